This design comes from an exercise in tuning for small area on the open sky130 flow, not from production work. Where RTL was checked, it was by simulation tests only, not by an equivalence proof against the original. Runs are listed by start time; runs that overlapped did not see each other's results, and the first one shown may already differ from the original design. Not every run is shown, and edits may drop behaviour that the tests do not exercise. The RTL of runs 2, 8 to 14 and 22 was laid out without a check of its function. No driver is modelled on the clock port, so clocking that relies on it looks cheaper here than on a real chip. Power is estimated from default activity; no workload was simulated.

[flow/config.mk]
export PLATFORM = sky130hd
export DESIGN_NAME = pool_core_mc
export DESIGN_NICKNAME = pool_core_mc
export VERILOG_FILES = /design/flow/design.v
export SDC_FILE = /design/flow/constraint.sdc
export NUM_CORES = 4
export LEC_CHECK = 0
export CAP_MARGIN = 20
export CORE_MARGIN = 2
export CORE_UTILIZATION = 40
export SLEW_MARGIN = 20
[flow/constraint.sdc]
create_clock -name core_clock -period 6.5 [get_ports {clk}]
set_input_delay 1.3000 -clock core_clock [delete_from_list [all_inputs] [get_ports {clk}]]
set_output_delay 1.3000 -clock core_clock [all_outputs]
set_load 0.01 [all_outputs]
[flow/design.v]
package pool_pkg;
    typedef enum logic [0:0] {
        POOL_MAX = 1'b0,
        POOL_AVG = 1'b1
    } pool_mode_t;
endpackage
import pool_pkg::*;
module pool_lane
#(
    parameter int DATA_WIDTH  = 8,
    parameter int WIN_H       = 3,
    parameter int WIN_W       = 3,
    parameter int RECIP_SHIFT = 16
) (
    input  logic                                  clk,
    input  logic                                  reset,
    input  logic                                  en,
    input  logic [$clog2(WIN_H*WIN_W):0]          mode_line,
    input  logic [WIN_H*WIN_W*DATA_WIDTH-1:0]     win,
    output logic [DATA_WIDTH-1:0]                 result
);
    localparam int N         = WIN_H * WIN_W;
    localparam int STAGE_NUM = $clog2(N);
    localparam int SUM_W     = DATA_WIDTH + $clog2(N);
    localparam int P_W       = SUM_W + RECIP_SHIFT + 2;
    localparam logic signed [P_W-1:0] RECIP_P = P_W'(((1 << RECIP_SHIFT) + N / 2) / N);
    localparam logic signed [P_W-1:0] ROUND_P = P_W'(2 ** (RECIP_SHIFT - 1));
    localparam logic signed [P_W-1:0] SAT_MAX = P_W'(2 ** (DATA_WIDTH - 1) - 1);
    localparam logic signed [P_W-1:0] SAT_MIN = P_W'(-(2 ** (DATA_WIDTH - 1)));
    genvar gs, gi;
    logic [(STAGE_NUM+1)*N*SUM_W-1:0] lvl;
    for (gi = 0; gi < N; gi++) begin : g_elem
        assign lvl[gi*SUM_W +: SUM_W] = {{(SUM_W - DATA_WIDTH){win[gi*DATA_WIDTH + DATA_WIDTH - 1]}},
                                         win[gi*DATA_WIDTH +: DATA_WIDTH]};
    end
    for (gs = 0; gs < STAGE_NUM; gs++) begin : g_stage
        localparam int IN_N  = (N + (1 << gs) - 1) >> gs;
        localparam int OUT_N = (N + (1 << (gs + 1)) - 1) >> (gs + 1);
        for (gi = 0; gi < OUT_N; gi++) begin : g_node
            logic signed [SUM_W-1:0] a;
            logic signed [SUM_W-1:0] b;
            logic signed [SUM_W-1:0] node_next;
            logic signed [SUM_W-1:0] node_reg;
            assign a = lvl[(gs*N + 2*gi)*SUM_W +: SUM_W];
            if (2 * gi + 1 < IN_N) begin : g_pair
                assign b = lvl[(gs*N + 2*gi + 1)*SUM_W +: SUM_W];
                assign node_next = (mode_line[gs] == POOL_AVG)
                                 ? a + b
                                 : ((a > b) ? a : b);
            end else begin : g_odd
                assign b = '0;
                assign node_next = a;
            end
            always_ff @(posedge clk or posedge reset) begin
                if (reset) begin
                    node_reg <= '0;
                end else if (en) begin
                    node_reg <= node_next;
                end
            end
            assign lvl[((gs+1)*N + gi)*SUM_W +: SUM_W] = node_reg;
        end
        if (OUT_N < N) begin : g_fill
            assign lvl[((gs+1)*N + OUT_N)*SUM_W +: (N - OUT_N)*SUM_W] = '0;
        end
    end
    logic signed [SUM_W-1:0]  tree_sum;
    logic signed [P_W-1:0]    prod;
    logic signed [P_W-1:0]    shifted;
    logic [DATA_WIDTH-1:0]    result_next;
    logic [DATA_WIDTH-1:0]    result_reg;
    assign tree_sum = lvl[STAGE_NUM*N*SUM_W +: SUM_W];
    always_comb begin
        prod    = P_W'(tree_sum) * RECIP_P;
        shifted = (prod + ROUND_P) >>> RECIP_SHIFT;
        if (mode_line[STAGE_NUM] == POOL_AVG) begin
            if (shifted > SAT_MAX) begin
                result_next = SAT_MAX[DATA_WIDTH-1:0];
            end else if (shifted < SAT_MIN) begin
                result_next = SAT_MIN[DATA_WIDTH-1:0];
            end else begin
                result_next = shifted[DATA_WIDTH-1:0];
            end
        end else begin
            result_next = tree_sum[DATA_WIDTH-1:0];
        end
    end
    always_ff @(posedge clk or posedge reset) begin
        if (reset) begin
            result_reg <= '0;
        end else if (en) begin
            result_reg <= result_next;
        end
    end
    assign result = result_reg;
endmodule
import pool_pkg::*;
module pool_core_mc
#(
    parameter int DATA_WIDTH  = 8,
    parameter int WIN_H       = 3,
    parameter int WIN_W       = 3,
    parameter int CH_NUM      = 4,
    parameter int RECIP_SHIFT = 16
) (
    input  logic                                     clk,
    input  logic                                     reset,
    input  logic                                     din_vld,
    output logic                                     din_rdy,
    input  logic                                     din_mode,
    input  logic [CH_NUM*WIN_H*WIN_W*DATA_WIDTH-1:0] din,
    output logic                                     dout_vld,
    input  logic                                     dout_rdy,
    output logic [CH_NUM*DATA_WIDTH-1:0]             dout
);
    localparam int N         = WIN_H * WIN_W;
    localparam int STAGE_NUM = $clog2(N);
    localparam int L         = STAGE_NUM + 1;
    logic                 en;
    logic [L-1:0]         vld_reg;
    logic [STAGE_NUM-1:0] mode_reg;
    logic [STAGE_NUM:0]   mode_line;
    assign en        = !vld_reg[L-1] || dout_rdy;
    assign din_rdy   = en;
    assign dout_vld  = vld_reg[L-1];
    assign mode_line = {mode_reg, din_mode};
    always_ff @(posedge clk or posedge reset) begin
        if (reset) begin
            vld_reg  <= '0;
            mode_reg <= '0;
        end else if (en) begin
            vld_reg  <= {vld_reg[L-2:0], din_vld && din_rdy};
            mode_reg[0] <= din_mode;
            for (int i = 1; i < STAGE_NUM; i++) begin
                mode_reg[i] <= mode_reg[i-1];
            end
        end
    end
    genvar gi;
    for (gi = 0; gi < CH_NUM; gi++) begin : g_lane
        pool_lane #(
            .DATA_WIDTH  (DATA_WIDTH),
            .WIN_H       (WIN_H),
            .WIN_W       (WIN_W),
            .RECIP_SHIFT (RECIP_SHIFT)
        ) u_lane (
            .clk       (clk),
            .reset     (reset),
            .en        (en),
            .mode_line (mode_line),
            .win       (din[gi*N*DATA_WIDTH +: N*DATA_WIDTH]),
            .result    (dout[gi*DATA_WIDTH +: DATA_WIDTH])
        );
    end
endmodule
[flow/run.sh]
#!/bin/bash
# synth_recipe.tcl (not shown) runs the flow's synth.tcl, then flattens the netlist and writes it again
# the make line also repeats each setting of config.mk as NAME=value (left out here)
make -C /OpenROAD-flow-scripts/flow DESIGN_CONFIG=/design/flow/config.mk WORK_HOME=/design/flow/orfs CLKGATE_MAP_FILE= SYNTH_SCRIPT=/design/flow/synth_recipe.tcl finish
==> impl_metrics.json, run 1 <==
{
  "outcome": "timing/DRC/antenna clean",
  "ys_ff_latch": 473,
  "drive_above_1_share_pct": 5.58,
  "die_y_um": 365,
  "grt_pass1_vias": 42700,
  "place_congestion": 0.897,
  "max-cap-violations": 0,
  "cp-end-kind": "register",
  "clock.fmax_mhz": 161,
  "synth_edf_count": 0,
  "grt_max_degree": 150,
  "dp_hpwl_um": 108000,
  "postCtsHoldBufs": 0,
  "fin_skew_ns": 0.0273,
  "clock_sinks": 473,
  "firstDrtPassIters": 7,
  "worstSkewPairLatency_ns": 0.68,
  "dp_cells": 8122,
  "track_usage_pct": 20.2,
  "dieArea_mm2": 0.133,
  "wl_met2_um": 62600,
  "routed_wl_um": 136000,
  "drt_iter0_markers": 2224,
  "regToRegEndpoint": "g_lane[0].u_lane.result_reg[0]",
  "h-tree-depth": 2,
  "synth_area_mm2": 0.0522,
  "finalCriticalPeriod_ns": 6.20,
  "met3_length_um": 4250,
  "diodes": 0,
  "multi_input_area_mm2": 0.0364,
  "floorplan.initialDensity_pct": 40.3,
  "ys_types": 95,
  "maxSlewHeadroom_pct": 29.5,
  "hold_viol": 0,
  "ys.flop_type": "dfrtp_1",
  "crit_path_max_fanout": 7,
  "period_share_pct": 95.4,
  "syn_area_per_cell_um2": 8.40,
  "grt_pass1_wl_um": 223000,
  "core_area_mm2": 0.129,
  "hold_path_end": "vld_reg[0]",
  "viasPerCell": 5.19,
  "cts_buffer_depth": 3,
  "vias": 42700,
  "fillers": 12700,
  "seq_area_mm2": 0.0118,
  "rrSetupSlack_ns": 0.30,
  "min_path_type": "reg2reg",
  "path_clk_slew_ns": 0.06,
  "m1WireLength_um": 66400,
  "antenna_found_initial": 3,
  "die_x_um": 365,
  "cts_buffers": 57,
  "synthCells": 6218,
  "final_antenna_net_count": 0,
  "highest_layer": "met5",
  "worst_slew_pin_slew_ns": 1.05,
  "r2r_cells": 18,
  "cp-start-kind": "register",
  "num_rows": 132,
  "cts_tree": "done",
  "yosysTopAreaCell": "dfrtp_1",
  "ys.warnings.count": 2,
  "wire_per_inst_um": 16.5,
  "nets": 7802,
  "drv_slew": 0,
  "synthTopCellsByCount": "888 x ha_1, 868 x inv_1, 612 x a21oi_1",
  "largest_reg_flops": 432,
  "min_from": "vld_reg[0]",
  "whs_path_depth": 2,
  "yosys.area.top_type_share_pct": 22.7,
  "io_pins": 327,
  "setup_viol": 0,
  "cp.arrival_ns": 6.80,
  "ys_seq_area_share_pct": 22.7,
  "drc": 0,
  "root_buffer": "clkbuf_16",
  "required_ns": 7.10,
  "synthTopCellsByArea": "dfrtp_1 23%, ha_1 21%, fa_1 6.9%, inv_1 6.2%, a21oi_1 5.9%",
  "async_reset_ff_share_pct": 100,
  "holdWs_ns": 0.463,
  "fin_cells": 8229,
  "io_buffers": 326,
  "grt_overflow_total": 0,
  "area_growth_pct": 13.9,
  "yosysMostFrequentCell": "ha_1",
  "critPathKind": "reg2reg"
}
-- per-stage QoR --
| step | worst slack, ns | instance area [um2] | TNS, ns | util [%] |
|---|---|---|---|---|
| global route | -0.00709 | 59500 | -0.0137 | 45.9 |
| CTS | 0.186 | 59400 | 0 | 45.9 |
| global placement | 0.236 | 57300 | 0 | 44.3 |
| finish | 0.296 | 59500 | 0 | 45.9 |
| floorplan | -1.21 | 52200 | -570.83 | - |
| detailed placement | 0.178 | 57300 | 0 | 44.3 |
-- what timing repair did --
item	CTS	global route
endpoints found under the setup margin	0	22
gates resized for setup	0	10
setup buffers	0	1
-- cell type report --
class | count | area share [%]
Multi-Input combinational cell | 4671 | 61.3
Sequential cell | 473 | 19.9
Timing Repair Buffer | 369 | 6.18
Inverter | 869 | 5.50
Tap cell | 1742 | 3.67
Clock buffer | 74 | 2.67
Clock inverter | 31 | 0.810
-- critical path: stages, from the launching register on --
cell and delay (ns):
dfrtp_1 0.49, fa_1 0.54, fa_1 0.52, inv_1 0.08, fa_1 0.45, fa_1 0.50
fa_1 0.55, inv_1 0.04, ha_1 0.38, a211o_1 0.29, a21oi_2 0.23, a211o_1 0.20
o2111a_1 0.23, nand4_2 0.15, or2_1 0.27, or4b_4 0.51, maj3_2 0.32, a221oi_2 0.21
a211o_1 0.14
-- worst max-delay path by stage --
stage              from                        endpoint  slack (ns)  cells past startpoint
6_report       register  g_lane[0].u_lane.result_reg[0]        0.30                     18
5_1_grt        register  g_lane[1].u_lane.result_reg[4]      -0.007                     22
4_1_cts        register  g_lane[2].u_lane.result_reg[0]        0.19                     18
3_5_place_dp   register  g_lane[2].u_lane.result_reg[0]        0.18                     18
3_3_place_gp   register  g_lane[1].u_lane.result_reg[4]        0.24                     23
2_1_floorplan     reset                       async pin       -1.21                      1
-- per-layer routing --
metal / vias to the layer above / GRT usage, %
li1: 21700 / -
met3: 122 / 1.72
met1: 20300 / 28.6
met4: 4 / 4.27
met5: - / 0
met2: 573 / 33.6
-- cells by family after synthesis --
group	share of synthesized area (%)
buf+inv	7.73
fa+ha+maj	28.2
compound gates	19.6
flops	22.7
mux	5.46
xor+xnor	4.55
simple gates	11.8
-- cell usage in the layout, fill, tap and decap left out, types with 74 or more instances in the layout --
master           instances
fa_1                   180
xnor2_1                191
mux2_2                 135
dfrtp_1                469
nor2_1                 340
inv_1                  866
xor2_1                  75
mux2i_1                132
o21bai_1               107
a21oi_1                610
nand2_1                584
ha_1                   887
nand3_1                 74
clkdlybuf4s50_1        325
o21ai_0                516
Power of run 1 is left out: the tool's default activity adds up to more than one toggle a clock period on the data nets, which glitch-free logic cannot reach.
==> inputs of run 2 (changes only) <==
==> flow/design.v (replaced) <==
package pool_pkg;
    typedef enum logic [0:0] {
        POOL_MAX = 1'b0,
        POOL_AVG = 1'b1
    } pool_mode_t;
endpackage
import pool_pkg::*;
module pool_lane
#(
    parameter int DATA_WIDTH = 8,
    parameter int WIN_H      = 3,
    parameter int WIN_W      = 3
) (
    input  logic                              mode,
    input  logic [WIN_H*WIN_W*DATA_WIDTH-1:0] win,
    output logic [DATA_WIDTH-1:0]             result
);
    localparam int N = WIN_H * WIN_W;
    logic [DATA_WIDTH-1:0] u [N];
    for (genvar gi = 0; gi < N; gi++) begin : g_u
        assign u[gi] = win[gi*DATA_WIDTH +: DATA_WIDTH] ^ {1'b1, {(DATA_WIDTH-1){1'b0}}};
    end
    logic [7:0] m01, m23, m45, m67, m03, m47, m07, mx;
    assign m01 = (u[0] > u[1]) ? u[0] : u[1];
    assign m23 = (u[2] > u[3]) ? u[2] : u[3];
    assign m45 = (u[4] > u[5]) ? u[4] : u[5];
    assign m67 = (u[6] > u[7]) ? u[6] : u[7];
    assign m03 = (m01 > m23) ? m01 : m23;
    assign m47 = (m45 > m67) ? m45 : m67;
    assign m07 = (m03 > m47) ? m03 : m47;
    assign mx  = (m07 > u[8]) ? m07 : u[8];
    logic [11:0] usum;
    assign usum = 12'(u[0]) + 12'(u[1]) + 12'(u[2]) + 12'(u[3]) + 12'(u[4])
                + 12'(u[5]) + 12'(u[6]) + 12'(u[7]) + 12'(u[8]);
    logic [14:0] w7;
    logic [20:0] p;
    assign w7 = {usum, 3'b000} - 15'(usum);
    assign p  = {w7, 6'b000000} + 21'(w7) + 21'd2176;
    assign result = (mode == POOL_AVG) ? {~p[19], p[18:12]} : {~mx[7], mx[6:0]};
endmodule
import pool_pkg::*;
module pool_core_mc
#(
    parameter int DATA_WIDTH  = 8,
    parameter int WIN_H       = 3,
    parameter int WIN_W       = 3,
    parameter int CH_NUM      = 4,
    parameter int RECIP_SHIFT = 16
) (
    input  logic                                     clk,
    input  logic                                     reset,
    input  logic                                     din_vld,
    output logic                                     din_rdy,
    input  logic                                     din_mode,
    input  logic [CH_NUM*WIN_H*WIN_W*DATA_WIDTH-1:0] din,
    output logic                                     dout_vld,
    input  logic                                     dout_rdy,
    output logic [CH_NUM*DATA_WIDTH-1:0]             dout
);
    localparam int N     = WIN_H * WIN_W;
    localparam int DEPTH = 5;
    localparam int OW    = CH_NUM * DATA_WIDTH;
    logic              en;
    logic [DEPTH-1:0]  vld_reg;
    logic [OW-1:0]     res;
    logic [DEPTH-1:0][OW-1:0] data_reg;
    assign en       = !vld_reg[DEPTH-1] || dout_rdy;
    assign din_rdy  = en;
    assign dout_vld = vld_reg[DEPTH-1];
    always_ff @(posedge clk or posedge reset) begin
        if (reset) begin
            vld_reg <= '0;
        end else if (en) begin
            vld_reg <= {vld_reg[DEPTH-2:0], din_vld};
        end
    end
    genvar gi;
    for (gi = 0; gi < CH_NUM; gi++) begin : g_lane
        pool_lane #(
            .DATA_WIDTH (DATA_WIDTH),
            .WIN_H      (WIN_H),
            .WIN_W      (WIN_W)
        ) u_lane (
            .mode   (din_mode),
            .win    (din[gi*N*DATA_WIDTH +: N*DATA_WIDTH]),
            .result (res[gi*DATA_WIDTH +: DATA_WIDTH])
        );
    end
    always_ff @(posedge clk) begin
        if (en) begin
            data_reg[0] <= res;
            for (int i = 1; i < DEPTH; i++) begin
                data_reg[i] <= data_reg[i-1];
            end
        end
    end
    assign dout = data_reg[DEPTH-1];
endmodule
==> impl_metrics.json, run 2 <==
{
  "outcome": "failed layout checks",
  "check-failures": "negative setup slack",
  "critPathKind": "in2reg",
  "cp-start-kind": "input port",
  "io_pins": 327,
  "die_x_um": 259,
  "drive_above_1_share_pct": 33.2,
  "max-cap-violations": 0,
  "root_buffer": "clkbuf_16",
  "fin_setup_tns_ns": -74.21,
  "fillers": 5310,
  "final_cell_mix": "897 x buf_4, 541 x inv_1, 387 x ha_1",
  "final_common_cell": "buf_4",
  "synth_compound_area_share_pct": 12.2,
  "synth_comb_area_leader": "adder cells",
  "cp-end-kind": "register",
  "setup_viol": 32,
  "synth_area_mm2": 0.0259,
  "multi_input_area_mm2": 0.0201,
  "io_buffers": 326,
  "synthXorXnorAreaFrac_pct": 4.36,
  "dp_hpwl_um": 67000,
  "core_area_mm2": 0.0642,
  "worst_slack_ns": -2.54,
  "ys_seq_area_share_pct": 19.0,
  "synthTopCellsByArea": "ha_1 21%, edfxtp_1 19%, fa_1 15%, inv_1 8.4%, mux2i_1 8.1%",
  "largest_reg_flops": 160,
  "critPathBufInv": 5,
  "grt_max_degree": 77,
  "cts_tree": "done",
  "synth_edf_count": 160,
  "grt_overflow_total": 0,
  "ys_types": 98,
  "ys_ff_latch": 165,
  "final_antenna_net_count": 0,
  "cts_buffer_depth": 2,
  "finalCriticalPeriod_ns": 9.04,
  "synthCells": 2709,
  "synth-simple-area-share_pct": 8.66,
  "period_share_pct": 139,
  "viasPerCell": 4.81,
  "place_ws_ns": -3.64,
  "synth_mux_area_share_pct": 9.75,
  "clock_sinks": 165,
  "required_ns": 6.65,
  "wire_per_inst_um": 16.0,
  "num_rows": 93,
  "cp.arrival_ns": 9.19,
  "antenna_found_initial": 5,
  "routed_wl_um": 76700,
  "min_path_type": "reg2reg",
  "maxSlewHeadroom_pct": 35.5,
  "slowest_stage": "fa_1",
  "seq_area_mm2": 0.00493,
  "async_reset_ff_share_pct": 3.03,
  "ys.flop_type": "edfxtp_1",
  "worst_slew_pin_slew_ns": 0.955,
  "ys.warnings.count": 3,
  "syn_area_per_cell_um2": 9.58,
  "firstDrtPassIters": 5,
  "dp_cells": 4674,
  "clock.fmax_mhz": 111,
  "area_growth_pct": 50.7,
  "fin_skew_ns": 0.00987,
  "nets": 4840,
  "fin_cells": 4785,
  "die_y_um": 259,
  "place_congestion": 0.935,
  "rsz0062_at_grt": "true",
  "synthTopCellsByCount": "580 x inv_1, 444 x ha_1, 211 x mux2i_1",
  "yosys.area.top_type_share_pct": 21.4,
  "path_clk_slew_ns": 0.07,
  "slowest_delay_ns": 0.62,
  "drv_slew": 0,
  "crit_top_cell": "fa_1",
  "vias": 23000,
  "drt_iter0_markers": 854,
  "grt_pass1_vias": 24700,
  "grt_pass1_wl_um": 123000,
  "h-tree-depth": 4,
  "hold_viol": 0,
  "floorplan.initialDensity_pct": 40.4,
  "yosysMostFrequentCell": "inv_1",
  "track_usage_pct": 22.8,
  "yosysTopAreaCell": "ha_1",
  "synthAdderAreaFrac_pct": 36.3,
  "drc": 0,
  "crit_path_max_fanout": 4,
  "dieArea_mm2": 0.0669,
  "worstSkewPairLatency_ns": 0.42,
  "crit_family": "adder cells",
  "cts_buffers": 17
}
run 2: path summary, 6_finish.rpt:
| kind | startpoint | end | slack [ns] | depth (start not counted) |
|---|---|---|---|---|
| setup / recovery | din[217] | data_reg[31] | -2.54 | 33 |
| hold / removal | data_reg[57] | data_reg[89] | 0.41 | 0 |
| setup reg to reg | vld_reg[4] | vld_reg[3] | 4.45 | 3 |
| hold reg to reg | data_reg[57] | data_reg[89] | 0.41 | 0 |
| max in group asynchronous | reset | vld_reg[2] | 5.26 | 2 |
| min in group asynchronous | reset | vld_reg[0] | 1.07 | 2 |
run 2: repair_timing:
| item | 4_1_cts | 5_1_grt |
|---|---|---|
| hold buffers | 0 | 0 |
| setup buffers | 54 | 26 |
| pin swaps | 185 | 201 |
| endpoints found under the setup margin | 32 | 32 |
| resized for setup | 268 | 116 |
run 2: area by class of cell:
type,instances,area share [%]
multi-input cells,1909,51.5
clock inverters,15,0.515
diodes,6,0.0384
clock buffers,17,1.09
repair buffers,1237,25.9
well taps,855,2.74
inverters,581,5.61
flip-flops and latches,165,12.6
run 2: through the flow:
step,util [%],instance area (um2),hold WS (ns)
6_report,60.9,39100,0.409
5_1_grt,60.9,39100,0.416
4_1_cts,59.8,38400,0.409
3_5_place_dp,57.1,36700,0.405
3_3_place_gp,57.1,36700,0.402
2_1_floorplan,-,26400,0.400
run 2: layer usage:
layer	track usage, %	vias up	share of wire (%)
li1	-	11600	-
met1	28.1	11000	43
met2	43.1	325	52
met3	1.68	86	2.1
met4	4.62	0	2.0
met5	0	-	0
run 2: cell families after synthesis:
group	count (synthesis)
muxes	248
adders and majority gates	637
xor gates and xnor gates	123
AOI/OAI and AO/OA	469
buffers and inverters	635
DFF	165
and+or+nand+nor	432
run 2: worst register-to-register path, cell delays in order, from the launching register on:
cell and delay [ns]:
dfrtp_1 0.41, nand2b_4 0.30, buf_4 0.78, mux2_2 0.44
Power of run 2 is left out for the same reason.
==> inputs of run 3 (changes only) <==
==> flow/design.v (replaced) <==
package pool_pkg;
    typedef enum logic [0:0] {
        POOL_MAX = 1'b0,
        POOL_AVG = 1'b1
    } pool_mode_t;
endpackage
import pool_pkg::*;
module pool_lane_a
#(
    parameter int DATA_WIDTH = 8,
    parameter int WIN_H      = 3,
    parameter int WIN_W      = 3
) (
    input  logic                              mode,
    input  logic [WIN_H*WIN_W*DATA_WIDTH-1:0] win,
    output logic [11:0]                       word
);
    localparam int N = WIN_H * WIN_W;
    logic [7:0] u [N];
    for (genvar gi = 0; gi < N; gi++) begin : g_u
        assign u[gi] = win[gi*DATA_WIDTH +: DATA_WIDTH] ^ 8'h80;
    end
    logic [7:0] mx;
    always_comb begin
        logic [N-1:0] alive;
        alive = '1;
        for (int b = 7; b >= 0; b--) begin
            mx[b] = 1'b0;
            for (int i = 0; i < N; i++) mx[b] = mx[b] | (alive[i] & u[i][b]);
            for (int i = 0; i < N; i++) alive[i] = alive[i] & (u[i][b] | ~mx[b]);
        end
    end
    logic [11:0] usum;
    assign usum = 12'(u[0]) + 12'(u[1]) + 12'(u[2]) + 12'(u[3]) + 12'(u[4])
                + 12'(u[5]) + 12'(u[6]) + 12'(u[7]) + 12'(u[8]);
    assign word = {usum[11:8], (mode == POOL_AVG) ? usum[7:0] : mx};
endmodule
module pool_lane_b
(
    input  logic        mode,
    input  logic [11:0] word,
    output logic [7:0]  result
);
    logic [14:0] w7;
    logic [14:0] q;
    assign w7 = {word, 3'b000} - 15'(word);
    assign q  = w7 + 15'(w7[14:6]) + 15'd34;
    assign result = (mode == POOL_AVG) ? {~q[13], q[12:6]} : {~word[7], word[6:0]};
endmodule
import pool_pkg::*;
module pool_core_mc
#(
    parameter int DATA_WIDTH  = 8,
    parameter int WIN_H       = 3,
    parameter int WIN_W       = 3,
    parameter int CH_NUM      = 4,
    parameter int RECIP_SHIFT = 16
) (
    input  logic                                     clk,
    input  logic                                     reset,
    input  logic                                     din_vld,
    output logic                                     din_rdy,
    input  logic                                     din_mode,
    input  logic [CH_NUM*WIN_H*WIN_W*DATA_WIDTH-1:0] din,
    output logic                                     dout_vld,
    input  logic                                     dout_rdy,
    output logic [CH_NUM*DATA_WIDTH-1:0]             dout
);
    localparam int N     = WIN_H * WIN_W;
    localparam int DEPTH = 5;
    localparam int OW    = CH_NUM * DATA_WIDTH;
    logic                    en;
    logic [DEPTH-1:0]        vld_reg;
    logic                    mode_reg;
    logic [CH_NUM*12-1:0]    word, word_reg;
    logic [OW-1:0]           res;
    logic [DEPTH-2:0][OW-1:0] data_reg;
    assign en       = !vld_reg[DEPTH-1] || dout_rdy;
    assign din_rdy  = en;
    assign dout_vld = vld_reg[DEPTH-1];
    always_ff @(posedge clk or posedge reset) begin
        if (reset) begin
            vld_reg <= '0;
        end else if (en) begin
            vld_reg <= {vld_reg[DEPTH-2:0], din_vld};
        end
    end
    genvar gi;
    for (gi = 0; gi < CH_NUM; gi++) begin : g_lane
        pool_lane_a #(
            .DATA_WIDTH (DATA_WIDTH),
            .WIN_H      (WIN_H),
            .WIN_W      (WIN_W)
        ) u_a (
            .mode (din_mode),
            .win  (din[gi*N*DATA_WIDTH +: N*DATA_WIDTH]),
            .word (word[gi*12 +: 12])
        );
        pool_lane_b u_b (
            .mode   (mode_reg),
            .word   (word_reg[gi*12 +: 12]),
            .result (res[gi*DATA_WIDTH +: DATA_WIDTH])
        );
    end
    always_ff @(posedge clk) begin
        if (en) begin
            mode_reg    <= din_mode;
            word_reg    <= word;
            data_reg[0] <= res;
            for (int i = 1; i < DEPTH-1; i++) begin
                data_reg[i] <= data_reg[i-1];
            end
        end
    end
    assign dout = data_reg[DEPTH-2];
endmodule
--- a/flow/config.mk
+++ b/flow/config.mk
@@ -6,4 +6,5 @@
 export NUM_CORES = 4
 export LEC_CHECK = 0
+export ABC_AREA = 1
 export CAP_MARGIN = 20
 export CORE_MARGIN = 2
==> impl_metrics.json, run 3 <==
{
  "worstSkewPairLatency_ns": 0.43,
  "setup_viol": 0,
  "die_y_um": 234,
  "viasPerCell": 4.74,
  "power_density_mw_per_mm2": 537,
  "cts_tree": "done",
  "swShare_pct": 46.2,
  "synth_area_mm2": 0.0212,
  "nets": 3543,
  "final_common_cell": "nand2_1",
  "worst_slack_ns": 0.553,
  "period_share_pct": 91.5,
  "drive_above_1_share_pct": 5.19,
  "grt_overflow_total": 0,
  "ys.flop_type": "edfxtp_1",
  "floorplan.initialDensity_pct": 40.4,
  "critPathLaunch": "din[103]",
  "rrSetupSlack_ns": 1.77,
  "syn_area_per_cell_um2": 8.28,
  "clock.fmax_mhz": 168,
  "yosys.area.top_type_share_pct": 25.0,
  "antenna_found_initial": 0,
  "cp-start-kind": "input port",
  "ys.warnings.count": 3,
  "drc": 0,
  "grt_max_degree": 112,
  "min_from": "data_reg[90]",
  "seqPwrFrac_pct": 18.9,
  "min_path_type": "reg2reg",
  "num_rows": 84,
  "clkPwrFrac_pct": 6.9,
  "io_pins": 327,
  "dieArea_mm2": 0.0550,
  "synth_edf_count": 177,
  "ir_worst_vdd_v": 0.000410,
  "final_antenna_net_count": 0,
  "fin_skew_ns": 0.0121,
  "cts_buffers": 17,
  "place_congestion": 0.928,
  "p_sw_w": 0.00640,
  "fin_setup_tns_ns": 0,
  "ys_ff_latch": 182,
  "synthTopCellsByCount": "655 x nand2_1, 561 x inv_1, 216 x fa_1",
  "drt_iter0_markers": 828,
  "postCtsHoldBufs": 0,
  "path_clk_slew_ns": 0.06,
  "crit_top_cell": "nand2_1",
  "max-cap-violations": 0,
  "async_reset_ff_share_pct": 2.75,
  "root_buffer": "clkbuf_16",
  "ys_seq_area_share_pct": 25.6,
  "clock_sinks": 182,
  "firstDrtPassIters": 5,
  "cp-end-kind": "register",
  "drv_slew": 0,
  "slowest_stage": "clkdlybuf4s50_1",
  "track_usage_pct": 20.3,
  "io_buffers": 326,
  "cts_buffer_depth": 2,
  "timing.rr.start": "word_reg[0]",
  "required_ns": 6.68,
  "final_cell_mix": "654 x nand2_1, 560 x inv_1, 325 x clkdlybuf4s50_1",
  "grt_pass1_vias": 17700,
  "grt_pass1_wl_um": 89000,
  "combPwrFrac_pct": 74.2,
  "worst_slew_pin_slew_ns": 0.931,
  "crit_path_max_fanout": 17,
  "area_growth_pct": 21.3,
  "finalCriticalPeriod_ns": 5.95,
  "yosysTopAreaCell": "edfxtp_1",
  "synthTopCellsByArea": "edfxtp_1 25%, fa_1 20%, nand2_1 12%, inv_1 9.9%, ha_1 9.2%",
  "outcome": "timing/DRC/antenna clean",
  "wire_per_inst_um": 15.2,
  "maxSlewHeadroom_pct": 37.9,
  "dp_hpwl_um": 47400,
  "vias": 17000,
  "h-tree-depth": 4,
  "core_area_mm2": 0.0526,
  "p_leak_nw": 12.9,
  "hold_viol": 0,
  "holdWs_ns": 0.418,
  "die_x_um": 234,
  "cp.arrival_ns": 6.13,
  "largest_reg_flops": 128,
  "diodes": 0,
  "synthCells": 2565,
  "place_ws_ns": 0.0264,
  "routed_wl_um": 54300,
  "ys_types": 41,
  "critPathKind": "in2reg",
  "slowest_delay_ns": 0.48,
  "yosysMostFrequentCell": "nand2_1",
  "p_int_w": 0.00744
}
-- run 3: worst max-delay path, delay by kind of cell --
kind            cells  cell delay (ns)
compound gates      4             0.79
buf+inv             2             0.51
simple gates       35             3.51
-- run 3: path summary, 6_finish.rpt --
| path | cells past startpoint | end |
|---|---|---|
| setup / recovery | 41 | word_reg[12] |
| hold / removal | 0 | data_reg[122] |
| setup reg to reg | 26 | data_reg[6] |
| hold reg to reg | 0 | data_reg[122] |
| max in group asynchronous | 2 | vld_reg[4] |
| min in group asynchronous | 2 | vld_reg[0] |
-- run 3: cell type report --
| cell class | count | area (um2) |
|---|---|---|
| clock buffers | 17 | 425 |
| inverters | 561 | 2110 |
| multi-input cells | 1772 | 13400 |
| fillers | 5144 | 26800 |
| flip-flops and latches | 182 | 5440 |
| well taps | 688 | 861 |
| clock inverters | 15 | 120 |
| repair buffers | 344 | 3400 |
-- run 3: per-stage QoR --
step           area (um2)  power [W]  util (%)  cells
2_1_floorplan       21300     0.0106         -   2565
6_report            25800     0.0138      49.0   3579
3_5_place_dp        25200     0.0129      47.9   3546
5_1_grt             25800     0.0157      49.0   3579
3_3_place_gp        25200     0.0126      47.9   3546
4_1_cts             25700     0.0140      48.9   3578
-- run 3: routing by layer --
layer / global-route usage (%) / wire [um]
met5: 0 / 0
met4: 4.56 / 973
met3: 1.82 / 1580
met2: 36.3 / 27700
met1: 26.7 / 24100
-- run 3: cell families after synthesis --
logic type                 share of synthesized area (%)
AOI/OAI and AO/OA                                   7.16
xor gates and xnor gates                            3.92
adders and majority gates                           29.5
buffers and inverters                               11.6
DFF                                                 25.6
muxes                                             0.0530
and+or+nand+nor                                     22.2
-- run 3: repair_timing --
item                                    in CTS  in global routing
endpoints found under the setup margin       0                  2
hold endpoints to repair                     0                  0
setup buffers                                0                  1
resized for setup                            0                 10
-- run 3: power by group through the flow --
| stage | clock network [W] | registers (W) | logic, W |
|---|---|---|---|
| floorplan | 0 | 0.00255 | 0.00804 |
| global placement | 0 | 0.00263 | 0.0100 |
| detailed placement | 0 | 0.00265 | 0.0103 |
| CTS | 0.00100 | 0.00262 | 0.0104 |
| global route | 0.00105 | 0.00269 | 0.0119 |
| finish | 0.000960 | 0.00261 | 0.0103 |
==> inputs of run 4 (changes only) <==
--- a/flow/design.v
+++ b/flow/design.v
@@ -32,6 +32,272 @@
     end
     logic [11:0] usum;
-    assign usum = 12'(u[0]) + 12'(u[1]) + 12'(u[2]) + 12'(u[3]) + 12'(u[4])
-                + 12'(u[5]) + 12'(u[6]) + 12'(u[7]) + 12'(u[8]);
+    logic s1;
+    logic s2;
+    logic s3;
+    logic s4;
+    logic s5;
+    logic s6;
+    logic s7;
+    logic s8;
+    logic s9;
+    logic s10;
+    logic s11;
+    logic s12;
+    logic s13;
+    logic s14;
+    logic s15;
+    logic s16;
+    logic s17;
+    logic s18;
+    logic s19;
+    logic s20;
+    logic s21;
+    logic s22;
+    logic s23;
+    logic s24;
+    logic s25;
+    logic s26;
+    logic s27;
+    logic s28;
+    logic s29;
+    logic s30;
+    logic s31;
+    logic s32;
+    logic s33;
+    logic s34;
+    logic s35;
+    logic s36;
+    logic s37;
+    logic s38;
+    logic s39;
+    logic s40;
+    logic s41;
+    logic s42;
+    logic s43;
+    logic s44;
+    logic s45;
+    logic s46;
+    logic s47;
+    logic s48;
+    logic s49;
+    logic s50;
+    logic s51;
+    logic s52;
+    logic s53;
+    logic s54;
+    logic s55;
+    logic s56;
+    logic s57;
+    logic s58;
+    logic s59;
+    logic s60;
+    logic s61;
+    logic s62;
+    logic s63;
+    logic s64;
+    logic s65;
+    logic s66;
+    logic s67;
+    logic s68;
+    logic s69;
+    logic s70;
+    logic s71;
+    logic s72;
+    logic s73;
+    logic s74;
+    logic s75;
+    logic s76;
+    logic s77;
+    logic s78;
+    logic s79;
+    logic s80;
+    logic s81;
+    logic s82;
+    logic s83;
+    logic s84;
+    logic s85;
+    logic s86;
+    logic s87;
+    logic s88;
+    logic s89;
+    logic s90;
+    logic s91;
+    logic s92;
+    logic s93;
+    logic s94;
+    logic s95;
+    logic s96;
+    logic s97;
+    logic s98;
+    logic s99;
+    logic s100;
+    logic s101;
+    logic s102;
+    logic s103;
+    logic s104;
+    logic s105;
+    logic s106;
+    logic s107;
+    logic s108;
+    logic s109;
+    logic s110;
+    logic s111;
+    logic s112;
+    logic s113;
+    logic s114;
+    logic s115;
+    logic s116;
+    logic s117;
+    logic s118;
+    logic s119;
+    logic s120;
+    logic s121;
+    logic s122;
+    logic s123;
+    logic s124;
+    logic s125;
+    logic s126;
+    logic s127;
+    logic s128;
+    assign s1 = u[0][0] ^ u[1][0] ^ u[2][0];
+    assign s2 = (u[0][0] & u[1][0]) | (u[0][0] & u[2][0]) | (u[1][0] & u[2][0]);
+    assign s3 = u[3][0] ^ u[4][0] ^ u[5][0];
+    assign s4 = (u[3][0] & u[4][0]) | (u[3][0] & u[5][0]) | (u[4][0] & u[5][0]);
+    assign s5 = u[6][0] ^ u[7][0] ^ u[8][0];
+    assign s6 = (u[6][0] & u[7][0]) | (u[6][0] & u[8][0]) | (u[7][0] & u[8][0]);
+    assign s7 = s1 ^ s3 ^ s5;
+    assign s8 = (s1 & s3) | (s1 & s5) | (s3 & s5);
+    assign s9 = u[0][1] ^ u[1][1] ^ u[2][1];
+    assign s10 = (u[0][1] & u[1][1]) | (u[0][1] & u[2][1]) | (u[1][1] & u[2][1]);
+    assign s11 = u[3][1] ^ u[4][1] ^ u[5][1];
+    assign s12 = (u[3][1] & u[4][1]) | (u[3][1] & u[5][1]) | (u[4][1] & u[5][1]);
+    assign s13 = u[6][1] ^ u[7][1] ^ u[8][1];
+    assign s14 = (u[6][1] & u[7][1]) | (u[6][1] & u[8][1]) | (u[7][1] & u[8][1]);
+    assign s15 = s2 ^ s4 ^ s6;
+    assign s16 = (s2 & s4) | (s2 & s6) | (s4 & s6);
+    assign s17 = s9 ^ s11 ^ s13;
+    assign s18 = (s9 & s11) | (s9 & s13) | (s11 & s13);
+    assign s19 = s8 ^ s15 ^ s17;
+    assign s20 = (s8 & s15) | (s8 & s17) | (s15 & s17);
+    assign s21 = u[0][2] ^ u[1][2] ^ u[2][2];
+    assign s22 = (u[0][2] & u[1][2]) | (u[0][2] & u[2][2]) | (u[1][2] & u[2][2]);
+    assign s23 = u[3][2] ^ u[4][2] ^ u[5][2];
+    assign s24 = (u[3][2] & u[4][2]) | (u[3][2] & u[5][2]) | (u[4][2] & u[5][2]);
+    assign s25 = u[6][2] ^ u[7][2] ^ u[8][2];
+    assign s26 = (u[6][2] & u[7][2]) | (u[6][2] & u[8][2]) | (u[7][2] & u[8][2]);
+    assign s27 = s10 ^ s12 ^ s14;
+    assign s28 = (s10 & s12) | (s10 & s14) | (s12 & s14);
+    assign s29 = s21 ^ s23 ^ s25;
+    assign s30 = (s21 & s23) | (s21 & s25) | (s23 & s25);
+    assign s31 = s16 ^ s18 ^ s27;
+    assign s32 = (s16 & s18) | (s16 & s27) | (s18 & s27);
+    assign s33 = s29 ^ s20 ^ s31;
+    assign s34 = (s29 & s20) | (s29 & s31) | (s20 & s31);
+    assign s35 = u[0][3] ^ u[1][3] ^ u[2][3];
+    assign s36 = (u[0][3] & u[1][3]) | (u[0][3] & u[2][3]) | (u[1][3] & u[2][3]);
+    assign s37 = u[3][3] ^ u[4][3] ^ u[5][3];
+    assign s38 = (u[3][3] & u[4][3]) | (u[3][3] & u[5][3]) | (u[4][3] & u[5][3]);
+    assign s39 = u[6][3] ^ u[7][3] ^ u[8][3];
+    assign s40 = (u[6][3] & u[7][3]) | (u[6][3] & u[8][3]) | (u[7][3] & u[8][3]);
+    assign s41 = s22 ^ s24 ^ s26;
+    assign s42 = (s22 & s24) | (s22 & s26) | (s24 & s26);
+    assign s43 = s35 ^ s37 ^ s39;
+    assign s44 = (s35 & s37) | (s35 & s39) | (s37 & s39);
+    assign s45 = s28 ^ s30 ^ s41;
+    assign s46 = (s28 & s30) | (s28 & s41) | (s30 & s41);
+    assign s47 = s43 ^ s32 ^ s45;
+    assign s48 = (s43 & s32) | (s43 & s45) | (s32 & s45);
+    assign s49 = s34 ^ s47;
+    assign s50 = s34 & s47;
+    assign s51 = u[0][4] ^ u[1][4] ^ u[2][4];
+    assign s52 = (u[0][4] & u[1][4]) | (u[0][4] & u[2][4]) | (u[1][4] & u[2][4]);
+    assign s53 = u[3][4] ^ u[4][4] ^ u[5][4];
+    assign s54 = (u[3][4] & u[4][4]) | (u[3][4] & u[5][4]) | (u[4][4] & u[5][4]);
+    assign s55 = u[6][4] ^ u[7][4] ^ u[8][4];
+    assign s56 = (u[6][4] & u[7][4]) | (u[6][4] & u[8][4]) | (u[7][4] & u[8][4]);
+    assign s57 = s36 ^ s38 ^ s40;
+    assign s58 = (s36 & s38) | (s36 & s40) | (s38 & s40);
+    assign s59 = s51 ^ s53 ^ s55;
+    assign s60 = (s51 & s53) | (s51 & s55) | (s53 & s55);
+    assign s61 = s42 ^ s44 ^ s57;
+    assign s62 = (s42 & s44) | (s42 & s57) | (s44 & s57);
+    assign s63 = s59 ^ s46 ^ s61;
+    assign s64 = (s59 & s46) | (s59 & s61) | (s46 & s61);
+    assign s65 = s48 ^ s63 ^ s50;
+    assign s66 = (s48 & s63) | (s48 & s50) | (s63 & s50);
+    assign s67 = u[0][5] ^ u[1][5] ^ u[2][5];
+    assign s68 = (u[0][5] & u[1][5]) | (u[0][5] & u[2][5]) | (u[1][5] & u[2][5]);
+    assign s69 = u[3][5] ^ u[4][5] ^ u[5][5];
+    assign s70 = (u[3][5] & u[4][5]) | (u[3][5] & u[5][5]) | (u[4][5] & u[5][5]);
+    assign s71 = u[6][5] ^ u[7][5] ^ u[8][5];
+    assign s72 = (u[6][5] & u[7][5]) | (u[6][5] & u[8][5]) | (u[7][5] & u[8][5]);
+    assign s73 = s52 ^ s54 ^ s56;
+    assign s74 = (s52 & s54) | (s52 & s56) | (s54 & s56);
+    assign s75 = s67 ^ s69 ^ s71;
+    assign s76 = (s67 & s69) | (s67 & s71) | (s69 & s71);
+    assign s77 = s58 ^ s60 ^ s73;
+    assign s78 = (s58 & s60) | (s58 & s73) | (s60 & s73);
+    assign s79 = s75 ^ s62 ^ s77;
+    assign s80 = (s75 & s62) | (s75 & s77) | (s62 & s77);
+    assign s81 = s64 ^ s79 ^ s66;
+    assign s82 = (s64 & s79) | (s64 & s66) | (s79 & s66);
+    assign s83 = u[0][6] ^ u[1][6] ^ u[2][6];
+    assign s84 = (u[0][6] & u[1][6]) | (u[0][6] & u[2][6]) | (u[1][6] & u[2][6]);
+    assign s85 = u[3][6] ^ u[4][6] ^ u[5][6];
+    assign s86 = (u[3][6] & u[4][6]) | (u[3][6] & u[5][6]) | (u[4][6] & u[5][6]);
+    assign s87 = u[6][6] ^ u[7][6] ^ u[8][6];
+    assign s88 = (u[6][6] & u[7][6]) | (u[6][6] & u[8][6]) | (u[7][6] & u[8][6]);
+    assign s89 = s68 ^ s70 ^ s72;
+    assign s90 = (s68 & s70) | (s68 & s72) | (s70 & s72);
+    assign s91 = s83 ^ s85 ^ s87;
+    assign s92 = (s83 & s85) | (s83 & s87) | (s85 & s87);
+    assign s93 = s74 ^ s76 ^ s89;
+    assign s94 = (s74 & s76) | (s74 & s89) | (s76 & s89);
+    assign s95 = s91 ^ s78 ^ s93;
+    assign s96 = (s91 & s78) | (s91 & s93) | (s78 & s93);
+    assign s97 = s80 ^ s95 ^ s82;
+    assign s98 = (s80 & s95) | (s80 & s82) | (s95 & s82);
+    assign s99 = u[0][7] ^ u[1][7] ^ u[2][7];
+    assign s100 = (u[0][7] & u[1][7]) | (u[0][7] & u[2][7]) | (u[1][7] & u[2][7]);
+    assign s101 = u[3][7] ^ u[4][7] ^ u[5][7];
+    assign s102 = (u[3][7] & u[4][7]) | (u[3][7] & u[5][7]) | (u[4][7] & u[5][7]);
+    assign s103 = u[6][7] ^ u[7][7] ^ u[8][7];
+    assign s104 = (u[6][7] & u[7][7]) | (u[6][7] & u[8][7]) | (u[7][7] & u[8][7]);
+    assign s105 = s84 ^ s86 ^ s88;
+    assign s106 = (s84 & s86) | (s84 & s88) | (s86 & s88);
+    assign s107 = s99 ^ s101 ^ s103;
+    assign s108 = (s99 & s101) | (s99 & s103) | (s101 & s103);
+    assign s109 = s90 ^ s92 ^ s105;
+    assign s110 = (s90 & s92) | (s90 & s105) | (s92 & s105);
+    assign s111 = s107 ^ s94 ^ s109;
+    assign s112 = (s107 & s94) | (s107 & s109) | (s94 & s109);
+    assign s113 = s96 ^ s111 ^ s98;
+    assign s114 = (s96 & s111) | (s96 & s98) | (s111 & s98);
+    assign s115 = s100 ^ s102 ^ s104;
+    assign s116 = (s100 & s102) | (s100 & s104) | (s102 & s104);
+    assign s117 = s106 ^ s108 ^ s115;
+    assign s118 = (s106 & s108) | (s106 & s115) | (s108 & s115);
+    assign s119 = s110 ^ s117 ^ s112;
+    assign s120 = (s110 & s117) | (s110 & s112) | (s117 & s112);
+    assign s121 = s119 ^ s114;
+    assign s122 = s119 & s114;
+    assign s123 = s116 ^ s118 ^ s120;
+    assign s124 = (s116 & s118) | (s116 & s120) | (s118 & s120);
+    assign s125 = s123 ^ s122;
+    assign s126 = s123 & s122;
+    assign s127 = s124 ^ s126;
+    assign s128 = s124 & s126;
+    assign usum[0] = s7;
+    assign usum[1] = s19;
+    assign usum[2] = s33;
+    assign usum[3] = s49;
+    assign usum[4] = s65;
+    assign usum[5] = s81;
+    assign usum[6] = s97;
+    assign usum[7] = s113;
+    assign usum[8] = s121;
+    assign usum[9] = s125;
+    assign usum[10] = s127;
+    assign usum[11] = s128;
     assign word = {usum[11:8], (mode == POOL_AVG) ? usum[7:0] : mx};
 endmodule
@@ -42,9 +308,11 @@
     output logic [7:0]  result
 );
-    logic [14:0] w7;
-    logic [14:0] q;
-    assign w7 = {word, 3'b000} - 15'(word);
-    assign q  = w7 + 15'(w7[14:6]) + 15'd34;
-    assign result = (mode == POOL_AVG) ? {~q[13], q[12:6]} : {~word[7], word[6:0]};
+    logic [13:0] w7;
+    logic [9:0]  ql;
+    logic [7:0]  avg;
+    assign w7  = {word, 3'b000} - 14'(word);
+    assign ql  = 10'(w7[7:0]) + 10'(w7[13:6]) + 10'd34;
+    assign avg = {w7[13:8] + 6'(ql[9:8]), ql[7:6]};
+    assign result = (mode == POOL_AVG) ? {~avg[7], avg[6:0]} : {~word[7], word[6:0]};
 endmodule
 import pool_pkg::*;
==> flow/flow/run.sh (new file) <==
#!/bin/bash
# The standard ORFS layout, with these changes to how it is built:
#  - synthesis is the standard synthesis script, except that ABC maps the
#    combinational logic with flow/abc_map.script (area-recovering mapping
#    under a delay target) instead of ORFS's own script; registers are
#    untouched;
#  - the port buffers that global placement inserts on every input and output
#    are the small sky130_fd_sc_hd__buf_1 instead of the tool's default pick;
set -euo pipefail
work=$PWD
sed 's#^source $::env(SCRIPTS_DIR)/synth_preamble.tcl#&\nset abc_args [lreplace $abc_args 1 1 '"$work"'/flow/abc_map.script]#' \
    "$FLOW_HOME/scripts/synth.tcl" > "$work/own_synth_orfs.tcl"
sed "s#source \$::env(SCRIPTS_DIR)/synth.tcl#source $work/own_synth_orfs.tcl#" \
    "$work/synth_recipe.tcl" > "$work/own_synth.tcl"
export BUFFER_PORTS_ARGS="-buffer_cell sky130_fd_sc_hd__buf_1"
export CTS_ARGS="-sink_clustering_enable -repair_clock_nets -dont_use_dummy_load -buf_list {sky130_fd_sc_hd__clkbuf_4 sky130_fd_sc_hd__clkbuf_8}"
bash standard.sh "SYNTH_SCRIPT=$work/own_synth.tcl" finish > standard_flow.log 2>&1
==> flow/flow/abc_map.script (new file) <==
strash
dch
map -D 4500
topo
stime -c
buffer -c
upsize -c
dnsize -c
==> flow/standard.sh (new file) <==
#!/bin/bash
# synth_recipe.tcl (not shown) runs the flow's synth.tcl, then flattens the netlist and writes it again
# the make line also repeats each setting of config.mk as NAME=value (left out here)
make -C /OpenROAD-flow-scripts/flow DESIGN_CONFIG=/design/flow/config.mk WORK_HOME=/design/flow/orfs CLKGATE_MAP_FILE= SYNTH_SCRIPT=/design/flow/synth_recipe.tcl "${@:-finish}"
removed: flow/run.sh
==> impl_metrics.json, run 4 <==
{
  "core_area_mm2": 0.0479,
  "finalCriticalPeriod_ns": 6.67,
  "diodes": 0,
  "final_cell_mix": "501 x inv_1, 337 x buf_4, 314 x buf_1",
  "place_ws_ns": -0.801,
  "timing.rr.start": "word_reg[24]",
  "synthTopCellsByCount": "508 x inv_1, 248 x fa_1, 239 x nand2_1",
  "place_congestion": 0.920,
  "yosysTopAreaCell": "edfxtp_1",
  "period_share_pct": 103,
  "io_pins": 327,
  "crit_top_cell": "nand2_1",
  "hold_viol": 0,
  "die_y_um": 225,
  "cp-start-kind": "input port",
  "grt_max_degree": 105,
  "cts_buffer_depth": 2,
  "cp-end-kind": "register",
  "ys.warnings.count": 3,
  "num_rows": 80,
  "r2r_cells": 23,
  "dp_hpwl_um": 41500,
  "holdWs_ns": 0.412,
  "ys_ff_latch": 182,
  "crit_path_max_fanout": 7,
  "cts_buffers": 17,
  "slowest_stage": "a2111oi_4",
  "clock_sinks": 182,
  "cts_tree": "done",
  "vias": 16500,
  "area_growth_pct": 32.0,
  "worst_slew_pin_slew_ns": 0.950,
  "floorplan.initialDensity_pct": 40.7,
  "ys.flop_type": "edfxtp_1",
  "firstDrtPassIters": 5,
  "worst_slack_ns": -0.169,
  "rrSetupSlack_ns": 1.03,
  "rsz0062_at_grt": "true",
  "ys_seq_area_share_pct": 27.9,
  "fin_skew_ns": 0.0290,
  "required_ns": 6.67,
  "whs_path_depth": 0,
  "synthCells": 2101,
  "grt_pass1_wl_um": 81200,
  "drc": 0,
  "drv_slew": 0,
  "min_from": "data_reg[50]",
  "ys_types": 70,
  "die_x_um": 225,
  "outcome": "failed layout checks",
  "clock.fmax_mhz": 150,
  "setup_viol": 3,
  "routed_wl_um": 50400,
  "maxSlewHeadroom_pct": 36.7,
  "synthTopCellsByArea": "edfxtp_1 27%, fa_1 25%, inv_1 9.8%, ha_1 6.2%, nand2_1 4.6%",
  "h-tree-depth": 4,
  "viasPerCell": 4.88,
  "check-failures": "negative setup slack",
  "hold_path_end": "data_reg[82]",
  "final_antenna_net_count": 0,
  "track_usage_pct": 19.8,
  "regToRegEndpoint": "data_reg[22]",
  "largest_reg_flops": 128,
  "synth_edf_count": 177,
  "synth_area_mm2": 0.0195,
  "nets": 3405,
  "min_path_type": "reg2reg",
  "final_common_cell": "inv_1",
  "drt_iter0_markers": 719,
  "drive_above_1_share_pct": 25.6,
  "dieArea_mm2": 0.0506,
  "max-cap-violations": 0,
  "cp.arrival_ns": 6.83,
  "grt_pass1_vias": 17300,
  "io_buffers": 326,
  "syn_area_per_cell_um2": 9.29,
  "worstSkewPairLatency_ns": 0.45,
  "yosysMostFrequentCell": "inv_1",
  "path_clk_slew_ns": 0.09,
  "wire_per_inst_um": 14.9,
  "critPathKind": "in2reg",
  "root_buffer": "clkbuf_8",
  "antenna_found_initial": 0,
  "slowest_delay_ns": 0.35,
  "yosys.area.top_type_share_pct": 27.2,
  "async_reset_ff_share_pct": 2.75,
  "grt_overflow_total": 0
}
run 4: cell types whose count changed in the layout (fill, tap and decap cells not counted), moves of 23 or more:
| cell | change |
|---|---|
| buf_1 | +314 |
| buf_6 | +23 |
| ha_1 | -64 |
| o21ai_2 | +23 |
| fa_1 | +32 |
| nand2_2 | +30 |
| nand2_1 | -453 |
| buf_4 | +319 |
| a21oi_2 | +47 |
| clkdlybuf4s50_1 | -325 |
| inv_1 | -59 |
| o211ai_1 | +23 |
| nand3_1 | -163 |
| xnor2_1 | -25 |
run 4: area by class of cell:
cell class	count	area, um2
Fill cell	4316	22200
Multi-Input combinational cell	1357	13200
Sequential cell	182	5440
Timing Repair Buffer	686	4080
Inverter	524	1990
Tap cell	615	769
Clock buffer	17	234
run 4: routing by layer:
metal,up-vias,global-route usage (%),part of all wire (%)
li1,8098,-,-
met5,-,0,0
met3,80,2.72,3.3
met2,330,35.4,51
met1,7979,25.2,43
met4,0,4.83,2.1
run 4: repair_timing:
action	in CTS	in global routing
setup endpoints to repair	7	8
hold buffers	0	0
cloned	4	2
setup buffers	45	33
pin swaps	60	120
gates resized for setup	102	284
run 4: cell families after synthesis:
| kind of cell | after synthesis | synth area share [%] |
|---|---|---|
| xor gates and xnor gates | 75 | 3.37 |
| buffers and inverters | 568 | 11.6 |
| AOI/OAI and AO/OA | 458 | 14.6 |
| DFF | 182 | 27.9 |
| adders and majority gates | 344 | 31.6 |
| and+or+nand+nor | 474 | 10.9 |
run 4: worst max-delay path by stage:
stage / start / endpoint / slack [ns] / cells after the start
floorplan: dout_rdy / din_rdy / 0.29 / 2
global placement: din[151] / word_reg[24] / -0.80 / 40
detailed placement: din[7] / word_reg[0] / -0.80 / 35
CTS: din[151] / word_reg[24] / -0.07 / 42
global route: din[151] / word_reg[24] / -0.59 / 43
finish: din[151] / word_reg[24] / -0.17 / 43
run 4: stage by stage:
step                      instances  setup TNS, ns  instance area (um2)  utilization, %
after floorplan                2101              0                19500               -
after global placement         3282          -3.64                23300            48.7
after detailed placement       3282          -4.80                23300            48.7
after CTS                      3346         -0.122                24300            50.7
after global routing           3381          -2.49                25800            53.7
final                          3381         -0.322                25800            53.7
run 4: worst max-delay path, delay by kind of cell:
family,cells,cell delay (ns)
and+or+nand+nor,19,1.99
buffers and inverters,8,1.03
adders and majority gates,1,0.19
AOI/OAI and AO/OA,15,2.30
Power of run 4 is not shown: the default activity estimate is doubtful for this run.
==> inputs of run 5 (changes only) <==
==> flow/flow/run.sh (replaced) <==
#!/bin/bash
set -euo pipefail
export BUFFER_PORTS_ARGS="-buffer_cell sky130_fd_sc_hd__buf_1"
export CTS_ARGS="-sink_clustering_enable -repair_clock_nets -dont_use_dummy_load -buf_list {sky130_fd_sc_hd__clkbuf_4 sky130_fd_sc_hd__clkbuf_8}"
bash standard.sh finish > standard_flow.log 2>&1
removed: flow/flow/abc_map.script
==> impl_metrics.json, run 5 <==
{
  "drc": 0,
  "diodes": 0,
  "h-tree-depth": 4,
  "ys.warnings.count": 3,
  "wire_per_inst_um": 14.9,
  "maxSlewHeadroom_pct": 31.6,
  "setup_viol": 0,
  "clock.fmax_mhz": 172,
  "die_y_um": 234,
  "ys_seq_area_share_pct": 25.6,
  "path_cells": "buf_1, fa_1, inv_1, fa_1, inv_1, fa_1, fa_1, ha_1, fa_1, fa_1, fa_1, inv_1, fa_1, inv_1, ha_1, ha_1, ha_1",
  "synthTopCellsByArea": "edfxtp_1 25%, fa_1 23%, nand2_1 12%, inv_1 11%, ha_1 5.7%",
  "yosysMostFrequentCell": "nand2_1",
  "firstDrtPassIters": 6,
  "floorplan.initialDensity_pct": 40.4,
  "io_pins": 327,
  "slowest_stage": "fa_1",
  "fillers": 5389,
  "cp.arrival_ns": 6.02,
  "clock_sinks": 182,
  "grt_overflow_total": 0,
  "rsz0062_at_grt": "false",
  "worst_slew_pin_slew_ns": 1.03,
  "critPathKind": "in2reg",
  "slowest_delay_ns": 0.55,
  "core_area_mm2": 0.0526,
  "dieArea_mm2": 0.0549,
  "final_antenna_net_count": 0,
  "antenna_found_initial": 0,
  "period_share_pct": 89.2,
  "crit_path_max_fanout": 3,
  "num_rows": 84,
  "cts_tree": "done",
  "root_buffer": "clkbuf_8",
  "worstSkewPairLatency_ns": 0.46,
  "crit_family": "adder cells",
  "synthTopCellsByCount": "679 x nand2_1, 650 x inv_1, 248 x fa_1",
  "fin_setup_tns_ns": 0,
  "track_usage_pct": 19.9,
  "routed_wl_um": 53400,
  "seq_area_mm2": 0.00544,
  "area_growth_pct": 9.63,
  "place_area_mm2": 0.0230,
  "cts_setup_buffers": 0,
  "final_cell_mix": "678 x nand2_1, 649 x inv_1, 326 x buf_1",
  "drv_slew": 0,
  "utilization_pct": 44.3,
  "min_path_type": "reg2reg",
  "fin_skew_ns": 0.0281,
  "cts_buffer_depth": 2,
  "largest_reg_flops": 128,
  "synthCells": 2608,
  "max-cap-violations": 0,
  "final_area_mm2": 0.0233,
  "yosys.area.top_type_share_pct": 25.0,
  "vias": 16800,
  "async_reset_ff_share_pct": 2.75,
  "path_clk_slew_ns": 0.10,
  "final_common_cell": "nand2_1",
  "io_buffers": 326,
  "dp_hpwl_um": 46600,
  "cp-start-kind": "input port",
  "cts_buffers": 17,
  "multi_input_area_mm2": 0.0130,
  "post_cts_resized": 0,
  "ys_types": 43,
  "critPathBufInv": 5,
  "viasPerCell": 4.68,
  "grt_pass1_wl_um": 86400,
  "place_congestion": 0.946,
  "synth_area_mm2": 0.0212,
  "die_x_um": 234,
  "cp-end-kind": "register",
  "ys.flop_type": "edfxtp_1",
  "syn_area_per_cell_um2": 8.14,
  "grt_pass1_vias": 17100,
  "outcome": "timing/DRC/antenna clean",
  "hold_viol": 0,
  "finalCriticalPeriod_ns": 5.80,
  "ys_ff_latch": 182,
  "synth_edf_count": 177,
  "drive_above_1_share_pct": 4.95,
  "drt_iter0_markers": 858,
  "nets": 3547,
  "grt_max_degree": 104,
  "required_ns": 6.72,
  "crit_top_cell": "fa_1",
  "postCtsHoldBufs": 0,
  "yosysTopAreaCell": "edfxtp_1",
  "holdWs_ns": 0.394
}
==> run 5: cell types whose count changed in the layout (fill, tap and decap cells not counted), moves of 28 or more <==
| cell | previous run | this run |
|---|---|---|
| buf_4 | 337 | 6 |
| nand3_1 | 16 | 177 |
| nand2_2 | 38 | 10 |
| a21oi_2 | 47 | 0 |
| nor2_1 | 102 | 74 |
| nand2_1 | 201 | 678 |
| inv_1 | 501 | 649 |
==> run 5: final cells by class <==
type	count	area share [%]
Clock buffer	17	1.01
Inverter	652	10.5
Sequential cell	182	23.4
Multi-Input combinational cell	1725	56.0
Tap cell	688	3.70
Timing Repair Buffer	332	5.45
==> run 5: path summary, 6_finish.rpt <==
path	startpoint	endpoint	slack, ns	depth (start not counted)
max	din[265]	word_reg[46]	0.70	17
min	data_reg[65]	data_reg[97]	0.39	0
max reg2reg	word_reg[12]	data_reg[14]	1.11	29
min reg2reg	data_reg[65]	data_reg[97]	0.39	0
max in group asynchronous	reset	vld_reg[1]	5.61	2
min in group asynchronous	reset	vld_reg[0]	0.71	2
==> run 5: layer usage <==
layer | up-vias | part of all wire, % | track usage [%]
met3 | 38 | 3.0 | 1.87
met1 | 7916 | 48 | 28.2
met2 | 312 | 48 | 33.7
met4 | 0 | 1.2 | 2.95
li1 | 8550 | - | -
met5 | - | 0 | 0
==> run 5: kinds of logic after synthesis <==
family	share of synthesized area, %
multiplexers	0.0530
AO/OA/AOI/OAI	6.68
flip-flops	25.6
adder cells (fa/ha/maj)	29.0
AND/OR/NAND/NOR	22.7
buffers and inverters	13.1
XOR/XNOR	2.85
==> run 5: through the flow <==
step           cells  worst slack, ns
4_1_cts         3596            0.713
5_1_grt         3596            0.223
2_1_floorplan   2608            0.604
6_report        3596            0.702
3_3_place_gp    3579            0.195
3_5_place_dp    3579            0.171
==> run 5: worst reg2reg max path: cells and delay by family, from the launching register on <==
kind                       cells  cell delay [ns]
DFF                            1             0.49
AOI/OAI and AO/OA             10             1.61
xor gates and xnor gates       3             0.53
and+or+nand+nor                8             0.92
buffers and inverters          4             0.27
adders and majority gates      4             1.33
Power of run 5 is not shown: the default activity estimate is doubtful for this run.
==> inputs of run 6 (changes only) <==
--- a/flow/design.v
+++ b/flow/design.v
@@ -6,30 +6,13 @@
 endpackage
 import pool_pkg::*;
-module pool_lane_a
-#(
-    parameter int DATA_WIDTH = 8,
-    parameter int WIN_H      = 3,
-    parameter int WIN_W      = 3
-) (
-    input  logic                              mode,
-    input  logic [WIN_H*WIN_W*DATA_WIDTH-1:0] win,
-    output logic [11:0]                       word
+module pool_sum9
+(
+    input  logic [71:0] win,
+    output logic [11:0] usum
 );
-    localparam int N = WIN_H * WIN_W;
-    logic [7:0] u [N];
-    for (genvar gi = 0; gi < N; gi++) begin : g_u
-        assign u[gi] = win[gi*DATA_WIDTH +: DATA_WIDTH] ^ 8'h80;
+    logic [7:0] u [9];
+    for (genvar gi = 0; gi < 9; gi++) begin : g_u
+        assign u[gi] = win[gi*8 +: 8] ^ 8'h80;
     end
-    logic [7:0] mx;
-    always_comb begin
-        logic [N-1:0] alive;
-        alive = '1;
-        for (int b = 7; b >= 0; b--) begin
-            mx[b] = 1'b0;
-            for (int i = 0; i < N; i++) mx[b] = mx[b] | (alive[i] & u[i][b]);
-            for (int i = 0; i < N; i++) alive[i] = alive[i] & (u[i][b] | ~mx[b]);
-        end
-    end
-    logic [11:0] usum;
     logic s1;
     logic s2;
@@ -300,4 +283,45 @@
     assign usum[10] = s127;
     assign usum[11] = s128;
+endmodule
+module pool_lane_a
+#(
+    parameter int DATA_WIDTH = 8,
+    parameter int WIN_H      = 3,
+    parameter int WIN_W      = 3
+) (
+    input  logic                              mode,
+    input  logic [WIN_H*WIN_W*DATA_WIDTH-1:0] win,
+    output logic [11:0]                       word
+);
+    localparam int N = WIN_H * WIN_W;
+    logic [7:0] u [N];
+    for (genvar gi = 0; gi < N; gi++) begin : g_u
+        assign u[gi] = win[gi*DATA_WIDTH +: DATA_WIDTH] ^ 8'h80;
+    end
+    logic [7:0] mx;
+    always_comb begin
+        logic [N-1:0] alive;
+        logic         or_hi, or_lo;
+        alive = '1;
+        for (int b = 7; b >= 1; b -= 2) begin
+            mx[b] = 1'b0;
+            or_hi = 1'b0;
+            or_lo = 1'b0;
+            for (int i = 0; i < N; i++) begin
+                mx[b] = mx[b] | (alive[i] & u[i][b]);
+                or_hi = or_hi | (alive[i] & u[i][b] & u[i][b-1]);
+                or_lo = or_lo | (alive[i] & u[i][b-1]);
+            end
+            mx[b-1] = mx[b] ? or_hi : or_lo;
+            for (int i = 0; i < N; i++) begin
+                alive[i] = alive[i] & (u[i][b] | ~mx[b]) & (u[i][b-1] | ~mx[b-1]);
+            end
+        end
+    end
+    logic [11:0] usum;
+    pool_sum9 u_sum (
+        .win  (win),
+        .usum (usum)
+    );
     assign word = {usum[11:8], (mode == POOL_AVG) ? usum[7:0] : mx};
 endmodule
==> flow/flow/run.sh (replaced) <==
#!/bin/bash
# The standard ORFS layout, with these changes to how it is built:
#  - synthesis is the standard synthesis script (synth_recipe.tcl and the
#    ORFS synth.tcl it sources), run hierarchically, with three changes made
#    to a copy of ORFS's synth.tcl: ABC maps the combinational logic with
#    flow/abc_map.script (area-recovering mapping under a delay target);
#    full/half adders are extracted only in the adder network module
#    pool_sum9; and yosys's synth skips its early "abc -fast" (SYNTH_ARGS
#    -noabc) so that extraction sees the adder network as written. Registers
#    are untouched; the design is flattened and renamed as synth_recipe.tcl does;
#  - the port buffers that global placement inserts on every input and output
#    are the small sky130_fd_sc_hd__buf_1 instead of the tool's default pick;
set -euo pipefail
work=$PWD
sed -e 's#^source $::env(SCRIPTS_DIR)/synth_preamble.tcl#&\nset abc_args [lreplace $abc_args 1 1 '"$work"'/flow/abc_map.script]#' \
    -e 's#^  extract_fa {\*}\[dont_use_extract_fa_args\]#& pool_sum9#' \
    "$FLOW_HOME/scripts/synth.tcl" > "$work/own_synth_orfs.tcl"
grep -q 'extract_fa {\*}\[dont_use_extract_fa_args\] pool_sum9' "$work/own_synth_orfs.tcl"
grep -q 'abc_map.script' "$work/own_synth_orfs.tcl"
sed "s#source \$::env(SCRIPTS_DIR)/synth.tcl#source $work/own_synth_orfs.tcl#" \
    "$work/synth_recipe.tcl" > "$work/own_synth.tcl"
grep -q own_synth_orfs.tcl "$work/own_synth.tcl"
export BUFFER_PORTS_ARGS="-buffer_cell sky130_fd_sc_hd__buf_1"
export CTS_ARGS="-sink_clustering_enable -repair_clock_nets -dont_use_dummy_load -buf_list {sky130_fd_sc_hd__clkbuf_4 sky130_fd_sc_hd__clkbuf_8}"
bash standard.sh "SYNTH_SCRIPT=$work/own_synth.tcl" SYNTH_HIERARCHICAL=1 SYNTH_ARGS=-noabc finish > standard_flow.log 2>&1
==> flow/flow/abc_map.script (new file) <==
strash
dch
map -D 3000
topo
stime -c
buffer -c
upsize -c
dnsize -c
==> impl_metrics.json, run 6 <==
{
  "outcome": "timing/DRC/antenna clean",
  "grt_max_degree": 121,
  "cts_buffers": 17,
  "cts_buffer_depth": 2,
  "wire_per_inst_um": 16.1,
  "cts_tree": "done",
  "root_buffer": "clkbuf_8",
  "h-tree-depth": 4,
  "largest_reg_flops": 128,
  "clock_sinks": 182,
  "synth_edf_count": 177,
  "fillers": 4907,
  "vias": 16400,
  "dp_hpwl_um": 43600,
  "critPathKind": "in2reg",
  "rsz0062_at_grt": "false",
  "viasPerCell": 5.16,
  "ys.warnings.count": 11,
  "ys_ff_latch": 182,
  "fin_setup_tns_ns": 0,
  "fin_skew_ns": 0.0331,
  "async_reset_ff_share_pct": 2.75,
  "hold_viol": 0,
  "die_x_um": 228,
  "drive_above_1_share_pct": 12.4,
  "yosysMostFrequentCell": "inv_1",
  "place_congestion": 0.955,
  "ys_types": 56,
  "power_density_mw_per_mm2": 529,
  "max-cap-violations": 0,
  "dp_cells": 3154,
  "place_ws_ns": 0.150,
  "period_share_pct": 89.9,
  "grt_pass1_vias": 16800,
  "floorplan.initialDensity_pct": 40.2,
  "num_rows": 82,
  "cp-start-kind": "input port",
  "yosysTopAreaCell": "edfxtp_1",
  "ir_worst_vdd_v": 0.000281,
  "ys.flop_type": "edfxtp_1",
  "p_leak_nw": 9.20,
  "grt_pass1_wl_um": 85100,
  "core_area_mm2": 0.0499,
  "finalCriticalPeriod_ns": 5.85,
  "maxSlewHeadroom_pct": 45.7,
  "cp-end-kind": "register",
  "area_growth_pct": 11.0,
  "min_path_type": "reg2reg",
  "cts_setup_buffers": 0,
  "nets": 3050,
  "final_area_mm2": 0.0223,
  "die_y_um": 228,
  "final_antenna_net_count": 0,
  "drt_iter0_markers": 778,
  "worstSkewPairLatency_ns": 0.45,
  "synth_area_mm2": 0.0200,
  "grt_overflow_total": 0,
  "antenna_found_initial": 0,
  "crit_path_max_fanout": 6,
  "synthTopCellsByCount": "296 x inv_1, 261 x nand2_1, 242 x nor2_1",
  "worst_slack_ns": 0.654,
  "setup_viol": 0,
  "ys_seq_area_share_pct": 27.1,
  "yosys.area.top_type_share_pct": 26.5,
  "post_cts_resized": 0,
  "drc": 0,
  "postCtsHoldBufs": 0,
  "final_common_cell": "buf_1",
  "worst_slew_pin_slew_ns": 0.815,
  "firstDrtPassIters": 5,
  "dieArea_mm2": 0.0519,
  "io_buffers": 326,
  "final_cell_mix": "325 x buf_1, 296 x inv_1, 261 x nand2_1",
  "path_clk_slew_ns": 0.10,
  "drv_slew": 0,
  "diodes": 0,
  "cp.arrival_ns": 6.05,
  "fin_cells": 3171,
  "synthTopCellsByArea": "edfxtp_1 27%, fa_1 24%, inv_1 5.5%, nand2_1 4.9%, nor2_1 4.5%",
  "place_area_mm2": 0.0220,
  "syn_area_per_cell_um2": 9.22,
  "routed_wl_um": 51200,
  "required_ns": 6.70,
  "clock.fmax_mhz": 171,
  "track_usage_pct": 20.0,
  "synthCells": 2174,
  "io_pins": 327
}
-- run 6: per-module statistics from Yosys (local to each module, per instance), a selection --
module        cells  times used
pool_core_mc    230           1
pool_sum9        82           4
pool_lane_b     183           4
-- run 6: critical path, stage by stage --
cell and delay [ns]:
buf_1 0.29, fa_1 0.50, fa_1 0.44, fa_1 0.53, fa_1 0.41, ha_1 0.22
fa_1 0.42, fa_1 0.44, fa_1 0.43, fa_1 0.40, ha_1 0.21, ha_1 0.19
ha_1 0.26
-- run 6: logic make-up (layout without fill, tap and decap cells) --
family	Yosys count	after routing	synth area share, %
xor gates and xnor gates	64	64	3.10
adders and majority gates	256	256	25.0
and+or+nand+nor	744	744	17.4
AOI/OAI and AO/OA	475	475	17.2
buffers and inverters	453	778	10.2
DFF	182	182	27.1
-- run 6: cell type report --
type / count / area [um2] / share of cell area, %
clock buffer: 17 / 234 / 1.05
inverter: 357 / 1350 / 6.06
multi-input combinational: 1539 / 12600 / 56.4
sequential: 182 / 5440 / 24.4
tap: 672 / 841 / 3.78
timing repair buffer: 404 / 1840 / 8.25
-- run 6: power by group --
| part | internal [W] | total, W | switching [W] |
|---|---|---|---|
| Clock | 0.000232 | 0.000579 | 0.000347 |
| Combinational | 0.00341 | 0.00865 | 0.00525 |
| Sequential | 0.00227 | 0.00254 | 0.000273 |
| Total | 0.00591 | 0.0118 | 0.00587 |
-- run 6: final timing paths --
path                       depth (start not counted)         start  slack [ns]            to
max in group asynchronous                          2         reset        5.61    vld_reg[4]
setup / recovery                                  13      din[114]        0.65  word_reg[22]
setup reg to reg                                  22  word_reg[25]        2.64  data_reg[23]
hold reg to reg                                    0  data_reg[55]        0.40  data_reg[87]
min in group asynchronous                          2         reset        0.71    vld_reg[1]
hold / removal                                     0  data_reg[55]        0.40  data_reg[87]
-- run 6: per-layer routing --
metal  part of all wire [%]  routed length, um  track usage [%]  vias up
met1                     46              23700             27.7     7880
met5                      0                  0                0        -
met3                    3.6               1830             1.98       68
met2                     48              24600             33.7      420
li1                       -                  -                -     7998
met4                    2.0               1030             5.09        0
-- run 6: metrics by stage --
step | hold WS [ns] | util (%) | total power [W]
2_1_floorplan | 0.400 | - | 0.0104
3_3_place_gp | 0.402 | 44.2 | 0.0111
3_5_place_dp | 0.405 | 44.2 | 0.0113
4_1_cts | 0.396 | 44.6 | 0.0119
5_1_grt | 0.395 | 44.6 | 0.0132
6_report | 0.398 | 44.6 | 0.0118
==> inputs of run 7 (changes only) <==
--- a/flow/flow/run.sh
+++ b/flow/flow/run.sh
@@ -4,5 +4,8 @@
 #    ORFS synth.tcl it sources), run hierarchically, with three changes made
 #    to a copy of ORFS's synth.tcl: ABC maps the combinational logic with
-#    flow/abc_map.script (area-recovering mapping under a delay target);
+#    flow/abc_map.script (area-recovering mapping under a delay target),
+#    except in module pool_lane_b (the second pipeline stage's arithmetic,
+#    which has a whole clock cycle) where it uses flow/abc_map_b.script
+#    (area mapping);
 #    full/half adders are extracted only in the adder network module
 #    pool_sum9; and yosys's synth skips its early "abc -fast" (SYNTH_ARGS
@@ -15,7 +18,9 @@
 sed -e 's#^source $::env(SCRIPTS_DIR)/synth_preamble.tcl#&\nset abc_args [lreplace $abc_args 1 1 '"$work"'/flow/abc_map.script]#' \
     -e 's#^  extract_fa {\*}\[dont_use_extract_fa_args\]#& pool_sum9#' \
+    -e 's#^  log_cmd abc {\*}$abc_args$#  log_cmd abc {*}[lreplace $abc_args 1 1 '"$work"'/flow/abc_map_b.script] pool_lane_b\n&#' \
     "$FLOW_HOME/scripts/synth.tcl" > "$work/own_synth_orfs.tcl"
 grep -q 'extract_fa {\*}\[dont_use_extract_fa_args\] pool_sum9' "$work/own_synth_orfs.tcl"
 grep -q 'abc_map.script' "$work/own_synth_orfs.tcl"
+grep -q 'abc_map_b.script\] pool_lane_b' "$work/own_synth_orfs.tcl"
 sed "s#source \$::env(SCRIPTS_DIR)/synth.tcl#source $work/own_synth_orfs.tcl#" \
     "$work/synth_recipe.tcl" > "$work/own_synth.tcl"
==> flow/flow/abc_map_b.script (new file) <==
strash
dch
amap
topo
stime -c
==> impl_metrics.json, run 7 <==
{
  "crit_family": "simple AND/OR/NAND/NOR gates",
  "ir_worst_vdd_v": 0.000234,
  "largest_reg_flops": 128,
  "root_buffer": "clkbuf_8",
  "critPathBufInv": 3,
  "yosysTopAreaCell": "edfxtp_1",
  "drv_slew": 0,
  "synth-simple-area-share_pct": 13.8,
  "synth_area_mm2": 0.0192,
  "grt_max_degree": 64,
  "total_power_w": 0.00967,
  "synth_mux_area_share_pct": 0,
  "io_pins": 327,
  "crit_top_cell": "nor2_1",
  "cp-end-kind": "register",
  "cp.arrival_ns": 6.08,
  "firstDrtPassIters": 5,
  "maxSlewHeadroom_pct": 51.0,
  "cp-start-kind": "input port",
  "max-cap-violations": 0,
  "io_buffers": 326,
  "core_area_mm2": 0.0475,
  "ys_types": 57,
  "track_usage_pct": 20.4,
  "setup_viol": 0,
  "utilization_pct": 45.2,
  "yosys.area.top_type_share_pct": 27.7,
  "num_rows": 80,
  "synth_compound_area_share_pct": 21.9,
  "final_cell_mix": "325 x buf_1, 240 x fa_1, 214 x nor2_1",
  "regToRegEndpoint": "data_reg[7]",
  "cts_buffer_depth": 2,
  "cts_setup_buffers": 0,
  "worstSkewPairLatency_ns": 0.45,
  "die_x_um": 223,
  "floorplan.initialDensity_pct": 40.3,
  "power_density_mw_per_mm2": 450,
  "h-tree-depth": 4,
  "rrSetupSlack_ns": 0.85,
  "synthTopCellsByCount": "240 x fa_1, 214 x nor2_1, 205 x nand2_1",
  "path_clk_slew_ns": 0.10,
  "timing.rr.start": "word_reg[5]",
  "cp.depth": 26,
  "antenna_found_initial": 0,
  "routed_wl_um": 50300,
  "wire_per_inst_um": 16.8,
  "crit_path_end": "word_reg[0]",
  "synth_comb_area_leader": "adder cells",
  "synthTopCellsByArea": "edfxtp_1 28%, fa_1 25%, nor2_1 4.2%, nand2_1 4.0%, inv_1 3.6%",
  "nets": 2929,
  "dieArea_mm2": 0.0497,
  "clock.fmax_mhz": 171,
  "ys_seq_area_share_pct": 28.4,
  "synthAdderAreaFrac_pct": 26.1,
  "ys.flop_type": "edfxtp_1",
  "crit_path_max_fanout": 20,
  "place_congestion": 0.959,
  "synth_edf_count": 177,
  "synthCells": 2026,
  "critPathLaunch": "din[39]",
  "r2r_cells": 25,
  "post_cts_resized": 0,
  "worst_slack_ns": 0.639,
  "p_leak_nw": 8.24,
  "area_growth_pct": 12.1,
  "hold_viol": 0,
  "grt_pass1_wl_um": 81900,
  "min_path_type": "reg2reg",
  "yosysMostFrequentCell": "fa_1",
  "async_reset_ff_share_pct": 2.75,
  "ys.warnings.count": 11,
  "required_ns": 6.72,
  "drt_iter0_markers": 922,
  "ys_ff_latch": 182,
  "critPathKind": "in2reg",
  "slowest_delay_ns": 0.64,
  "drc": 0,
  "outcome": "timing/DRC/antenna clean",
  "worst_slew_pin_slew_ns": 0.736,
  "final_antenna_net_count": 0,
  "fin_skew_ns": 0.0323,
  "fin_setup_tns_ns": 0,
  "rsz0062_at_grt": "false",
  "final_common_cell": "buf_1",
  "viasPerCell": 5.40,
  "vias": 16200,
  "syn_area_per_cell_um2": 9.45,
  "clock_sinks": 182,
  "dp_hpwl_um": 43100,
  "grt_pass1_vias": 16100,
  "diodes": 0,
  "cts_buffers": 17,
  "place_ws_ns": 0.142,
  "die_y_um": 223,
  "postCtsHoldBufs": 0,
  "finalCriticalPeriod_ns": 5.86,
  "cts_tree": "done",
  "period_share_pct": 90.2,
  "grt_overflow_total": 0,
  "drive_above_1_share_pct": 8.79,
  "slowest_stage": "or4_1",
  "synthXorXnorAreaFrac_pct": 0
}
-- run 7: cell types whose count changed after synthesis, sizes merged, moves of 24 or more --
cell    delta
nor2      -40
o21ai     +24
nand2     -88
a21oi     +28
inv      -152
xor2      -36
xnor2     -28
clkinv   +108
nand3     -36
o22ai     +24
-- run 7: cells by family after synthesis --
logic type | after synthesis
compound gates | 603
fa+ha+maj | 256
buf+inv | 409
flops | 182
simple gates | 576
-- run 7: how the worst min path moves through the flow --
| stage | from | endpoint | slack, ns | depth (start not counted) |
|---|---|---|---|---|
| finish | data_reg[51] | data_reg[83] | 0.40 | 0 |
| global route | data_reg[18] | data_reg[50] | 0.41 | 0 |
| CTS | data_reg[18] | data_reg[50] | 0.40 | 0 |
| detailed placement | data_reg[78] | data_reg[110] | 0.40 | 0 |
| global placement | data_reg[82] | data_reg[114] | 0.40 | 0 |
| floorplan | data_reg[68] | data_reg[100] | 0.40 | 0 |
-- run 7: per-module statistics from Yosys (local to each module, per instance), a selection --
module / copies in the design / flops+latches
pool_core_mc: 1 / 182
pool_sum9: 4 / 0
pool_lane_b: 4 / 0
-- run 7: final cells by class --
class / instances / area [um2]
Multi-Input combinational cell: 1435 / 11800
Tap cell: 615 / 769
Clock buffer: 17 / 234
Inverter: 313 / 1180
Sequential cell: 182 / 5440
Timing Repair Buffer: 431 / 2030
Fill cell: 4564 / 26100
-- run 7: power by group --
| part | total (W) | leakage [nW] | switching, W | internal (W) |
|---|---|---|---|---|
| clock | 0.000578 | 0.122 | 0.000346 | 0.000232 |
| combinational | 0.00659 | 6.28 | 0.00408 | 0.00251 |
| sequential | 0.00250 | 1.84 | 0.000279 | 0.00222 |
| total | 0.00967 | 8.24 | 0.00471 | 0.00496 |
-- run 7: metal layers --
| metal | routed length (um) | global-route usage [%] |
|---|---|---|
| met1 | 23500 | 29.3 |
| met2 | 24000 | 33.8 |
| met3 | 2310 | 2.21 |
| met4 | 544 | 3.49 |
| met5 | 0 | 0 |
-- run 7: per-stage QoR --
stage,area [um2],instances,hold slack (ns)
global placement,21200,2976,0.400
floorplan,19200,2026,0.400
detailed placement,21200,2976,0.405
finish,21500,2993,0.402
CTS,21500,2993,0.400
global route,21500,2993,0.407
==> inputs of run 8 (changes only) <==
--- a/flow/design.v
+++ b/flow/design.v
@@ -285,14 +285,11 @@
 endmodule
 module pool_lane_a
-#(
-    parameter int DATA_WIDTH = 8,
-    parameter int WIN_H      = 3,
-    parameter int WIN_W      = 3
-) (
-    input  logic                              mode,
-    input  logic [WIN_H*WIN_W*DATA_WIDTH-1:0] win,
-    output logic [11:0]                       word
+(
+    input  logic        mode,
+    input  logic [71:0] win,
+    output logic [11:0] word
 );
-    localparam int N = WIN_H * WIN_W;
+    localparam int DATA_WIDTH = 8;
+    localparam int N          = 9;
     logic [7:0] u [N];
     for (genvar gi = 0; gi < N; gi++) begin : g_u
@@ -302,19 +299,9 @@
     always_comb begin
         logic [N-1:0] alive;
-        logic         or_hi, or_lo;
         alive = '1;
-        for (int b = 7; b >= 1; b -= 2) begin
+        for (int b = 7; b >= 0; b--) begin
             mx[b] = 1'b0;
-            or_hi = 1'b0;
-            or_lo = 1'b0;
-            for (int i = 0; i < N; i++) begin
-                mx[b] = mx[b] | (alive[i] & u[i][b]);
-                or_hi = or_hi | (alive[i] & u[i][b] & u[i][b-1]);
-                or_lo = or_lo | (alive[i] & u[i][b-1]);
-            end
-            mx[b-1] = mx[b] ? or_hi : or_lo;
-            for (int i = 0; i < N; i++) begin
-                alive[i] = alive[i] & (u[i][b] | ~mx[b]) & (u[i][b-1] | ~mx[b-1]);
-            end
+            for (int i = 0; i < N; i++) mx[b] = mx[b] | (alive[i] & u[i][b]);
+            for (int i = 0; i < N; i++) alive[i] = alive[i] & (u[i][b] | ~mx[b]);
         end
     end
@@ -380,9 +367,5 @@
     genvar gi;
     for (gi = 0; gi < CH_NUM; gi++) begin : g_lane
-        pool_lane_a #(
-            .DATA_WIDTH (DATA_WIDTH),
-            .WIN_H      (WIN_H),
-            .WIN_W      (WIN_W)
-        ) u_a (
+        pool_lane_a u_a (
             .mode (din_mode),
             .win  (din[gi*N*DATA_WIDTH +: N*DATA_WIDTH]),
--- a/flow/flow/run.sh
+++ b/flow/flow/run.sh
@@ -5,7 +5,9 @@
 #    to a copy of ORFS's synth.tcl: ABC maps the combinational logic with
 #    flow/abc_map.script (area-recovering mapping under a delay target),
-#    except in module pool_lane_b (the second pipeline stage's arithmetic,
-#    which has a whole clock cycle) where it uses flow/abc_map_b.script
-#    (area mapping);
+#    except in module pool_lane_a (the first stage's maximum and word
+#    select), mapped with flow/abc_map_a.script (the same with a looser
+#    delay target), and module pool_lane_b (the second pipeline stage's
+#    arithmetic, which has a whole clock cycle), mapped with
+#    flow/abc_map_b.script (area mapping);
 #    full/half adders are extracted only in the adder network module
 #    pool_sum9; and yosys's synth skips its early "abc -fast" (SYNTH_ARGS
@@ -18,9 +20,10 @@
 sed -e 's#^source $::env(SCRIPTS_DIR)/synth_preamble.tcl#&\nset abc_args [lreplace $abc_args 1 1 '"$work"'/flow/abc_map.script]#' \
     -e 's#^  extract_fa {\*}\[dont_use_extract_fa_args\]#& pool_sum9#' \
-    -e 's#^  log_cmd abc {\*}$abc_args$#  log_cmd abc {*}[lreplace $abc_args 1 1 '"$work"'/flow/abc_map_b.script] pool_lane_b\n&#' \
+    -e 's#^  log_cmd abc {\*}$abc_args$#  log_cmd abc {*}[lreplace $abc_args 1 1 '"$work"'/flow/abc_map_a.script] pool_lane_a\n  log_cmd abc {*}[lreplace $abc_args 1 1 '"$work"'/flow/abc_map_b.script] pool_lane_b\n&#' \
     "$FLOW_HOME/scripts/synth.tcl" > "$work/own_synth_orfs.tcl"
 grep -q 'extract_fa {\*}\[dont_use_extract_fa_args\] pool_sum9' "$work/own_synth_orfs.tcl"
 grep -q 'abc_map.script' "$work/own_synth_orfs.tcl"
 grep -q 'abc_map_b.script\] pool_lane_b' "$work/own_synth_orfs.tcl"
+grep -q 'abc_map_a.script\] pool_lane_a' "$work/own_synth_orfs.tcl"
 sed "s#source \$::env(SCRIPTS_DIR)/synth.tcl#source $work/own_synth_orfs.tcl#" \
     "$work/synth_recipe.tcl" > "$work/own_synth.tcl"
==> flow/flow/abc_map_a.script (new file) <==
strash
dch
map -D 4000
topo
stime -c
buffer -c
upsize -c
dnsize -c
==> impl_metrics.json, run 8 <==
{
  "outcome": "timing/DRC/antenna clean",
  "utilization_pct": 49.7,
  "clock_sinks": 182,
  "synth_area_mm2": 0.0178,
  "final_antenna_net_count": 0,
  "synthAdderAreaFrac_pct": 28.0,
  "track_usage_pct": 18.8,
  "drc": 0,
  "ys_types": 50,
  "die_x_um": 215,
  "period_share_pct": 97.4,
  "cp-start-kind": "input port",
  "min_path_type": "reg2reg",
  "async_reset_ff_share_pct": 2.75,
  "synthTopCellsByCount": "333 x nand2_1, 240 x fa_1, 177 x edfxtp_1",
  "dp_cells": 2876,
  "synthXorXnorAreaFrac_pct": 0,
  "dieArea_mm2": 0.0463,
  "critPathKind": "in2reg",
  "final_common_cell": "buf_1",
  "critPathBufInv": 8,
  "cp.arrival_ns": 6.48,
  "total_power_w": 0.00965,
  "area_growth_pct": 22.9,
  "place_congestion": 0.904,
  "yosysMostFrequentCell": "nand2_1",
  "grt_pass1_vias": 15000,
  "num_rows": 77,
  "diodes": 0,
  "core_area_mm2": 0.0441,
  "io_buffers": 326,
  "h-tree-depth": 4,
  "ys_seq_area_share_pct": 30.5,
  "cp-end-kind": "register",
  "vias": 15000,
  "yosysTopAreaCell": "edfxtp_1",
  "viasPerCell": 5.11,
  "cts_buffers": 17,
  "setup_viol": 0,
  "firstDrtPassIters": 5,
  "ys.warnings.count": 11,
  "ir_worst_vdd_v": 0.000225,
  "wire_per_inst_um": 15.1,
  "synth-simple-area-share_pct": 13.9,
  "drv_slew": 0,
  "maxSlewHeadroom_pct": 42.5,
  "p_leak_nw": 8.49,
  "io_pins": 327,
  "die_y_um": 215,
  "crit_path_max_fanout": 6,
  "drive_above_1_share_pct": 19.6,
  "worst_slack_ns": 0.169,
  "rrSetupSlack_ns": 0.90,
  "ys_ff_latch": 182,
  "finalCriticalPeriod_ns": 6.33,
  "grt_pass1_wl_um": 71800,
  "yosys.area.top_type_share_pct": 29.8,
  "synth_edf_count": 177,
  "required_ns": 6.65,
  "grt_max_degree": 70,
  "synth_mux_area_share_pct": 0.505,
  "root_buffer": "clkbuf_8",
  "floorplan.initialDensity_pct": 40.4,
  "drt_iter0_markers": 823,
  "dp_hpwl_um": 36800,
  "postCtsHoldBufs": 0,
  "rsz0062_at_grt": "true",
  "max-cap-violations": 0,
  "final_cell_mix": "316 x buf_1, 311 x nand2_1, 240 x fa_1",
  "path_clk_slew_ns": 0.09,
  "antenna_found_initial": 0,
  "synth_compound_area_share_pct": 18.6,
  "synth_comb_area_leader": "adder cells",
  "worst_slew_pin_slew_ns": 0.863,
  "syn_area_per_cell_um2": 9.58,
  "hold_viol": 0,
  "crit_family": "simple AND/OR/NAND/NOR gates",
  "fin_cells": 2935,
  "place_ws_ns": -0.743,
  "nets": 2894,
  "slowest_delay_ns": 0.65,
  "synthTopCellsByArea": "edfxtp_1 30%, fa_1 27%, nand2_1 7.0%, o21ai_0 4.7%, a21oi_1 4.0%",
  "slowest_stage": "or4_4",
  "power_density_mw_per_mm2": 440,
  "largest_reg_flops": 128,
  "ys.flop_type": "edfxtp_1",
  "fin_skew_ns": 0.0465,
  "fin_setup_tns_ns": 0,
  "routed_wl_um": 44400,
  "cts_tree": "done",
  "grt_overflow_total": 0,
  "cts_buffer_depth": 2,
  "worstSkewPairLatency_ns": 0.46,
  "clock.fmax_mhz": 158,
  "synthCells": 1862
}
-- run 8: changes by cell type after synthesis, sizes merged, moves of 20 or more --
cell	previous run	this run
inv	201	133
nor2	215	139
a21oi	114	146
o21ai	157	213
o211ai	72	24
nand3	60	24
o2111ai	24	4
nand2	221	337
clkinv	112	92
-- run 8: metal layers --
metal | vias up | routed length [um] | global-route usage, %
met5 | - | 0 | 0
met4 | 0 | 607 | 4.05
met3 | 52 | 1710 | 2.15
met2 | 380 | 22000 | 32.5
met1 | 7151 | 20100 | 25.4
li1 | 7416 | - | -
-- run 8: through the flow --
stage / hold WS [ns] / area (um2)
2_1_floorplan: 0.400 / 17800
3_3_place_gp: 0.402 / 20500
3_5_place_dp: 0.405 / 20500
4_1_cts: 0.386 / 20800
5_1_grt: 0.381 / 21900
6_report: 0.391 / 21900
-- run 8: where the power goes --
group / total (W) / switching (W) / internal, W
logic: 0.00660 / 0.00399 / 0.00261
clock network: 0.000567 / 0.000336 / 0.000232
registers: 0.00248 / 0.000263 / 0.00222
-- run 8: cells by family (layout without fill, tap and decap cells) --
group / count (synthesis) / in the layout
flops: 182 / 182
compound gates: 543 / 544
fa+ha+maj: 256 / 256
buf+inv: 313 / 786
simple gates: 560 / 567
mux: 8 / 8
-- run 8: final timing paths --
kind,startpoint,endpoint,depth (start not counted)
min reg2reg,data_reg[6],data_reg[38],0
max reg2reg,word_reg[14],data_reg[15],23
max in group asynchronous,reset,vld_reg[1],2
max,din[31],word_reg[1],35
min in group asynchronous,reset,vld_reg[4],2
min,data_reg[6],data_reg[38],0
-- run 8: what timing repair did --
action,4_1_cts,5_1_grt
hold endpoints to repair,0,0
endpoints found under the setup margin,2,7
gates cloned,0,10
setup buffers,3,30
pin swaps,1,58
gates resized for setup,6,222
-- run 8: modules after synthesis (local to each module, per instance) --
module	times used	cell area (um2)
pool_lane_b	4	712
pool_core_mc	1	5750
pool_sum9	4	1360
pool_lane_a	4	947
-- run 8: cell type report --
cell class / instances / area [um2]
fill: 4188 / 22200
multi-input combinational: 1375 / 11700
sequential: 182 / 5440
timing repair buffer: 544 / 2940
inverter: 225 / 850
tap: 592 / 741
clock buffer: 17 / 234
==> inputs of run 9 (changes only) <==
--- a/flow/design.v
+++ b/flow/design.v
@@ -299,9 +299,19 @@
     always_comb begin
         logic [N-1:0] alive;
+        logic         or_hi, or_lo;
         alive = '1;
-        for (int b = 7; b >= 0; b--) begin
+        for (int b = 7; b >= 1; b -= 2) begin
             mx[b] = 1'b0;
-            for (int i = 0; i < N; i++) mx[b] = mx[b] | (alive[i] & u[i][b]);
-            for (int i = 0; i < N; i++) alive[i] = alive[i] & (u[i][b] | ~mx[b]);
+            or_hi = 1'b0;
+            or_lo = 1'b0;
+            for (int i = 0; i < N; i++) begin
+                mx[b] = mx[b] | (alive[i] & u[i][b]);
+                or_hi = or_hi | (alive[i] & u[i][b] & u[i][b-1]);
+                or_lo = or_lo | (alive[i] & u[i][b-1]);
+            end
+            mx[b-1] = mx[b] ? or_hi : or_lo;
+            for (int i = 0; i < N; i++) begin
+                alive[i] = alive[i] & (u[i][b] | ~mx[b]) & (u[i][b-1] | ~mx[b-1]);
+            end
         end
     end
==> impl_metrics.json, run 9 <==
{
  "dieArea_mm2": 0.0485,
  "place_congestion": 0.942,
  "required_ns": 6.67,
  "drc": 0,
  "p_leak_nw": 8.47,
  "combPwrFrac_pct": 68.2,
  "yosys.area.top_type_share_pct": 28.4,
  "area_growth_pct": 14.7,
  "final_common_cell": "buf_1",
  "core_area_mm2": 0.0464,
  "grt_pass1_vias": 15700,
  "holdWs_ns": 0.399,
  "viasPerCell": 5.27,
  "fin_setup_tns_ns": 0,
  "period_share_pct": 94.9,
  "seqPwrFrac_pct": 25.9,
  "wire_per_inst_um": 16.4,
  "slowest_stage": "nor4_4",
  "synthCells": 1990,
  "drive_above_1_share_pct": 9.52,
  "floorplan.initialDensity_pct": 40.3,
  "max-cap-violations": 0,
  "cts_buffer_depth": 2,
  "firstDrtPassIters": 7,
  "synth_edf_count": 177,
  "die_x_um": 220,
  "syn_area_per_cell_um2": 9.40,
  "num_rows": 79,
  "ys_seq_area_share_pct": 29.1,
  "clock_sinks": 182,
  "drv_slew": 0,
  "largest_reg_flops": 128,
  "crit_path_max_fanout": 10,
  "grt_max_degree": 97,
  "yosysMostFrequentCell": "fa_1",
  "fin_skew_ns": 0.0292,
  "ys.warnings.count": 11,
  "die_y_um": 220,
  "routed_wl_um": 48900,
  "ir_worst_vdd_v": 0.000321,
  "cp.arrival_ns": 6.34,
  "yosysTopAreaCell": "edfxtp_1",
  "hold_viol": 0,
  "finalCriticalPeriod_ns": 6.17,
  "setup_viol": 0,
  "root_buffer": "clkbuf_8",
  "antenna_found_initial": 0,
  "synthTopCellsByCount": "240 x fa_1, 228 x inv_1, 209 x nand2_1",
  "postCtsHoldBufs": 0,
  "final_antenna_net_count": 0,
  "clock.fmax_mhz": 162,
  "cp-start-kind": "input port",
  "grt_pass1_wl_um": 78100,
  "diodes": 0,
  "track_usage_pct": 20.1,
  "outcome": "timing/DRC/antenna clean",
  "worstSkewPairLatency_ns": 0.45,
  "total_power_w": 0.00966,
  "dp_hpwl_um": 41200,
  "rsz0062_at_grt": "true",
  "io_pins": 327,
  "maxSlewHeadroom_pct": 30.6,
  "final_area_mm2": 0.0215,
  "slowest_delay_ns": 0.50,
  "ys_types": 49,
  "final_cell_mix": "324 x buf_1, 240 x fa_1, 228 x inv_1",
  "h-tree-depth": 4,
  "path_clk_slew_ns": 0.10,
  "worst_slew_pin_slew_ns": 1.04,
  "nets": 2936,
  "power_density_mw_per_mm2": 450,
  "critPathKind": "in2reg",
  "p_int_w": 0.00496,
  "swShare_pct": 48.6,
  "clkPwrFrac_pct": 6.0,
  "place_area_mm2": 0.0211,
  "io_buffers": 326,
  "grt_overflow_total": 0,
  "synthTopCellsByArea": "edfxtp_1 28%, fa_1 26%, inv_1 4.6%, nand2_1 4.2%, a21oi_1 3.8%",
  "synth_area_mm2": 0.0187,
  "ys.flop_type": "edfxtp_1",
  "drt_iter0_markers": 1032,
  "cts_buffers": 17,
  "vias": 15800,
  "cp-end-kind": "register",
  "cts_tree": "done",
  "p_sw_w": 0.00470,
  "async_reset_ff_share_pct": 2.75,
  "utilization_pct": 46.3,
  "min_path_type": "reg2reg",
  "ys_ff_latch": 182
}
run 9: cell types whose count changed after synthesis, sizes merged, moves of 12 or more:
cell	previous run	this run
nand3	24	64
o21ai	213	153
nand2	337	217
nor4	4	16
o221ai	16	40
inv	133	241
o211ai	24	8
nor2	139	187
clkinv	92	112
a221oi	0	32
o22ai	48	80
run 9: critical path: cells and delay by family:
| family | cells | cell delay [ns] |
|---|---|---|
| AO/OA/AOI/OAI | 11 | 2.38 |
| buffers and inverters | 4 | 0.55 |
| AND/OR/NAND/NOR | 10 | 2.11 |
run 9: final timing paths:
path,from,end,slack (ns),cells after the start
min in group asynchronous,reset,vld_reg[1],0.70,2
hold / removal,data_reg[59],data_reg[91],0.40,0
setup / recovery,din[159],word_reg[24],0.33,25
max in group asynchronous,reset,vld_reg[4],5.62,2
hold reg to reg,data_reg[59],data_reg[91],0.40,0
setup reg to reg,word_reg[37],data_reg[31],0.83,26
run 9: power by group through the flow:
stage	Combinational [W]	Sequential (W)	Clock [W]
finish	0.00659	0.00250	0.000575
global route	0.00771	0.00258	0.000653
CTS	0.00656	0.00251	0.000609
detailed placement	0.00652	0.00253	0
global placement	0.00638	0.00252	0
floorplan	0.00604	0.00244	0
run 9: cell type report:
type | instances | area, um2
Fill cell | 4525 | 24900
Multi-Input combinational cell | 1372 | 11500
Sequential cell | 182 | 5440
Timing Repair Buffer | 461 | 2240
Inverter | 353 | 1330
Tap cell | 607 | 759
Clock buffer | 17 | 234
run 9: per-layer routing:
| metal | vias to the layer above | share of wire (%) | global-route usage [%] |
|---|---|---|---|
| li1 | 7765 | - | - |
| met1 | 7460 | 45 | 27.8 |
| met2 | 474 | 48 | 33.8 |
| met3 | 73 | 4.5 | 2.31 |
| met4 | 0 | 1.8 | 4.54 |
| met5 | - | 0 | 0 |
run 9: metrics by stage:
step / setup WS, ns / std cells
global placement: -0.235 / 2970
detailed placement: -0.282 / 2970
global route: -0.0585 / 2992
CTS: 0.211 / 2987
floorplan: 0.464 / 1990
finish: 0.331 / 2992
run 9: kinds of logic (layout without fill, tap and decap cells):
group	after synthesis	after routing	share of synthesized area, %
simple gates	544	544	13.6
compound gates	571	572	20.1
fa+ha+maj	256	256	26.8
buf+inv	437	831	10.4
flops	182	182	29.1
run 9: what timing repair did:
item | CTS | global route
setup endpoints to repair | 0 | 5
setup buffers | 0 | 4
resized for setup | 0 | 19
run 9: per-module statistics from Yosys (local to each module, per instance):
module	copies in the design	cell area, um2
pool_core_mc	1	5750
pool_lane_a	4	1160
pool_lane_b	4	717
pool_sum9	4	1360
==> inputs of run 10 (changes only) <==
--- a/flow/design.v
+++ b/flow/design.v
@@ -299,19 +299,9 @@
     always_comb begin
         logic [N-1:0] alive;
-        logic         or_hi, or_lo;
         alive = '1;
-        for (int b = 7; b >= 1; b -= 2) begin
+        for (int b = 7; b >= 0; b--) begin
             mx[b] = 1'b0;
-            or_hi = 1'b0;
-            or_lo = 1'b0;
-            for (int i = 0; i < N; i++) begin
-                mx[b] = mx[b] | (alive[i] & u[i][b]);
-                or_hi = or_hi | (alive[i] & u[i][b] & u[i][b-1]);
-                or_lo = or_lo | (alive[i] & u[i][b-1]);
-            end
-            mx[b-1] = mx[b] ? or_hi : or_lo;
-            for (int i = 0; i < N; i++) begin
-                alive[i] = alive[i] & (u[i][b] | ~mx[b]) & (u[i][b-1] | ~mx[b-1]);
-            end
+            for (int i = 0; i < N; i++) mx[b] = mx[b] | (alive[i] & u[i][b]);
+            for (int i = 0; i < N; i++) alive[i] = alive[i] & (u[i][b] | ~mx[b]);
         end
     end
==> flow/flow/abc_map_a.script (replaced) <==
strash
dch
map -D 3500
topo
stime -c
buffer -c
upsize -c
dnsize -c
==> impl_metrics.json, run 10 <==
{
  "antenna_found_initial": 0,
  "required_ns": 6.81,
  "drv_slew": 0,
  "synthCells": 1950,
  "rrSetupSlack_ns": 0.94,
  "regToRegEndpoint": "data_reg[7]",
  "utilization_pct": 46.4,
  "slowest_delay_ns": 0.38,
  "fillers": 4362,
  "io_buffers": 326,
  "cp.arrival_ns": 6.51,
  "r2r_cells": 23,
  "final_antenna_net_count": 0,
  "hold_path_end": "data_reg[43]",
  "place_congestion": 0.948,
  "hold_viol": 0,
  "p_leak_nw": 8.31,
  "synth_edf_count": 177,
  "firstDrtPassIters": 5,
  "yosys.area.top_type_share_pct": 28.9,
  "p_sw_w": 0.00448,
  "finalCriticalPeriod_ns": 6.19,
  "area_growth_pct": 14.4,
  "yosysTopAreaCell": "edfxtp_1",
  "final_cell_mix": "345 x nand2_1, 325 x buf_1, 240 x fa_1",
  "grt_overflow_total": 0,
  "rsz0062_at_grt": "true",
  "cts_buffers": 17,
  "swShare_pct": 47.7,
  "fin_setup_tns_ns": 0,
  "async_reset_ff_share_pct": 2.75,
  "die_x_um": 219,
  "cts_tree": "done",
  "nets": 2883,
  "clock_sinks": 182,
  "largest_reg_flops": 128,
  "final_common_cell": "nand2_1",
  "critPathKind": "in2reg",
  "combPwrFrac_pct": 67.6,
  "cts_buffer_depth": 2,
  "dieArea_mm2": 0.0477,
  "timing.rr.start": "word_reg[1]",
  "viasPerCell": 5.12,
  "drc": 0,
  "dp_hpwl_um": 38000,
  "syn_area_per_cell_um2": 9.44,
  "synthTopCellsByArea": "edfxtp_1 29%, fa_1 26%, nand2_1 7.0%, o21ai_0 4.5%, a21oi_1 3.6%",
  "whs_path_depth": 0,
  "track_usage_pct": 18.8,
  "setup_viol": 0,
  "routed_wl_um": 44400,
  "h-tree-depth": 4,
  "ys.warnings.count": 11,
  "power_density_mw_per_mm2": 446,
  "min_from": "data_reg[11]",
  "ys_seq_area_share_pct": 29.6,
  "maxSlewHeadroom_pct": 50.5,
  "die_y_um": 219,
  "grt_pass1_vias": 14800,
  "max-cap-violations": 0,
  "ir_worst_vdd_v": 0.000256,
  "path_clk_slew_ns": 0.10,
  "core_area_mm2": 0.0454,
  "grt_pass1_wl_um": 72600,
  "floorplan.initialDensity_pct": 40.6,
  "slowest_stage": "o21ai_0",
  "outcome": "timing/DRC/antenna clean",
  "vias": 15000,
  "yosysMostFrequentCell": "nand2_1",
  "min_path_type": "reg2reg",
  "root_buffer": "clkbuf_8",
  "fin_skew_ns": 0.0512,
  "period_share_pct": 95.3,
  "io_pins": 327,
  "worst_slew_pin_slew_ns": 0.743,
  "clock.fmax_mhz": 161,
  "worstSkewPairLatency_ns": 0.46,
  "ys_types": 48,
  "ys_ff_latch": 182,
  "drt_iter0_markers": 868,
  "num_rows": 78,
  "grt_max_degree": 68,
  "synth_area_mm2": 0.0184,
  "ys.flop_type": "edfxtp_1",
  "clkPwrFrac_pct": 6.1,
  "diodes": 0,
  "cp-end-kind": "register",
  "crit_path_max_fanout": 10,
  "seqPwrFrac_pct": 26.4,
  "synthTopCellsByCount": "345 x nand2_1, 240 x fa_1, 177 x edfxtp_1",
  "crit_top_cell": "nor3_4",
  "cp-start-kind": "input port",
  "p_int_w": 0.00491,
  "wire_per_inst_um": 15.2,
  "drive_above_1_share_pct": 10.5
}
## run 10: timing repair
action                     4_1_cts  5_1_grt
hold buffers                     0        0
setup endpoints to repair        0        6
hold endpoints to repair         0        0
setup buffers                    0        8
gates resized for setup          0       53
## run 10: worst max-delay path, delay by kind of cell
family	cells	cell delay, ns
buffers and inverters	2	0.36
AOI/OAI and AO/OA	10	2.26
and+or+nand+nor	17	2.59
## run 10: modules after synthesis, one instance, submodules excluded
module        cells  times used
pool_core_mc    230           1
pool_sum9        82           4
pool_lane_a     202           4
pool_lane_b     146           4
## run 10: cell families after synthesis
logic type,share of synthesized area (%)
fa+ha+maj,27.2
flops,29.6
simple gates,15.3
compound gates,18.9
buf+inv,8.99
## run 10: cell type report
class	count	area (um2)	area share (%)
Clock buffer	17	234	1.11
Inverter	265	1000	4.75
Multi-Input combinational cell	1415	11400	54.4
Sequential cell	182	5440	25.8
Tap cell	600	751	3.57
Timing Repair Buffer	453	2180	10.3
## run 10: worst max path at each step
stage | from | to | slack [ns]
final | din[183] | word_reg[24] | 0.31
after global routing | din[183] | word_reg[24] | -0.04
after CTS | din[183] | word_reg[24] | 0.16
after detailed placement | din[183] | word_reg[24] | -0.34
after global placement | din[271] | word_reg[36] | -0.32
after floorplan | din[2] | word_reg[10] | 0.46
## run 10: power by group through the flow
stage | sequential, W | combinational (W) | clock, W
finish | 0.00248 | 0.00635 | 0.000572
global route | 0.00255 | 0.00749 | 0.000647
CTS | 0.00249 | 0.00636 | 0.000605
detailed placement | 0.00251 | 0.00632 | 0
global placement | 0.00249 | 0.00618 | 0
floorplan | 0.00242 | 0.00595 | 0
## run 10: through the flow
step	hold slack, ns	cells	worst slack [ns]	area [um2]	power [W]
2_1_floorplan	0.400	1950	0.464	18400	0.00837
3_3_place_gp	0.401	2907	-0.320	20600	0.00867
3_5_place_dp	0.405	2907	-0.337	20600	0.00883
4_1_cts	0.398	2924	0.156	20900	0.00945
5_1_grt	0.398	2932	-0.0380	21100	0.0107
6_report	0.395	2932	0.308	21100	0.00940
## run 10: routing by layer
layer,global-route usage (%),wire [um],share of wire (%)
met1,27.0,20900,47
met2,31.0,21100,47
met3,1.92,1940,4.4
met4,3.54,541,1.2
met5,0,0,0
==> inputs of run 11 (changes only) <==
--- a/flow/flow/run.sh
+++ b/flow/flow/run.sh
@@ -30,4 +30,5 @@
 grep -q own_synth_orfs.tcl "$work/own_synth.tcl"
 export BUFFER_PORTS_ARGS="-buffer_cell sky130_fd_sc_hd__buf_1"
-export CTS_ARGS="-sink_clustering_enable -repair_clock_nets -dont_use_dummy_load -buf_list {sky130_fd_sc_hd__clkbuf_4 sky130_fd_sc_hd__clkbuf_8}"
-bash standard.sh "SYNTH_SCRIPT=$work/own_synth.tcl" SYNTH_HIERARCHICAL=1 SYNTH_ARGS=-noabc finish > standard_flow.log 2>&1
+export REMOVE_ABC_BUFFERS=1
+export CTS_ARGS="-sink_clustering_enable -repair_clock_nets -dont_use_dummy_load -sink_clustering_size 10 -buf_list {sky130_fd_sc_hd__clkbuf_4 sky130_fd_sc_hd__clkbuf_8}"
+bash standard.sh "SYNTH_SCRIPT=$work/own_synth.tcl" SYNTH_HIERARCHICAL=1 SYNTH_ARGS=-noabc GPL_TIMING_DRIVEN=0 finish > standard_flow.log 2>&1
==> impl_metrics.json, run 11 <==
{
  "regToRegEndpoint": "data_reg[31]",
  "nets": 2808,
  "track_usage_pct": 18.5,
  "min_path_type": "reg2reg",
  "ir_worst_vdd_v": 0.000257,
  "final_cell_mix": "341 x nand2_1, 315 x buf_1, 240 x fa_1",
  "utilization_pct": 46.5,
  "p_leak_nw": 8.12,
  "synthTopCellsByCount": "345 x nand2_1, 240 x fa_1, 177 x edfxtp_1",
  "drive_above_1_share_pct": 10.9,
  "root_buffer": "clkbuf_8",
  "fin_skew_ns": 0.0461,
  "timing.rr.start": "word_reg[37]",
  "hold_viol": 0,
  "synth_area_mm2": 0.0184,
  "drc": 0,
  "largest_reg_flops": 128,
  "finalCriticalPeriod_ns": 6.21,
  "fillers": 4384,
  "rrSetupSlack_ns": 0.98,
  "maxSlewHeadroom_pct": 50.9,
  "drv_slew": 0,
  "syn_area_per_cell_um2": 9.44,
  "setup_viol": 0,
  "critPathKind": "in2reg",
  "clock_sinks": 182,
  "period_share_pct": 95.6,
  "worst_slew_pin_slew_ns": 0.737,
  "wire_per_inst_um": 15.6,
  "antenna_found_initial": 0,
  "area_growth_pct": 14.6,
  "clock.fmax_mhz": 161,
  "ys.warnings.count": 11,
  "ys_seq_area_share_pct": 29.6,
  "diodes": 0,
  "io_pins": 327,
  "ys_ff_latch": 182,
  "dieArea_mm2": 0.0477,
  "cts_buffers": 17,
  "hold_path_end": "data_reg[71]",
  "synthTopCellsByArea": "edfxtp_1 29%, fa_1 26%, nand2_1 7.0%, o21ai_0 4.5%, a21oi_1 3.6%",
  "max-cap-violations": 0,
  "synth_edf_count": 177,
  "crit_path_max_fanout": 10,
  "grt_overflow_total": 0,
  "min_from": "data_reg[39]",
  "grt_max_degree": 92,
  "combPwrFrac_pct": 68.0,
  "rsz0062_at_grt": "true",
  "grt_pass1_wl_um": 71600,
  "p_sw_w": 0.00456,
  "core_area_mm2": 0.0454,
  "worstSkewPairLatency_ns": 0.45,
  "fin_cells": 2857,
  "power_density_mw_per_mm2": 450,
  "place_congestion": 0.906,
  "yosysTopAreaCell": "edfxtp_1",
  "viasPerCell": 5.19,
  "slowest_stage": "nor3_4",
  "clkPwrFrac_pct": 6.0,
  "final_common_cell": "nand2_1",
  "crit_top_cell": "nand2_1",
  "io_buffers": 326,
  "cp-start-kind": "input port",
  "synthCells": 1950,
  "firstDrtPassIters": 7,
  "async_reset_ff_share_pct": 2.75,
  "outcome": "timing/DRC/antenna clean",
  "yosysMostFrequentCell": "nand2_1",
  "slowest_delay_ns": 0.37,
  "final_antenna_net_count": 0,
  "required_ns": 6.82,
  "whs_path_depth": 0,
  "cts_tree": "done",
  "cts_buffer_depth": 2,
  "ys.flop_type": "edfxtp_1",
  "floorplan.initialDensity_pct": 40.6,
  "drt_iter0_markers": 765,
  "num_rows": 78,
  "seqPwrFrac_pct": 26.0,
  "grt_pass1_vias": 14700,
  "p_int_w": 0.00492,
  "ys_types": 48,
  "path_clk_slew_ns": 0.10,
  "routed_wl_um": 44500,
  "r2r_cells": 23,
  "vias": 14800,
  "swShare_pct": 48.1,
  "h-tree-depth": 4,
  "die_x_um": 219,
  "yosys.area.top_type_share_pct": 28.9,
  "dp_hpwl_um": 37000,
  "die_y_um": 219,
  "dp_cells": 2791,
  "cp-end-kind": "register",
  "cp.arrival_ns": 6.54
}
==> run 11: kinds of logic (layout without fill, tap and decap cells) <==
logic type	Yosys count	in the layout	share of synthesized area [%]
flops	182	182	29.6
simple gates	604	612	15.3
buf+inv	353	652	8.99
compound gates	555	555	18.9
fa+ha+maj	256	256	27.2
==> run 11: per-module statistics from Yosys (local to each module, per instance) <==
module	times used	flip-flops and latches
pool_lane_b	4	0
pool_sum9	4	0
pool_lane_a	4	0
pool_core_mc	1	182
==> run 11: how the worst max path moves through the flow <==
stage,slack (ns),cells past startpoint,from,endpoint
4_1_cts,-0.01,30,din[55],word_reg[0]
6_report,0.29,33,din[247],word_reg[36]
2_1_floorplan,0.58,12,din[2],word_reg[10]
5_1_grt,-0.1,30,din[207],word_reg[24]
3_5_place_dp,-0.97,30,din[55],word_reg[0]
3_3_place_gp,-1.06,30,din[55],word_reg[0]
==> run 11: power groups by stage <==
stage                     registers (W)  clock network, W  logic (W)
final                           0.00247          0.000570    0.00645
after global placement          0.00252                 0    0.00605
after global routing            0.00254          0.000648    0.00757
after CTS                       0.00247          0.000607    0.00633
after detailed placement        0.00250                 0    0.00628
after floorplan                 0.00248                 0    0.00484
==> run 11: worst max-delay path: cells and delay by family <==
kind / cells / cell delay [ns]
AOI/OAI and AO/OA: 9 / 1.62
buffers and inverters: 4 / 0.61
and+or+nand+nor: 20 / 2.98
==> run 11: what timing repair did <==
item / 4_1_cts / 5_1_grt
setup buffers: 0 / 41
pin swaps: 2 / 32
gates cloned: 0 / 8
gates resized for setup: 7 / 170
setup endpoints to repair: 4 / 8
hold buffers: 0 / 0
==> run 11: per-stage QoR <==
step                cell area [um2]  hold WS [ns]  power [W]  TNS [ns]  worst slack, ns
floorplan                     17700         0.400    0.00731         0            0.583
global placement              19700         0.401    0.00857     -4.36            -1.06
detailed placement            19800         0.405    0.00878     -4.32           -0.969
CTS                           20100         0.393    0.00941   -0.0101          -0.0101
global route                  21100         0.393     0.0108    -0.192          -0.0972
finish                        21100         0.388    0.00948         0            0.285
==> run 11: cell type report <==
class                      count  area [um2]  share of cell area (%)
inverter                     265        1000                    4.76
tap                          600         751                    3.56
sequential                   182        5440                    25.8
clock buffer                  17         234                    1.11
multi-input combinational   1423       12000                    57.1
timing repair buffer         370        1620                    7.70
==> run 11: metal layers <==
| layer | track usage (%) | vias up | part of all wire, % |
|---|---|---|---|
| met5 | 0 | - | 0 |
| met4 | 3.45 | 0 | 1.2 |
| met3 | 1.77 | 42 | 3.1 |
| met2 | 31.2 | 337 | 49 |
| met1 | 26.0 | 7098 | 47 |
| li1 | - | 7353 | - |
==> inputs of run 12 (changes only) <==
--- a/flow/flow/run.sh
+++ b/flow/flow/run.sh
@@ -30,5 +30,4 @@
 grep -q own_synth_orfs.tcl "$work/own_synth.tcl"
 export BUFFER_PORTS_ARGS="-buffer_cell sky130_fd_sc_hd__buf_1"
-export REMOVE_ABC_BUFFERS=1
 export CTS_ARGS="-sink_clustering_enable -repair_clock_nets -dont_use_dummy_load -sink_clustering_size 10 -buf_list {sky130_fd_sc_hd__clkbuf_4 sky130_fd_sc_hd__clkbuf_8}"
-bash standard.sh "SYNTH_SCRIPT=$work/own_synth.tcl" SYNTH_HIERARCHICAL=1 SYNTH_ARGS=-noabc GPL_TIMING_DRIVEN=0 finish > standard_flow.log 2>&1
+bash standard.sh "SYNTH_SCRIPT=$work/own_synth.tcl" SYNTH_HIERARCHICAL=1 SYNTH_ARGS=-noabc finish > standard_flow.log 2>&1
==> impl_metrics.json, run 12 <==
{
  "outcome": "timing/DRC/antenna clean",
  "ys_ff_latch": 182,
  "track_usage_pct": 18.8,
  "fin_skew_ns": 0.0512,
  "crit_path_max_fanout": 10,
  "busiest_layer": "met2",
  "nets": 2883,
  "place_congestion": 0.948,
  "fin_cells": 2932,
  "drt_iter0_markers": 868,
  "grt_overflow_total": 0,
  "finalCriticalPeriod_ns": 6.19,
  "dp_hpwl_um": 38000,
  "cts_buffers": 17,
  "met2_usage_pct": 31.0,
  "use_met1_pct": 27.0,
  "p_leak_nw": 8.31,
  "viasPerCell": 5.12,
  "root_buffer": "clkbuf_8",
  "grt_max_degree": 68,
  "synthTopCellsByCount": "345 x nand2_1, 240 x fa_1, 177 x edfxtp_1",
  "slowest_delay_ns": 0.38,
  "clock_sinks": 182,
  "io_buffers": 326,
  "critPathBufInv": 2,
  "grt_pass1_wl_um": 72600,
  "drive_above_1_share_pct": 10.5,
  "cp-start-kind": "input port",
  "synth_edf_count": 177,
  "cts_tree": "done",
  "slowest_stage": "o21ai_0",
  "ys.warnings.count": 11,
  "cts_buffer_depth": 2,
  "async_reset_ff_share_pct": 2.75,
  "die_x_um": 219,
  "hold_viol": 0,
  "ys_types": 48,
  "yosysMostFrequentCell": "nand2_1",
  "grt_pass1_vias": 14800,
  "floorplan.initialDensity_pct": 40.6,
  "final_common_cell": "nand2_1",
  "largest_reg_flops": 128,
  "area_growth_pct": 14.4,
  "min_path_type": "reg2reg",
  "worst_slew_pin_slew_ns": 0.743,
  "period_share_pct": 95.3,
  "ys_seq_area_share_pct": 29.6,
  "maxSlewHeadroom_pct": 50.5,
  "required_ns": 6.81,
  "critPathKind": "in2reg",
  "vias": 15000,
  "rrSetupSlack_ns": 0.94,
  "core_area_mm2": 0.0454,
  "place_area_mm2": 0.0206,
  "setup_viol": 0,
  "final_cell_mix": "345 x nand2_1, 325 x buf_1, 240 x fa_1",
  "syn_area_per_cell_um2": 9.44,
  "synthTopCellsByArea": "edfxtp_1 29%, fa_1 26%, nand2_1 7.0%, o21ai_0 4.5%, a21oi_1 3.6%",
  "ir_worst_vdd_v": 0.000256,
  "synth_area_mm2": 0.0184,
  "routed_wl_um": 44400,
  "io_pins": 327,
  "dieArea_mm2": 0.0477,
  "wire_per_inst_um": 15.2,
  "ys.flop_type": "edfxtp_1",
  "rsz0062_at_grt": "true",
  "yosysTopAreaCell": "edfxtp_1",
  "final_area_mm2": 0.0211,
  "diodes": 0,
  "num_rows": 78,
  "worstSkewPairLatency_ns": 0.46,
  "max-cap-violations": 0,
  "cp.arrival_ns": 6.51,
  "antenna_found_initial": 0,
  "crit_family": "simple AND/OR/NAND/NOR gates",
  "clock.fmax_mhz": 161,
  "dp_cells": 2907,
  "drc": 0,
  "final_antenna_net_count": 0,
  "path_clk_slew_ns": 0.10,
  "h-tree-depth": 4,
  "power_density_mw_per_mm2": 446,
  "cp-end-kind": "register",
  "yosys.area.top_type_share_pct": 28.9,
  "use_met3_pct": 1.92,
  "total_power_w": 0.00940,
  "crit_top_cell": "nor3_4",
  "die_y_um": 219,
  "drv_slew": 0,
  "firstDrtPassIters": 5,
  "fillers": 4362,
  "synthCells": 1950
}
run 12: cell counts after synthesis:
Identical to the previous run, type by type.
run 12: cell type report:
class,instances,area [um2],share of cell area (%)
clock buffers,17,234,1.11
inverters,265,1000,4.75
multi-input cells,1415,11400,54.4
flip-flops and latches,182,5440,25.8
well taps,600,751,3.57
repair buffers,453,2180,10.3
run 12: logic make-up after synthesis:
logic type / Yosys count / share of synthesized area [%]
AO/OA/AOI/OAI: 555 / 18.9
adder cells (fa/ha/maj): 256 / 27.2
buffers and inverters: 353 / 8.99
flip-flops: 182 / 29.6
AND/OR/NAND/NOR: 604 / 15.3
run 12: worst paths after layout:
kind | cells after the start | end | startpoint
worst max-delay path | 29 | word_reg[24] | din[183]
worst min-delay path | 0 | data_reg[43] | data_reg[11]
worst max register to register | 23 | data_reg[7] | word_reg[1]
worst min register to register | 0 | data_reg[43] | data_reg[11]
max in group asynchronous | 2 | vld_reg[1] | reset
min in group asynchronous | 2 | vld_reg[3] | reset
run 12: Yosys stat by module (local to each module, per instance):
module        cells inside  flip-flops and latches  copies in the design  area, um2
pool_lane_b            146                       0                     4        712
pool_lane_a            202                       0                     4       1090
pool_core_mc           230                     182                     1       5750
pool_sum9               82                       0                     4       1360
run 12: metrics by stage:
step,utilization [%],hold WS (ns),setup slack (ns),setup TNS [ns]
final,46.4,0.395,0.308,0
after global routing,46.4,0.398,-0.0380,-0.0797
after CTS,45.9,0.398,0.156,0
after detailed placement,45.4,0.405,-0.337,-0.752
after global placement,45.4,0.401,-0.320,-0.835
after floorplan,-,0.400,0.464,0
run 12: power breakdown:
part	internal, W	switching, W
registers	0.00221	0.000265
logic	0.00247	0.00388
clock network	0.000232	0.000339
total	0.00491	0.00448
run 12: per-layer routing:
metal  vias up  part of all wire, %
met3        50                  4.4
met5         -                    0
met2       440                   47
li1       7480                    -
met1      7028                   47
met4         0                  1.2
run 12: what timing repair did:
action | in CTS | in global routing
setup buffers | 0 | 8
hold buffers | 0 | 0
resized for setup | 0 | 53
setup endpoints to repair | 0 | 6
==> inputs of run 13 (changes only) <==
--- a/flow/flow/run.sh
+++ b/flow/flow/run.sh
@@ -30,4 +30,4 @@
 grep -q own_synth_orfs.tcl "$work/own_synth.tcl"
 export BUFFER_PORTS_ARGS="-buffer_cell sky130_fd_sc_hd__buf_1"
-export CTS_ARGS="-sink_clustering_enable -repair_clock_nets -dont_use_dummy_load -sink_clustering_size 10 -buf_list {sky130_fd_sc_hd__clkbuf_4 sky130_fd_sc_hd__clkbuf_8}"
+export CTS_ARGS="-sink_clustering_enable -repair_clock_nets -dont_use_dummy_load -buf_list {sky130_fd_sc_hd__clkbuf_8}"
 bash standard.sh "SYNTH_SCRIPT=$work/own_synth.tcl" SYNTH_HIERARCHICAL=1 SYNTH_ARGS=-noabc finish > standard_flow.log 2>&1
==> impl_metrics.json, run 13 <==
{
  "m1WireLength_um": 20900,
  "synth_area_mm2": 0.0184,
  "firstDrtPassIters": 5,
  "nets": 2883,
  "place_congestion": 0.948,
  "grt_pass1_wl_um": 72600,
  "power_density_mw_per_mm2": 446,
  "synth_mux_area_share_pct": 0,
  "dp_hpwl_um": 38000,
  "floorplan.initialDensity_pct": 40.6,
  "synthXorXnorAreaFrac_pct": 0,
  "yosysMostFrequentCell": "nand2_1",
  "yosys.area.top_type_share_pct": 28.9,
  "synthTopCellsByArea": "edfxtp_1 29%, fa_1 26%, nand2_1 7.0%, o21ai_0 4.5%, a21oi_1 3.6%",
  "grt_overflow_total": 0,
  "synth_comb_area_leader": "adder cells",
  "dp_cells": 2907,
  "largest_reg_flops": 128,
  "drt_iter0_markers": 868,
  "wl_met2_um": 21100,
  "yosysTopAreaCell": "edfxtp_1",
  "track_usage_pct": 18.8,
  "drv_slew": 0,
  "drc": 0,
  "num_rows": 78,
  "synth_compound_area_share_pct": 18.9,
  "final_antenna_net_count": 0,
  "outcome": "timing/DRC/antenna clean",
  "drive_above_1_share_pct": 10.5,
  "grt_pass1_vias": 14800,
  "maxSlewHeadroom_pct": 50.5,
  "viasPerCell": 5.12,
  "grt_max_degree": 68,
  "p_leak_nw": 8.31,
  "syn_area_per_cell_um2": 9.44,
  "async_reset_ff_share_pct": 2.75,
  "cp-start-kind": "input port",
  "cts_tree": "done",
  "slowest_stage": "o21ai_0",
  "die_y_um": 219,
  "io_pins": 327,
  "synthCells": 1950,
  "area_growth_pct": 14.4,
  "synthAdderAreaFrac_pct": 27.2,
  "final_area_mm2": 0.0211,
  "place_ws_ns": -0.337,
  "dieArea_mm2": 0.0477,
  "vias": 15000,
  "die_x_um": 219,
  "fin_cells": 2932,
  "critPathKind": "in2reg",
  "highest_layer": "met4",
  "worst_slew_pin_slew_ns": 0.743,
  "root_buffer": "clkbuf_8",
  "postCtsHoldBufs": 0,
  "routed_wl_um": 44400,
  "crit_path_max_fanout": 10,
  "cts_buffers": 17,
  "core_area_mm2": 0.0454,
  "ys_seq_area_share_pct": 29.6,
  "synth-simple-area-share_pct": 15.3,
  "met3_length_um": 1940,
  "wire_per_inst_um": 15.2,
  "finalCriticalPeriod_ns": 6.19,
  "ys_ff_latch": 182,
  "antenna_found_initial": 0,
  "crit_top_cell": "nor3_4",
  "min_path_type": "reg2reg",
  "clock.fmax_mhz": 161,
  "ys.flop_type": "edfxtp_1",
  "ys.warnings.count": 11,
  "ys_types": 48,
  "worstSkewPairLatency_ns": 0.46,
  "cp-end-kind": "register",
  "fillers": 4362,
  "synth_edf_count": 177,
  "max-cap-violations": 0,
  "rrSetupSlack_ns": 0.94,
  "ir_worst_vdd_v": 0.000256,
  "fin_skew_ns": 0.0512,
  "io_buffers": 326,
  "place_area_mm2": 0.0206,
  "final_cell_mix": "345 x nand2_1, 325 x buf_1, 240 x fa_1",
  "worst_slack_ns": 0.308,
  "rsz0062_at_grt": "true",
  "setup_viol": 0,
  "synthTopCellsByCount": "345 x nand2_1, 240 x fa_1, 177 x edfxtp_1",
  "path_clk_slew_ns": 0.10,
  "cp.arrival_ns": 6.51,
  "clock_sinks": 182,
  "diodes": 0,
  "slowest_delay_ns": 0.38,
  "period_share_pct": 95.3,
  "required_ns": 6.81,
  "h-tree-depth": 4,
  "cts_buffer_depth": 2,
  "final_common_cell": "nand2_1",
  "hold_viol": 0
}
[run 13: cell counts after synthesis]
Identical to the previous run, type by type.
[run 13: metal layers]
layer  vias to the layer above  global-route usage [%]
met2                       440                    31.0
met4                         0                    3.54
met5                         -                       0
met3                        50                    1.92
met1                      7028                    27.0
li1                       7480                       -
[run 13: worst paths after layout]
path,start,endpoint,cells after the start
min in group asynchronous,reset,vld_reg[3],2
max in group asynchronous,reset,vld_reg[1],2
hold / removal,data_reg[11],data_reg[43],0
setup reg to reg,word_reg[1],data_reg[7],23
setup / recovery,din[183],word_reg[24],29
hold reg to reg,data_reg[11],data_reg[43],0
[run 13: logic make-up after synthesis]
family,after synthesis
and+or+nand+nor,604
AOI/OAI and AO/OA,555
buffers and inverters,353
adders and majority gates,256
DFF,182
[run 13: metrics by stage]
stage / hold WS (ns) / power [W] / util (%) / TNS, ns
3_3_place_gp: 0.401 / 0.00867 / 45.4 / -0.835
3_5_place_dp: 0.405 / 0.00883 / 45.4 / -0.752
4_1_cts: 0.398 / 0.00945 / 45.9 / 0
6_report: 0.395 / 0.00940 / 46.4 / 0
5_1_grt: 0.398 / 0.0107 / 46.4 / -0.0797
2_1_floorplan: 0.400 / 0.00837 / - / 0
[run 13: Yosys stat by module, one instance, submodules excluded]
module / area [um2] / cells inside / copies in the design
pool_core_mc: 5750 / 230 / 1
pool_sum9: 1360 / 82 / 4
pool_lane_a: 1090 / 202 / 4
pool_lane_b: 712 / 146 / 4
[run 13: cell type report]
cell class | count | area, um2 | area share (%)
Timing Repair Buffer | 453 | 2180 | 10.3
Sequential cell | 182 | 5440 | 25.8
Multi-Input combinational cell | 1415 | 11400 | 54.4
Inverter | 265 | 1000 | 4.75
Clock buffer | 17 | 234 | 1.11
Tap cell | 600 | 751 | 3.57
[run 13: repair_timing]
item                                    CTS  global route
setup buffers                             0             8
endpoints found under the setup margin    0             6
hold endpoints to repair                  0             0
resized for setup                         0            53
[run 13: critical path, delay by kind of cell]
kind,cells,cell delay [ns]
AOI/OAI and AO/OA,10,2.26
buffers and inverters,2,0.36
and+or+nand+nor,17,2.59
[run 13: power breakdown]
part	internal [W]	switching, W
Combinational	0.00247	0.00388
Sequential	0.00221	0.000265
Clock	0.000232	0.000339
Total	0.00491	0.00448
==> inputs of run 14 (changes only) <==
--- a/flow/flow/run.sh
+++ b/flow/flow/run.sh
@@ -30,4 +30,4 @@
 grep -q own_synth_orfs.tcl "$work/own_synth.tcl"
 export BUFFER_PORTS_ARGS="-buffer_cell sky130_fd_sc_hd__buf_1"
-export CTS_ARGS="-sink_clustering_enable -repair_clock_nets -dont_use_dummy_load -buf_list {sky130_fd_sc_hd__clkbuf_8}"
+export CTS_ARGS="-sink_clustering_enable -repair_clock_nets -dont_use_dummy_load -sink_clustering_max_diameter 40 -buf_list {sky130_fd_sc_hd__clkbuf_4 sky130_fd_sc_hd__clkbuf_8}"
 bash standard.sh "SYNTH_SCRIPT=$work/own_synth.tcl" SYNTH_HIERARCHICAL=1 SYNTH_ARGS=-noabc finish > standard_flow.log 2>&1
==> impl_metrics.json, run 14 <==
{
  "nets": 2883,
  "clock_sinks": 182,
  "max-cap-violations": 0,
  "async_reset_ff_share_pct": 2.75,
  "cts_buffer_depth": 2,
  "die_x_um": 219,
  "ys_ff_latch": 182,
  "ys_types": 48,
  "cts_buffers": 17,
  "drc": 0,
  "viasPerCell": 5.12,
  "synth_edf_count": 177,
  "crit_top_cell": "nor3_4",
  "grt_overflow_total": 0,
  "cp.arrival_ns": 6.51,
  "drv_slew": 0,
  "final_antenna_net_count": 0,
  "synth_area_mm2": 0.0184,
  "postCtsHoldBufs": 0,
  "maxSlewHeadroom_pct": 50.5,
  "grt_pass1_wl_um": 72600,
  "antenna_found_initial": 0,
  "slowest_stage": "o21ai_0",
  "slowest_delay_ns": 0.38,
  "h-tree-depth": 4,
  "ir_worst_vdd_v": 0.000256,
  "required_ns": 6.81,
  "period_share_pct": 95.3,
  "dp_hpwl_um": 38000,
  "io_pins": 327,
  "drive_above_1_share_pct": 10.5,
  "outcome": "timing/DRC/antenna clean",
  "power_density_mw_per_mm2": 446,
  "hold_viol": 0,
  "num_rows": 78,
  "ys_seq_area_share_pct": 29.6,
  "rrSetupSlack_ns": 0.94,
  "p_leak_nw": 8.31,
  "track_usage_pct": 18.8,
  "grt_max_degree": 68,
  "area_growth_pct": 14.4,
  "wire_per_inst_um": 15.2,
  "root_buffer": "clkbuf_8",
  "path_clk_slew_ns": 0.10,
  "fin_skew_ns": 0.0512,
  "whs_path_depth": 0,
  "crit_family": "simple AND/OR/NAND/NOR gates",
  "syn_area_per_cell_um2": 9.44,
  "ys.flop_type": "edfxtp_1",
  "hold_path_end": "data_reg[43]",
  "worstSkewPairLatency_ns": 0.46,
  "cp-end-kind": "register",
  "ys.warnings.count": 11,
  "synthTopCellsByCount": "345 x nand2_1, 240 x fa_1, 177 x edfxtp_1",
  "io_buffers": 326,
  "core_area_mm2": 0.0454,
  "crit_path_max_fanout": 10,
  "total_power_w": 0.00940,
  "die_y_um": 219,
  "routed_wl_um": 44400,
  "yosysMostFrequentCell": "nand2_1",
  "vias": 15000,
  "dieArea_mm2": 0.0477,
  "min_from": "data_reg[11]",
  "grt_pass1_vias": 14800,
  "yosys.area.top_type_share_pct": 28.9,
  "critPathKind": "in2reg",
  "regToRegEndpoint": "data_reg[7]",
  "largest_reg_flops": 128,
  "min_path_type": "reg2reg",
  "timing.rr.start": "word_reg[1]",
  "synthCells": 1950,
  "diodes": 0,
  "synthTopCellsByArea": "edfxtp_1 29%, fa_1 26%, nand2_1 7.0%, o21ai_0 4.5%, a21oi_1 3.6%",
  "setup_viol": 0,
  "firstDrtPassIters": 5,
  "yosysTopAreaCell": "edfxtp_1",
  "final_cell_mix": "345 x nand2_1, 325 x buf_1, 240 x fa_1",
  "place_congestion": 0.948,
  "floorplan.initialDensity_pct": 40.6,
  "worst_slew_pin_slew_ns": 0.743,
  "cts_tree": "done",
  "cp-start-kind": "input port",
  "drt_iter0_markers": 868,
  "clock.fmax_mhz": 161,
  "finalCriticalPeriod_ns": 6.19,
  "critPathBufInv": 2,
  "rsz0062_at_grt": "true",
  "final_common_cell": "nand2_1",
  "holdWs_ns": 0.395,
  "r2r_cells": 23
}
## run 14: cell counts after synthesis
Identical to the previous run, type by type.
## run 14: routing by layer
| layer | GRT usage [%] | up-vias | share of wire [%] |
|---|---|---|---|
| li1 | - | 7480 | - |
| met1 | 27.0 | 7028 | 47 |
| met2 | 31.0 | 440 | 47 |
| met3 | 1.92 | 50 | 4.4 |
| met4 | 3.54 | 0 | 1.2 |
| met5 | 0 | - | 0 |
## run 14: kinds of logic after synthesis
group	after synthesis	share of synthesized area, %
AND/OR/NAND/NOR	604	15.3
AO/OA/AOI/OAI	555	18.9
buffers and inverters	353	8.99
adder cells (fa/ha/maj)	256	27.2
flip-flops	182	29.6
## run 14: worst max-delay path by stage
| stage | end | start | cells after the start |
|---|---|---|---|
| floorplan | word_reg[10] | din[2] | 13 |
| global placement | word_reg[36] | din[271] | 30 |
| detailed placement | word_reg[24] | din[183] | 30 |
| CTS | word_reg[24] | din[183] | 30 |
| global route | word_reg[24] | din[183] | 30 |
| finish | word_reg[24] | din[183] | 29 |
## run 14: per-module statistics from Yosys, one instance, submodules excluded
module	cells	cell area, um2
pool_lane_b	146	712
pool_lane_a	202	1090
pool_core_mc	230	5750
pool_sum9	82	1360
## run 14: timing repair
action / 4_1_cts / 5_1_grt
setup buffers: 0 / 8
hold endpoints to repair: 0 / 0
resized for setup: 0 / 53
setup endpoints to repair: 0 / 6
## run 14: through the flow
stage | setup TNS (ns) | cells | worst slack (ns) | instance area (um2) | util (%)
4_1_cts | 0 | 2924 | 0.156 | 20900 | 45.9
3_5_place_dp | -0.752 | 2907 | -0.337 | 20600 | 45.4
6_report | 0 | 2932 | 0.308 | 21100 | 46.4
3_3_place_gp | -0.835 | 2907 | -0.320 | 20600 | 45.4
5_1_grt | -0.0797 | 2932 | -0.0380 | 21100 | 46.4
2_1_floorplan | 0 | 1950 | 0.464 | 18400 | -
## run 14: area by class of cell
class / instances / area [um2]
flip-flops and latches: 182 / 5440
clock buffers: 17 / 234
repair buffers: 453 / 2180
multi-input cells: 1415 / 11400
inverters: 265 / 1000
fillers: 4362 / 24300
well taps: 600 / 751
## run 14: report_power, final
group	total, W	internal, W	switching (W)
registers	0.00248	0.00221	0.000265
clock network	0.000572	0.000232	0.000339
logic	0.00635	0.00247	0.00388
total	0.00940	0.00491	0.00448
==> inputs of run 15 (changes only) <==
--- a/flow/design.v
+++ b/flow/design.v
@@ -296,14 +296,22 @@
         assign u[gi] = win[gi*DATA_WIDTH +: DATA_WIDTH] ^ 8'h80;
     end
-    logic [7:0] mx;
-    always_comb begin
-        logic [N-1:0] alive;
-        alive = '1;
-        for (int b = 7; b >= 0; b--) begin
-            mx[b] = 1'b0;
-            for (int i = 0; i < N; i++) mx[b] = mx[b] | (alive[i] & u[i][b]);
-            for (int i = 0; i < N; i++) alive[i] = alive[i] & (u[i][b] | ~mx[b]);
+    function automatic logic [7:0] max3(input logic [7:0] a, input logic [7:0] b,
+                                        input logic [7:0] c);
+        logic [2:0] alive;
+        logic [7:0] m;
+        alive = 3'b111;
+        for (int k = 7; k >= 0; k--) begin
+            m[k]     = (alive[0] & a[k]) | (alive[1] & b[k]) | (alive[2] & c[k]);
+            alive[0] = alive[0] & (a[k] | ~m[k]);
+            alive[1] = alive[1] & (b[k] | ~m[k]);
+            alive[2] = alive[2] & (c[k] | ~m[k]);
         end
-    end
+        max3 = m;
+    endfunction
+    logic [7:0] m0, m1, m2, mx;
+    assign m0 = max3(u[0], u[1], u[2]);
+    assign m1 = max3(u[3], u[4], u[5]);
+    assign m2 = max3(u[6], u[7], u[8]);
+    assign mx = max3(m0, m1, m2);
     logic [11:0] usum;
     pool_sum9 u_sum (
--- a/flow/flow/run.sh
+++ b/flow/flow/run.sh
@@ -30,4 +30,4 @@
 grep -q own_synth_orfs.tcl "$work/own_synth.tcl"
 export BUFFER_PORTS_ARGS="-buffer_cell sky130_fd_sc_hd__buf_1"
-export CTS_ARGS="-sink_clustering_enable -repair_clock_nets -dont_use_dummy_load -sink_clustering_max_diameter 40 -buf_list {sky130_fd_sc_hd__clkbuf_4 sky130_fd_sc_hd__clkbuf_8}"
+export CTS_ARGS="-sink_clustering_enable -repair_clock_nets -dont_use_dummy_load -buf_list {sky130_fd_sc_hd__clkbuf_4 sky130_fd_sc_hd__clkbuf_8}"
 bash standard.sh "SYNTH_SCRIPT=$work/own_synth.tcl" SYNTH_HIERARCHICAL=1 SYNTH_ARGS=-noabc finish > standard_flow.log 2>&1
==> impl_metrics.json, run 15 <==
{
  "worstSkewPairLatency_ns": 0.45,
  "grt_overflow_total": 0,
  "place_area_mm2": 0.0208,
  "final_antenna_net_count": 0,
  "regToRegEndpoint": "data_reg[31]",
  "grt_pass1_wl_um": 77400,
  "yosysTopAreaCell": "edfxtp_1",
  "wire_per_inst_um": 15.1,
  "crit_path_max_fanout": 2,
  "syn_area_per_cell_um2": 8.70,
  "place_congestion": 0.870,
  "final_area_mm2": 0.0210,
  "h-tree-depth": 4,
  "postCtsHoldBufs": 0,
  "ys_seq_area_share_pct": 28.1,
  "clock_sinks": 182,
  "synthCells": 2226,
  "required_ns": 6.67,
  "hold_path_end": "data_reg[95]",
  "path_clk_slew_ns": 0.10,
  "die_x_um": 224,
  "cts_setup_buffers": 0,
  "root_buffer": "clkbuf_8",
  "critPathKind": "in2reg",
  "drive_above_1_share_pct": 7.19,
  "swShare_pct": 49.3,
  "ys_ff_latch": 182,
  "max-cap-violations": 0,
  "cts_buffer_depth": 2,
  "min_path_type": "reg2reg",
  "vias": 15900,
  "grt_pass1_vias": 16300,
  "timing.rr.start": "word_reg[38]",
  "maxSlewHeadroom_pct": 44.1,
  "dp_hpwl_um": 40700,
  "cp-end-kind": "register",
  "final_cell_mix": "465 x nand2_1, 325 x buf_1, 240 x fa_1",
  "synth_area_mm2": 0.0194,
  "ys_types": 48,
  "fin_skew_ns": 0.0383,
  "total_power_w": 0.0100,
  "setup_viol": 0,
  "dieArea_mm2": 0.0502,
  "largest_reg_flops": 128,
  "crit_family": "adder cells",
  "rsz0062_at_grt": "false",
  "hold_viol": 0,
  "combPwrFrac_pct": 69.4,
  "drc": 0,
  "synth_edf_count": 177,
  "power_density_mw_per_mm2": 476,
  "crit_top_cell": "fa_1",
  "routed_wl_um": 46800,
  "critPathBufInv": 1,
  "p_int_w": 0.00507,
  "drv_slew": 0,
  "synthTopCellsByCount": "465 x nand2_1, 240 x fa_1, 234 x nor2_1",
  "track_usage_pct": 19.0,
  "final_common_cell": "nand2_1",
  "finalCriticalPeriod_ns": 5.76,
  "grt_max_degree": 123,
  "io_buffers": 326,
  "antenna_found_initial": 0,
  "cp.arrival_ns": 5.94,
  "worst_slew_pin_slew_ns": 0.838,
  "ir_worst_vdd_v": 0.000242,
  "firstDrtPassIters": 5,
  "period_share_pct": 88.7,
  "outcome": "timing/DRC/antenna clean",
  "synthTopCellsByArea": "edfxtp_1 27%, fa_1 25%, nand2_1 9.0%, nor2_1 4.5%, a21oi_1 4.3%",
  "floorplan.initialDensity_pct": 40.5,
  "viasPerCell": 5.11,
  "slowest_stage": "fa_1",
  "yosys.area.top_type_share_pct": 27.5,
  "path_cells": "buf_1, fa_1, fa_1, fa_1, fa_1, ha_1, fa_1, fa_1, fa_1, fa_1, ha_1, ha_1, ha_1",
  "drt_iter0_markers": 851,
  "cp-start-kind": "input port",
  "fin_setup_tns_ns": 0,
  "nets": 3039,
  "cts_buffers": 17,
  "area_growth_pct": 8.49,
  "yosysMostFrequentCell": "nand2_1",
  "min_from": "data_reg[63]",
  "num_rows": 80,
  "cts_tree": "done",
  "core_area_mm2": 0.0477,
  "whs_path_depth": 0,
  "seqPwrFrac_pct": 24.9,
  "async_reset_ff_share_pct": 2.75,
  "ys.flop_type": "edfxtp_1",
  "post_cts_resized": 0,
  "r2r_cells": 23,
  "ys.warnings.count": 11,
  "clkPwrFrac_pct": 5.8,
  "io_pins": 327,
  "p_leak_nw": 8.41,
  "slowest_delay_ns": 0.54,
  "die_y_um": 224,
  "diodes": 0,
  "rrSetupSlack_ns": 1.00,
  "p_sw_w": 0.00493,
  "clock.fmax_mhz": 174
}
run 15: area by class of cell:
type                       count  area (um2)
clock buffer                  17         234
sequential                   182        5440
tap                          615         769
timing repair buffer         329        1250
multi-input combinational   1639       12100
inverter                     321        1210
fill                        4685       26700
run 15: how the worst max path moves through the flow:
stage	start	endpoint	depth (start not counted)
finish	din[10]	word_reg[10]	13
global route	word_reg[17]	data_reg[15]	25
CTS	din[10]	word_reg[10]	13
detailed placement	din[218]	word_reg[46]	13
global placement	din[73]	word_reg[22]	13
floorplan	din[2]	word_reg[10]	13
run 15: modules after synthesis, one instance, submodules excluded:
| module | cells inside | flops+latches | area, um2 |
|---|---|---|---|
| pool_lane_a | 271 | 0 | 1330 |
| pool_lane_b | 146 | 0 | 712 |
| pool_sum9 | 82 | 0 | 1360 |
| pool_core_mc | 230 | 182 | 5750 |
run 15: power groups by stage:
stage / logic, W / clock network (W) / registers [W]
6_report: 0.00694 / 0.000575 / 0.00249
5_1_grt: 0.00808 / 0.000647 / 0.00256
4_1_cts: 0.00696 / 0.000611 / 0.00249
3_5_place_dp: 0.00693 / 0 / 0.00252
3_3_place_gp: 0.00675 / 0 / 0.00251
2_1_floorplan: 0.00637 / 0 / 0.00243
run 15: per-layer routing:
metal	global-route usage, %	up-vias	routed length (um)
li1	-	7993	-
met1	25.8	7451	21500
met2	32.7	361	22800
met3	2.18	56	1730
met4	4.15	0	762
met5	0	-	0
run 15: metrics by stage:
| step | hold WS (ns) | setup WS [ns] | util, % | instances |
|---|---|---|---|---|
| floorplan | 0.400 | 0.464 | - | 2226 |
| global placement | 0.402 | 0.287 | 43.5 | 3086 |
| detailed placement | 0.405 | 0.258 | 43.5 | 3086 |
| CTS | 0.386 | 0.757 | 44.0 | 3103 |
| global route | 0.388 | 0.279 | 44.0 | 3103 |
| finish | 0.390 | 0.737 | 44.0 | 3103 |
run 15: logic make-up (layout without fill, tap and decap cells):
group / after synthesis / count (layout) / share of synthesized area [%]
simple gates: 792 / 792 / 17.3
compound gates: 591 / 591 / 19.3
buf+inv: 405 / 667 / 9.40
fa+ha+maj: 256 / 256 / 25.9
flops: 182 / 182 / 28.1
==> inputs of run 16 (changes only) <==
==> flow/flow/abc_map_a.script (replaced) <==
strash
dch
amap
topo
stime -c
==> impl_metrics.json, run 16 <==
{
  "period_share_pct": 97.0,
  "r2r_cells": 23,
  "cp-end-kind": "register",
  "synthCells": 1790,
  "nets": 2736,
  "p_leak_nw": 7.28,
  "io_buffers": 326,
  "combPwrFrac_pct": 68.5,
  "worstSkewPairLatency_ns": 0.46,
  "clock.fmax_mhz": 159,
  "drv_slew": 0,
  "root_buffer": "clkbuf_8",
  "synthTopCellsByArea": "edfxtp_1 29%, fa_1 26%, o21a_1 9.5%, a222oi_1 5.0%, clkinv_1 4.1%",
  "rsz0062_at_grt": "true",
  "vias": 14900,
  "ys_types": 34,
  "grt_pass1_vias": 15200,
  "seq_area_mm2": 0.00544,
  "critPathKind": "in2reg",
  "swShare_pct": 47.6,
  "whs_path_depth": 0,
  "max-cap-violations": 0,
  "floorplan.initialDensity_pct": 40.4,
  "hold_path_end": "data_reg[36]",
  "crit_path_max_fanout": 5,
  "fin_skew_ns": 0.0514,
  "multi_input_area_mm2": 0.0114,
  "grt_overflow_total": 0,
  "largest_reg_flops": 128,
  "grt_pass1_wl_um": 73300,
  "min_path_type": "reg2reg",
  "yosysMostFrequentCell": "fa_1",
  "num_rows": 78,
  "cts_buffer_depth": 2,
  "clkPwrFrac_pct": 5.9,
  "synth_edf_count": 177,
  "clock_sinks": 182,
  "p_int_w": 0.00506,
  "holdWs_ns": 0.393,
  "finalCriticalPeriod_ns": 6.30,
  "timing.rr.start": "word_reg[38]",
  "die_y_um": 218,
  "cp.arrival_ns": 6.51,
  "final_cell_mix": "325 x buf_1, 240 x fa_1, 232 x o21a_1",
  "h-tree-depth": 4,
  "io_pins": 327,
  "wire_per_inst_um": 15.8,
  "rrSetupSlack_ns": 0.95,
  "final_antenna_net_count": 0,
  "async_reset_ff_share_pct": 2.75,
  "fin_setup_tns_ns": 0,
  "outcome": "timing/DRC/antenna clean",
  "path_clk_slew_ns": 0.10,
  "routed_wl_um": 44100,
  "regToRegEndpoint": "data_reg[31]",
  "drc": 0,
  "yosys.area.top_type_share_pct": 29.0,
  "yosysTopAreaCell": "edfxtp_1",
  "synth_area_mm2": 0.0183,
  "place_congestion": 0.907,
  "required_ns": 6.70,
  "antenna_found_initial": 0,
  "drt_iter0_markers": 1104,
  "ys.warnings.count": 11,
  "grt_max_degree": 66,
  "area_growth_pct": 14.2,
  "viasPerCell": 5.35,
  "die_x_um": 218,
  "cp-start-kind": "input port",
  "synthTopCellsByCount": "240 x fa_1, 232 x o21a_1, 200 x clkinv_1",
  "drive_above_1_share_pct": 6.96,
  "ys_ff_latch": 182,
  "firstDrtPassIters": 7,
  "dieArea_mm2": 0.0475,
  "cts_buffers": 17,
  "diodes": 0,
  "maxSlewHeadroom_pct": 50.7,
  "worst_slew_pin_slew_ns": 0.740,
  "core_area_mm2": 0.0453,
  "hold_viol": 0,
  "p_sw_w": 0.00460,
  "final_common_cell": "buf_1",
  "seqPwrFrac_pct": 25.6,
  "power_density_mw_per_mm2": 462,
  "fillers": 4391,
  "track_usage_pct": 18.9,
  "ys_seq_area_share_pct": 29.7,
  "cts_tree": "done",
  "setup_viol": 0,
  "syn_area_per_cell_um2": 10.2,
  "min_from": "data_reg[4]",
  "ir_worst_vdd_v": 0.000226,
  "dp_hpwl_um": 37500,
  "postCtsHoldBufs": 0,
  "ys.flop_type": "edfxtp_1"
}
-- run 16: cell types whose count changed after synthesis, moves of 56 or more --
cell	previous run	this run
o21a_1	12	232
inv_2	77	1
o21ai_1	76	0
nand2_1	465	129
a222oi_1	0	92
clkinv_1	92	200
a21oi_1	166	110
inv_1	152	28
nor2_1	234	134
-- run 16: per-stage QoR --
step	std cells	setup slack [ns]	util, %	power, W	area, um2
floorplan	1790	0.407	-	0.00842	18300
global placement	2760	-0.0661	45.5	0.00894	20600
detailed placement	2760	-0.213	45.5	0.00910	20600
CTS	2777	0.272	46.0	0.00974	20800
global route	2785	-0.0340	46.2	0.0109	20900
finish	2785	0.195	46.2	0.00966	20900
-- run 16: final cells by class --
type                       instances  area share (%)
inverter                         229            4.14
tap                              600            3.59
sequential                       182            26.0
multi-input combinational       1299            54.5
clock buffer                      17            1.12
timing repair buffer             458            10.6
-- run 16: power groups by stage --
stage / Clock, W / Sequential, W / Combinational (W)
6_report: 0.000574 / 0.00247 / 0.00661
5_1_grt: 0.000657 / 0.00254 / 0.00769
3_5_place_dp: 0 / 0.00250 / 0.00660
3_3_place_gp: 0 / 0.00249 / 0.00645
4_1_cts: 0.000616 / 0.00248 / 0.00665
2_1_floorplan: 0 / 0.00241 / 0.00601
-- run 16: worst max-delay path by stage --
stage / startpoint / end / slack [ns] / depth (start not counted)
after floorplan: din[47] / word_reg[0] / 0.41 / 21
after global placement: din[231] / word_reg[36] / -0.07 / 25
after detailed placement: din[231] / word_reg[36] / -0.21 / 25
after CTS: din[231] / word_reg[36] / 0.27 / 25
after global routing: din[239] / word_reg[36] / -0.03 / 26
final: din[239] / word_reg[36] / 0.20 / 26
-- run 16: cells by family (layout without fill, tap and decap cells) --
| family | count (synthesis) | count (layout) | share of synthesized area [%] |
|---|---|---|---|
| compound gates | 707 | 707 | 27.1 |
| buf+inv | 309 | 704 | 7.98 |
| simple gates | 336 | 336 | 7.89 |
| fa+ha+maj | 256 | 256 | 27.3 |
| flops | 182 | 182 | 29.7 |
-- run 16: per-module statistics from Yosys (local to each module, per instance) --
| module | copies in the design | cells | flops+latches |
|---|---|---|---|
| pool_core_mc | 1 | 230 | 182 |
| pool_lane_a | 4 | 162 | 0 |
| pool_sum9 | 4 | 82 | 0 |
| pool_lane_b | 4 | 146 | 0 |
-- run 16: per-layer routing --
metal	GRT usage [%]	up-vias	share of wire (%)
met3	2.08	46	3.7
met2	32.3	361	49
li1	-	7330	-
met1	25.8	7167	46
met4	4.24	0	1.7
met5	0	-	0
-- run 16: what timing repair did --
item	in CTS	in global routing
gates resized for setup	0	2
setup buffers	0	8
endpoints found under the setup margin	0	3
-- run 16: critical path, stage by stage --
cell	delay, ns
buf_1	0.11
and3_1	0.25
or2_0	0.25
a222oi_1	0.32
buf_4	0.19
o21a_1	0.14
a222oi_1	0.10
buf_4	0.16
o21a_1	0.19
a222oi_1	0.34
buf_4	0.19
o21a_1	0.14
a222oi_1	0.14
buf_4	0.17
o21a_1	0.18
a222oi_1	0.55
clkinv_1	0.19
a222oi_1	0.48
buf_4	0.20
o21a_1	0.13
a21oi_1	0.10
clkinv_1	0.07
a21o_1	0.12
a31oi_1	0.03
or2_0	0.20
o32a_1	0.28
==> inputs of run 17 (changes only) <==
==> flow/flow/abc_map_a.script (replaced) <==
strash
dch
amap
topo
stime -c
upsize -c
dnsize -c
==> impl_metrics.json, run 17 <==
{
  "outcome": "timing/DRC/antenna clean",
  "synth_area_mm2": 0.0183,
  "whs_path_depth": 0,
  "place_ws_ns": -0.156,
  "synth_mux_area_share_pct": 0,
  "r2r_cells": 23,
  "finalCriticalPeriod_ns": 6.19,
  "ys.warnings.count": 11,
  "clock.fmax_mhz": 162,
  "min_from": "data_reg[33]",
  "final_antenna_net_count": 0,
  "grt_max_degree": 97,
  "crit_top_cell": "a222oi_1",
  "drive_above_1_share_pct": 6.07,
  "max-cap-violations": 0,
  "ys_types": 37,
  "io_buffers": 326,
  "path_cells": "buf_1, inv_1, o21ai_0, a222oi_1, o21a_1, a222oi_1, o21a_1, a222oi_1, o21a_1, a222oi_1, inv_1, a222oi_1, o21a_1, a222oi_1, buf_4, o21ai_0, o22ai_1, a21oi_1, inv_2, a21o_1, a31oi_1, or2_1, o32a_1",
  "drt_iter0_markers": 982,
  "critPathKind": "in2reg",
  "synth_comb_area_leader": "adder cells",
  "synth_compound_area_share_pct": 27.0,
  "fillers": 4381,
  "hold_path_end": "data_reg[65]",
  "dp_hpwl_um": 37300,
  "total_power_w": 0.00968,
  "cts_tree": "done",
  "combPwrFrac_pct": 68.6,
  "synth_edf_count": 177,
  "wire_per_inst_um": 16.1,
  "synthXorXnorAreaFrac_pct": 0,
  "slowest_delay_ns": 0.60,
  "regToRegEndpoint": "data_reg[31]",
  "ir_worst_vdd_v": 0.000288,
  "viasPerCell": 5.41,
  "swShare_pct": 48.0,
  "cp-start-kind": "input port",
  "cp-end-kind": "register",
  "area_growth_pct": 12.5,
  "synthAdderAreaFrac_pct": 27.3,
  "critPathBufInv": 5,
  "ys_seq_area_share_pct": 29.7,
  "syn_area_per_cell_um2": 10.2,
  "rsz0062_at_grt": "true",
  "ys_ff_latch": 182,
  "yosys.area.top_type_share_pct": 29.0,
  "clock_sinks": 182,
  "grt_overflow_total": 0,
  "seqPwrFrac_pct": 25.4,
  "final_area_mm2": 0.0206,
  "die_y_um": 218,
  "fin_skew_ns": 0.0445,
  "period_share_pct": 95.2,
  "utilization_pct": 45.6,
  "routed_wl_um": 44200,
  "hold_viol": 0,
  "worst_slew_pin_slew_ns": 0.851,
  "root_buffer": "clkbuf_8",
  "yosysMostFrequentCell": "fa_1",
  "postCtsHoldBufs": 0,
  "ys.flop_type": "edfxtp_1",
  "p_int_w": 0.00504,
  "place_congestion": 0.896,
  "worst_slack_ns": 0.311,
  "grt_pass1_vias": 15100,
  "crit_family": "compound AO/OA/AOI/OAI gates",
  "cts_buffers": 17,
  "synth-simple-area-share_pct": 8.09,
  "multi_input_area_mm2": 0.0114,
  "grt_pass1_wl_um": 73600,
  "async_reset_ff_share_pct": 2.75,
  "core_area_mm2": 0.0453,
  "p_leak_nw": 7.56,
  "floorplan.initialDensity_pct": 40.5,
  "track_usage_pct": 18.9,
  "power_density_mw_per_mm2": 469,
  "crit_path_max_fanout": 4,
  "largest_reg_flops": 128,
  "h-tree-depth": 4,
  "maxSlewHeadroom_pct": 43.2,
  "drc": 0,
  "timing.rr.start": "word_reg[37]",
  "required_ns": 6.81,
  "synthTopCellsByArea": "edfxtp_1 29%, fa_1 26%, o21a_1 9.5%, a222oi_1 5.0%, o21ai_0 3.5%",
  "io_pins": 327,
  "die_x_um": 218,
  "seq_area_mm2": 0.00544,
  "antenna_found_initial": 0,
  "rrSetupSlack_ns": 0.89,
  "final_common_cell": "buf_1",
  "synthCells": 1790,
  "p_sw_w": 0.00464,
  "worstSkewPairLatency_ns": 0.46,
  "final_cell_mix": "325 x buf_1, 240 x fa_1, 232 x o21a_1",
  "yosysTopAreaCell": "edfxtp_1",
  "place_area_mm2": 0.0203,
  "diodes": 0,
  "slowest_stage": "a222oi_1",
  "cp.arrival_ns": 6.50,
  "min_path_type": "reg2reg",
  "path_clk_slew_ns": 0.09,
  "clkPwrFrac_pct": 5.9,
  "nets": 2693,
  "drv_slew": 0,
  "firstDrtPassIters": 8,
  "num_rows": 78,
  "cts_buffer_depth": 2,
  "synthTopCellsByCount": "240 x fa_1, 232 x o21a_1, 177 x edfxtp_1",
  "setup_viol": 0,
  "dieArea_mm2": 0.0476,
  "vias": 14800
}
-- run 17: modules after synthesis, one instance, submodules excluded --
module	copies in the design	flops+latches	cell area (um2)
pool_sum9	4	0	1360
pool_lane_a	4	0	1070
pool_core_mc	1	182	5750
pool_lane_b	4	0	712
-- run 17: metrics by stage --
step | std cells | TNS, ns | hold slack [ns]
final | 2742 | 0 | 0.394
after global routing | 2742 | -0.0872 | 0.404
after CTS | 2733 | 0 | 0.395
after detailed placement | 2716 | -0.284 | 0.405
after global placement | 2716 | 0 | 0.402
after floorplan | 1790 | 0 | 0.400
-- run 17: logic make-up (layout without fill, tap and decap cells) --
family,count (synthesis),after routing
adder cells (fa/ha/maj),256,256
buffers and inverters,309,661
AO/OA/AOI/OAI,707,707
flip-flops,182,182
AND/OR/NAND/NOR,336,336
-- run 17: routing by layer --
metal | GRT usage, % | part of all wire [%]
met4 | 3.13 | 1.1
met5 | 0 | 0
met1 | 26.5 | 46
met2 | 32.3 | 49
met3 | 2.13 | 3.8
-- run 17: worst max-delay path by stage --
stage,start,endpoint,slack [ns],cells after the start
after floorplan,din[2],word_reg[10],0.46,13
after global placement,din[127],word_reg[12],0.05,24
after detailed placement,din[23],word_reg[0],-0.16,22
after CTS,din[23],word_reg[0],0.32,22
after global routing,din[7],word_reg[0],-0.06,23
final,din[7],word_reg[0],0.31,23
-- run 17: power groups by stage --
stage / Sequential [W] / Clock [W] / Combinational, W
floorplan: 0.00241 / 0 / 0.00601
global placement: 0.00248 / 0 / 0.00640
detailed placement: 0.00250 / 0 / 0.00658
CTS: 0.00247 / 0.000611 / 0.00663
global route: 0.00253 / 0.000655 / 0.00772
finish: 0.00246 / 0.000576 / 0.00665
-- run 17: layout make-up --
cell class	count	area share [%]
Multi-Input combinational cell	1299	55.5
Sequential cell	182	26.4
Timing Repair Buffer	415	9.19
Inverter	229	4.19
Tap cell	600	3.64
Clock buffer	17	1.13
-- run 17: worst register-to-register path, delay by kind of cell (launching register included) --
family          cells  cell delay (ns)
compound gates     11             2.82
flops               1             0.47
simple gates       11             1.91
buf+inv             1             0.13
-- run 17: timing repair --
action	CTS	global route
setup endpoints to repair	0	4
setup buffers	0	9
gates resized for setup	0	2
==> inputs of run 18 (changes only) <==
--- a/flow/flow/run.sh
+++ b/flow/flow/run.sh
@@ -30,4 +30,5 @@
 grep -q own_synth_orfs.tcl "$work/own_synth.tcl"
 export BUFFER_PORTS_ARGS="-buffer_cell sky130_fd_sc_hd__buf_1"
+export GPL_KEEP_OVERFLOW=0
 export CTS_ARGS="-sink_clustering_enable -repair_clock_nets -dont_use_dummy_load -buf_list {sky130_fd_sc_hd__clkbuf_4 sky130_fd_sc_hd__clkbuf_8}"
 bash standard.sh "SYNTH_SCRIPT=$work/own_synth.tcl" SYNTH_HIERARCHICAL=1 SYNTH_ARGS=-noabc finish > standard_flow.log 2>&1
==> flow/flow/abc_map_a.script (replaced) <==
strash
dch
amap
topo
stime -c
==> impl_metrics.json, run 18 <==
{
  "h-tree-depth": 4,
  "grt_pass1_vias": 14600,
  "firstDrtPassIters": 6,
  "cts_buffer_depth": 2,
  "total_power_w": 0.00964,
  "p_leak_nw": 7.12,
  "slowest_stage": "a222oi_1",
  "synthCells": 1790,
  "track_usage_pct": 18.4,
  "yosysTopAreaCell": "edfxtp_1",
  "hold_viol": 0,
  "ys_ff_latch": 182,
  "path_clk_slew_ns": 0.09,
  "timing.rr.start": "word_reg[13]",
  "root_buffer": "clkbuf_8",
  "cp-end-kind": "register",
  "cts_buffers": 17,
  "drive_above_1_share_pct": 5.94,
  "min_from": "data_reg[39]",
  "yosys.area.top_type_share_pct": 29.0,
  "place_congestion": 0.876,
  "routed_wl_um": 43500,
  "ys_types": 34,
  "grt_overflow_total": 0,
  "min_path_type": "reg2reg",
  "combPwrFrac_pct": 68.4,
  "postCtsHoldBufs": 0,
  "cp-start-kind": "input port",
  "floorplan.initialDensity_pct": 40.4,
  "diodes": 0,
  "critPathBufInv": 7,
  "seqPwrFrac_pct": 25.6,
  "synthTopCellsByCount": "240 x fa_1, 232 x o21a_1, 200 x clkinv_1",
  "num_rows": 78,
  "critPathKind": "in2reg",
  "maxSlewHeadroom_pct": 48.2,
  "regToRegEndpoint": "data_reg[15]",
  "synthTopCellsByArea": "edfxtp_1 29%, fa_1 26%, o21a_1 9.5%, a222oi_1 5.0%, clkinv_1 4.1%",
  "swShare_pct": 47.7,
  "rrSetupSlack_ns": 0.98,
  "cp.arrival_ns": 6.52,
  "wire_per_inst_um": 15.9,
  "grt_pass1_wl_um": 71100,
  "worst_slack_ns": 0.179,
  "ys_seq_area_share_pct": 29.7,
  "worst_slew_pin_slew_ns": 0.778,
  "fin_skew_ns": 0.0300,
  "yosysMostFrequentCell": "fa_1",
  "nets": 2689,
  "final_cell_mix": "316 x buf_1, 240 x fa_1, 232 x o21a_1",
  "dieArea_mm2": 0.0475,
  "rsz0062_at_grt": "true",
  "place_ws_ns": -0.616,
  "cts_tree": "done",
  "whs_path_depth": 0,
  "final_antenna_net_count": 0,
  "ys.flop_type": "edfxtp_1",
  "io_buffers": 326,
  "crit_path_max_fanout": 4,
  "die_y_um": 218,
  "core_area_mm2": 0.0453,
  "vias": 14800,
  "clock.fmax_mhz": 158,
  "ir_worst_vdd_v": 0.000395,
  "dp_hpwl_um": 36100,
  "crit_family": "compound AO/OA/AOI/OAI gates",
  "hold_path_end": "data_reg[71]",
  "largest_reg_flops": 128,
  "io_pins": 327,
  "setup_viol": 0,
  "cp.depth": 26,
  "worstSkewPairLatency_ns": 0.45,
  "crit_top_cell": "a222oi_1",
  "p_int_w": 0.00504,
  "synth_edf_count": 177,
  "drt_iter0_markers": 1105,
  "clkPwrFrac_pct": 6.0,
  "drc": 0,
  "p_sw_w": 0.00459,
  "async_reset_ff_share_pct": 2.75,
  "required_ns": 6.70,
  "grt_max_degree": 92,
  "viasPerCell": 5.42,
  "antenna_found_initial": 0,
  "r2r_cells": 23,
  "max-cap-violations": 0,
  "final_common_cell": "buf_1",
  "area_growth_pct": 13.0,
  "period_share_pct": 97.3,
  "power_density_mw_per_mm2": 466,
  "clock_sinks": 182,
  "ys.warnings.count": 11,
  "die_x_um": 218,
  "slowest_delay_ns": 0.52,
  "final_area_mm2": 0.0207,
  "drv_slew": 0,
  "place_area_mm2": 0.0197,
  "syn_area_per_cell_um2": 10.2,
  "finalCriticalPeriod_ns": 6.32,
  "outcome": "timing/DRC/antenna clean",
  "synth_area_mm2": 0.0183
}
[run 18: area by class of cell]
| type | count | area [um2] |
|---|---|---|
| repair buffers | 411 | 1930 |
| multi-input cells | 1299 | 11500 |
| inverters | 229 | 867 |
| well taps | 600 | 751 |
| clock buffers | 17 | 234 |
| fillers | 4322 | 24600 |
| flip-flops and latches | 182 | 5440 |
[run 18: worst reg2reg max path: stages, from the launching register on]
cell,delay [ns]
edfxtp_1,0.47
clkinv_1,0.13
nor2_1,0.08
a21oi_1,0.20
clkinv_1,0.12
o311ai_0,0.56
a31oi_1,0.24
o221ai_1,0.29
a311oi_1,0.16
o21ai_0,0.47
nand2_1,0.17
o21a_1,0.16
o21ai_0,0.38
nor3_1,0.10
nor3_1,0.23
nor2_1,0.12
a21oi_1,0.18
nand2_1,0.11
nor2_1,0.17
a21oi_1,0.10
nor4b_1,0.52
nor2_1,0.09
a21oi_1,0.16
o22ai_1,0.09
[run 18: through the flow]
stage                     setup TNS [ns]  hold slack [ns]  util, %  std cells
after floorplan                        0            0.400        -       1790
after global placement             -1.39            0.402     43.5       2636
after detailed placement           -2.04            0.405     43.6       2638
after CTS                              0            0.400     44.1       2657
after global routing              -0.385            0.393     45.7       2738
final                                  0            0.388     45.7       2738
[run 18: routing by layer]
metal | share of wire [%] | GRT usage (%) | vias to the layer above
li1 | - | - | 7238
met4 | 1.1 | 3.36 | 0
met5 | 0 | 0 | -
met2 | 49 | 31.5 | 378
met1 | 45 | 25.5 | 7186
met3 | 4.1 | 2.01 | 40
[run 18: worst max path at each step]
stage / slack [ns] / start / to
4_1_cts: 0.005 / din[71] / word_reg[0]
3_5_place_dp: -0.62 / din[215] / word_reg[24]
2_1_floorplan: 0.41 / din[47] / word_reg[0]
3_3_place_gp: -0.40 / din[215] / word_reg[24]
6_report: 0.18 / din[79] / word_reg[12]
5_1_grt: -0.12 / din[79] / word_reg[12]
[run 18: modules after synthesis (local to each module, per instance)]
module	copies in the design	flops+latches	cells
pool_lane_a	4	0	162
pool_lane_b	4	0	146
pool_sum9	4	0	82
pool_core_mc	1	182	230
[run 18: timing repair]
item | CTS | global route
endpoints found under the setup margin | 3 | 5
setup buffers | 2 | 82
pin swaps | 3 | 91
resized for setup | 0 | 42
[run 18: power by group through the flow]
stage          Clock [W]  Sequential, W  Combinational [W]
3_3_place_gp           0        0.00252            0.00628
4_1_cts         0.000615        0.00247            0.00648
6_report        0.000578        0.00247            0.00659
3_5_place_dp           0        0.00250            0.00643
5_1_grt         0.000657        0.00253            0.00765
2_1_floorplan          0        0.00241            0.00601
[run 18: logic make-up (layout without fill, tap and decap cells)]
family,after synthesis,in the layout,share of synthesized area (%)
simple gates,336,336,7.89
compound gates,707,707,27.1
buf+inv,309,657,7.98
fa+ha+maj,256,256,27.3
flops,182,182,29.7
==> inputs of run 19 (changes only) <==
==> flow/flow/abc_map_a.script (replaced) <==
strash
dch
amap
topo
stime -c
upsize -c
dnsize -c
==> impl_metrics.json, run 19 <==
{
  "outcome": "timing/DRC/antenna clean",
  "area_growth_pct": 10.9,
  "utilization_pct": 44.9,
  "vias": 14500,
  "crit_path_max_fanout": 5,
  "die_x_um": 218,
  "grt_pass1_vias": 14600,
  "multi_input_area_mm2": 0.0114,
  "maxSlewHeadroom_pct": 50.7,
  "synthTopCellsByCount": "240 x fa_1, 232 x o21a_1, 177 x edfxtp_1",
  "core_area_mm2": 0.0453,
  "grt_overflow_total": 0,
  "track_usage_pct": 18.3,
  "whs_path_depth": 0,
  "crit_family": "compound AO/OA/AOI/OAI gates",
  "place_congestion": 0.904,
  "final_antenna_net_count": 0,
  "ys.flop_type": "edfxtp_1",
  "clock.fmax_mhz": 161,
  "largest_reg_flops": 128,
  "ys_seq_area_share_pct": 29.7,
  "r2r_cells": 23,
  "regToRegEndpoint": "data_reg[15]",
  "slowest_delay_ns": 0.57,
  "cp-end-kind": "register",
  "diodes": 0,
  "ys_types": 37,
  "cts_buffers": 17,
  "cp.depth": 22,
  "async_reset_ff_share_pct": 2.75,
  "cp.arrival_ns": 6.39,
  "drc": 0,
  "io_pins": 327,
  "viasPerCell": 5.38,
  "total_power_w": 0.00958,
  "root_buffer": "clkbuf_8",
  "p_leak_nw": 7.37,
  "power_density_mw_per_mm2": 471,
  "path_clk_slew_ns": 0.09,
  "required_ns": 6.69,
  "min_from": "data_reg[32]",
  "antenna_found_initial": 0,
  "grt_pass1_wl_um": 70900,
  "synthCells": 1790,
  "dp_hpwl_um": 36500,
  "drt_iter0_markers": 1073,
  "seq_area_mm2": 0.00544,
  "post_cts_resized": 0,
  "yosys.area.top_type_share_pct": 29.0,
  "drive_above_1_share_pct": 4.10,
  "yosysTopAreaCell": "edfxtp_1",
  "final_area_mm2": 0.0203,
  "fin_skew_ns": 0.0527,
  "hold_path_end": "data_reg[64]",
  "firstDrtPassIters": 7,
  "worst_slew_pin_slew_ns": 0.739,
  "postCtsHoldBufs": 0,
  "floorplan.initialDensity_pct": 40.5,
  "drv_slew": 0,
  "dieArea_mm2": 0.0476,
  "h-tree-depth": 4,
  "routed_wl_um": 43200,
  "timing.rr.start": "word_reg[14]",
  "final_common_cell": "buf_1",
  "synth_edf_count": 177,
  "syn_area_per_cell_um2": 10.2,
  "ys_ff_latch": 182,
  "io_buffers": 326,
  "synthTopCellsByArea": "edfxtp_1 29%, fa_1 26%, o21a_1 9.5%, a222oi_1 5.0%, o21ai_0 3.5%",
  "ys.warnings.count": 11,
  "cts_buffer_depth": 2,
  "final_cell_mix": "325 x buf_1, 240 x fa_1, 232 x o21a_1",
  "slowest_stage": "a222oi_1",
  "place_area_mm2": 0.0198,
  "critPathKind": "in2reg",
  "synth_area_mm2": 0.0183,
  "num_rows": 78,
  "period_share_pct": 95.4,
  "grt_max_degree": 98,
  "path_cells": "buf_1, and3_1, or2_1, a222oi_1, o21a_1, a222oi_1, o21a_1, a222oi_1, o21a_1, a222oi_1, o21a_1, a222oi_1, inv_1, a222oi_1, o21ai_0, o22ai_1, a21oi_1, inv_2, a21o_1, a31oi_1, or2_1, o32a_1",
  "finalCriticalPeriod_ns": 6.20,
  "max-cap-violations": 0,
  "clock_sinks": 182,
  "yosysMostFrequentCell": "fa_1",
  "critPathLaunch": "din[63]",
  "die_y_um": 218,
  "cts_tree": "done",
  "holdWs_ns": 0.386,
  "ir_worst_vdd_v": 0.000306,
  "hold_viol": 0,
  "min_path_type": "reg2reg",
  "rrSetupSlack_ns": 0.94,
  "fillers": 4391,
  "wire_per_inst_um": 16.0,
  "crit_top_cell": "a222oi_1",
  "nets": 2650,
  "critPathBufInv": 3,
  "cp-start-kind": "input port",
  "worstSkewPairLatency_ns": 0.46,
  "setup_viol": 0
}
[run 19: cell count changes in the layout (fill, tap and decap cells not counted), moves of 9 or more]
cell,previous run,this run
clkinv_1,197,96
inv_1,28,120
buf_4,84,44
or2_0,29,4
or2_1,3,28
buf_1,316,325
inv_2,3,12
[run 19: how the worst max path moves through the flow]
| stage | end | slack [ns] |
|---|---|---|
| global route | word_reg[24] | -0.08 |
| floorplan | word_reg[10] | 0.46 |
| detailed placement | word_reg[36] | -0.33 |
| finish | word_reg[0] | 0.30 |
| CTS | word_reg[36] | 0.14 |
| global placement | word_reg[24] | -0.22 |
[run 19: layout make-up]
class                           count  area share, %
Clock buffer                       17           1.15
Tap cell                          600           3.69
Sequential cell                   182           26.7
Multi-Input combinational cell   1299           56.2
Inverter                          229           4.26
Timing Repair Buffer              372           7.91
[run 19: Yosys stat by module (local to each module, per instance)]
module        copies in the design  cell area, um2  flops+latches  cells inside
pool_lane_a                      4            1070              0           162
pool_sum9                        4            1360              0            82
pool_core_mc                     1            5750            182           230
pool_lane_b                      4             712              0           146
[run 19: layer usage]
metal | track usage, % | vias up | wire length, um
met1 | 24.9 | 7022 | 19600
met2 | 31.7 | 321 | 21600
li1 | - | 7143 | -
met5 | 0 | - | 0
met3 | 2.19 | 33 | 1580
met4 | 3.54 | 0 | 410
[run 19: repair_timing]
item                                   CTS  global route
setup buffers                            0            44
endpoints found under the hold margin    0             0
setup endpoints to repair                0             4
[run 19: report_power, final]
group / leakage [nW] / internal [W] / switching, W
Sequential: 1.83 / 0.00221 / 0.000263
Combinational: 5.41 / 0.00256 / 0.00398
Clock: 0.122 / 0.000232 / 0.000337
Total: 7.37 / 0.00500 / 0.00458
[run 19: metrics by stage]
stage	std cells	TNS [ns]	worst slack (ns)
floorplan	1790	0	0.464
global placement	2636	-0.724	-0.217
detailed placement	2638	-1.18	-0.332
CTS	2655	0	0.144
global route	2699	-0.123	-0.0803
finish	2699	0	0.302
[run 19: logic make-up after synthesis]
group,after synthesis,synth area share (%)
adders and majority gates,256,27.3
buffers and inverters,309,7.96
and+or+nand+nor,336,8.09
DFF,182,29.7
AOI/OAI and AO/OA,707,27.0
==> inputs of run 20 (changes only) <==
--- a/flow/flow/run.sh
+++ b/flow/flow/run.sh
@@ -31,4 +31,4 @@
 export BUFFER_PORTS_ARGS="-buffer_cell sky130_fd_sc_hd__buf_1"
 export GPL_KEEP_OVERFLOW=0
-export CTS_ARGS="-sink_clustering_enable -repair_clock_nets -dont_use_dummy_load -buf_list {sky130_fd_sc_hd__clkbuf_4 sky130_fd_sc_hd__clkbuf_8}"
+export CTS_ARGS="-sink_clustering_enable -repair_clock_nets -dont_use_dummy_load -buf_list {sky130_fd_sc_hd__clkbuf_8 sky130_fd_sc_hd__clkbuf_16}"
 bash standard.sh "SYNTH_SCRIPT=$work/own_synth.tcl" SYNTH_HIERARCHICAL=1 SYNTH_ARGS=-noabc finish > standard_flow.log 2>&1
==> impl_metrics.json, run 20 <==
{
  "worst_slew_pin_slew_ns": 0.734,
  "h-tree-depth": 4,
  "power_density_mw_per_mm2": 478,
  "yosysTopAreaCell": "edfxtp_1",
  "crit_family": "compound AO/OA/AOI/OAI gates",
  "ys.warnings.count": 11,
  "vias": 14600,
  "rsz0062_at_grt": "true",
  "nets": 2658,
  "worstSkewPairLatency_ns": 0.43,
  "swShare_pct": 46.9,
  "synth_mux_area_share_pct": 0,
  "fillers": 4376,
  "final_cell_mix": "325 x buf_1, 240 x fa_1, 232 x o21a_1",
  "cts_tree": "done",
  "grt_overflow_total": 0,
  "worst_slack_ns": 0.308,
  "synth_compound_area_share_pct": 27.0,
  "ir_worst_vdd_v": 0.000309,
  "drv_slew": 0,
  "yosysMostFrequentCell": "fa_1",
  "die_y_um": 218,
  "clock.fmax_mhz": 161,
  "place_ws_ns": -0.332,
  "cts_buffers": 17,
  "root_buffer": "clkbuf_16",
  "synthXorXnorAreaFrac_pct": 0,
  "cp-end-kind": "register",
  "dp_hpwl_um": 36500,
  "synth_comb_area_leader": "adder cells",
  "firstDrtPassIters": 8,
  "track_usage_pct": 18.3,
  "rrSetupSlack_ns": 0.98,
  "ys.flop_type": "edfxtp_1",
  "required_ns": 6.67,
  "min_path_type": "reg2reg",
  "die_x_um": 218,
  "dp_cells": 2638,
  "fin_setup_tns_ns": 0,
  "ys_seq_area_share_pct": 29.7,
  "slowest_delay_ns": 0.56,
  "crit_path_max_fanout": 4,
  "critPathBufInv": 6,
  "hold_viol": 0,
  "path_clk_slew_ns": 0.07,
  "max-cap-violations": 0,
  "async_reset_ff_share_pct": 2.75,
  "period_share_pct": 95.3,
  "diodes": 0,
  "cp-start-kind": "input port",
  "clkPwrFrac_pct": 8.3,
  "setup_viol": 0,
  "combPwrFrac_pct": 66.6,
  "grt_pass1_vias": 14700,
  "fin_cells": 2707,
  "critPathKind": "in2reg",
  "antenna_found_initial": 0,
  "finalCriticalPeriod_ns": 6.19,
  "synthTopCellsByCount": "240 x fa_1, 232 x o21a_1, 177 x edfxtp_1",
  "clock_sinks": 182,
  "maxSlewHeadroom_pct": 51.1,
  "final_antenna_net_count": 0,
  "yosys.area.top_type_share_pct": 29.0,
  "viasPerCell": 5.39,
  "num_rows": 78,
  "area_growth_pct": 12.3,
  "outcome": "timing/DRC/antenna clean",
  "ys_types": 37,
  "floorplan.initialDensity_pct": 40.5,
  "routed_wl_um": 43400,
  "place_congestion": 0.904,
  "io_buffers": 326,
  "largest_reg_flops": 128,
  "final_common_cell": "buf_1",
  "synthAdderAreaFrac_pct": 27.3,
  "grt_max_degree": 98,
  "drive_above_1_share_pct": 4.46,
  "io_pins": 327,
  "cp.arrival_ns": 6.36,
  "slowest_stage": "a222oi_1",
  "synthTopCellsByArea": "edfxtp_1 29%, fa_1 26%, o21a_1 9.5%, a222oi_1 5.0%, o21ai_0 3.5%",
  "core_area_mm2": 0.0453,
  "wire_per_inst_um": 16.0,
  "synthCells": 1790,
  "dieArea_mm2": 0.0476,
  "drc": 0,
  "synth_edf_count": 177,
  "crit_top_cell": "a222oi_1",
  "p_int_w": 0.00523,
  "synth-simple-area-share_pct": 8.09,
  "syn_area_per_cell_um2": 10.2,
  "drt_iter0_markers": 957,
  "synth_area_mm2": 0.0183,
  "fin_skew_ns": 0.0378,
  "cts_buffer_depth": 2,
  "p_leak_nw": 7.49,
  "ys_ff_latch": 182,
  "grt_pass1_wl_um": 71000,
  "seqPwrFrac_pct": 25.1,
  "utilization_pct": 45.5,
  "holdWs_ns": 0.396,
  "p_sw_w": 0.00462
}
[run 20: cell counts after synthesis]
No cell type changed its count.
[run 20: path summary, 6_finish.rpt]
| check | end | cells past startpoint | startpoint |
|---|---|---|---|
| min in group asynchronous | vld_reg[1] | 2 | reset |
| worst max register to register | data_reg[7] | 23 | word_reg[2] |
| worst min register to register | data_reg[64] | 0 | data_reg[32] |
| worst min-delay path | data_reg[64] | 0 | data_reg[32] |
| max in group asynchronous | vld_reg[0] | 2 | reset |
| worst max-delay path | word_reg[24] | 25 | din[183] |
[run 20: modules after synthesis (local to each module, per instance)]
module	copies in the design	area, um2	cells inside	flip-flops and latches
pool_sum9	4	1360	82	0
pool_lane_a	4	1070	162	0
pool_core_mc	1	5750	230	182
pool_lane_b	4	712	146	0
[run 20: metal layers]
metal / track usage [%] / share of wire, % / up-vias
met2: 31.6 / 50 / 329
li1: - / - / 7166
met1: 24.8 / 45 / 7046
met3: 2.32 / 3.9 / 41
met5: 0 / 0 / -
met4: 3.81 / 1.2 / 0
[run 20: per-stage QoR]
| step | total power (W) | cell area (um2) |
|---|---|---|
| finish | 0.00985 | 20600 |
| global route | 0.0111 | 20600 |
| CTS | 0.00985 | 20200 |
| detailed placement | 0.00896 | 19800 |
| global placement | 0.00880 | 19700 |
| floorplan | 0.00842 | 18300 |
[run 20: timing repair]
action                     4_1_cts  5_1_grt
hold buffers                     0        0
gates resized for setup          0        2
setup buffers                    0       52
setup endpoints to repair        0        4
[run 20: final cells by class]
cell class                 count  area (um2)  area share, %
clock buffer                  17         425           2.07
inverter                     229         867           4.21
timing repair buffer         380        1670           8.11
multi-input combinational   1299       11400           55.6
sequential                   182        5440           26.4
tap                          600         751           3.64
[run 20: power by group through the flow]
| stage | sequential (W) | clock, W | combinational [W] |
|---|---|---|---|
| 2_1_floorplan | 0.00241 | 0 | 0.00601 |
| 3_3_place_gp | 0.00252 | 0 | 0.00628 |
| 3_5_place_dp | 0.00250 | 0 | 0.00646 |
| 4_1_cts | 0.00248 | 0.000864 | 0.00650 |
| 5_1_grt | 0.00255 | 0.000906 | 0.00761 |
| 6_report | 0.00247 | 0.000821 | 0.00656 |
[run 20: kinds of logic after synthesis]
group / count (synthesis)
adders and majority gates: 256
AOI/OAI and AO/OA: 707
and+or+nand+nor: 336
buffers and inverters: 309
DFF: 182
==> inputs of run 21 (changes only) <==
--- a/flow/flow/run.sh
+++ b/flow/flow/run.sh
@@ -31,4 +31,5 @@
 export BUFFER_PORTS_ARGS="-buffer_cell sky130_fd_sc_hd__buf_1"
 export GPL_KEEP_OVERFLOW=0
-export CTS_ARGS="-sink_clustering_enable -repair_clock_nets -dont_use_dummy_load -buf_list {sky130_fd_sc_hd__clkbuf_8 sky130_fd_sc_hd__clkbuf_16}"
+export POST_CTS_TCL="$work/flow/post_cts.tcl"
+export CTS_ARGS="-sink_clustering_enable -repair_clock_nets -dont_use_dummy_load -buf_list {sky130_fd_sc_hd__clkbuf_4 sky130_fd_sc_hd__clkbuf_8}"
 bash standard.sh "SYNTH_SCRIPT=$work/own_synth.tcl" SYNTH_HIERARCHICAL=1 SYNTH_ARGS=-noabc finish > standard_flow.log 2>&1
==> flow/flow/post_cts.tcl (new file) <==
set upsized 0
foreach net [get_nets clknet_*] {
  set loads [get_pins -of_objects $net -filter "direction==input"]
  if { [llength $loads] > 14 } {
    set drv [get_pins -of_objects $net -filter "direction==output"]
    set inst [get_cells -of_objects $drv]
    if { [get_property $inst ref_name] == "sky130_fd_sc_hd__clkbuf_8" } {
      replace_cell $inst sky130_fd_sc_hd__clkbuf_16
      incr upsized
    }
  }
}
puts "post_cts: upsized $upsized clock buffers"
if { $upsized > 0 } {
  detailed_placement
  check_placement -verbose
  estimate_parasitics -placement
}
==> impl_metrics.json, run 21 <==
{
  "core_area_mm2": 0.0453,
  "max-cap-violations": 0,
  "critPathBufInv": 3,
  "synth_edf_count": 177,
  "grt_pass1_vias": 14600,
  "synthTopCellsByCount": "240 x fa_1, 232 x o21a_1, 177 x edfxtp_1",
  "grt_pass1_wl_um": 70900,
  "final_cell_mix": "323 x buf_1, 240 x fa_1, 232 x o21a_1",
  "drive_above_1_share_pct": 5.19,
  "synth_compound_area_share_pct": 27.0,
  "drt_iter0_markers": 1039,
  "min_path_type": "reg2reg",
  "routed_wl_um": 43400,
  "floorplan.initialDensity_pct": 40.5,
  "firstDrtPassIters": 6,
  "io_pins": 327,
  "final_common_cell": "buf_1",
  "area_growth_pct": 12.0,
  "grt_max_degree": 98,
  "antenna_found_initial": 0,
  "ys.warnings.count": 11,
  "ys_seq_area_share_pct": 29.7,
  "slowest_delay_ns": 0.57,
  "synthAdderAreaFrac_pct": 27.3,
  "largest_reg_flops": 128,
  "worst_slew_pin_slew_ns": 0.739,
  "place_congestion": 0.904,
  "drc": 0,
  "highest_layer": "met4",
  "fin_setup_tns_ns": 0,
  "track_usage_pct": 18.3,
  "ys.flop_type": "edfxtp_1",
  "cp-end-kind": "register",
  "dp_cells": 2638,
  "ys_ff_latch": 182,
  "async_reset_ff_share_pct": 2.75,
  "syn_area_per_cell_um2": 10.2,
  "cp.arrival_ns": 6.37,
  "hold_viol": 0,
  "synth-simple-area-share_pct": 8.09,
  "synth_mux_area_share_pct": 0,
  "nets": 2670,
  "fin_skew_ns": 0.0285,
  "ys_types": 37,
  "yosysMostFrequentCell": "fa_1",
  "synthTopCellsByArea": "edfxtp_1 29%, fa_1 26%, o21a_1 9.5%, a222oi_1 5.0%, o21ai_0 3.5%",
  "setup_viol": 0,
  "period_share_pct": 95.8,
  "crit_path_max_fanout": 5,
  "critPathKind": "in2reg",
  "rrSetupSlack_ns": 0.98,
  "power_density_mw_per_mm2": 471,
  "dp_hpwl_um": 36500,
  "synth_area_mm2": 0.0183,
  "num_rows": 78,
  "met3_length_um": 1610,
  "outcome": "timing/DRC/antenna clean",
  "worstSkewPairLatency_ns": 0.38,
  "die_y_um": 218,
  "io_buffers": 326,
  "vias": 14600,
  "synthCells": 1790,
  "maxSlewHeadroom_pct": 50.7,
  "clock.fmax_mhz": 161,
  "total_power_w": 0.00967,
  "fin_cells": 2719,
  "drv_slew": 0,
  "synth_comb_area_leader": "adder cells",
  "multi_input_area_mm2": 0.0115,
  "crit_family": "compound AO/OA/AOI/OAI gates",
  "utilization_pct": 45.4,
  "wl_met2_um": 21700,
  "slowest_stage": "a222oi_1",
  "ir_worst_vdd_v": 0.000308,
  "synthXorXnorAreaFrac_pct": 0,
  "viasPerCell": 5.37,
  "final_antenna_net_count": 0,
  "crit_top_cell": "a222oi_1",
  "path_clk_slew_ns": 0.09,
  "path_cells": "buf_1, and3_1, or2_1, a222oi_1, o21a_1, a222oi_1, o21a_1, a222oi_1, o21a_1, a222oi_1, o21a_1, a222oi_1, inv_1, a222oi_1, o21ai_1, o22ai_1, a21oi_2, inv_2, a21o_1, a31oi_1, or2_1, o32a_1",
  "die_x_um": 218,
  "wire_per_inst_um": 16.0,
  "grt_overflow_total": 0,
  "clock_sinks": 182,
  "m1WireLength_um": 19600,
  "yosys.area.top_type_share_pct": 29.0,
  "diodes": 0,
  "yosysTopAreaCell": "edfxtp_1",
  "p_leak_nw": 7.49,
  "cp-start-kind": "input port",
  "dieArea_mm2": 0.0476,
  "required_ns": 6.64,
  "finalCriticalPeriod_ns": 6.23,
  "fillers": 4377,
  "seq_area_mm2": 0.00544,
  "cts_tree": "done"
}
-- run 21: cell counts after synthesis --
No cell type changed its count.
-- run 21: cell type report --
| type | count | share of cell area (%) |
|---|---|---|
| multi-input cells | 1299 | 55.7 |
| flip-flops and latches | 182 | 26.5 |
| repair buffers | 392 | 8.58 |
| inverters | 229 | 4.22 |
| well taps | 600 | 3.65 |
| clock buffers | 17 | 1.36 |
-- run 21: final timing paths --
check / to / from / cells past startpoint
worst max-delay path: word_reg[0] / din[63] / 22
worst min-delay path: data_reg[64] / data_reg[32] / 0
worst max register to register: data_reg[7] / word_reg[2] / 23
worst min register to register: data_reg[64] / data_reg[32] / 0
max in group asynchronous: vld_reg[2] / reset / 2
min in group asynchronous: vld_reg[4] / reset / 2
-- run 21: power by group --
part | internal, W | total, W | switching [W]
sequential | 0.00221 | 0.00247 | 0.000263
combinational | 0.00258 | 0.00657 | 0.00399
clock | 0.000288 | 0.000630 | 0.000343
-- run 21: per-module statistics from Yosys (local to each module, per instance) --
module	area [um2]	cells inside	flops+latches	copies in the design
pool_core_mc	5750	230	182	1
pool_lane_a	1070	162	0	4
pool_lane_b	712	146	0	4
pool_sum9	1360	82	0	4
-- run 21: metal layers --
| metal | track usage (%) | vias to the layer above |
|---|---|---|
| li1 | - | 7180 |
| met1 | 24.8 | 7063 |
| met2 | 31.6 | 318 |
| met3 | 2.32 | 37 |
| met4 | 3.81 | 0 |
| met5 | 0 | - |
-- run 21: logic make-up after synthesis --
logic type      Yosys count
simple gates            336
buf+inv                 309
fa+ha+maj               256
flops                   182
compound gates          707
-- run 21: per-stage QoR --
| stage | hold slack [ns] | worst slack [ns] | cell area (um2) |
|---|---|---|---|
| detailed placement | 0.405 | -0.332 | 19800 |
| finish | 0.386 | 0.272 | 20600 |
| global placement | 0.401 | -0.217 | 19700 |
| global route | 0.397 | -0.0672 | 20600 |
| floorplan | 0.400 | 0.464 | 18300 |
==> inputs of run 22 (changes only) <==
--- a/flow/design.v
+++ b/flow/design.v
@@ -143,4 +143,6 @@
     logic s127;
     logic s128;
+    logic s129;
+    logic s130;
     assign s1 = u[0][0] ^ u[1][0] ^ u[2][0];
     assign s2 = (u[0][0] & u[1][0]) | (u[0][0] & u[2][0]) | (u[1][0] & u[2][0]);
@@ -177,110 +179,112 @@
     assign s33 = s29 ^ s20 ^ s31;
     assign s34 = (s29 & s20) | (s29 & s31) | (s20 & s31);
-    assign s35 = u[0][3] ^ u[1][3] ^ u[2][3];
-    assign s36 = (u[0][3] & u[1][3]) | (u[0][3] & u[2][3]) | (u[1][3] & u[2][3]);
-    assign s37 = u[3][3] ^ u[4][3] ^ u[5][3];
-    assign s38 = (u[3][3] & u[4][3]) | (u[3][3] & u[5][3]) | (u[4][3] & u[5][3]);
-    assign s39 = u[6][3] ^ u[7][3] ^ u[8][3];
-    assign s40 = (u[6][3] & u[7][3]) | (u[6][3] & u[8][3]) | (u[7][3] & u[8][3]);
-    assign s41 = s22 ^ s24 ^ s26;
-    assign s42 = (s22 & s24) | (s22 & s26) | (s24 & s26);
-    assign s43 = s35 ^ s37 ^ s39;
-    assign s44 = (s35 & s37) | (s35 & s39) | (s37 & s39);
-    assign s45 = s28 ^ s30 ^ s41;
-    assign s46 = (s28 & s30) | (s28 & s41) | (s30 & s41);
-    assign s47 = s43 ^ s32 ^ s45;
-    assign s48 = (s43 & s32) | (s43 & s45) | (s32 & s45);
-    assign s49 = s34 ^ s47;
-    assign s50 = s34 & s47;
-    assign s51 = u[0][4] ^ u[1][4] ^ u[2][4];
-    assign s52 = (u[0][4] & u[1][4]) | (u[0][4] & u[2][4]) | (u[1][4] & u[2][4]);
-    assign s53 = u[3][4] ^ u[4][4] ^ u[5][4];
-    assign s54 = (u[3][4] & u[4][4]) | (u[3][4] & u[5][4]) | (u[4][4] & u[5][4]);
-    assign s55 = u[6][4] ^ u[7][4] ^ u[8][4];
-    assign s56 = (u[6][4] & u[7][4]) | (u[6][4] & u[8][4]) | (u[7][4] & u[8][4]);
-    assign s57 = s36 ^ s38 ^ s40;
-    assign s58 = (s36 & s38) | (s36 & s40) | (s38 & s40);
-    assign s59 = s51 ^ s53 ^ s55;
-    assign s60 = (s51 & s53) | (s51 & s55) | (s53 & s55);
-    assign s61 = s42 ^ s44 ^ s57;
-    assign s62 = (s42 & s44) | (s42 & s57) | (s44 & s57);
-    assign s63 = s59 ^ s46 ^ s61;
-    assign s64 = (s59 & s46) | (s59 & s61) | (s46 & s61);
-    assign s65 = s48 ^ s63 ^ s50;
-    assign s66 = (s48 & s63) | (s48 & s50) | (s63 & s50);
-    assign s67 = u[0][5] ^ u[1][5] ^ u[2][5];
-    assign s68 = (u[0][5] & u[1][5]) | (u[0][5] & u[2][5]) | (u[1][5] & u[2][5]);
-    assign s69 = u[3][5] ^ u[4][5] ^ u[5][5];
-    assign s70 = (u[3][5] & u[4][5]) | (u[3][5] & u[5][5]) | (u[4][5] & u[5][5]);
-    assign s71 = u[6][5] ^ u[7][5] ^ u[8][5];
-    assign s72 = (u[6][5] & u[7][5]) | (u[6][5] & u[8][5]) | (u[7][5] & u[8][5]);
-    assign s73 = s52 ^ s54 ^ s56;
-    assign s74 = (s52 & s54) | (s52 & s56) | (s54 & s56);
-    assign s75 = s67 ^ s69 ^ s71;
-    assign s76 = (s67 & s69) | (s67 & s71) | (s69 & s71);
-    assign s77 = s58 ^ s60 ^ s73;
-    assign s78 = (s58 & s60) | (s58 & s73) | (s60 & s73);
-    assign s79 = s75 ^ s62 ^ s77;
-    assign s80 = (s75 & s62) | (s75 & s77) | (s62 & s77);
-    assign s81 = s64 ^ s79 ^ s66;
-    assign s82 = (s64 & s79) | (s64 & s66) | (s79 & s66);
-    assign s83 = u[0][6] ^ u[1][6] ^ u[2][6];
-    assign s84 = (u[0][6] & u[1][6]) | (u[0][6] & u[2][6]) | (u[1][6] & u[2][6]);
-    assign s85 = u[3][6] ^ u[4][6] ^ u[5][6];
-    assign s86 = (u[3][6] & u[4][6]) | (u[3][6] & u[5][6]) | (u[4][6] & u[5][6]);
-    assign s87 = u[6][6] ^ u[7][6] ^ u[8][6];
-    assign s88 = (u[6][6] & u[7][6]) | (u[6][6] & u[8][6]) | (u[7][6] & u[8][6]);
-    assign s89 = s68 ^ s70 ^ s72;
-    assign s90 = (s68 & s70) | (s68 & s72) | (s70 & s72);
-    assign s91 = s83 ^ s85 ^ s87;
-    assign s92 = (s83 & s85) | (s83 & s87) | (s85 & s87);
-    assign s93 = s74 ^ s76 ^ s89;
-    assign s94 = (s74 & s76) | (s74 & s89) | (s76 & s89);
-    assign s95 = s91 ^ s78 ^ s93;
-    assign s96 = (s91 & s78) | (s91 & s93) | (s78 & s93);
-    assign s97 = s80 ^ s95 ^ s82;
-    assign s98 = (s80 & s95) | (s80 & s82) | (s95 & s82);
-    assign s99 = u[0][7] ^ u[1][7] ^ u[2][7];
-    assign s100 = (u[0][7] & u[1][7]) | (u[0][7] & u[2][7]) | (u[1][7] & u[2][7]);
-    assign s101 = u[3][7] ^ u[4][7] ^ u[5][7];
-    assign s102 = (u[3][7] & u[4][7]) | (u[3][7] & u[5][7]) | (u[4][7] & u[5][7]);
-    assign s103 = u[6][7] ^ u[7][7] ^ u[8][7];
-    assign s104 = (u[6][7] & u[7][7]) | (u[6][7] & u[8][7]) | (u[7][7] & u[8][7]);
-    assign s105 = s84 ^ s86 ^ s88;
-    assign s106 = (s84 & s86) | (s84 & s88) | (s86 & s88);
-    assign s107 = s99 ^ s101 ^ s103;
-    assign s108 = (s99 & s101) | (s99 & s103) | (s101 & s103);
-    assign s109 = s90 ^ s92 ^ s105;
-    assign s110 = (s90 & s92) | (s90 & s105) | (s92 & s105);
-    assign s111 = s107 ^ s94 ^ s109;
-    assign s112 = (s107 & s94) | (s107 & s109) | (s94 & s109);
-    assign s113 = s96 ^ s111 ^ s98;
-    assign s114 = (s96 & s111) | (s96 & s98) | (s111 & s98);
-    assign s115 = s100 ^ s102 ^ s104;
-    assign s116 = (s100 & s102) | (s100 & s104) | (s102 & s104);
-    assign s117 = s106 ^ s108 ^ s115;
-    assign s118 = (s106 & s108) | (s106 & s115) | (s108 & s115);
-    assign s119 = s110 ^ s117 ^ s112;
-    assign s120 = (s110 & s117) | (s110 & s112) | (s117 & s112);
-    assign s121 = s119 ^ s114;
-    assign s122 = s119 & s114;
-    assign s123 = s116 ^ s118 ^ s120;
-    assign s124 = (s116 & s118) | (s116 & s120) | (s118 & s120);
-    assign s125 = s123 ^ s122;
-    assign s126 = s123 & s122;
-    assign s127 = s124 ^ s126;
-    assign s128 = s124 & s126;
+    assign s35 = ~s33;
+    assign s36 = s33;
+    assign s37 = u[0][3] ^ u[1][3] ^ u[2][3];
+    assign s38 = (u[0][3] & u[1][3]) | (u[0][3] & u[2][3]) | (u[1][3] & u[2][3]);
+    assign s39 = u[3][3] ^ u[4][3] ^ u[5][3];
+    assign s40 = (u[3][3] & u[4][3]) | (u[3][3] & u[5][3]) | (u[4][3] & u[5][3]);
+    assign s41 = u[6][3] ^ u[7][3] ^ u[8][3];
+    assign s42 = (u[6][3] & u[7][3]) | (u[6][3] & u[8][3]) | (u[7][3] & u[8][3]);
+    assign s43 = s22 ^ s24 ^ s26;
+    assign s44 = (s22 & s24) | (s22 & s26) | (s24 & s26);
+    assign s45 = s37 ^ s39 ^ s41;
+    assign s46 = (s37 & s39) | (s37 & s41) | (s39 & s41);
+    assign s47 = s28 ^ s30 ^ s43;
+    assign s48 = (s28 & s30) | (s28 & s43) | (s30 & s43);
+    assign s49 = s45 ^ s32 ^ s47;
+    assign s50 = (s45 & s32) | (s45 & s47) | (s32 & s47);
+    assign s51 = s34 ^ s36 ^ s49;
+    assign s52 = (s34 & s36) | (s34 & s49) | (s36 & s49);
+    assign s53 = u[0][4] ^ u[1][4] ^ u[2][4];
+    assign s54 = (u[0][4] & u[1][4]) | (u[0][4] & u[2][4]) | (u[1][4] & u[2][4]);
+    assign s55 = u[3][4] ^ u[4][4] ^ u[5][4];
+    assign s56 = (u[3][4] & u[4][4]) | (u[3][4] & u[5][4]) | (u[4][4] & u[5][4]);
+    assign s57 = u[6][4] ^ u[7][4] ^ u[8][4];
+    assign s58 = (u[6][4] & u[7][4]) | (u[6][4] & u[8][4]) | (u[7][4] & u[8][4]);
+    assign s59 = s38 ^ s40 ^ s42;
+    assign s60 = (s38 & s40) | (s38 & s42) | (s40 & s42);
+    assign s61 = s53 ^ s55 ^ s57;
+    assign s62 = (s53 & s55) | (s53 & s57) | (s55 & s57);
+    assign s63 = s44 ^ s46 ^ s59;
+    assign s64 = (s44 & s46) | (s44 & s59) | (s46 & s59);
+    assign s65 = s61 ^ s48 ^ s63;
+    assign s66 = (s61 & s48) | (s61 & s63) | (s48 & s63);
+    assign s67 = s50 ^ s65 ^ s52;
+    assign s68 = (s50 & s65) | (s50 & s52) | (s65 & s52);
+    assign s69 = u[0][5] ^ u[1][5] ^ u[2][5];
+    assign s70 = (u[0][5] & u[1][5]) | (u[0][5] & u[2][5]) | (u[1][5] & u[2][5]);
+    assign s71 = u[3][5] ^ u[4][5] ^ u[5][5];
+    assign s72 = (u[3][5] & u[4][5]) | (u[3][5] & u[5][5]) | (u[4][5] & u[5][5]);
+    assign s73 = u[6][5] ^ u[7][5] ^ u[8][5];
+    assign s74 = (u[6][5] & u[7][5]) | (u[6][5] & u[8][5]) | (u[7][5] & u[8][5]);
+    assign s75 = s54 ^ s56 ^ s58;
+    assign s76 = (s54 & s56) | (s54 & s58) | (s56 & s58);
+    assign s77 = s69 ^ s71 ^ s73;
+    assign s78 = (s69 & s71) | (s69 & s73) | (s71 & s73);
+    assign s79 = s60 ^ s62 ^ s75;
+    assign s80 = (s60 & s62) | (s60 & s75) | (s62 & s75);
+    assign s81 = s77 ^ s64 ^ s79;
+    assign s82 = (s77 & s64) | (s77 & s79) | (s64 & s79);
+    assign s83 = s66 ^ s81 ^ s68;
+    assign s84 = (s66 & s81) | (s66 & s68) | (s81 & s68);
+    assign s85 = u[0][6] ^ u[1][6] ^ u[2][6];
+    assign s86 = (u[0][6] & u[1][6]) | (u[0][6] & u[2][6]) | (u[1][6] & u[2][6]);
+    assign s87 = u[3][6] ^ u[4][6] ^ u[5][6];
+    assign s88 = (u[3][6] & u[4][6]) | (u[3][6] & u[5][6]) | (u[4][6] & u[5][6]);
+    assign s89 = u[6][6] ^ u[7][6] ^ u[8][6];
+    assign s90 = (u[6][6] & u[7][6]) | (u[6][6] & u[8][6]) | (u[7][6] & u[8][6]);
+    assign s91 = s70 ^ s72 ^ s74;
+    assign s92 = (s70 & s72) | (s70 & s74) | (s72 & s74);
+    assign s93 = s85 ^ s87 ^ s89;
+    assign s94 = (s85 & s87) | (s85 & s89) | (s87 & s89);
+    assign s95 = s76 ^ s78 ^ s91;
+    assign s96 = (s76 & s78) | (s76 & s91) | (s78 & s91);
+    assign s97 = s93 ^ s80 ^ s95;
+    assign s98 = (s93 & s80) | (s93 & s95) | (s80 & s95);
+    assign s99 = s82 ^ s97 ^ s84;
+    assign s100 = (s82 & s97) | (s82 & s84) | (s97 & s84);
+    assign s101 = u[0][7] ^ u[1][7] ^ u[2][7];
+    assign s102 = (u[0][7] & u[1][7]) | (u[0][7] & u[2][7]) | (u[1][7] & u[2][7]);
+    assign s103 = u[3][7] ^ u[4][7] ^ u[5][7];
+    assign s104 = (u[3][7] & u[4][7]) | (u[3][7] & u[5][7]) | (u[4][7] & u[5][7]);
+    assign s105 = u[6][7] ^ u[7][7] ^ u[8][7];
+    assign s106 = (u[6][7] & u[7][7]) | (u[6][7] & u[8][7]) | (u[7][7] & u[8][7]);
+    assign s107 = s86 ^ s88 ^ s90;
+    assign s108 = (s86 & s88) | (s86 & s90) | (s88 & s90);
+    assign s109 = s101 ^ s103 ^ s105;
+    assign s110 = (s101 & s103) | (s101 & s105) | (s103 & s105);
+    assign s111 = s92 ^ s94 ^ s107;
+    assign s112 = (s92 & s94) | (s92 & s107) | (s94 & s107);
+    assign s113 = s109 ^ s96 ^ s111;
+    assign s114 = (s109 & s96) | (s109 & s111) | (s96 & s111);
+    assign s115 = s98 ^ s113 ^ s100;
+    assign s116 = (s98 & s113) | (s98 & s100) | (s113 & s100);
+    assign s117 = s102 ^ s104 ^ s106;
+    assign s118 = (s102 & s104) | (s102 & s106) | (s104 & s106);
+    assign s119 = s108 ^ s110 ^ s117;
+    assign s120 = (s108 & s110) | (s108 & s117) | (s110 & s117);
+    assign s121 = s112 ^ s119 ^ s114;
+    assign s122 = (s112 & s119) | (s112 & s114) | (s119 & s114);
+    assign s123 = s121 ^ s116;
+    assign s124 = s121 & s116;
+    assign s125 = s118 ^ s120 ^ s122;
+    assign s126 = (s118 & s120) | (s118 & s122) | (s120 & s122);
+    assign s127 = s125 ^ s124;
+    assign s128 = s125 & s124;
+    assign s129 = s126 ^ s128;
+    assign s130 = s126 & s128;
     assign usum[0] = s7;
     assign usum[1] = s19;
-    assign usum[2] = s33;
-    assign usum[3] = s49;
-    assign usum[4] = s65;
-    assign usum[5] = s81;
-    assign usum[6] = s97;
-    assign usum[7] = s113;
-    assign usum[8] = s121;
-    assign usum[9] = s125;
-    assign usum[10] = s127;
-    assign usum[11] = s128;
+    assign usum[2] = s35;
+    assign usum[3] = s51;
+    assign usum[4] = s67;
+    assign usum[5] = s83;
+    assign usum[6] = s99;
+    assign usum[7] = s115;
+    assign usum[8] = s123;
+    assign usum[9] = s127;
+    assign usum[10] = s129;
+    assign usum[11] = s130;
 endmodule
 module pool_lane_a
@@ -331,5 +335,5 @@
     logic [7:0]  avg;
     assign w7  = {word, 3'b000} - 14'(word);
-    assign ql  = 10'(w7[7:0]) + 10'(w7[13:6]) + 10'd34;
+    assign ql  = 10'(w7[7:0]) + 10'(w7[13:6]) + 10'd4;
     assign avg = {w7[13:8] + 6'(ql[9:8]), ql[7:6]};
     assign result = (mode == POOL_AVG) ? {~avg[7], avg[6:0]} : {~word[7], word[6:0]};
==> flow/flow/run.sh (replaced) <==
#!/bin/bash
set -euo pipefail
work=$PWD
sed -e 's#^source $::env(SCRIPTS_DIR)/synth_preamble.tcl#&\nset abc_args [lreplace $abc_args 1 1 '"$work"'/flow/abc_map.script]#' \
    -e 's#^  extract_fa {\*}\[dont_use_extract_fa_args\]#& pool_sum9#' \
    -e 's#^  log_cmd abc {\*}$abc_args$#  log_cmd abc {*}[lreplace $abc_args 1 1 '"$work"'/flow/abc_map_a.script] pool_lane_a\n  log_cmd abc {*}[lreplace $abc_args 1 1 '"$work"'/flow/abc_map_b.script] pool_lane_b\n&#' \
    "$FLOW_HOME/scripts/synth.tcl" > "$work/own_synth_orfs.tcl"
grep -q 'extract_fa {\*}\[dont_use_extract_fa_args\] pool_sum9' "$work/own_synth_orfs.tcl"
grep -q 'abc_map.script' "$work/own_synth_orfs.tcl"
grep -q 'abc_map_a.script\] pool_lane_a' "$work/own_synth_orfs.tcl"
grep -q 'abc_map_b.script\] pool_lane_b' "$work/own_synth_orfs.tcl"
sed "s#source \$::env(SCRIPTS_DIR)/synth.tcl#source $work/own_synth_orfs.tcl#" \
    "$work/synth_recipe.tcl" > "$work/own_synth.tcl"
grep -q own_synth_orfs.tcl "$work/own_synth.tcl"
export BUFFER_PORTS_ARGS="-buffer_cell sky130_fd_sc_hd__buf_1"
export GPL_KEEP_OVERFLOW=0
export POST_CTS_TCL="$work/flow/post_cts.tcl"
export CTS_ARGS="-sink_clustering_enable -repair_clock_nets -dont_use_dummy_load -buf_list {sky130_fd_sc_hd__clkbuf_4 sky130_fd_sc_hd__clkbuf_8}"
bash standard.sh "SYNTH_SCRIPT=$work/own_synth.tcl" SYNTH_HIERARCHICAL=1 SYNTH_ARGS=-noabc finish > standard_flow.log 2>&1
==> flow/flow/abc_map_b.script (replaced) <==
strash
&get -n
&deepsyn -T 30
&put
dch
amap
topo
stime -c
==> impl_metrics.json, run 22 <==
{
  "min_path_type": "reg2reg",
  "firstDrtPassIters": 8,
  "die_y_um": 214,
  "maxSlewHeadroom_pct": 31.5,
  "ys_ff_latch": 182,
  "clock.fmax_mhz": 157,
  "fin_skew_ns": 0.0282,
  "place_congestion": 0.885,
  "final_area_mm2": 0.0201,
  "fin_cells": 2597,
  "place_area_mm2": 0.0191,
  "io_pins": 327,
  "slowest_delay_ns": 0.51,
  "wire_per_inst_um": 16.1,
  "slowest_stage": "a222oi_1",
  "fillers": 4282,
  "crit_path_max_fanout": 4,
  "grt_pass1_wl_um": 69100,
  "hold_path_end": "data_reg[44]",
  "largest_reg_flops": 128,
  "routed_wl_um": 41900,
  "syn_area_per_cell_um2": 10.8,
  "num_rows": 77,
  "diodes": 0,
  "core_area_mm2": 0.0439,
  "critPathKind": "in2reg",
  "worstSkewPairLatency_ns": 0.39,
  "min_from": "data_reg[12]",
  "setup_viol": 0,
  "ys.warnings.count": 11,
  "yosys.area.top_type_share_pct": 30.1,
  "power_density_mw_per_mm2": 425,
  "clock_sinks": 182,
  "dp_hpwl_um": 34600,
  "dp_cells": 2481,
  "final_antenna_net_count": 0,
  "yosysMostFrequentCell": "fa_1",
  "grt_pass1_vias": 14100,
  "final_common_cell": "buf_1",
  "total_power_w": 0.00855,
  "ys_types": 33,
  "cts_tree": "done",
  "finalCriticalPeriod_ns": 6.35,
  "drt_iter0_markers": 990,
  "regToRegEndpoint": "data_reg[29]",
  "whs_path_depth": 0,
  "synthTopCellsByArea": "edfxtp_1 30%, fa_1 28%, o21a_1 9.7%, a222oi_1 5.2%, o21ai_0 3.7%",
  "ys_seq_area_share_pct": 30.8,
  "utilization_pct": 45.8,
  "cp-end-kind": "register",
  "synth_area_mm2": 0.0177,
  "track_usage_pct": 18.3,
  "synthCells": 1642,
  "die_x_um": 214,
  "path_clk_slew_ns": 0.08,
  "period_share_pct": 97.8,
  "io_buffers": 326,
  "r2r_cells": 33,
  "synth_edf_count": 177,
  "final_cell_mix": "320 x buf_1, 244 x fa_1, 228 x o21a_1",
  "required_ns": 6.63,
  "timing.rr.start": "word_reg[36]",
  "area_growth_pct": 13.8,
  "cp-start-kind": "input port",
  "ir_worst_vdd_v": 0.000232,
  "nets": 2556,
  "drc": 0,
  "vias": 13900,
  "grt_overflow_total": 0,
  "rsz0062_at_grt": "true",
  "async_reset_ff_share_pct": 2.75,
  "drive_above_1_share_pct": 7.43,
  "rrSetupSlack_ns": 1.09,
  "dieArea_mm2": 0.0459,
  "ys.flop_type": "edfxtp_1",
  "floorplan.initialDensity_pct": 40.2,
  "cp.arrival_ns": 6.48,
  "crit_top_cell": "a222oi_1",
  "synthTopCellsByCount": "244 x fa_1, 228 x o21a_1, 177 x edfxtp_1",
  "drv_slew": 0,
  "grt_max_degree": 92,
  "p_leak_nw": 7.45,
  "hold_viol": 0,
  "antenna_found_initial": 0,
  "viasPerCell": 5.37,
  "worst_slew_pin_slew_ns": 1.03,
  "max-cap-violations": 0,
  "outcome": "timing/DRC/antenna clean",
  "yosysTopAreaCell": "edfxtp_1"
}
## run 22: final cells by class
type	instances	area (um2)	area share (%)
inverter	205	777	3.86
sequential	182	5440	27.0
timing repair buffer	426	2000	9.97
tap	592	741	3.68
clock buffer	17	268	1.33
multi-input combinational	1175	10900	54.1
## run 22: cell families after synthesis
kind of cell,share of synthesized area (%)
compound gates,25.9
fa+ha+maj,28.5
buf+inv,7.75
flops,30.8
simple gates,7.12
## run 22: power breakdown
part	switching (W)	internal, W	total (W)	leakage, nW
Sequential	0.000269	0.00222	0.00248	1.84
Combinational	0.00321	0.00224	0.00544	5.47
Clock	0.000347	0.000274	0.000621	0.138
Total	0.00382	0.00473	0.00855	7.45
## run 22: worst max-delay path by stage
stage	from	endpoint	slack, ns	cells after the start
floorplan	din[0]	word_reg[10]	0.15	13
global placement	din[183]	word_reg[24]	-0.51	22
detailed placement	din[183]	word_reg[24]	-0.67	22
global route	din[111]	word_reg[12]	-0.14	25
finish	din[119]	word_reg[12]	0.15	25
## run 22: metal layers
metal / wire [um] / up-vias / track usage (%)
li1: - / 6733 / -
met1: 18800 / 6827 / 24.5
met2: 21000 / 336 / 31.7
met3: 1410 / 47 / 2.23
met4: 779 / 0 / 4.56
met5: 0 / - / 0
## run 22: Yosys stat by module (local to each module, per instance)
module        area [um2]  cells  times used
pool_core_mc        5750    230           1
pool_sum9           1380     83           4
pool_lane_a         1070    162           4
pool_lane_b          533    108           4
## run 22: worst max-delay path, delay by kind of cell
family / cells / cell delay [ns]
buf+inv: 6 / 0.81
simple gates: 3 / 0.64
compound gates: 16 / 3.74
## run 22: through the flow
stage                     hold slack, ns  worst slack [ns]  TNS (ns)
after floorplan                    0.400             0.148         0
after global placement             0.400            -0.506     -1.60
after detailed placement           0.405            -0.668     -2.34
after global routing               0.402            -0.144    -0.368
final                              0.406             0.145         0
==> inputs of run 23 (changes only) <==
--- a/flow/design.v
+++ b/flow/design.v
@@ -313,9 +313,25 @@
         max3 = m;
     endfunction
-    logic [7:0] m0, m1, m2, mx;
+    logic [7:0] m0, m1, m2;
+    logic [7:1] mx;
+    logic       mx_x, mx_y;
     assign m0 = max3(u[0], u[1], u[2]);
     assign m1 = max3(u[3], u[4], u[5]);
     assign m2 = max3(u[6], u[7], u[8]);
-    assign mx = max3(m0, m1, m2);
+    always_comb begin
+        logic [2:0] alive;
+        alive = 3'b111;
+        for (int k = 7; k >= 1; k--) begin
+            mx[k]    = (alive[0] & m0[k]) | (alive[1] & m1[k]) | (alive[2] & m2[k]);
+            if (k > 1) begin
+                alive[0] = alive[0] & (m0[k] | ~mx[k]);
+                alive[1] = alive[1] & (m1[k] | ~mx[k]);
+                alive[2] = alive[2] & (m2[k] | ~mx[k]);
+            end
+        end
+        mx_x = (alive[0] & m0[1] & m0[0]) | (alive[1] & m1[1] & m1[0])
+             | (alive[2] & m2[1] & m2[0]);
+        mx_y = (alive[0] & m0[0]) | (alive[1] & m1[0]) | (alive[2] & m2[0]);
+    end
     logic [11:0] usum;
     pool_sum9 u_sum (
@@ -323,5 +339,5 @@
         .usum (usum)
     );
-    assign word = {usum[11:8], (mode == POOL_AVG) ? usum[7:0] : mx};
+    assign word = (mode == POOL_AVG) ? usum : {usum[11:9], mx_y, mx, mx_x};
 endmodule
 module pool_lane_b
@@ -337,5 +353,7 @@
     assign ql  = 10'(w7[7:0]) + 10'(w7[13:6]) + 10'd4;
     assign avg = {w7[13:8] + 6'(ql[9:8]), ql[7:6]};
-    assign result = (mode == POOL_AVG) ? {~avg[7], avg[6:0]} : {~word[7], word[6:0]};
+    logic [7:0] mx;
+    assign mx = {word[7:1], word[0] | (~word[1] & word[8])};
+    assign result = (mode == POOL_AVG) ? {~avg[7], avg[6:0]} : {~mx[7], mx[6:0]};
 endmodule
 import pool_pkg::*;
==> impl_metrics.json, run 23 <==
{
  "wire_per_inst_um": 17.4,
  "nets": 2490,
  "setup_viol": 0,
  "crit_path_max_fanout": 4,
  "die_y_um": 214,
  "dp_hpwl_um": 37600,
  "io_pins": 327,
  "core_area_mm2": 0.0433,
  "cp-end-kind": "register",
  "final_area_mm2": 0.0195,
  "r2r_cells": 32,
  "ys_seq_area_share_pct": 30.9,
  "drive_above_1_share_pct": 3.82,
  "fin_cells": 2533,
  "floorplan.initialDensity_pct": 40.7,
  "path_clk_slew_ns": 0.09,
  "async_reset_ff_share_pct": 2.75,
  "outcome": "timing/DRC/antenna clean",
  "final_antenna_net_count": 0,
  "ys_types": 36,
  "synthTopCellsByArea": "edfxtp_1 30%, fa_1 28%, o21a_1 8.7%, a222oi_1 5.2%, o21ai_0 4.2%",
  "holdWs_ns": 0.387,
  "antenna_found_initial": 15,
  "yosysTopAreaCell": "edfxtp_1",
  "grt_overflow_total": 0,
  "firstDrtPassIters": 7,
  "grt_pass1_wl_um": 70700,
  "drv_slew": 0,
  "io_buffers": 326,
  "synth_area_mm2": 0.0176,
  "grt_pass1_vias": 14100,
  "yosys.area.top_type_share_pct": 30.2,
  "ir_worst_vdd_v": 0.000256,
  "clock_sinks": 182,
  "cp.arrival_ns": 6.36,
  "num_rows": 76,
  "hold_viol": 0,
  "maxSlewHeadroom_pct": 49.1,
  "critPathKind": "in2reg",
  "synth_edf_count": 177,
  "final_common_cell": "buf_1",
  "finalCriticalPeriod_ns": 6.23,
  "final_cell_mix": "325 x buf_1, 244 x fa_1, 204 x o21a_1",
  "max-cap-violations": 0,
  "syn_area_per_cell_um2": 10.7,
  "power_density_mw_per_mm2": 437,
  "vias": 13700,
  "period_share_pct": 95.9,
  "dieArea_mm2": 0.0457,
  "drc": 0,
  "place_congestion": 0.898,
  "cts_tree": "done",
  "die_x_um": 214,
  "drt_iter0_markers": 940,
  "place_area_mm2": 0.0190,
  "dp_cells": 2484,
  "ys.flop_type": "edfxtp_1",
  "routed_wl_um": 44100,
  "area_growth_pct": 10.8,
  "synthCells": 1650,
  "cp-start-kind": "input port",
  "largest_reg_flops": 128,
  "total_power_w": 0.00852,
  "min_path_type": "reg2reg",
  "grt_max_degree": 103,
  "yosysMostFrequentCell": "fa_1",
  "ys_ff_latch": 182,
  "worstSkewPairLatency_ns": 0.38,
  "synthTopCellsByCount": "244 x fa_1, 204 x o21a_1, 177 x edfxtp_1",
  "required_ns": 6.63,
  "fin_skew_ns": 0.0276,
  "worst_slew_pin_slew_ns": 0.763,
  "p_leak_nw": 6.72,
  "clock.fmax_mhz": 160,
  "track_usage_pct": 19.7,
  "whs_path_depth": 0,
  "ys.warnings.count": 11,
  "fillers": 4195,
  "viasPerCell": 5.43
}
## run 23: cells by family after synthesis
logic type	synth area share, %
AO/OA/AOI/OAI	25.9
AND/OR/NAND/NOR	7.03
buffers and inverters	7.61
adder cells (fa/ha/maj)	28.6
flip-flops	30.9
## run 23: worst max-delay path: stages
cell and delay [ns]:
buf_1 0.13, and3_4 0.20, or2_0 0.22, a222oi_1 0.50, o21a_1 0.24, a222oi_1 0.11, buf_4 0.16, o21a_2 0.21
a222oi_1 0.53, o21a_1 0.21, a222oi_1 0.17, o21a_1 0.25, a222oi_1 0.63, o21ai_0 0.29, inv_1 0.10, a222oi_1 0.15
o21ai_0 0.21, o22ai_1 0.11, a21oi_2 0.19, o22ai_1 0.10, o32a_1 0.35
## run 23: Yosys stat by module (local to each module, per instance)
module	flops+latches	cell area (um2)	times used
pool_core_mc	182	5750	1
pool_lane_b	0	536	4
pool_lane_a	0	1050	4
pool_sum9	0	1380	4
## run 23: layout make-up
class / instances / area (um2) / share of cell area [%]
flip-flops and latches: 182 / 5440 / 27.9
repair buffers: 352 / 1470 / 7.52
clock buffers: 17 / 268 / 1.37
inverters: 197 / 747 / 3.83
multi-input cells: 1191 / 10800 / 55.5
well taps: 585 / 732 / 3.75
diodes: 9 / 22.5 / 0.115
## run 23: worst paths after layout
check | start | end | slack [ns]
min in group asynchronous | reset | vld_reg[4] | 0.78
worst min register to register | data_reg[71] | data_reg[103] | 0.39
worst min-delay path | data_reg[71] | data_reg[103] | 0.39
worst max-delay path | din[111] | word_reg[12] | 0.27
worst max register to register | word_reg[37] | data_reg[29] | 0.74
max in group asynchronous | reset | vld_reg[1] | 5.54
## run 23: routing by layer
layer | part of all wire, % | GRT usage (%) | wire [um]
met1 | 43 | 25.4 | 19000
met2 | 49 | 33.7 | 21500
met3 | 5.8 | 4.09 | 2570
met4 | 2.1 | 5.36 | 943
met5 | 0.21 | 0 | 94
## run 23: through the flow
step	setup TNS [ns]	worst slack (ns)	utilization, %
2_1_floorplan	0	0.148	-
3_3_place_gp	-0.415	-0.123	43.8
3_5_place_dp	-0.871	-0.158	44.0
5_1_grt	-0.0177	-0.0177	45.1
6_report	0	0.268	45.1
## run 23: power by group
part	internal [W]	leakage, nW	switching, W
logic	0.00220	4.74	0.00322
clock network	0.000275	0.138	0.000360
registers	0.00219	1.84	0.000280
==> inputs of run 24 (changes only) <==
--- a/flow/config.mk
+++ b/flow/config.mk
@@ -9,4 +9,4 @@
 export CAP_MARGIN = 20
 export CORE_MARGIN = 2
-export CORE_UTILIZATION = 40
+export CORE_UTILIZATION = 55
 export SLEW_MARGIN = 20
==> impl_metrics.json, run 24 <==
{
  "outcome": "timing/DRC/antenna clean",
  "cp-start-kind": "input port",
  "ys_types": 36,
  "firstDrtPassIters": 5,
  "clock.fmax_mhz": 160,
  "yosysMostFrequentCell": "fa_1",
  "clock_sinks": 182,
  "drive_above_1_share_pct": 3.87,
  "viasPerCell": 5.77,
  "final_cell_mix": "325 x buf_1, 244 x fa_1, 204 x o21a_1",
  "ys.warnings.count": 11,
  "ys.flop_type": "edfxtp_1",
  "ys_seq_area_share_pct": 30.9,
  "period_share_pct": 96.0,
  "ir_worst_vdd_v": 0.000342,
  "area_growth_pct": 9.33,
  "core_area_mm2": 0.0316,
  "die_y_um": 183,
  "worst_slew_pin_slew_ns": 0.741,
  "path_clk_slew_ns": 0.08,
  "nets": 2491,
  "async_reset_ff_share_pct": 2.75,
  "final_common_cell": "buf_1",
  "slowest_stage": "a222oi_1",
  "swShare_pct": 45.0,
  "largest_reg_flops": 128,
  "grt_pass1_vias": 13200,
  "maxSlewHeadroom_pct": 50.6,
  "yosys.area.top_type_share_pct": 30.2,
  "synthCells": 1650,
  "routed_wl_um": 37700,
  "setup_viol": 0,
  "place_congestion": 0.867,
  "min_path_type": "reg2reg",
  "io_buffers": 326,
  "slowest_delay_ns": 0.64,
  "crit_family": "compound AO/OA/AOI/OAI gates",
  "crit_path_max_fanout": 4,
  "critPathKind": "in2reg",
  "seqPwrFrac_pct": 29.3,
  "worstSkewPairLatency_ns": 0.38,
  "max-cap-violations": 0,
  "antenna_found_initial": 0,
  "io_pins": 327,
  "finalCriticalPeriod_ns": 6.24,
  "cp-end-kind": "register",
  "grt_pass1_wl_um": 62400,
  "synthTopCellsByArea": "edfxtp_1 30%, fa_1 28%, o21a_1 8.7%, a222oi_1 5.2%, o21ai_0 4.2%",
  "diodes": 0,
  "clkPwrFrac_pct": 7.4,
  "fin_skew_ns": 0.0151,
  "drt_iter0_markers": 1036,
  "dp_hpwl_um": 31800,
  "p_int_w": 0.00467,
  "num_rows": 65,
  "drv_slew": 0,
  "grt_max_degree": 115,
  "holdWs_ns": 0.404,
  "floorplan.initialDensity_pct": 55.8,
  "yosysTopAreaCell": "edfxtp_1",
  "worst_slack_ns": 0.261,
  "final_antenna_net_count": 0,
  "syn_area_per_cell_um2": 10.7,
  "wire_per_inst_um": 16.1,
  "p_leak_nw": 6.72,
  "path_cells": "buf_1, and3_4, or2_0, a222oi_1, o21a_1, a222oi_1, o21a_1, a222oi_1, o21a_1, a222oi_1, o21a_1, a222oi_1, o21ai_0, inv_1, a222oi_1, o21ai_0, o22ai_1, a21oi_2, o22ai_1, o32a_1",
  "ys_ff_latch": 182,
  "die_x_um": 183,
  "drc": 0,
  "crit_top_cell": "a222oi_1",
  "place_ws_ns": -0.214,
  "synthTopCellsByCount": "244 x fa_1, 204 x o21a_1, 177 x edfxtp_1",
  "track_usage_pct": 23.2,
  "cp.arrival_ns": 6.37,
  "combPwrFrac_pct": 63.4,
  "synth_area_mm2": 0.0176,
  "grt_overflow_total": 0,
  "hold_viol": 0,
  "cts_tree": "done",
  "vias": 13500,
  "required_ns": 6.63,
  "power_density_mw_per_mm2": 441,
  "p_sw_w": 0.00382,
  "dieArea_mm2": 0.0335,
  "synth_edf_count": 177,
  "critPathBufInv": 2
}
## run 24: cell count changes in the layout (fill, tap and decap cells not counted)
cell / change
buf_4: +2
clkbuf_16: +1
o21ai_0: -1
diode_2: -9
clkbuf_8: -1
buf_16: -1
o21ai_1: +1
## run 24: worst paths after layout
check | from | endpoint | slack [ns] | cells after the start
max reg2reg | word_reg[1] | data_reg[5] | 0.62 | 32
min reg2reg | data_reg[44] | data_reg[76] | 0.40 | 0
max | din[263] | word_reg[44] | 0.26 | 20
max in group asynchronous | reset | vld_reg[3] | 5.53 | 2
min | data_reg[44] | data_reg[76] | 0.40 | 0
min in group asynchronous | reset | vld_reg[4] | 0.79 | 2
## run 24: Yosys stat by module, one instance, submodules excluded
module / copies in the design / cells inside / flops+latches
pool_core_mc: 1 / 230 / 182
pool_lane_a: 4 / 164 / 0
pool_lane_b: 4 / 108 / 0
pool_sum9: 4 / 83 / 0
## run 24: cell type report
class,count,area (um2)
clock buffer,17,279
fill,2702,12300
inverter,197,747
multi-input combinational,1191,10800
sequential,182,5440
tap,402,503
timing repair buffer,353,1460
## run 24: metrics by stage
stage	std cells	area, um2	util [%]	TNS, ns	power, W
2_1_floorplan	1650	17600	-	0	0.00757
3_3_place_gp	2298	18700	59.4	-0.223	0.00777
3_5_place_dp	2300	18800	59.5	-0.993	0.00786
5_1_grt	2342	19300	61.0	-0.00265	0.00949
6_report	2342	19300	61.0	0	0.00849
## run 24: kinds of logic after synthesis
logic type / after synthesis / synth area share [%]
DFF: 182 / 30.9
AOI/OAI and AO/OA: 647 / 25.9
and+or+nand+nor: 288 / 7.03
adders and majority gates: 256 / 28.6
buffers and inverters: 277 / 7.61
## run 24: power by group through the flow
| stage | Sequential (W) | Combinational [W] | Clock [W] |
|---|---|---|---|
| floorplan | 0.00242 | 0.00515 | 0 |
| global placement | 0.00252 | 0.00525 | 0 |
| detailed placement | 0.00251 | 0.00535 | 0 |
| global route | 0.00256 | 0.00624 | 0.000691 |
| finish | 0.00248 | 0.00538 | 0.000625 |
## run 24: per-layer routing
metal	global-route usage [%]	part of all wire [%]	vias up
met2	38.3	48	349
met1	33.7	47	6538
met5	0	0	-
li1	-	-	6605
met4	4.38	1.1	0
met3	2.44	4.3	33
==> inputs of run 25 (changes only) <==
--- a/flow/config.mk
+++ b/flow/config.mk
@@ -9,4 +9,4 @@
 export CAP_MARGIN = 20
 export CORE_MARGIN = 2
-export CORE_UTILIZATION = 55
+export CORE_UTILIZATION = 65
 export SLEW_MARGIN = 20
==> impl_metrics.json, run 25 <==
{
  "ys.flop_type": "edfxtp_1",
  "clock_sinks": 182,
  "die_y_um": 169,
  "final_cell_mix": "325 x buf_1, 244 x fa_1, 204 x o21a_1",
  "ys_seq_area_share_pct": 30.9,
  "core_area_mm2": 0.0268,
  "cp.arrival_ns": 6.33,
  "place_congestion": 0.930,
  "dp_hpwl_um": 31600,
  "routed_wl_um": 37700,
  "dieArea_mm2": 0.0284,
  "drt_iter0_markers": 1078,
  "drv_slew": 0,
  "maxSlewHeadroom_pct": 50.2,
  "vias": 13800,
  "ir_worst_vdd_v": 0.000200,
  "grt_max_degree": 115,
  "fin_skew_ns": 0.0124,
  "grt_pass1_wl_um": 63800,
  "worstSkewPairLatency_ns": 0.38,
  "grt_pass1_vias": 13800,
  "syn_area_per_cell_um2": 10.7,
  "finalCriticalPeriod_ns": 6.21,
  "use_met3_pct": 3.06,
  "power_density_mw_per_mm2": 444,
  "cts_tree": "done",
  "use_met1_pct": 39.6,
  "met2_usage_pct": 46.8,
  "io_pins": 327,
  "yosys.area.top_type_share_pct": 30.2,
  "synthTopCellsByArea": "edfxtp_1 30%, fa_1 28%, o21a_1 8.7%, a222oi_1 5.2%, o21ai_0 4.2%",
  "yosysTopAreaCell": "edfxtp_1",
  "nets": 2498,
  "antenna_found_initial": 0,
  "final_antenna_net_count": 0,
  "fin_setup_tns_ns": 0,
  "final_common_cell": "buf_1",
  "diodes": 0,
  "num_rows": 60,
  "hold_viol": 0,
  "viasPerCell": 6.04,
  "drc": 0,
  "firstDrtPassIters": 6,
  "die_x_um": 169,
  "required_ns": 6.62,
  "worst_slew_pin_slew_ns": 0.747,
  "ys_ff_latch": 182,
  "cp-start-kind": "input port",
  "total_power_w": 0.00853,
  "fillers": 1994,
  "synth_area_mm2": 0.0176,
  "outcome": "timing/DRC/antenna clean",
  "ys.warnings.count": 11,
  "multi_input_area_mm2": 0.0108,
  "path_clk_slew_ns": 0.07,
  "synthCells": 1650,
  "max-cap-violations": 0,
  "busiest_layer": "met2",
  "drive_above_1_share_pct": 4.21,
  "holdWs_ns": 0.411,
  "synthTopCellsByCount": "244 x fa_1, 204 x o21a_1, 177 x edfxtp_1",
  "p_leak_nw": 6.75,
  "yosysMostFrequentCell": "fa_1",
  "ys_types": 36,
  "crit_path_max_fanout": 3,
  "min_path_type": "reg2reg",
  "largest_reg_flops": 128,
  "synth_edf_count": 177,
  "io_buffers": 326,
  "floorplan.initialDensity_pct": 65.7,
  "grt_overflow_total": 0,
  "clock.fmax_mhz": 161,
  "seq_area_mm2": 0.00544,
  "area_growth_pct": 9.14,
  "cp-end-kind": "register",
  "period_share_pct": 95.5,
  "async_reset_ff_share_pct": 2.75,
  "critPathKind": "in2reg",
  "track_usage_pct": 27.6,
  "wire_per_inst_um": 16.5,
  "setup_viol": 0
}
==> run 25: changes by cell type in the layout (fill, tap and decap cells not counted) <==
cell	change
buf_4	+7
clkbuf_16	-1
clkbuf_8	+1
o21ai_0	+1
o21ai_1	-1
==> run 25: path summary, 6_finish.rpt <==
path                                   start            to  slack [ns]  depth (start not counted)
worst max-delay path                 din[73]  word_reg[22]        0.29                         13
worst min-delay path             data_reg[1]  data_reg[33]        0.41                          0
worst max register to register  word_reg[25]  data_reg[21]        0.90                         32
worst min register to register   data_reg[1]  data_reg[33]        0.41                          0
max in group asynchronous              reset    vld_reg[0]        5.53                          2
min in group asynchronous              reset    vld_reg[2]        0.79                          2
==> run 25: routing by layer <==
metal  routed length (um)  share of wire [%]  up-vias
met4                  378                1.0        0
met2                18600                 49      470
met1                16800                 45     6701
met5                    0                  0        -
li1                     -                  -     6615
met3                 1890                5.0       37
==> run 25: cells by family (layout without fill, tap and decap cells) <==
kind of cell	after synthesis	after routing	share of synthesized area, %
AOI/OAI and AO/OA	647	647	25.9
adders and majority gates	256	256	28.6
buffers and inverters	277	574	7.61
DFF	182	182	30.9
and+or+nand+nor	288	288	7.03
==> run 25: power by group <==
part | internal (W) | leakage [nW] | switching [W]
Sequential | 0.00219 | 1.84 | 0.000294
Clock | 0.000274 | 0.138 | 0.000326
Combinational | 0.00220 | 4.77 | 0.00324
Total | 0.00467 | 6.75 | 0.00386
==> run 25: modules after synthesis, one instance, submodules excluded <==
module	times used	cells	flip-flops and latches	area, um2
pool_sum9	4	83	0	1380
pool_core_mc	1	230	182	5750
pool_lane_a	4	164	0	1050
pool_lane_b	4	108	0	536
==> run 25: area by class of cell <==
cell class              instances  area share [%]
clock buffers                  17            1.39
inverters                     197            3.89
multi-input cells            1191            56.4
flip-flops and latches        182            28.3
well taps                     341            2.22
repair buffers                360            7.84
==> run 25: worst max-delay path, stage by stage <==
cell,delay [ns]
buf_1,0.13
fa_1,0.54
fa_1,0.48
fa_1,0.55
fa_1,0.47
fa_1,0.46
fa_1,0.44
fa_1,0.44
fa_1,0.44
fa_1,0.41
ha_1,0.21
ha_1,0.19
ha_1,0.26
==> run 25: metrics by stage <==
step / util (%) / cells / instance area [um2] / worst slack [ns]
after floorplan: - / 1650 / 17600 / 0.148
after global placement: 69.6 / 2237 / 18700 / -0.0116
after detailed placement: 69.8 / 2239 / 18700 / -0.145
after global routing: 71.7 / 2288 / 19200 / -0.116
final: 71.7 / 2288 / 19200 / 0.291
==> inputs of run 26 (changes only) <==
--- a/flow/config.mk
+++ b/flow/config.mk
@@ -7,6 +7,6 @@
 export LEC_CHECK = 0
 export ABC_AREA = 1
-export CAP_MARGIN = 20
+export CAP_MARGIN = 5
 export CORE_MARGIN = 2
-export CORE_UTILIZATION = 65
-export SLEW_MARGIN = 20
+export CORE_UTILIZATION = 40
+export SLEW_MARGIN = 5
==> impl_metrics.json, run 26 <==
{
  "worstSkewPairLatency_ns": 0.39,
  "track_usage_pct": 19.8,
  "slowest_stage": "a222oi_1",
  "async_reset_ff_share_pct": 2.75,
  "core_area_mm2": 0.0433,
  "die_x_um": 214,
  "io_buffers": 326,
  "grt_overflow_total": 0,
  "rsz0062_at_grt": "true",
  "final_cell_mix": "325 x buf_1, 244 x fa_1, 204 x o21a_1",
  "grt_pass1_vias": 14000,
  "drv_slew": 0,
  "slowest_delay_ns": 0.66,
  "dp_hpwl_um": 37600,
  "vias": 13800,
  "syn_area_per_cell_um2": 10.7,
  "dp_cells": 2483,
  "cp-start-kind": "input port",
  "path_clk_slew_ns": 0.10,
  "wire_per_inst_um": 17.5,
  "firstDrtPassIters": 8,
  "nets": 2485,
  "maxSlewHeadroom_pct": 47.3,
  "fin_cells": 2529,
  "fin_skew_ns": 0.0323,
  "critPathBufInv": 2,
  "power_density_mw_per_mm2": 438,
  "crit_path_max_fanout": 4,
  "synthCells": 1650,
  "viasPerCell": 5.44,
  "max-cap-violations": 0,
  "critPathKind": "in2reg",
  "grt_max_degree": 103,
  "period_share_pct": 95.1,
  "grt_pass1_wl_um": 70900,
  "die_y_um": 214,
  "p_leak_nw": 6.69,
  "io_pins": 327,
  "cp.arrival_ns": 6.32,
  "routed_wl_um": 44300,
  "required_ns": 6.64,
  "drt_iter0_markers": 916,
  "yosysMostFrequentCell": "fa_1",
  "final_antenna_net_count": 0,
  "synth_edf_count": 177,
  "largest_reg_flops": 128,
  "outcome": "timing/DRC/antenna clean",
  "synthTopCellsByArea": "edfxtp_1 30%, fa_1 28%, o21a_1 8.7%, a222oi_1 5.2%, o21ai_0 4.2%",
  "crit_top_cell": "a222oi_1",
  "ir_worst_vdd_v": 0.000253,
  "ys_types": 36,
  "ys_ff_latch": 182,
  "ys_seq_area_share_pct": 30.9,
  "synth_area_mm2": 0.0176,
  "dieArea_mm2": 0.0457,
  "yosysTopAreaCell": "edfxtp_1",
  "utilization_pct": 45.0,
  "cp-end-kind": "register",
  "area_growth_pct": 10.5,
  "ys.warnings.count": 11,
  "path_cells": "buf_1, and3_4, or2_0, a222oi_1, o21a_1, a222oi_1, o21a_1, a222oi_1, o21a_1, a222oi_1, o21a_1, a222oi_1, o21ai_0, clkinv_1, a222oi_1, o21ai_0, o22ai_1, a21oi_2, o22ai_1, o32a_1",
  "worst_slew_pin_slew_ns": 0.791,
  "place_congestion": 0.898,
  "floorplan.initialDensity_pct": 40.7,
  "clock.fmax_mhz": 162,
  "cts_tree": "done",
  "setup_viol": 0,
  "ys.flop_type": "edfxtp_1",
  "finalCriticalPeriod_ns": 6.18,
  "synthTopCellsByCount": "244 x fa_1, 204 x o21a_1, 177 x edfxtp_1",
  "clock_sinks": 182,
  "drc": 0,
  "yosys.area.top_type_share_pct": 30.2,
  "min_path_type": "reg2reg",
  "crit_family": "compound AO/OA/AOI/OAI gates",
  "final_common_cell": "buf_1",
  "hold_viol": 0,
  "antenna_found_initial": 16,
  "num_rows": 76,
  "drive_above_1_share_pct": 3.57
}
[run 26: cell types whose count changed in the layout (fill, tap and decap cells not counted)]
cell | previous run | this run
buf_8 | 1 | 0
buf_4 | 32 | 19
diode_2 | 0 | 10
buf_16 | 1 | 2
[run 26: path summary, 6_finish.rpt]
check,slack [ns],cells after the start,from,end
max,0.32,20,din[119],word_reg[12]
min,0.39,0,data_reg[71],data_reg[103]
max reg2reg,0.72,32,word_reg[37],data_reg[29]
min reg2reg,0.39,0,data_reg[71],data_reg[103]
max in group asynchronous,5.53,2,reset,vld_reg[4]
min in group asynchronous,0.79,2,reset,vld_reg[3]
[run 26: cell type report]
cell class              count  area (um2)
fillers                  4213       23800
diodes                     10        25.0
inverters                 197         747
repair buffers            347        1420
clock buffers              17         268
multi-input cells        1191       10800
flip-flops and latches    182        5440
well taps                 585         732
[run 26: per-stage QoR]
step	hold WS [ns]	total power, W	TNS [ns]	cell area [um2]	setup slack, ns
3_5_place_dp	0.405	0.00790	-0.896	19000	-0.176
5_1_grt	0.390	0.00954	-0.0430	19500	-0.0405
3_3_place_gp	0.401	0.00780	-0.415	19000	-0.123
2_1_floorplan	0.400	0.00757	0	17600	0.148
6_report	0.387	0.00852	0	19500	0.321
[run 26: metal layers]
metal / up-vias / share of wire [%] / wire (um) / GRT usage (%)
li1: 6608 / - / - / -
met1: 6756 / 43 / 18900 / 25.2
met2: 328 / 49 / 21600 / 33.7
met3: 62 / 6.2 / 2720 / 4.75
met4: 14 / 2.1 / 915 / 5.17
met5: - / 0.18 / 80 / 0
[run 26: kinds of logic (layout without fill, tap and decap cells)]
kind of cell	count (synthesis)	in the layout	synth area share [%]
AOI/OAI and AO/OA	647	647	25.9
adders and majority gates	256	256	28.6
DFF	182	182	30.9
and+or+nand+nor	288	288	7.03
buffers and inverters	277	561	7.61
other	0	10	0
[run 26: worst reg2reg max path: cells and delay by family (launching register included)]
| kind | cells | cell delay, ns |
|---|---|---|
| compound gates | 17 | 3.21 |
| simple gates | 14 | 1.59 |
| flops | 1 | 0.48 |
| buf+inv | 1 | 0.19 |
[run 26: report_power, final]
group          switching [W]  internal [W]  leakage [nW]  total [W]
Clock               0.000362      0.000275         0.138   0.000637
Combinational        0.00321       0.00219          4.71    0.00541
Sequential          0.000287       0.00219          1.84    0.00248
[run 26: modules after synthesis, one instance, submodules excluded]
module	cells	copies in the design	flops+latches
pool_lane_b	108	4	0
pool_sum9	83	4	0
pool_lane_a	164	4	0
pool_core_mc	230	1	182
==> inputs of run 27 (changes only) <==
--- a/flow/flow/run.sh
+++ b/flow/flow/run.sh
@@ -16,4 +16,4 @@
 export GPL_KEEP_OVERFLOW=0
 export POST_CTS_TCL="$work/flow/post_cts.tcl"
-export CTS_ARGS="-sink_clustering_enable -repair_clock_nets -dont_use_dummy_load -buf_list {sky130_fd_sc_hd__clkbuf_4 sky130_fd_sc_hd__clkbuf_8}"
+export CTS_ARGS="-sink_clustering_enable -repair_clock_nets -dont_use_dummy_load -buf_list {sky130_fd_sc_hd__clkbuf_4}"
 bash standard.sh "SYNTH_SCRIPT=$work/own_synth.tcl" SYNTH_HIERARCHICAL=1 SYNTH_ARGS=-noabc finish > standard_flow.log 2>&1
==> flow/flow/post_cts.tcl (replaced) <==
set resized 0
foreach net [get_nets clknet_*] {
  set loads [llength [get_pins -of_objects $net -filter "direction==input"]]
  set drv [get_pins -of_objects $net -filter "direction==output"]
  set inst [get_cells -of_objects $drv]
  set ref [get_property $inst ref_name]
  set want ""
  if { $loads > 14 } {
    if { $ref != "sky130_fd_sc_hd__clkbuf_16" } { set want sky130_fd_sc_hd__clkbuf_16 }
  } elseif { $loads > 8 } {
    if { $ref == "sky130_fd_sc_hd__clkbuf_4" || $ref == "sky130_fd_sc_hd__clkbuf_2" || $ref == "sky130_fd_sc_hd__clkbuf_1" } {
      set want sky130_fd_sc_hd__clkbuf_8
    }
  }
  if { $want != "" } {
    replace_cell $inst $want
    incr resized
  }
}
puts "post_cts: resized $resized clock buffers"
if { $resized > 0 } {
  detailed_placement
  check_placement -verbose
  estimate_parasitics -placement
}
--- a/flow/config.mk
+++ b/flow/config.mk
@@ -7,6 +7,6 @@
 export LEC_CHECK = 0
 export ABC_AREA = 1
-export CAP_MARGIN = 5
+export CAP_MARGIN = 20
 export CORE_MARGIN = 2
 export CORE_UTILIZATION = 40
-export SLEW_MARGIN = 5
+export SLEW_MARGIN = 20
==> impl_metrics.json, run 27 <==
{
  "synthAdderAreaFrac_pct": 28.6,
  "rrSetupSlack_ns": 0.73,
  "routed_wl_um": 44100,
  "core_area_mm2": 0.0433,
  "min_path_type": "reg2reg",
  "critPathBufInv": 3,
  "dieArea_mm2": 0.0457,
  "busiest_layer": "met2",
  "synth_edf_count": 177,
  "synthXorXnorAreaFrac_pct": 0,
  "synth_compound_area_share_pct": 25.9,
  "cp-end-kind": "register",
  "place_ws_ns": -0.158,
  "outcome": "timing/DRC/antenna clean",
  "io_buffers": 326,
  "slowest_delay_ns": 0.60,
  "nets": 2490,
  "ys.warnings.count": 11,
  "hold_path_end": "data_reg[103]",
  "vias": 13700,
  "yosysMostFrequentCell": "fa_1",
  "dp_hpwl_um": 37600,
  "wire_per_inst_um": 17.4,
  "io_pins": 327,
  "viasPerCell": 5.41,
  "cp.arrival_ns": 6.31,
  "crit_path_max_fanout": 4,
  "die_x_um": 214,
  "synthCells": 1650,
  "drive_above_1_share_pct": 3.82,
  "track_usage_pct": 19.7,
  "r2r_cells": 32,
  "grt_max_degree": 103,
  "min_from": "data_reg[71]",
  "synth_comb_area_leader": "adder cells",
  "ys_seq_area_share_pct": 30.9,
  "grt_pass1_vias": 14100,
  "max-cap-violations": 0,
  "grt_pass1_wl_um": 70800,
  "final_common_cell": "buf_1",
  "async_reset_ff_share_pct": 2.75,
  "synthTopCellsByCount": "244 x fa_1, 204 x o21a_1, 177 x edfxtp_1",
  "synth_mux_area_share_pct": 0,
  "syn_area_per_cell_um2": 10.7,
  "drt_iter0_markers": 1009,
  "use_met1_pct": 25.4,
  "drv_slew": 0,
  "largest_reg_flops": 128,
  "finalCriticalPeriod_ns": 6.18,
  "area_growth_pct": 10.7,
  "use_met3_pct": 4.25,
  "fin_setup_tns_ns": 0,
  "firstDrtPassIters": 7,
  "ir_worst_vdd_v": 0.000257,
  "whs_path_depth": 0,
  "grt_overflow_total": 0,
  "ys_ff_latch": 182,
  "synth_area_mm2": 0.0176,
  "multi_input_area_mm2": 0.0108,
  "clock.fmax_mhz": 162,
  "cts_tree": "done",
  "regToRegEndpoint": "data_reg[29]",
  "timing.rr.start": "word_reg[37]",
  "worst_slack_ns": 0.320,
  "cp-start-kind": "input port",
  "hold_viol": 0,
  "synthTopCellsByArea": "edfxtp_1 30%, fa_1 28%, o21a_1 8.7%, a222oi_1 5.2%, o21ai_0 4.2%",
  "power_density_mw_per_mm2": 436,
  "worst_slew_pin_slew_ns": 0.761,
  "yosysTopAreaCell": "edfxtp_1",
  "synth-simple-area-share_pct": 7.03,
  "yosys.area.top_type_share_pct": 30.2,
  "path_cells": "buf_1, and3_4, or2_0, a222oi_1, o21a_1, a222oi_1, buf_4, o21a_2, a222oi_1, o21a_1, a222oi_1, o21a_1, a222oi_1, o21ai_0, inv_1, a222oi_1, o21ai_0, o22ai_1, a21oi_2, o22ai_1, o32a_1",
  "period_share_pct": 95.1,
  "final_cell_mix": "325 x buf_1, 244 x fa_1, 204 x o21a_1",
  "ys_types": 36,
  "path_clk_slew_ns": 0.09,
  "met2_usage_pct": 33.7,
  "final_antenna_net_count": 0,
  "required_ns": 6.63,
  "place_congestion": 0.898,
  "setup_viol": 0,
  "fillers": 4190,
  "seq_area_mm2": 0.00544,
  "critPathKind": "in2reg",
  "p_leak_nw": 6.71,
  "drc": 0,
  "maxSlewHeadroom_pct": 49.2,
  "clock_sinks": 182,
  "ys.flop_type": "edfxtp_1",
  "crit_family": "compound AO/OA/AOI/OAI gates",
  "worstSkewPairLatency_ns": 0.39,
  "slowest_stage": "a222oi_1",
  "fin_skew_ns": 0.0432,
  "crit_top_cell": "a222oi_1",
  "num_rows": 76,
  "antenna_found_initial": 15,
  "die_y_um": 214,
  "total_power_w": 0.00850,
  "floorplan.initialDensity_pct": 40.7
}
-- run 27: cell counts after synthesis --
No cell type changed its count.
-- run 27: worst max path at each step --
stage / startpoint / endpoint / slack (ns) / depth (start not counted)
6_report: din[119] / word_reg[12] / 0.32 / 21
5_1_grt: din[103] / word_reg[12] / -0.02 / 19
3_5_place_dp: din[111] / word_reg[20] / -0.16 / 20
3_3_place_gp: din[119] / word_reg[20] / -0.12 / 20
2_1_floorplan: din[0] / word_reg[10] / 0.15 / 13
-- run 27: per-layer routing --
layer	vias up	part of all wire [%]
met4	14	2.1
met3	68	5.6
met1	6674	43
met5	-	0.21
li1	6615	-
met2	349	49
-- run 27: through the flow --
| step | instance area (um2) | cells | hold slack, ns | util [%] |
|---|---|---|---|---|
| 6_report | 19500 | 2535 | 0.388 | 45.1 |
| 5_1_grt | 19500 | 2527 | 0.408 | 45.0 |
| 3_5_place_dp | 19000 | 2484 | 0.405 | 44.0 |
| 3_3_place_gp | 19000 | 2481 | 0.401 | 43.8 |
| 2_1_floorplan | 17600 | 1650 | 0.400 | - |
-- run 27: cells by family after synthesis --
kind of cell,count (synthesis)
AO/OA/AOI/OAI,647
flip-flops,182
buffers and inverters,277
AND/OR/NAND/NOR,288
adder cells (fa/ha/maj),256
-- run 27: area by class of cell --
class                   count  share of cell area (%)
inverters                 197                    3.83
diodes                     11                   0.141
flip-flops and latches    182                    27.9
multi-input cells        1191                    55.5
clock buffers              17                    1.31
well taps                 585                    3.75
repair buffers            352                    7.53
-- run 27: modules after synthesis (local to each module, per instance) --
module	cell area [um2]	cells inside
pool_lane_b	536	108
pool_core_mc	5750	230
pool_lane_a	1050	164
pool_sum9	1380	83
-- run 27: power breakdown --
part | internal, W | total [W] | leakage, nW | switching, W
Clock | 0.000262 | 0.000617 | 0.133 | 0.000355
Combinational | 0.00220 | 0.00541 | 4.74 | 0.00322
Sequential | 0.00219 | 0.00247 | 1.84 | 0.000281
==> inputs of run 28 (changes only) <==
==> flow/flow/abc_map_a.script (replaced) <==
strash
dch
amap
topo
stime -c
==> impl_metrics.json, run 28 <==
{
  "outcome": "timing/DRC/antenna clean",
  "io_pins": 327,
  "synthAdderAreaFrac_pct": 28.7,
  "synthTopCellsByArea": "edfxtp_1 30%, fa_1 28%, o21a_1 9.2%, a222oi_1 5.2%, o21ai_0 4.4%",
  "busiest_layer": "met2",
  "combPwrFrac_pct": 63.6,
  "num_rows": 76,
  "syn_area_per_cell_um2": 10.6,
  "final_cell_mix": "325 x buf_1, 244 x fa_1, 216 x o21a_1",
  "crit_family": "adder cells",
  "io_buffers": 326,
  "power_density_mw_per_mm2": 434,
  "ys_ff_latch": 182,
  "p_int_w": 0.00466,
  "floorplan.initialDensity_pct": 40.7,
  "path_cells": "buf_1, fa_1, fa_1, fa_1, fa_1, fa_1, fa_1, fa_1, fa_1, fa_1, ha_1, ha_1, ha_1",
  "grt_max_degree": 92,
  "rsz0062_at_grt": "true",
  "core_area_mm2": 0.0432,
  "drc": 0,
  "final_common_cell": "buf_1",
  "setup_viol": 0,
  "synth-simple-area-share_pct": 6.94,
  "p_sw_w": 0.00383,
  "die_x_um": 214,
  "yosysTopAreaCell": "edfxtp_1",
  "async_reset_ff_share_pct": 2.75,
  "fin_cells": 2547,
  "synth_edf_count": 177,
  "worstSkewPairLatency_ns": 0.39,
  "fin_skew_ns": 0.0390,
  "dieArea_mm2": 0.0456,
  "grt_overflow_total": 0,
  "wire_per_inst_um": 16.2,
  "synthCells": 1650,
  "nets": 2513,
  "drt_iter0_markers": 893,
  "use_met3_pct": 2.68,
  "period_share_pct": 94.6,
  "hold_viol": 0,
  "dp_hpwl_um": 35300,
  "ys.warnings.count": 11,
  "crit_top_cell": "fa_1",
  "cp-start-kind": "input port",
  "critPathBufInv": 1,
  "place_congestion": 0.873,
  "max-cap-violations": 0,
  "ys_types": 32,
  "drive_above_1_share_pct": 3.52,
  "grt_pass1_wl_um": 67400,
  "slowest_delay_ns": 0.55,
  "yosysMostFrequentCell": "fa_1",
  "vias": 13700,
  "diodes": 0,
  "path_clk_slew_ns": 0.08,
  "fillers": 4182,
  "ys_seq_area_share_pct": 31.0,
  "antenna_found_initial": 0,
  "synth_area_mm2": 0.0176,
  "drv_slew": 0,
  "cp.arrival_ns": 6.26,
  "dp_cells": 2484,
  "crit_path_max_fanout": 2,
  "maxSlewHeadroom_pct": 51.9,
  "grt_pass1_vias": 13700,
  "worst_slew_pin_slew_ns": 0.721,
  "holdWs_ns": 0.407,
  "yosys.area.top_type_share_pct": 30.3,
  "routed_wl_um": 41200,
  "seqPwrFrac_pct": 29.2,
  "synthXorXnorAreaFrac_pct": 0,
  "synth_mux_area_share_pct": 0,
  "required_ns": 6.61,
  "firstDrtPassIters": 6,
  "viasPerCell": 5.37,
  "met2_usage_pct": 31.9,
  "cts_tree": "done",
  "finalCriticalPeriod_ns": 6.15,
  "use_met1_pct": 25.2,
  "swShare_pct": 45.1,
  "final_antenna_net_count": 0,
  "area_growth_pct": 11.6,
  "min_path_type": "reg2reg",
  "ys.flop_type": "edfxtp_1",
  "p_leak_nw": 6.73,
  "clkPwrFrac_pct": 7.2,
  "ir_worst_vdd_v": 0.000241,
  "clock.fmax_mhz": 163,
  "synth_comb_area_leader": "adder cells",
  "synthTopCellsByCount": "244 x fa_1, 216 x o21a_1, 177 x edfxtp_1",
  "cp-end-kind": "register",
  "clock_sinks": 182,
  "track_usage_pct": 18.5,
  "synth_compound_area_share_pct": 25.8,
  "die_y_um": 214,
  "largest_reg_flops": 128,
  "slowest_stage": "fa_1",
  "critPathKind": "in2reg"
}
run 28: power by group through the flow:
stage / Combinational (W) / Sequential (W) / Clock (W)
final: 0.00541 / 0.00248 / 0.000610
after global routing: 0.00629 / 0.00256 / 0.000696
after detailed placement: 0.00538 / 0.00251 / 0
after global placement: 0.00527 / 0.00253 / 0
after floorplan: 0.00514 / 0.00242 / 0
run 28: worst paths after layout:
check | from | cells past startpoint | slack, ns | endpoint
worst max-delay path | din[216] | 13 | 0.35 | word_reg[46]
worst min-delay path | data_reg[35] | 0 | 0.41 | data_reg[67]
worst max register to register | word_reg[25] | 31 | 0.87 | data_reg[22]
worst min register to register | data_reg[35] | 0 | 0.41 | data_reg[67]
max in group asynchronous | reset | 2 | 5.53 | vld_reg[0]
min in group asynchronous | reset | 2 | 0.79 | vld_reg[4]
run 28: per-layer routing:
layer  vias up  share of wire [%]
met1      6679                 45
met2       310                 49
met3        32                4.4
li1       6645                  -
met5         -                  0
met4         0                1.3
run 28: stage by stage:
| step | utilization, % | setup WS, ns | TNS (ns) | instance area [um2] | total power [W] |
|---|---|---|---|---|---|
| after detailed placement | 44.0 | -0.311 | -1.84 | 19000 | 0.00789 |
| after floorplan | - | 0.148 | 0 | 17600 | 0.00756 |
| after global routing | 45.4 | -0.0151 | -0.0180 | 19600 | 0.00954 |
| after global placement | 43.8 | -0.319 | -1.47 | 18900 | 0.00781 |
| final | 45.4 | 0.353 | 0 | 19600 | 0.00850 |
run 28: cells by family after synthesis:
| kind of cell | after synthesis |
|---|---|
| buf+inv | 277 |
| flops | 182 |
| fa+ha+maj | 256 |
| simple gates | 288 |
| compound gates | 647 |
run 28: cell type report:
class	count	area [um2]	area share [%]
repair buffers	375	1640	8.35
flip-flops and latches	182	5440	27.8
multi-input cells	1191	10800	55.0
inverters	197	747	3.81
well taps	585	732	3.73
clock buffers	17	260	1.33
run 28: Yosys stat by module (local to each module, per instance):
module,times used,cells,area [um2]
pool_lane_b,4,108,536
pool_lane_a,4,164,1040
pool_core_mc,1,230,5750
pool_sum9,4,83,1380

## port drivers added, routing unchanged
In the flow no input, the clock included, has a driving cell. The finished layouts below were timed again as built, in two steps.
Step 1 assumes that a clkbuf_16 drives the clock port and a buf_2 every other input.
Step 2, shift: input delay + t, output delay - t, t = (earliest + latest rising clock arrival at the registers) / 2. This alone moves slack from input paths to output paths.
Three values: ideal, step 1, step 2; two values: the first two.
run | shift t [ns] | slack for setup (ns) | cell pins on the clock port's net
run 1 | 0.734 | 0.296 / 0.296 / 0.296 | 1
run 2 | 0.464 | -2.539 / -2.533 / -2.997 | 1
run 3 | 0.471 | 0.553 / 0.583 / 0.112 | 1
run 4 | 0.479 | -0.169 / -0.148 / -0.626 | 1
run 5 | 0.484 | 0.702 / 0.721 / 0.237 | 1
run 6 | 0.479 | 0.654 / 0.670 / 0.191 | 1
run 7 | 0.473 | 0.639 / 0.656 / 0.184 | 1
run 8 | 0.474 | 0.169 / 0.180 / -0.294 | 1
run 9 | 0.474 | 0.331 / 0.352 / -0.122 | 1
run 10 | 0.473 | 0.308 / 0.329 / -0.144 | 1
run 11 | 0.469 | 0.285 / 0.305 / -0.164 | 1
run 12 | 0.473 | 0.308 / 0.329 / -0.144 | 1
run 13 | 0.473 | 0.308 / 0.329 / -0.144 | 1
run 14 | 0.473 | 0.308 / 0.329 / -0.144 | 1
run 15 | 0.480 | 0.737 / 0.759 / 0.279 | 1
run 16 | 0.478 | 0.195 / 0.213 / -0.264 | 1
run 17 | 0.477 | 0.311 / 0.333 / -0.143 | 1
run 18 | 0.479 | 0.179 / 0.196 / -0.283 | 1
run 19 | 0.478 | 0.302 / 0.321 / -0.157 | 1
run 20 | 0.454 | 0.308 / 0.326 / -0.128 | 1
run 21 | 0.419 | 0.272 / 0.297 / -0.122 | 1
run 22 | 0.422 | 0.145 / 0.167 / -0.255 | 1
run 23 | 0.415 | 0.268 / 0.297 / -0.118 | 1
run 24 | 0.422 | 0.261 / 0.286 / -0.136 | 1
run 25 | 0.413 | 0.291 / 0.310 / -0.103 | 1
run 26 | 0.417 | 0.321 / 0.333 / -0.084 | 1
run 27 | 0.422 | 0.320 / 0.348 / -0.074 | 1
run 28 | 0.419 | 0.353 / 0.377 / -0.042 | 1
With both steps, setup timing fails in 20 of these runs, where it was met with ideal ports. The setup slack of run 5, which loses most, moves by +0.019 ns with the drivers and by -0.465 ns with both steps.
